From an optimization exercise on the open Yosys and OpenROAD flow, aimed at a short achievable clock period, few clock cycles per item and low power; shortcuts taken in it are not production practice. At most, simulation tests tie the RTL to the original design; equivalence was not proved. The runs stand in the order in which they began. Some may have run side by side, so a run need not build on the results above it, and the first need not be the original design. The series may have gaps, and a smaller design here may also do less where the tests do not look. The RTL of runs 5 to 10 was laid out without a check of its function. Power is estimated from default activity; no workload was simulated.

`config.mk`:
```
export PLATFORM = sky130hd
export DESIGN_NAME = fragment_reassembly_tracker_core
export DESIGN_NICKNAME = fragment_reassembly_tracker_core
export VERILOG_FILES = /design/flow/design.v
export SDC_FILE = /design/flow/constraint.sdc
export NUM_CORES = 4
export LEC_CHECK = 0
export CAP_MARGIN = 20
export CORE_MARGIN = 2
export CORE_UTILIZATION = 40
export PLACE_DENSITY = 0.6
export SLEW_MARGIN = 20
```
`constraint.sdc`:
```
create_clock -name core_clock -period 7.5 [get_ports {clk_i}]
set_input_delay 1.5000 -clock core_clock [delete_from_list [all_inputs] [get_ports {clk_i}]]
set_output_delay 1.5000 -clock core_clock [all_outputs]
set_load 0.01 [all_outputs]
```
`run.sh`:
```
#!/bin/bash
# synth_recipe.tcl (not shown) runs the flow's synth.tcl, then flattens the netlist and writes it again
# the make line also repeats each setting of config.mk as NAME=value (left out here)
make -C /OpenROAD-flow-scripts/flow DESIGN_CONFIG=/design/flow/config.mk WORK_HOME=/design/flow/orfs CLKGATE_MAP_FILE= SYNTH_SCRIPT=/design/flow/synth_recipe.tcl finish
```
`design.v`:
```
package frt_pkg;
  localparam int unsigned FRT_MAX_FRAGS = 64;
  localparam int unsigned FUNC_W    = 1;
  localparam int unsigned KIND_W    = 2;
  localparam int unsigned MSG_W     = 16;
  localparam int unsigned FRAG_W    = 8;
  localparam int unsigned CNT_W     = 7;
  localparam int unsigned BYTES_W   = 16;
  localparam int unsigned OFFSET_W  = 24;
  localparam int unsigned ACTION_W  = 3;
  localparam int unsigned CFG_IDX_W = 2;
  localparam logic [FUNC_W-1:0] FUNC_START  = 1'b0;
  localparam logic [FUNC_W-1:0] FUNC_PACKET = 1'b1;
  localparam logic [KIND_W-1:0] KIND_DATA = 2'd0;
  localparam logic [KIND_W-1:0] KIND_NACK = 2'd1;
  localparam logic [CFG_IDX_W-1:0] CFG_MSG_HDR   = 2'd0;
  localparam logic [CFG_IDX_W-1:0] CFG_PKT_HDR   = 2'd1;
  localparam logic [CFG_IDX_W-1:0] CFG_PAGE      = 2'd2;
  localparam logic [CFG_IDX_W-1:0] CFG_FULL_FRAG = 2'd3;
  typedef enum logic [ACTION_W-1:0] {
    ACT_CLEARED         = 3'd0,
    ACT_ACCEPTED        = 3'd1,
    ACT_IGNORED         = 3'd2,
    ACT_DROPPED         = 3'd3,
    ACT_RESEND          = 3'd4,
    ACT_NACK_UNANSWERED = 3'd5,
    ACT_OTHER           = 3'd6
  } action_e;
endpackage
module fragment_reassembly_tracker_core #(
  parameter int unsigned MAX_FRAGS = frt_pkg::FRT_MAX_FRAGS
) (
  input  logic                            clk_i,
  input  logic                            rst_ni,
  input  logic                            cfg_we_i,
  input  logic [frt_pkg::CFG_IDX_W-1:0]   cfg_index_i,
  input  logic [frt_pkg::BYTES_W-1:0]     cfg_data_i,
  input  logic                            in_valid_i,
  output logic                            in_ready_o,
  input  logic [frt_pkg::FUNC_W-1:0]      func_i,
  input  logic [frt_pkg::KIND_W-1:0]      packet_kind_i,
  input  logic [frt_pkg::MSG_W-1:0]       message_number_i,
  input  logic [frt_pkg::FRAG_W-1:0]      fragment_number_i,
  input  logic [frt_pkg::CNT_W-1:0]       total_fragments_i,
  input  logic [frt_pkg::BYTES_W-1:0]     fragment_bytes_i,
  input  logic [frt_pkg::BYTES_W-1:0]     header_bytes_i,
  input  logic [frt_pkg::BYTES_W-1:0]     max_data_bytes_i,
  input  logic                            request_pending_i,
  output logic                            out_valid_o,
  input  logic                            out_ready_i,
  output logic [frt_pkg::ACTION_W-1:0]    action_o,
  output logic [frt_pkg::OFFSET_W-1:0]    page_offset_o,
  output logic [frt_pkg::BYTES_W-1:0]     copy_bytes_o,
  output logic [frt_pkg::BYTES_W-1:0]     resend_fragment_bytes_o,
  output logic                            message_complete_o
);
  localparam int unsigned IdxW     = (MAX_FRAGS > 1) ? $clog2(MAX_FRAGS) : 1;
  localparam int unsigned BW       = frt_pkg::BYTES_W;
  localparam int unsigned AluW     = frt_pkg::OFFSET_W;
  localparam int unsigned DivW     = BW + 1;
  localparam int unsigned MulSteps = frt_pkg::FRAG_W;
  localparam int unsigned StepW    = $clog2(DivW + 1);
  localparam logic [2:0] S_IDLE = 3'd0;
  localparam logic [2:0] S_EVAL = 3'd1;
  localparam logic [2:0] S_MUL  = 3'd2;
  localparam logic [2:0] S_OFFS = 3'd3;
  localparam logic [2:0] S_DIV  = 3'd4;
  localparam logic [2:0] S_RSUM = 3'd5;
  localparam logic [2:0] S_DONE = 3'd6;
  function automatic logic [BW-1:0] sub_sat(input logic [BW-1:0] a, input logic [BW-1:0] b);
    sub_sat = (a > b) ? a - b : '0;
  endfunction
  logic [2:0] state_q, state_d;
  logic [BW-1:0] mh_q, ph_q, page_q, full_q;
  logic [frt_pkg::FUNC_W-1:0]  func_q;
  logic [frt_pkg::KIND_W-1:0]  kind_q;
  logic [frt_pkg::MSG_W-1:0]   msg_q;
  logic [frt_pkg::FRAG_W-1:0]  frag_q;
  logic [frt_pkg::CNT_W-1:0]   total_q;
  logic [BW-1:0]               fbytes_q, hbytes_q, maxd_q;
  logic                        pend_q;
  logic [frt_pkg::MSG_W-1:0]   cur_msg_q, cur_msg_d;
  logic                        active_q, active_d;
  logic [MAX_FRAGS-1:0]        map_q, map_d;
  logic [frt_pkg::CNT_W-1:0]   count_q, count_d;
  logic [BW-1:0]               first_q, first_d;
  logic [AluW-1:0]             acc_q, mcand_q;
  logic [frt_pkg::FRAG_W-1:0]  mplier_q;
  logic [BW-1:0]               rem_q;
  logic [DivW-1:0]             dvd_q;
  logic [StepW-1:0]            step_q, step_d;
  logic                        need_div_q, need_div_d;
  logic                        need_rsum_q, need_rsum_d;
  logic                        is_nack_q, is_nack_d;
  frt_pkg::action_e            res_action_q;
  logic [AluW-1:0]             res_offset_q;
  logic [BW-1:0]               res_copy_q, res_resend_q;
  logic                        res_complete_q;
  logic                        out_valid_q, out_valid_d;
  frt_pkg::action_e            out_action_q;
  logic [AluW-1:0]             out_offset_q;
  logic [BW-1:0]               out_copy_q, out_resend_q;
  logic                        out_complete_q;
  logic                        in_accept, out_free;
  logic [frt_pkg::MSG_W-1:0]   next_msg;
  logic                        opens, frag_zero, new_open, frag_in, seen, msg_match, msg_only;
  logic [IdxW-1:0]             frag_idx;
  logic [BW-1:0]               data_len, zero_len;
  logic [frt_pkg::CNT_W-1:0]   count_inc;
  logic [MAX_FRAGS-1:0]        base_map;
  logic [frt_pkg::FRAG_W:0]    frag_p1, total_ext;
  logic                        last_frag, more_frags;
  logic [DivW-1:0]             mod_sum;
  frt_pkg::action_e            eval_action;
  logic [BW-1:0]               eval_copy, eval_resend, eval_first;
  logic                        eval_complete, eval_mul, eval_div, eval_rsum;
  logic                        eval_accept, eval_set_first;
  logic [frt_pkg::FRAG_W-1:0]  eval_mplier;
  logic [AluW-1:0]             alu_a, alu_b;
  logic                        alu_sub;
  logic [AluW:0]               alu_r;
  logic                        alu_neg;
  logic [DivW-1:0]             div_sh;
  logic [BW-1:0]               div_rem_next;
  assign in_ready_o = (state_q == S_IDLE);
  assign in_accept  = in_valid_i && in_ready_o;
  assign out_free   = !out_valid_q || out_ready_i;
  assign next_msg   = cur_msg_q + frt_pkg::MSG_W'(1);
  assign opens      = !active_q || (next_msg == msg_q);
  assign frag_zero  = (frag_q == '0);
  assign new_open   = opens && frag_zero && pend_q;
  assign frag_in    = (frag_q < frt_pkg::FRAG_W'(MAX_FRAGS));
  assign frag_idx   = frag_q[IdxW-1:0];
  assign seen       = !new_open && map_q[frag_idx];
  assign msg_match  = new_open || (active_q && (cur_msg_q == msg_q));
  assign msg_only   = frag_zero && ({1'b0, fbytes_q} == ({1'b0, ph_q} + {1'b0, mh_q}));
  assign data_len   = sub_sat(fbytes_q, hbytes_q);
  assign zero_len   = sub_sat(data_len, mh_q);
  assign count_inc  = (new_open ? '0 : count_q) + frt_pkg::CNT_W'(1);
  assign base_map   = new_open ? '0 : map_q;
  assign frag_p1    = {1'b0, frag_q} + (frt_pkg::FRAG_W + 1)'(1);
  assign total_ext  = (frt_pkg::FRAG_W + 1)'(total_q);
  assign last_frag  = (frag_p1 == total_ext);
  assign more_frags = (frag_p1 < total_ext);
  assign mod_sum    = {1'b0, mh_q} + {1'b0, page_q};
  always_comb begin
    eval_action    = frt_pkg::ACT_IGNORED;
    eval_copy      = '0;
    eval_resend    = '0;
    eval_first     = '0;
    eval_complete  = 1'b0;
    eval_mul       = 1'b0;
    eval_div       = 1'b0;
    eval_rsum      = 1'b0;
    eval_accept    = 1'b0;
    eval_set_first = 1'b0;
    eval_mplier    = frag_q;
    if (func_q == frt_pkg::FUNC_START) begin
      eval_action = frt_pkg::ACT_CLEARED;
    end else if (kind_q == frt_pkg::KIND_NACK) begin
      if (pend_q) begin
        eval_action = frt_pkg::ACT_RESEND;
        eval_mul    = !frag_zero;
        if (frag_zero) begin
          eval_copy = sub_sat(maxd_q, mh_q);
        end else if (last_frag) begin
          if (maxd_q == '0) begin
            eval_copy = mod_sum[DivW-1] ? '1 : mod_sum[BW-1:0];
          end else begin
            eval_div = 1'b1;
          end
        end else begin
          eval_copy = maxd_q;
        end
        if (more_frags) begin
          eval_resend = full_q;
        end else begin
          eval_rsum = 1'b1;
        end
      end else begin
        eval_action = frt_pkg::ACT_NACK_UNANSWERED;
      end
    end else if (kind_q != frt_pkg::KIND_DATA) begin
      eval_action = frt_pkg::ACT_OTHER;
    end else if (opens && !new_open) begin
      eval_action = frt_pkg::ACT_IGNORED;
    end else if (!msg_match) begin
      eval_action = frt_pkg::ACT_IGNORED;
    end else if (!frag_in) begin
      eval_action = frt_pkg::ACT_DROPPED;
    end else if (seen) begin
      eval_action = frt_pkg::ACT_IGNORED;
    end else if (!msg_only && frag_zero && !pend_q) begin
      eval_action = frt_pkg::ACT_DROPPED;
    end else begin
      eval_action   = frt_pkg::ACT_ACCEPTED;
      eval_accept   = 1'b1;
      eval_complete = (count_inc == total_q);
      if (msg_only) begin
        eval_set_first = 1'b1;
      end else if (frag_zero) begin
        eval_set_first = 1'b1;
        eval_first     = zero_len;
        eval_copy      = zero_len;
      end else begin
        eval_copy   = data_len;
        eval_mul    = 1'b1;
        eval_mplier = frag_q - frt_pkg::FRAG_W'(1);
      end
    end
  end
  assign div_sh = {rem_q, dvd_q[DivW-1]};
  always_comb begin
    alu_a   = '0;
    alu_b   = '0;
    alu_sub = 1'b0;
    case (state_q)
      S_MUL: begin
        alu_a = acc_q;
        alu_b = mcand_q;
      end
      S_OFFS: begin
        alu_a   = acc_q;
        alu_b   = is_nack_q ? AluW'(mh_q) : AluW'(first_q);
        alu_sub = is_nack_q;
      end
      S_DIV: begin
        alu_a   = AluW'(div_sh);
        alu_b   = AluW'(maxd_q);
        alu_sub = 1'b1;
      end
      S_RSUM: begin
        alu_a = AluW'(ph_q);
        alu_b = AluW'(res_copy_q);
      end
      default: begin
        alu_sub = 1'b0;
      end
    endcase
  end
  assign alu_r        = {1'b0, alu_a} + (alu_sub ? ~{1'b0, alu_b} : {1'b0, alu_b})
                      + (AluW + 1)'(alu_sub);
  assign alu_neg      = alu_r[AluW];
  assign div_rem_next = alu_neg ? div_sh[BW-1:0] : alu_r[BW-1:0];
  always_comb begin
    state_d     = state_q;
    step_d      = step_q;
    need_div_d  = need_div_q;
    need_rsum_d = need_rsum_q;
    is_nack_d   = is_nack_q;
    cur_msg_d   = cur_msg_q;
    active_d    = active_q;
    map_d       = map_q;
    count_d     = count_q;
    first_d     = first_q;
    out_valid_d = out_valid_q;
    if (out_ready_i) begin
      out_valid_d = 1'b0;
    end
    case (state_q)
      S_IDLE: begin
        if (in_accept) begin
          state_d = S_EVAL;
        end
      end
      S_EVAL: begin
        step_d      = '0;
        need_div_d  = eval_div;
        need_rsum_d = eval_rsum;
        is_nack_d   = (kind_q == frt_pkg::KIND_NACK);
        if (func_q == frt_pkg::FUNC_START) begin
          cur_msg_d = '0;
          active_d  = 1'b0;
          map_d     = '0;
          count_d   = '0;
          first_d   = '0;
        end else if (eval_accept) begin
          cur_msg_d       = msg_q;
          active_d        = 1'b1;
          map_d           = base_map;
          map_d[frag_idx] = 1'b1;
          count_d         = count_inc;
          if (eval_set_first) begin
            first_d = eval_first;
          end
        end
        if (eval_mul) begin
          state_d = S_MUL;
        end else if (eval_rsum) begin
          state_d = S_RSUM;
        end else begin
          state_d = S_DONE;
        end
      end
      S_MUL: begin
        step_d = step_q + StepW'(1);
        if (step_q == StepW'(MulSteps - 1)) begin
          state_d = S_OFFS;
        end
      end
      S_OFFS: begin
        step_d = '0;
        if (need_div_q) begin
          state_d = S_DIV;
        end else if (need_rsum_q) begin
          state_d = S_RSUM;
        end else begin
          state_d = S_DONE;
        end
      end
      S_DIV: begin
        step_d = step_q + StepW'(1);
        if (step_q == StepW'(DivW - 1)) begin
          state_d = need_rsum_q ? S_RSUM : S_DONE;
        end
      end
      S_RSUM: begin
        state_d = S_DONE;
      end
      S_DONE: begin
        if (out_free) begin
          out_valid_d = 1'b1;
          state_d     = S_IDLE;
        end
      end
      default: begin
        state_d = S_IDLE;
      end
    endcase
  end
  always_ff @(posedge clk_i or negedge rst_ni) begin
    if (!rst_ni) begin
      state_q     <= S_IDLE;
      mh_q        <= BW'(32);
      ph_q        <= BW'(28);
      page_q      <= BW'(4096);
      full_q      <= BW'(1500);
      step_q      <= '0;
      need_div_q  <= 1'b0;
      need_rsum_q <= 1'b0;
      is_nack_q   <= 1'b0;
      cur_msg_q   <= '0;
      active_q    <= 1'b0;
      map_q       <= '0;
      count_q     <= '0;
      first_q     <= '0;
      out_valid_q <= 1'b0;
    end else begin
      state_q     <= state_d;
      step_q      <= step_d;
      need_div_q  <= need_div_d;
      need_rsum_q <= need_rsum_d;
      is_nack_q   <= is_nack_d;
      cur_msg_q   <= cur_msg_d;
      active_q    <= active_d;
      map_q       <= map_d;
      count_q     <= count_d;
      first_q     <= first_d;
      out_valid_q <= out_valid_d;
      if (cfg_we_i) begin
        case (cfg_index_i)
          frt_pkg::CFG_MSG_HDR:   mh_q   <= cfg_data_i;
          frt_pkg::CFG_PKT_HDR:   ph_q   <= cfg_data_i;
          frt_pkg::CFG_PAGE:      page_q <= cfg_data_i;
          frt_pkg::CFG_FULL_FRAG: full_q <= cfg_data_i;
          default: begin
            mh_q <= mh_q;
          end
        endcase
      end
    end
  end
  always_ff @(posedge clk_i) begin
    if (in_accept) begin
      func_q   <= func_i;
      kind_q   <= packet_kind_i;
      msg_q    <= message_number_i;
      frag_q   <= fragment_number_i;
      total_q  <= total_fragments_i;
      fbytes_q <= fragment_bytes_i;
      hbytes_q <= header_bytes_i;
      maxd_q   <= max_data_bytes_i;
      pend_q   <= request_pending_i;
    end
    case (state_q)
      S_EVAL: begin
        res_action_q   <= eval_action;
        res_offset_q   <= '0;
        res_copy_q     <= eval_copy;
        res_resend_q   <= eval_resend;
        res_complete_q <= eval_complete;
        acc_q          <= '0;
        mcand_q        <= AluW'(maxd_q);
        mplier_q       <= eval_mplier;
        rem_q          <= '0;
        dvd_q          <= mod_sum;
      end
      S_MUL: begin
        if (mplier_q[0]) begin
          acc_q <= alu_r[AluW-1:0];
        end
        mcand_q  <= {mcand_q[AluW-2:0], 1'b0};
        mplier_q <= {1'b0, mplier_q[frt_pkg::FRAG_W-1:1]};
      end
      S_OFFS: begin
        res_offset_q <= (is_nack_q && alu_neg) ? '0 : alu_r[AluW-1:0];
      end
      S_DIV: begin
        rem_q <= div_rem_next;
        dvd_q <= {dvd_q[DivW-2:0], 1'b0};
        if (step_q == StepW'(DivW - 1)) begin
          res_copy_q <= div_rem_next;
        end
      end
      S_RSUM: begin
        res_resend_q <= (alu_r[AluW:BW] != '0) ? '1 : alu_r[BW-1:0];
      end
      S_DONE: begin
        if (out_free) begin
          out_action_q   <= res_action_q;
          out_offset_q   <= res_offset_q;
          out_copy_q     <= res_copy_q;
          out_resend_q   <= res_resend_q;
          out_complete_q <= res_complete_q;
        end
      end
      default: begin
        rem_q <= rem_q;
      end
    endcase
  end
  assign out_valid_o             = out_valid_q;
  assign action_o                = out_action_q;
  assign page_offset_o           = out_offset_q;
  assign copy_bytes_o            = out_copy_q;
  assign resend_fragment_bytes_o = out_resend_q;
  assign message_complete_o      = out_complete_q;
endmodule
```
==> run notes, run 1 <==
Synth area leader=edfxtp_1; Non-Filler Instances=3471; drt drc=0; final worst-path setup slack=approximately 1300 ps; worst-case clock buffer depth=3; Worst Path Required=around 8100 ps; row count=94; post-DP HPWL=approximately 64000 µm; Worst-path clk slew=approximately 70 ps; Post-DP Area=29100 µm²; Synth Flop Type=edfxtp_1; Clock Sinks=472; Internal=6.78 mW; CP arrival=approximately 6700 ps; ranking of synthesized cells by area=edfxtp_1, dfrtp_1, ha_1; Switch Pwr=about 4.7 mW; DR pass1 iterations=13; CTS Buf Count=53; clk latency of the worst-skew pair=620 ps; Initial DRC Count=2149; fmax=162 MHz; share of layout cells above drive strength 1=approximately a tenth; vias in the first global route=20100; RSZ-0062 raised after global routing=false; Routed WL=~84000 µm; core area=65700 µm²; Flop pwr share=35.0%; cts hold-fix bufs=0; Layout Skew=a little over 20 ps; Cell Area, Synth=around 27000 µm²; part of the power in combinational logic=a little over two fifths; count of pins over their slew limit=0; Clock Power Share=23.2%; pre-CTS setup slack=1420 ps; share of the synthesized area in the top cell type=roughly 33%; Hold Violations, Final=0; Slew HR=29.3%; largest net degree at the start of global routing=115; GRT Residual Overflow=0; first-pass GRT wire length=126000 µm; routability cong.=0.965; synth warn=1; IO Count=168; die area=~69000 µm²; dpl cells=3370; area delta synth->final=16.3%; design area=30900 µm²; Post-Syn Instances=2430; starting density of the core=40.4%; nets=2795; Slew @ Worst Pin=roughly 1100 ps; Post CTS Setup Buffer Count=0; Post-synth EDFFs=slightly below 300; CP Max Fanout=16; Tmin final=6160 ps; Leakage=12.2 nW; vias per inst=5.88; Final period util=82.2%; wire length per cell=24.1 µm; #FFs+latches synth=472; via count=around 20000; switch share=41.0%; fin util=47.0%; asr flop ratio synth=approximately two fifths; status=finished clean; peak supply drop=about 0.00017 V; Setup violations, final=0; nature of the critical path endpoint=flip-flop; commonest cells after routing, fill and taps aside=edfxtp_1, nand2_1, nor2_1; Max H-tree Level=2; DRT antenna net count=0; syn_nets=roughly 2700; Fin Setup TNS=0 ps; Worst Setup Start Kind=flip-flop; Worst Hold Class=flip-flop to flip-flop; # resized after CTS=0; Setup CP Type=flip-flop to flip-flop; register area share after synthesis=about half; gr usage total=24.2%; initial antenna violation count=0; Root Buffer=clkbuf_16; PortBufs=167; CTS tree=done; max-cap viol count=0; power per cell area=between 300 and 400 nW/µm²; Die Y=262 µm; commonest non-fill, non-tap cell in the layout=edfxtp_1; Avg Synthesized Cell Area=10.9 µm²; DIE WIDTH=262 µm; synth unique cells=94
==> layout make-up <==
class,count,area [µm²]
antenna,1,2.50
clock buffer,75,1530
clock inverter,25,264
fill,5968,34800
inverter,96,360
multi-input combinational,1742,12500
sequential,472,13300
tap,864,1080
timing repair buffer,196,1900
==> Yosys cell counts, drive strengths merged (7+ instances only) <==
cell    number
edfxtp     292
a31o         7
a21oi      149
inv         94
nor3        41
a22o        41
xor2        50
mux2i       33
nor3b        8
or3         12
mux4        18
a222oi      15
a32o        64
nor4        21
buf         34
o21bai      15
o22ai       20
ha         122
a221oi      16
o211ai      16
nand3       57
nand2b      30
a31oi       13
nor2       187
nand3b       9
dfrtp      168
xnor2      101
a211oi      18
a211o       16
mux2        50
or2         10
clkbuf      86
and2        27
and3        35
o21ai      124
or4         12
a21o        48
nor2b       21
nand2      213
o21a        21
nand4       19
dfstp       12
==> registers in the layout, summed over array words and instances, names as in the netlist, 17 cells and up <==
register	flops
map_q	64
acc_q	24
mcand_q	24
dvd_q	17
res_offset_q	24
out_offset_q	24
==> critical path, stage by stage (launching register included) <==
cell and delay (ps):
edfxtp_1 430, inv_1 80, ha_1 160, inv_1 60, fa_1 420, a21o_1 180
a21oi_1 220, o21ai_0 120, a21oi_1 260, o21bai_1 150, a2111o_1 410, nand2_1 440
nor2_1 140, ha_1 370, nor2b_1 140, o21ai_0 100, a21o_1 210, a211oi_1 390
nor3_1 90, o21ai_0 200, a21oi_1 100, a211oi_2 230, buf_4 280, nor4b_4 680
a22o_1 220
==> path summary, 6_finish.rpt <==
check / slack [ps] / cells past startpoint / startpoint / end
worst max-delay path: 1340 / 24 / fbytes_q[0] / first_q[12]
worst min-delay path: 420 / 0 / res_offset_q[4] / out_offset_q[4]
worst max register to register: 1340 / 24 / fbytes_q[0] / first_q[12]
worst min register to register: 420 / 0 / res_offset_q[4] / out_offset_q[4]
max in group asynchronous: 5460 / 2 / rst_ni / full_q[15]
min in group asynchronous: 900 / 1 / rst_ni / map_q[52]
==> metrics by stage <==
step,power [mW],hold WS (ps)
finish,11.5,417
global placement,8.79,405
detailed placement,8.81,405
global route,12.1,425
floorplan,7.05,400
CTS,11.5,419
==> power by group through the flow <==
stage               clock [mW]  sequential [mW]  combinational, mW
floorplan                    0             3.82               3.23
global placement             0             4.05               4.74
detailed placement           0             4.06               4.75
CTS                       2.71             4.01               4.78
global route              2.82             4.07               5.21
finish                    2.66             4.02               4.81
==> layer usage <==
metal | vias to the layer above | GRT usage (%) | routed length, µm
li1 | 9395 | - | -
met1 | 10200 | 33.6 | 37300
met2 | 721 | 40.3 | 39800
met3 | 118 | 3.01 | 4600
met4 | 0 | 6.19 | 2040
met5 | - | 0 | 0
==> kinds of logic (layout without fill, tap and decap cells) <==
family	count (synthesis)	after routing	synth area share (%)
other	0	1	0
XOR/XNOR	151	151	5.00
multiplexers	101	101	4.89
adder cells (fa/ha/maj)	128	128	6.19
AND/OR/NAND/NOR	720	720	13.4
flip-flops	472	472	50.0
buffers and inverters	216	392	3.30
AO/OA/AOI/OAI	642	642	17.2
Testbench counts, summed over its fixed seeds: cycles 30,625, items 3,355.
==> run 2, diff against run 1 <==
==> design.v (replaced) <==
package frt_pkg;
  localparam int unsigned FRT_MAX_FRAGS = 64;
  localparam int unsigned FUNC_W    = 1;
  localparam int unsigned KIND_W    = 2;
  localparam int unsigned MSG_W     = 16;
  localparam int unsigned FRAG_W    = 8;
  localparam int unsigned CNT_W     = 7;
  localparam int unsigned BYTES_W   = 16;
  localparam int unsigned OFFSET_W  = 24;
  localparam int unsigned ACTION_W  = 3;
  localparam int unsigned CFG_IDX_W = 2;
  localparam logic [FUNC_W-1:0] FUNC_START  = 1'b0;
  localparam logic [FUNC_W-1:0] FUNC_PACKET = 1'b1;
  localparam logic [KIND_W-1:0] KIND_DATA = 2'd0;
  localparam logic [KIND_W-1:0] KIND_NACK = 2'd1;
  localparam logic [CFG_IDX_W-1:0] CFG_MSG_HDR   = 2'd0;
  localparam logic [CFG_IDX_W-1:0] CFG_PKT_HDR   = 2'd1;
  localparam logic [CFG_IDX_W-1:0] CFG_PAGE      = 2'd2;
  localparam logic [CFG_IDX_W-1:0] CFG_FULL_FRAG = 2'd3;
  typedef enum logic [ACTION_W-1:0] {
    ACT_CLEARED         = 3'd0,
    ACT_ACCEPTED        = 3'd1,
    ACT_IGNORED         = 3'd2,
    ACT_DROPPED         = 3'd3,
    ACT_RESEND          = 3'd4,
    ACT_NACK_UNANSWERED = 3'd5,
    ACT_OTHER           = 3'd6
  } action_e;
endpackage
module fragment_reassembly_tracker_core #(
  parameter int unsigned MAX_FRAGS = frt_pkg::FRT_MAX_FRAGS
) (
  input  logic                            clk_i,
  input  logic                            rst_ni,
  input  logic                            cfg_we_i,
  input  logic [frt_pkg::CFG_IDX_W-1:0]   cfg_index_i,
  input  logic [frt_pkg::BYTES_W-1:0]     cfg_data_i,
  input  logic                            in_valid_i,
  output logic                            in_ready_o,
  input  logic [frt_pkg::FUNC_W-1:0]      func_i,
  input  logic [frt_pkg::KIND_W-1:0]      packet_kind_i,
  input  logic [frt_pkg::MSG_W-1:0]       message_number_i,
  input  logic [frt_pkg::FRAG_W-1:0]      fragment_number_i,
  input  logic [frt_pkg::CNT_W-1:0]       total_fragments_i,
  input  logic [frt_pkg::BYTES_W-1:0]     fragment_bytes_i,
  input  logic [frt_pkg::BYTES_W-1:0]     header_bytes_i,
  input  logic [frt_pkg::BYTES_W-1:0]     max_data_bytes_i,
  input  logic                            request_pending_i,
  output logic                            out_valid_o,
  input  logic                            out_ready_i,
  output logic [frt_pkg::ACTION_W-1:0]    action_o,
  output logic [frt_pkg::OFFSET_W-1:0]    page_offset_o,
  output logic [frt_pkg::BYTES_W-1:0]     copy_bytes_o,
  output logic [frt_pkg::BYTES_W-1:0]     resend_fragment_bytes_o,
  output logic                            message_complete_o
);
  localparam int unsigned IdxW  = (MAX_FRAGS > 1) ? $clog2(MAX_FRAGS) : 1;
  localparam int unsigned BW    = frt_pkg::BYTES_W;
  localparam int unsigned OW    = frt_pkg::OFFSET_W;
  localparam int unsigned FW    = frt_pkg::FRAG_W;
  localparam int unsigned CW    = frt_pkg::CNT_W;
  localparam int unsigned MW    = frt_pkg::MSG_W;
  localparam int unsigned DivW  = BW + 1;
  localparam int unsigned StepW = $clog2(DivW + 1);
  function automatic logic [BW-1:0] sub_sat(input logic [BW-1:0] a, input logic [BW-1:0] b);
    sub_sat = (a > b) ? a - b : '0;
  endfunction
  logic [BW-1:0]        mh_q, ph_q, page_q, full_q;
  logic [MW-1:0]        cur_msg_q;
  logic                 active_q;
  logic [MAX_FRAGS-1:0] map_q;
  logic [CW-1:0]        count_q;
  logic [BW-1:0]        first_q;
  logic                 v1_q;
  logic                 start_q, nack_q, data_q, pend_q, msg_only_q;
  logic [MW-1:0]        msg_q;
  logic [FW-1:0]        frag_q, mplier_q;
  logic [CW-1:0]        total_q;
  logic [BW-1:0]        dlen_q, maxd_q;
  logic                 div_q;
  logic [StepW-1:0]     step_q;
  logic [BW-1:0]        rem_q;
  logic                 out_valid_q;
  logic [2:0]           out_action_q;
  logic [OW-1:0]        out_offset_q;
  logic [BW-1:0]        out_copy_q, out_resend_q;
  logic                 out_complete_q;
  logic                 in_accept, move;
  assign move       = v1_q && !div_q && (!out_valid_q || out_ready_i);
  assign in_ready_o = !v1_q || move;
  assign in_accept  = in_valid_i && in_ready_o;
  logic [DivW-1:0]      hdr_sum;
  logic                 in_nack, in_frag_zero, in_last, in_div;
  logic [FW:0]          in_frag_p1;
  assign hdr_sum      = {1'b0, ph_q} + {1'b0, mh_q};
  assign in_nack      = (func_i == frt_pkg::FUNC_PACKET) && (packet_kind_i == frt_pkg::KIND_NACK);
  assign in_frag_zero = (fragment_number_i == '0);
  assign in_frag_p1   = {1'b0, fragment_number_i} + (FW + 1)'(1);
  assign in_last      = (in_frag_p1 == (FW + 1)'(total_fragments_i));
  assign in_div       = in_nack && request_pending_i && !in_frag_zero && in_last
                     && (max_data_bytes_i != '0);
  always_ff @(posedge clk_i) begin
    if (in_accept) begin
      start_q    <= (func_i == frt_pkg::FUNC_START);
      nack_q     <= in_nack;
      data_q     <= (func_i == frt_pkg::FUNC_PACKET) && (packet_kind_i == frt_pkg::KIND_DATA);
      pend_q     <= request_pending_i;
      msg_q      <= message_number_i;
      frag_q     <= fragment_number_i;
      mplier_q   <= in_nack ? fragment_number_i : fragment_number_i - FW'(1);
      total_q    <= total_fragments_i;
      dlen_q     <= sub_sat(fragment_bytes_i, header_bytes_i);
      maxd_q     <= max_data_bytes_i;
      msg_only_q <= in_frag_zero && ({1'b0, fragment_bytes_i} == hdr_sum);
    end
  end
  logic [DivW-1:0]      dvd;
  logic [DivW-1:0]      div_sh;
  logic [DivW:0]        div_tr;
  logic [BW-1:0]        rem_next;
  assign dvd      = {1'b0, mh_q} + {1'b0, page_q};
  assign div_sh   = {rem_q, dvd[DivW-1-step_q]};
  assign div_tr   = {1'b0, div_sh} - {2'b0, maxd_q};
  assign rem_next = div_tr[DivW] ? div_sh[BW-1:0] : div_tr[BW-1:0];
  always_ff @(posedge clk_i or negedge rst_ni) begin
    if (!rst_ni) begin
      div_q  <= 1'b0;
      step_q <= '0;
      rem_q  <= '0;
    end else if (in_accept) begin
      div_q  <= in_div;
      step_q <= '0;
      rem_q  <= '0;
    end else if (div_q) begin
      rem_q  <= rem_next;
      step_q <= step_q + StepW'(1);
      if (step_q == StepW'(DivW - 1)) begin
        div_q <= 1'b0;
      end
    end
  end
  logic [MW-1:0]        next_msg;
  logic                 frag_zero, frag_in, opens, new_open, seen, msg_match;
  logic                 last_frag, more_frags;
  logic [IdxW-1:0]      frag_idx;
  logic [BW-1:0]        zero_len;
  logic [CW-1:0]        count_inc;
  logic [DivW-1:0]      mod_sum;
  logic [OW-1:0]        prod;
  logic [OW:0]          offs_sum, offs_add;
  logic [FW:0]          frag_p1;
  assign next_msg   = cur_msg_q + MW'(1);
  assign frag_zero  = (frag_q == '0);
  assign frag_in    = (frag_q < FW'(MAX_FRAGS));
  assign frag_idx   = frag_q[IdxW-1:0];
  assign opens      = !active_q || (next_msg == msg_q);
  assign new_open   = opens && frag_zero && pend_q;
  assign seen       = !new_open && map_q[frag_idx];
  assign msg_match  = new_open || (active_q && (cur_msg_q == msg_q));
  assign zero_len   = sub_sat(dlen_q, mh_q);
  assign count_inc  = (new_open ? '0 : count_q) + CW'(1);
  assign frag_p1    = {1'b0, frag_q} + (FW + 1)'(1);
  assign last_frag  = (frag_p1 == (FW + 1)'(total_q));
  assign more_frags = (frag_p1 < (FW + 1)'(total_q));
  assign mod_sum    = dvd;
  assign prod     = OW'(mplier_q) * OW'(maxd_q);
  assign offs_add = nack_q ? ~{{(OW + 1 - BW){1'b0}}, mh_q} + (OW + 1)'(1)
                           : {{(OW + 1 - BW){1'b0}}, first_q};
  assign offs_sum = {1'b0, prod} + offs_add;
  logic [2:0]           r_action;
  logic [OW-1:0]        r_offset;
  logic [BW-1:0]        r_copy, r_resend;
  logic                 r_complete, r_accept;
  logic [DivW:0]        rs_sum;
  always_comb begin
    r_action   = frt_pkg::ACT_IGNORED;
    r_offset   = '0;
    r_copy     = '0;
    r_resend   = '0;
    r_complete = 1'b0;
    r_accept   = 1'b0;
    rs_sum     = '0;
    if (start_q) begin
      r_action = frt_pkg::ACT_CLEARED;
    end else if (nack_q) begin
      if (pend_q) begin
        r_action = frt_pkg::ACT_RESEND;
        if (frag_zero) begin
          r_copy = sub_sat(maxd_q, mh_q);
        end else if (last_frag) begin
          if (maxd_q == '0) begin
            r_copy = mod_sum[DivW-1] ? '1 : mod_sum[BW-1:0];
          end else begin
            r_copy = rem_q;
          end
        end else begin
          r_copy = maxd_q;
        end
        if (!frag_zero) begin
          r_offset = offs_sum[OW] ? '0 : offs_sum[OW-1:0];
        end
        rs_sum = {2'b0, ph_q} + {2'b0, r_copy};
        if (more_frags) begin
          r_resend = full_q;
        end else begin
          r_resend = (rs_sum[DivW:BW] != '0) ? '1 : rs_sum[BW-1:0];
        end
      end else begin
        r_action = frt_pkg::ACT_NACK_UNANSWERED;
      end
    end else if (!data_q) begin
      r_action = frt_pkg::ACT_OTHER;
    end else if (opens && !new_open) begin
      r_action = frt_pkg::ACT_IGNORED;
    end else if (!msg_match) begin
      r_action = frt_pkg::ACT_IGNORED;
    end else if (!frag_in) begin
      r_action = frt_pkg::ACT_DROPPED;
    end else if (seen) begin
      r_action = frt_pkg::ACT_IGNORED;
    end else if (!msg_only_q && frag_zero && !pend_q) begin
      r_action = frt_pkg::ACT_DROPPED;
    end else begin
      r_action   = frt_pkg::ACT_ACCEPTED;
      r_accept   = 1'b1;
      r_complete = (count_inc == total_q);
      if (msg_only_q) begin
        r_copy = '0;
      end else if (frag_zero) begin
        r_copy = zero_len;
      end else begin
        r_copy   = dlen_q;
        r_offset = offs_sum[OW-1:0];
      end
    end
  end
  always_ff @(posedge clk_i or negedge rst_ni) begin
    if (!rst_ni) begin
      mh_q        <= BW'(32);
      ph_q        <= BW'(28);
      page_q      <= BW'(4096);
      full_q      <= BW'(1500);
      cur_msg_q   <= '0;
      active_q    <= 1'b0;
      map_q       <= '0;
      count_q     <= '0;
      first_q     <= '0;
      v1_q        <= 1'b0;
      out_valid_q <= 1'b0;
    end else begin
      if (cfg_we_i) begin
        case (cfg_index_i)
          frt_pkg::CFG_MSG_HDR:   mh_q   <= cfg_data_i;
          frt_pkg::CFG_PKT_HDR:   ph_q   <= cfg_data_i;
          frt_pkg::CFG_PAGE:      page_q <= cfg_data_i;
          default:                full_q <= cfg_data_i;
        endcase
      end
      if (in_accept) begin
        v1_q <= 1'b1;
      end else if (move) begin
        v1_q <= 1'b0;
      end
      if (move) begin
        out_valid_q <= 1'b1;
      end else if (out_ready_i) begin
        out_valid_q <= 1'b0;
      end
      if (move) begin
        if (start_q) begin
          cur_msg_q <= '0;
          active_q  <= 1'b0;
          map_q     <= '0;
          count_q   <= '0;
          first_q   <= '0;
        end else if (r_accept) begin
          cur_msg_q <= msg_q;
          active_q  <= 1'b1;
          map_q     <= (new_open ? '0 : map_q) | (MAX_FRAGS'(1) << frag_idx);
          count_q   <= count_inc;
          if (frag_zero) begin
            first_q <= msg_only_q ? '0 : zero_len;
          end
        end
      end
    end
  end
  always_ff @(posedge clk_i) begin
    if (move) begin
      out_action_q   <= r_action;
      out_offset_q   <= r_offset;
      out_copy_q     <= r_copy;
      out_resend_q   <= r_resend;
      out_complete_q <= r_complete;
    end
  end
  assign out_valid_o             = out_valid_q;
  assign action_o                = out_action_q;
  assign page_offset_o           = out_offset_q;
  assign copy_bytes_o            = out_copy_q;
  assign resend_fragment_bytes_o = out_resend_q;
  assign message_complete_o      = out_complete_q;
endmodule
==> run notes, run 2 <==
initial antenna violation count=3; Hold Violations, Final=0; Fin Setup TNS=0 ps; Final period util=between 90% and 100%; Worst Hold Class=flip-flop to flip-flop; asr flop ratio synth=58.5%; Post-Syn Instances=2733; power per cell area=269 nW/µm²; Tmin final=around 7000 ps; syn_nets=3133; fmax=145 MHz; nets=3265; critical path cell sequence=nor4_1 -> nand2_1 -> nor2_1 -> nand3_1 -> xnor2_1 -> mux2i_1 -> fa_1 -> inv_1 -> fa_1 -> fa_1 -> inv_1 -> fa_1 -> inv_1 -> ha_1 -> a21oi_1 -> o21ai_0 -> a211oi_1 -> a21oi_1 -> o211ai_1 -> nand3_1 -> a211o_1 -> a211oi_1; via count=21300; DRT antenna net count=0; post-DP HPWL=62900 µm; most common cell in the netlist=nand2_1; Worst Setup Start Kind=flip-flop; CP Max Fanout=24; DIE WIDTH=258 µm; Die Y=approximately 260 µm; IO Count=roughly 170; largest stage delay on the critical path=660 ps; Synth area leader=dfrtp_1; most used cell along the critical path=fa_1; Clock Sinks=328; synth warn=1; design area=around 30000 µm²; Setup CP Type=flip-flop to flip-flop; Top Registers=map_q: 64 flops, out_offset_q: 24 flops; clk latency of the worst-skew pair=approximately 580 ps; switch share=between 30 and 40%; status=finished clean; wire length on met2=37700 µm; Avg Synthesized Cell Area=9.47 µm²; Synth Flop Type=dfrtp_1; detailed-routing wirelength on met1=36200 µm; fin util=46.5%; synth unique cells=86; PortBufs=167; worst-case clock buffer depth=3; CTS Buf Count=40; RSZ-0062 raised after global routing=false; #FFs+latches synth=328; share of the synthesized area in the top cell type=17.4%; core area=64200 µm²; die area=approximately 67000 µm²; count of pins over their slew limit=0; drt drc=0; Internal=~4.8 mW; part of the power in combinational logic=46.4%; share of layout cells above drive strength 1=7.08%; # resized after CTS=0; Max H-tree Level=2; Post-DP Area=28400 µm²; cts hold-fix bufs=0; Clock Power Share=25.9%; Initial DRC Count=1614; Root Buffer=clkbuf_16; worst path buffer plus inverter count=3; Post CTS Setup Buffer Count=0; Synth top cells by count=nand2_1, inv_1, o21ai_0; gr usage total=24.2%; Worst-path clk slew=60 ps; CP arrival=7260 ps; top sig layer=met5; slowest CP cell=nor4_1; Routed WL=81700 µm; wire length per cell=21.8 µm; GRT Residual Overflow=0; vias per inst=5.66; max-cap viol count=0; max FFs per register=64; Leakage=roughly 13 nW; Non-Filler Instances=3752; nature of the critical path endpoint=flip-flop; Switch Pwr=3.18 mW; DR pass1 iterations=6; final worst-path setup slack=594 ps; Most flops, register=map_q; Cell Area, Synth=between 20000 and 30000 µm²; Setup violations, final=0; Slew HR=29.0%; first-pass GRT wire length=between 100000 and 150000 µm; Worst Path Required=7860 ps; cell family with most CP delay=adder cells; metal3 WL=4740 µm; row count=93; vias in the first global route=21100; peak supply drop=approximately 0.00022 V; Layout Skew=40.2 ps; register area share after synthesis=~34%; commonest cells after routing, fill and taps aside=nand2_1, inv_1, o21ai_0; ranking of synthesized cells by area=dfrtp_1, edfxtp_1, ha_1; CTS tree=done; starting density of the core=40.3%; pre-CTS setup slack=653 ps; Flop pwr share=27.7%; largest net degree at the start of global routing=81; Post-synth EDFFs=136; area delta synth->final=15.4%; routability cong.=0.920; commonest non-fill, non-tap cell in the layout=nand2_1; dpl cells=3678; Slew @ Worst Pin=1060 ps
[run 2: cell types whose count changed after synthesis, sizes merged, moves of 69 or more]
cell | before | now
and2 | 27 | 96
edfxtp | 292 | 136
fa | 6 | 113
inv | 94 | 262
nand2 | 213 | 289
o21ai | 124 | 196
[run 2: metrics by stage]
stage,power (mW),hold WS [ps]
after global routing,8.57,507
after detailed placement,5.93,469
final,8.03,477
after floorplan,4.84,444
after CTS,8.04,482
after global placement,5.91,458
[run 2: final cells by class]
| type | instances | area, µm² |
|---|---|---|
| fillers | 6040 | 34400 |
| multi-input cells | 2039 | 15600 |
| flip-flops and latches | 328 | 8900 |
| repair buffers | 193 | 1870 |
| clock buffers | 59 | 1200 |
| well taps | 855 | 1070 |
| inverters | 263 | 988 |
| clock inverters | 14 | 209 |
| diodes | 1 | 2.50 |
[run 2: metal layers]
metal / vias up / GRT usage, %
li1: 9903 / -
met1: 10500 / 32.9
met2: 681 / 39.4
met3: 155 / 3.35
met4: 6 / 9.12
met5: - / 0
[run 2: final timing paths]
check / startpoint / to / slack (ps) / cells after the start
max in group asynchronous: rst_ni / map_q[62] / 5130 / 2
min in group asynchronous: rst_ni / cur_msg_q[6] / 920 / 1
max reg2reg: mh_q[6] / out_offset_q[17] / 590 / 22
min: map_q[1] / map_q[1] / 480 / 2
max: mh_q[6] / out_offset_q[17] / 590 / 22
min reg2reg: map_q[1] / map_q[1] / 480 / 2
[run 2: worst register-to-register path: stages, from the launching register on]
cell and delay, ps:
dfrtp_1 510, nor4_1 660, nand2_1 160, nor2_1 230, nand3_1 120, xnor2_1 150, mux2i_1 260, fa_1 440
inv_1 90, fa_1 450, fa_1 560, inv_1 50, fa_1 470, inv_1 40, ha_1 330, a21oi_1 210
o21ai_0 190, a211oi_1 320, a21oi_1 140, o211ai_1 230, nand3_1 100, a211o_1 600, a211oi_1 370
[run 2: power groups by stage]
stage / logic [mW] / clock network (mW) / registers [mW]
final: 3.72 / 2.08 / 2.23
after detailed placement: 3.67 / 0 / 2.26
after global routing: 4.13 / 2.20 / 2.24
after global placement: 3.66 / 0 / 2.25
after floorplan: 2.66 / 0 / 2.18
after CTS: 3.70 / 2.12 / 2.22
[run 2: logic make-up (layout without fill, tap and decap cells)]
group | count (synthesis) | after routing | synth area share, %
and+or+nand+nor | 832 | 832 | 15.9
AOI/OAI and AO/OA | 633 | 633 | 16.0
buffers and inverters | 366 | 529 | 5.43
DFF | 328 | 328 | 34.4
adders and majority gates | 294 | 294 | 17.5
xor gates and xnor gates | 178 | 178 | 6.08
muxes | 102 | 102 | 4.69
other | 0 | 1 | 0
Testbench counts for the RTL of run 2, summed over its fixed seeds: cycles 3,626, items 3,355.
==> run 3, diff against run 2 <==
--- a/config.mk
+++ b/config.mk
@@ -5,8 +5,10 @@
 export SDC_FILE = /design/flow/constraint.sdc
 export NUM_CORES = 4
 export LEC_CHECK = 0
+export ABC_CLOCK_PERIOD_IN_PS = 3000
 export CAP_MARGIN = 20
 export CORE_MARGIN = 2
 export CORE_UTILIZATION = 40
 export PLACE_DENSITY = 0.6
+export SETUP_SLACK_MARGIN = 3.5
 export SLEW_MARGIN = 20
==> run notes, run 3 <==
share of the synthesized area in the top cell type=17.4%; cell family with most CP delay=adder cells; row count=93; Leakage=13.7 nW; Synth top cells by count=nand2_1, inv_1, o21ai_0; RSZ-0062 raised after global routing=true; fmax=roughly 170 MHz; CP Max Fanout=8; fillers=between 5000 and 6000; drt drc=0; largest stage delay on the critical path=520 ps; first-pass GRT wire length=131000 µm; Clock Sinks=328; DRT antenna net count=0; worst path buffer plus inverter count=6; Die Y=258 µm; wire length per cell=about 22 µm; Max H-tree Level=2; die area=between 60000 and 70000 µm²; #FFs+latches synth=328; vias per inst=5.72; Routed WL=85400 µm; Layout Skew=25.3 ps; Root Buffer=clkbuf_16; Post-synth EDFFs=between 100 and 150; Avg Synthesized Cell Area=around 9.5 µm²; Worst Path Required=between 7000 and 8000 ps; post-DP HPWL=62400 µm; asr flop ratio synth=58.5%; core area=64200 µm²; cts hold-fix bufs=0; IO Count=~170; Post-Syn Instances=2733; Slew @ Worst Pin=1080 ps; worst-case clock buffer depth=3; HP Start=map_q[52]; Setup CP Type=flip-flop to flip-flop; Fin Setup TNS=0 ps; max-cap viol count=0; synth warn=1; Top Registers=map_q: 64 flops, out_offset_q: 24 flops; peak supply drop=between 0.0002 and 0.00025 V; largest net degree at the start of global routing=94; count of pins over their slew limit=0; slowest CP cell=fa_2; Post-DP Area=29000 µm²; Initial DRC Count=1899; CP arrival=around 6300 ps; Synth Flop Type=dfrtp_1; initial antenna violation count=5; nature of the critical path endpoint=flip-flop; synth unique cells=between 80 and 90; via count=22200; Worst Setup Start Kind=flip-flop; syn_nets=3133; max FFs per register=64; starting density of the core=around two fifths; Worst-path clk slew=60 ps; Most flops, register=map_q; share of layout cells above drive strength 1=19.1%; DIE WIDTH=258 µm; register area share after synthesis=34.4%; PortBufs=167; commonest non-fill, non-tap cell in the layout=nand2_1; status=finished clean; Setup violations, final=0; Worst Hold Class=flip-flop to flip-flop; clk latency of the worst-skew pair=580 ps; power per cell area=~270 nW/µm²; most common cell in the netlist=nand2_1; most used cell along the critical path=inv_2; GRT Residual Overflow=0; Slew HR=27.8%; design area=32500 µm²; commonest cells after routing, fill and taps aside=nand2_1, inv_1, dfrtp_1; ranking of synthesized cells by area=dfrtp_1, edfxtp_1, ha_1; Worst R2R Start=mh_q[0]; Hold Violations, Final=0; Cell Area, Synth=25900 µm²; vias in the first global route=22500; routability cong.=between 0.9 and 1; CTS Buf Count=39; Synth area leader=dfrtp_1; Final period util=approximately 78%; gr usage total=about a quarter; CP Launch Point=mh_q[0]; nets=3399; Tmin final=5850 ps; DR pass1 iterations=9; area delta synth->final=25.5%; CTS tree=done
-- run 3: cell counts after synthesis --
Identical to the previous run, type by type.
-- run 3: worst reg2reg max path, cell delays in order (launching register included) --
cell      delay (ps)
dfrtp_2          450
inv_2             90
ha_4             150
nand3_4           90
nor3_4           140
buf_6            140
nand3_4          120
nor4_4           190
xnor2_2           90
mux2i_2          260
fa_2             500
inv_2             70
fa_1             420
fa_1             500
inv_2             40
fa_2             520
inv_2             50
ha_4             160
a21oi_4          150
o21ai_4           80
a211oi_2         280
a21oi_2           90
o211ai_1         200
nand3_1          120
a211o_4          400
buf_12           160
a211oi_2         230
-- run 3: what timing repair did --
action	CTS	global route
cloned	4	2
setup buffers	110	20
hold endpoints to repair	0	0
resized for setup	181	92
endpoints found under the setup margin	129	128
pin swaps	100	56
-- run 3: per-layer routing --
metal	global-route usage (%)	up-vias	wire length (µm)
met2	41.5	830	39400
met1	34.1	11000	37100
li1	-	10200	-
met4	9.86	2	3740
met5	0	-	11
met3	3.22	182	5110
-- run 3: path summary, 6_finish.rpt --
kind	slack [ps]	end	cells after the start
max	1650	out_offset_q[5]	26
min	480	map_q[52]	2
max reg2reg	1650	out_offset_q[5]	26
min reg2reg	480	map_q[52]	2
max in group asynchronous	5000	cur_msg_q[8]	2
min in group asynchronous	990	cur_msg_q[0]	1
-- run 3: cell families (layout without fill, tap and decap cells) --
kind of cell	after synthesis	in the layout	share of synthesized area [%]
AOI/OAI and AO/OA	633	634	16.0
xor gates and xnor gates	178	178	6.08
adders and majority gates	294	294	17.5
buffers and inverters	366	662	5.43
DFF	328	328	34.4
muxes	102	102	4.69
other	0	1	0
and+or+nand+nor	832	832	15.9
-- run 3: area by class of cell --
type / instances / area [µm²] / area share, %
Clock buffer: 54 / 1110 / 3.43
Multi-Input combinational cell: 2040 / 17100 / 52.6
Sequential cell: 328 / 8920 / 27.5
Clock inverter: 18 / 195 / 0.601
Antenna cell: 1 / 2.50 / 0.00770
Tap cell: 855 / 1070 / 3.29
Inverter: 263 / 1030 / 3.16
Timing Repair Buffer: 327 / 3060 / 9.43
-- run 3: per-stage QoR --
| stage | power, mW | setup WS, ps | utilization [%] | instances | hold WS [ps] |
|---|---|---|---|---|---|
| floorplan | 5.21 | 1930 | - | 2733 | 445 |
| global placement | 6.23 | 1110 | 45.2 | 3677 | 461 |
| detailed placement | 6.31 | 946 | 45.2 | 3677 | 469 |
| CTS | 8.74 | 1720 | 49.7 | 3863 | 483 |
| global route | 9.40 | 1340 | 50.6 | 3885 | 500 |
| finish | 8.84 | 1650 | 50.6 | 3886 | 482 |
-- run 3: where the power goes --
part	switching, mW	internal [mW]	leakage, nW
Combinational	2.62	2.03	9.19
Sequential	0.164	2.05	3.84
Clock	0.830	1.15	0.633
Total	3.61	5.23	13.7
==> run 4, diff against run 3 <==
--- a/config.mk
+++ b/config.mk
@@ -5,10 +5,10 @@
 export SDC_FILE = /design/flow/constraint.sdc
 export NUM_CORES = 4
 export LEC_CHECK = 0
-export ABC_CLOCK_PERIOD_IN_PS = 3000
+export ABC_CLOCK_PERIOD_IN_PS = 2000
 export CAP_MARGIN = 20
 export CORE_MARGIN = 2
 export CORE_UTILIZATION = 40
 export PLACE_DENSITY = 0.6
-export SETUP_SLACK_MARGIN = 3.5
+export SETUP_SLACK_MARGIN = 4.5
 export SLEW_MARGIN = 20
==> run notes, run 4 <==
power per cell area=266 nW/µm²; RSZ-0062 raised after global routing=true; fmax=169 MHz; drt drc=0; Flop pwr share=about a quarter; CP arrival=about 6300 ps; commonest cells after routing, fill and taps aside=nand2_1, inv_1, buf_4; DIE WIDTH=258 µm; Setup CP Type=flip-flop to flip-flop; max-cap viol count=0; synth warn=1; mux cell area share after synthesis=between 4 and 5%; Worst Hold Class=flip-flop to flip-flop; Post-Syn Instances=2733; most common cell in the netlist=nand2_1; Synth Flop Type=dfrtp_1; Hold Violations, Final=0; initial antenna violation count=2; ranking of synthesized cells by area=dfrtp_1, edfxtp_1, ha_1; simple-gate share of the synthesized area=15.9%; CTS tree=done; final hold slack=478 ps; status=finished clean; CTS Buf Count=40; post-synthesis adder-cell area fraction=17.5%; vias in the first global route=approximately 23000; Tmin final=5910 ps; Top Registers=map_q: 64 flops, out_offset_q: 24 flops; Setup crit end=out_offset_q[4]; Most flops, register=map_q; setup slack, reg-to-reg=1590 ps; gr usage total=25.8%; Initial DRC Count=approximately 1700; Final period util=78.8%; reg2reg end=out_offset_q[4]; Avg Synthesized Cell Area=9.47 µm²; nature of the critical path endpoint=flip-flop; hold depth=2; XOR/XNOR Fraction of Synth Area=6.08%; Clock Sinks=roughly 330; #FFs+latches synth=328; syn_nets=3133; DR pass1 iterations=7; worst r2r path cells=26; Root Buffer=clkbuf_16; area delta synth->final=30.4%; Synth top cells by count=nand2_1, inv_1, o21ai_0; share of the synthesized area in the top cell type=about 17%; Setup violations, final=0; compound-cell area share of the yosys netlist=16.0%; starting density of the core=40.3%; final worst-path setup slack=between 1500 and 2000 ps; Worst-path clk slew=60 ps; peak supply drop=roughly 0.00021 V; asr flop ratio synth=58.5%; Slew @ Worst Pin=about 1100 ps; Leakage=14.3 nW; PortBufs=167; Clock Power Share=22.4%; Worst R2R Start=mh_q[0]; Cell Area, Synth=25900 µm²; Fin Setup TNS=0 ps; Max H-tree Level=2; Routed WL=a little under 90000 µm; wire length per cell=22.4 µm; synth unique cells=86; Layout Skew=around 33 ps; IO Count=168; CP Launch Point=mh_q[0]; Worst Setup Start Kind=flip-flop; clk latency of the worst-skew pair=roughly 590 ps; Switch Pwr=3.70 mW; post-DP HPWL=62500 µm; Slew HR=29.6%; nets=about 3500; routability cong.=0.952; row count=93; Synth area leader=dfrtp_1; Worst Path Required=7910 ps; Post-synth EDFFs=136; commonest non-fill, non-tap cell in the layout=nand2_1; via count=22600; die area=66800 µm²; count of pins over their slew limit=0; largest net degree at the start of global routing=75; worst-case clock buffer depth=3; Internal=5.26 mW; core area=roughly 64000 µm²; Die Y=258 µm; register area share after synthesis=between 30% and 40%; largest family of logic cells by synthesized area=adder cells; DRT antenna net count=0; max FFs per register=64; share of layout cells above drive strength 1=23.6%; pre-CTS setup slack=935 ps; CP Max Fanout=15; part of the power in combinational logic=between 50 and 60%; GRT Residual Overflow=0; first-pass GRT wire length=134000 µm; cts hold-fix bufs=0; switch share=a little over 40%; vias per inst=5.73
## run 4: metal layers
| layer | vias up | part of all wire (%) | wire [µm] | GRT usage, % |
|---|---|---|---|---|
| met5 | - | 0 | 0 | 0 |
| met4 | 0 | 4.9 | 4300 | 11.7 |
| met3 | 232 | 6.0 | 5280 | 3.52 |
| met2 | 833 | 46 | 41000 | 42.0 |
| met1 | 11200 | 43 | 37900 | 34.4 |
| li1 | 10300 | - | - | - |
## run 4: power groups by stage
stage	clock (mW)	sequential [mW]	combinational, mW
detailed placement	0	2.25	4.07
finish	2.01	2.21	4.74
global placement	0	2.25	3.98
global route	2.11	2.22	5.21
CTS	2.05	2.21	4.50
floorplan	0	2.18	3.03
## run 4: how the worst min path moves through the flow
stage / start / slack (ps) / to
2_1_floorplan: map_q[42] / 440 / map_q[42]
3_3_place_gp: map_q[60] / 460 / map_q[60]
3_5_place_dp: map_q[40] / 470 / map_q[40]
4_1_cts: map_q[40] / 480 / map_q[40]
5_1_grt: map_q[48] / 500 / map_q[48]
6_report: map_q[48] / 480 / map_q[48]
## run 4: critical path, stage by stage (launching register included)
cell	delay [ps]
dfrtp_2	450
inv_2	100
ha_4	140
nand3_4	90
nor3_4	210
buf_4	150
nand3_1	80
xnor2_1	150
mux2i_1	220
fa_1	450
inv_1	80
fa_1	450
fa_1	550
inv_1	50
fa_1	470
inv_1	60
ha_4	280
o21a_1	130
nor2_2	60
o21ai_1	160
nand4b_1	150
a21oi_2	170
o211ai_1	110
a21o_1	200
a211o_4	380
buf_12	170
a211oi_2	230
## run 4: cell type report
type                    count  area, µm²
well taps                 855       1070
multi-input cells        2044      17800
diodes                      2       5.00
repair buffers            378       3540
clock buffers              52       1120
repair inverters            1       16.3
fillers                  5769      30500
clock inverters            21        216
flip-flops and latches    328       8920
inverters                 263       1030
## run 4: what timing repair did
| action | CTS | global route |
|---|---|---|
| endpoints found under the hold margin | 0 | 0 |
| endpoints found under the setup margin | 216 | 205 |
| gates cloned | 13 | 1 |
| gates resized for setup | 407 | 124 |
| pin swaps | 133 | 90 |
| setup buffers | 124 | 55 |
## run 4: cells by family (layout without fill, tap and decap cells)
kind of cell	count (synthesis)	after routing
mux	102	102
xor+xnor	178	178
simple gates	832	832
compound gates	633	638
buf+inv	366	715
fa+ha+maj	294	294
flops	328	328
other cells	0	2
## run 4: through the flow
stage,instance area (µm²),power [mW],std cells,utilization [%]
detailed placement,29000,6.33,3676,45.2
floorplan,26600,5.21,2733,-
global route,33700,9.54,3942,52.5
finish,33700,8.96,3944,52.5
global placement,29000,6.23,3676,45.2
CTS,32700,8.76,3886,51.0
==> run 5, diff against run 4 <==
==> design.v (replaced) <==
package frt_pkg;
  localparam int unsigned FRT_MAX_FRAGS = 64;
  localparam int unsigned FUNC_W    = 1;
  localparam int unsigned KIND_W    = 2;
  localparam int unsigned MSG_W     = 16;
  localparam int unsigned FRAG_W    = 8;
  localparam int unsigned CNT_W     = 7;
  localparam int unsigned BYTES_W   = 16;
  localparam int unsigned OFFSET_W  = 24;
  localparam int unsigned ACTION_W  = 3;
  localparam int unsigned CFG_IDX_W = 2;
  localparam logic [FUNC_W-1:0] FUNC_START  = 1'b0;
  localparam logic [FUNC_W-1:0] FUNC_PACKET = 1'b1;
  localparam logic [KIND_W-1:0] KIND_DATA = 2'd0;
  localparam logic [KIND_W-1:0] KIND_NACK = 2'd1;
  localparam logic [CFG_IDX_W-1:0] CFG_MSG_HDR   = 2'd0;
  localparam logic [CFG_IDX_W-1:0] CFG_PKT_HDR   = 2'd1;
  localparam logic [CFG_IDX_W-1:0] CFG_PAGE      = 2'd2;
  localparam logic [CFG_IDX_W-1:0] CFG_FULL_FRAG = 2'd3;
  typedef enum logic [ACTION_W-1:0] {
    ACT_CLEARED         = 3'd0,
    ACT_ACCEPTED        = 3'd1,
    ACT_IGNORED         = 3'd2,
    ACT_DROPPED         = 3'd3,
    ACT_RESEND          = 3'd4,
    ACT_NACK_UNANSWERED = 3'd5,
    ACT_OTHER           = 3'd6
  } action_e;
endpackage
module fragment_reassembly_tracker_core #(
  parameter int unsigned MAX_FRAGS = frt_pkg::FRT_MAX_FRAGS
) (
  input  logic                            clk_i,
  input  logic                            rst_ni,
  input  logic                            cfg_we_i,
  input  logic [frt_pkg::CFG_IDX_W-1:0]   cfg_index_i,
  input  logic [frt_pkg::BYTES_W-1:0]     cfg_data_i,
  input  logic                            in_valid_i,
  output logic                            in_ready_o,
  input  logic [frt_pkg::FUNC_W-1:0]      func_i,
  input  logic [frt_pkg::KIND_W-1:0]      packet_kind_i,
  input  logic [frt_pkg::MSG_W-1:0]       message_number_i,
  input  logic [frt_pkg::FRAG_W-1:0]      fragment_number_i,
  input  logic [frt_pkg::CNT_W-1:0]       total_fragments_i,
  input  logic [frt_pkg::BYTES_W-1:0]     fragment_bytes_i,
  input  logic [frt_pkg::BYTES_W-1:0]     header_bytes_i,
  input  logic [frt_pkg::BYTES_W-1:0]     max_data_bytes_i,
  input  logic                            request_pending_i,
  output logic                            out_valid_o,
  input  logic                            out_ready_i,
  output logic [frt_pkg::ACTION_W-1:0]    action_o,
  output logic [frt_pkg::OFFSET_W-1:0]    page_offset_o,
  output logic [frt_pkg::BYTES_W-1:0]     copy_bytes_o,
  output logic [frt_pkg::BYTES_W-1:0]     resend_fragment_bytes_o,
  output logic                            message_complete_o
);
  localparam int unsigned IdxW  = (MAX_FRAGS > 1) ? $clog2(MAX_FRAGS) : 1;
  localparam int unsigned BW    = frt_pkg::BYTES_W;
  localparam int unsigned OW    = frt_pkg::OFFSET_W;
  localparam int unsigned FW    = frt_pkg::FRAG_W;
  localparam int unsigned CW    = frt_pkg::CNT_W;
  localparam int unsigned MW    = frt_pkg::MSG_W;
  localparam int unsigned DivW  = BW + 1;
  localparam int unsigned StepW = $clog2(DivW + 1);
  function automatic logic [BW-1:0] sub_sat(input logic [BW-1:0] a, input logic [BW-1:0] b);
    sub_sat = (a > b) ? a - b : '0;
  endfunction
  logic [BW-1:0]        mh_q, ph_q, page_q, full_q;
  logic [MW-1:0]        cur_msg_q;
  logic                 active_q;
  logic [MAX_FRAGS-1:0] map_q;
  logic [CW-1:0]        count_q;
  logic [BW-1:0]        first_q;
  logic                 div_done_q;
  logic [StepW-1:0]     step_q;
  logic [BW-1:0]        rem_q;
  logic                 out_valid_q;
  logic [2:0]           out_action_q;
  logic [OW:0]          out_offs_a_q, out_offs_b_q;
  logic [BW-1:0]        out_copy_q;
  logic                 out_rs_full_q, out_rs_sum_q;
  logic                 out_complete_q;
  logic                 is_start, is_nack, is_data, pend;
  logic                 frag_zero, frag_in, last_frag, more_frags, maxd_zero, need_div;
  logic [IdxW-1:0]      frag_idx;
  logic [FW:0]          frag_p1;
  logic [DivW-1:0]      dvd, hdr_sum;
  assign is_start   = (func_i == frt_pkg::FUNC_START);
  assign is_nack    = !is_start && (packet_kind_i == frt_pkg::KIND_NACK);
  assign is_data    = !is_start && (packet_kind_i == frt_pkg::KIND_DATA);
  assign pend       = request_pending_i;
  assign frag_zero  = (fragment_number_i == '0);
  assign frag_in    = (fragment_number_i < FW'(MAX_FRAGS));
  assign frag_idx   = fragment_number_i[IdxW-1:0];
  assign frag_p1    = {1'b0, fragment_number_i} + (FW + 1)'(1);
  assign last_frag  = (frag_p1 == (FW + 1)'(total_fragments_i));
  assign more_frags = (frag_p1 < (FW + 1)'(total_fragments_i));
  assign maxd_zero  = (max_data_bytes_i == '0);
  assign need_div   = is_nack && pend && !frag_zero && last_frag && !maxd_zero;
  assign dvd        = {1'b0, mh_q} + {1'b0, page_q};
  assign hdr_sum    = {1'b0, ph_q} + {1'b0, mh_q};
  logic                 in_accept;
  assign in_ready_o = (!need_div || div_done_q) && (!out_valid_q || out_ready_i);
  assign in_accept  = in_valid_i && in_ready_o;
  logic [DivW-1:0]      div_sh;
  logic [DivW:0]        div_tr;
  logic [BW-1:0]        rem_next;
  assign div_sh   = {rem_q, dvd[DivW-1-step_q]};
  assign div_tr   = {1'b0, div_sh} - {2'b0, max_data_bytes_i};
  assign rem_next = div_tr[DivW] ? div_sh[BW-1:0] : div_tr[BW-1:0];
  always_ff @(posedge clk_i or negedge rst_ni) begin
    if (!rst_ni) begin
      div_done_q <= 1'b0;
      step_q     <= '0;
      rem_q      <= '0;
    end else if (in_accept) begin
      div_done_q <= 1'b0;
      step_q     <= '0;
      rem_q      <= '0;
    end else if (in_valid_i && need_div && !div_done_q) begin
      rem_q  <= rem_next;
      step_q <= step_q + StepW'(1);
      if (step_q == StepW'(DivW - 1)) begin
        div_done_q <= 1'b1;
      end
    end
  end
  logic [MW-1:0]        next_msg;
  logic                 msg_only, opens, new_open, seen, msg_match;
  logic [BW-1:0]        data_len, len_op, zero_len;
  logic [CW-1:0]        count_inc;
  logic [OW:0]          offs_a, offs_b;
  assign next_msg   = cur_msg_q + MW'(1);
  assign opens      = !active_q || (next_msg == message_number_i);
  assign new_open   = opens && frag_zero && pend;
  assign seen       = !new_open && map_q[frag_idx];
  assign msg_match  = new_open || (active_q && (cur_msg_q == message_number_i));
  assign msg_only   = frag_zero && ({1'b0, fragment_bytes_i} == hdr_sum);
  assign data_len   = sub_sat(fragment_bytes_i, header_bytes_i);
  assign len_op     = is_nack ? max_data_bytes_i : data_len;
  assign zero_len   = sub_sat(len_op, mh_q);
  assign count_inc  = (new_open ? '0 : count_q) + CW'(1);
  frt_offs u_offs (
    .nack_i  (is_nack),
    .frag_i  (fragment_number_i),
    .maxd_i  (max_data_bytes_i),
    .first_i (first_q),
    .mh_i    (mh_q),
    .sum_a_o (offs_a),
    .sum_b_o (offs_b)
  );
  logic [2:0]           r_action;
  logic                 r_offs_on;
  logic [BW-1:0]        r_copy;
  logic                 r_rs_full, r_rs_sum;
  logic                 r_complete, r_accept;
  always_comb begin
    r_action   = frt_pkg::ACT_IGNORED;
    r_offs_on  = 1'b0;
    r_copy     = '0;
    r_rs_full  = 1'b0;
    r_rs_sum   = 1'b0;
    r_complete = 1'b0;
    r_accept   = 1'b0;
    if (is_start) begin
      r_action = frt_pkg::ACT_CLEARED;
    end else if (is_nack) begin
      if (pend) begin
        r_action  = frt_pkg::ACT_RESEND;
        r_offs_on = !frag_zero;
        if (frag_zero) begin
          r_copy = zero_len;
        end else if (last_frag) begin
          r_copy = maxd_zero ? (dvd[DivW-1] ? '1 : dvd[BW-1:0]) : rem_q;
        end else begin
          r_copy = max_data_bytes_i;
        end
        r_rs_full = more_frags;
        r_rs_sum  = !more_frags;
      end else begin
        r_action = frt_pkg::ACT_NACK_UNANSWERED;
      end
    end else if (!is_data) begin
      r_action = frt_pkg::ACT_OTHER;
    end else if (opens && !new_open) begin
      r_action = frt_pkg::ACT_IGNORED;
    end else if (!msg_match) begin
      r_action = frt_pkg::ACT_IGNORED;
    end else if (!frag_in) begin
      r_action = frt_pkg::ACT_DROPPED;
    end else if (seen) begin
      r_action = frt_pkg::ACT_IGNORED;
    end else if (!msg_only && frag_zero && !pend) begin
      r_action = frt_pkg::ACT_DROPPED;
    end else begin
      r_action   = frt_pkg::ACT_ACCEPTED;
      r_accept   = 1'b1;
      r_complete = (count_inc == total_fragments_i);
      if (msg_only) begin
        r_copy = '0;
      end else if (frag_zero) begin
        r_copy = zero_len;
      end else begin
        r_copy    = data_len;
        r_offs_on = 1'b1;
      end
    end
  end
  always_ff @(posedge clk_i or negedge rst_ni) begin
    if (!rst_ni) begin
      mh_q        <= BW'(32);
      ph_q        <= BW'(28);
      page_q      <= BW'(4096);
      full_q      <= BW'(1500);
      cur_msg_q   <= '0;
      active_q    <= 1'b0;
      map_q       <= '0;
      count_q     <= '0;
      first_q     <= '0;
      out_valid_q <= 1'b0;
    end else begin
      if (cfg_we_i) begin
        case (cfg_index_i)
          frt_pkg::CFG_MSG_HDR:   mh_q   <= cfg_data_i;
          frt_pkg::CFG_PKT_HDR:   ph_q   <= cfg_data_i;
          frt_pkg::CFG_PAGE:      page_q <= cfg_data_i;
          default:                full_q <= cfg_data_i;
        endcase
      end
      if (in_accept) begin
        out_valid_q <= 1'b1;
      end else if (out_ready_i) begin
        out_valid_q <= 1'b0;
      end
      if (in_accept) begin
        if (is_start) begin
          cur_msg_q <= '0;
          active_q  <= 1'b0;
          map_q     <= '0;
          count_q   <= '0;
          first_q   <= '0;
        end else if (r_accept) begin
          cur_msg_q <= message_number_i;
          active_q  <= 1'b1;
          map_q     <= (new_open ? '0 : map_q) | (MAX_FRAGS'(1) << frag_idx);
          count_q   <= count_inc;
          if (frag_zero) begin
            first_q <= msg_only ? '0 : zero_len;
          end
        end
      end
    end
  end
  always_ff @(posedge clk_i) begin
    if (in_accept) begin
      out_action_q   <= r_action;
      out_offs_a_q   <= offs_a & {(OW + 1){r_offs_on}};
      out_offs_b_q   <= offs_b & {(OW + 1){r_offs_on}};
      out_copy_q     <= r_copy;
      out_rs_full_q  <= r_rs_full;
      out_rs_sum_q   <= r_rs_sum;
      out_complete_q <= r_complete;
    end
  end
  logic [OW:0]          offs_sum;
  logic [DivW:0]        rs_sum;
  assign offs_sum = out_offs_a_q + out_offs_b_q;
  assign rs_sum = {2'b0, ph_q} + {2'b0, out_copy_q};
  always_comb begin
    if (out_rs_full_q) begin
      resend_fragment_bytes_o = full_q;
    end else if (out_rs_sum_q) begin
      resend_fragment_bytes_o = (rs_sum[DivW:BW] != '0) ? '1 : rs_sum[BW-1:0];
    end else begin
      resend_fragment_bytes_o = '0;
    end
  end
  assign out_valid_o        = out_valid_q;
  assign action_o           = out_action_q;
  assign page_offset_o      = (offs_sum[OW] && (out_action_q == frt_pkg::ACT_RESEND)) ? '0
                                                                                : offs_sum[OW-1:0];
  assign copy_bytes_o       = out_copy_q;
  assign message_complete_o = out_complete_q;
endmodule
module frt_offs (
  input  logic        nack_i,
  input  logic [7:0]  frag_i,
  input  logic [15:0] maxd_i,
  input  logic [15:0] first_i,
  input  logic [15:0] mh_i,
  output logic [24:0] sum_a_o,
  output logic [24:0] sum_b_o
);
  logic t0, t1, t2, t3, t4, t5, t6, t7, t8, t9, t10, t11, t12, t13, t14, t15, t16, t17, t18, t19, t20, t21, t22, t23, t24, t25, t26, t27, t28, t29, t30, t31, t32, t33, t34, t35, t36, t37, t38, t39, t40, t41, t42, t43, t44, t45, t46, t47, t48, t49, t50, t51, t52, t53, t54, t55, t56, t57, t58, t59, t60, t61, t62, t63, t64, t65, t66, t67, t68, t69, t70, t71, t72, t73, t74, t75, t76, t77, t78, t79, t80, t81, t82, t83, t84, t85, t86, t87, t88, t89, t90, t91, t92, t93, t94, t95, t96, t97, t98, t99, t100, t101, t102, t103, t104, t105, t106, t107, t108, t109, t110, t111, t112, t113, t114, t115, t116, t117, t118, t119, t120, t121, t122, t123, t124, t125, t126, t127, t128, t129, t130, t131, t132, t133, t134, t135, t136, t137, t138, t139, t140, t141, t142, t143, t144, t145, t146, t147, t148, t149, t150, t151, t152, t153, t154, t155, t156, t157, t158, t159, t160, t161, t162, t163, t164, t165, t166, t167, t168, t169, t170, t171, t172, t173, t174, t175, t176, t177, t178, t179, t180, t181, t182, t183, t184, t185, t186, t187, t188, t189, t190, t191, t192, t193, t194, t195, t196, t197, t198, t199, t200, t201, t202, t203, t204, t205, t206, t207, t208, t209, t210, t211, t212, t213, t214, t215, t216, t217, t218, t219, t220, t221, t222, t223, t224, t225, t226, t227, t228, t229, t230, t231, t232, t233, t234, t235, t236, t237, t238, t239, t240, t241, t242, t243, t244, t245, t246, t247, t248, t249, t250, t251, t252, t253, t254, t255, t256, t257, t258, t259, t260, t261, t262, t263, t264, t265, t266, t267, t268, t269, t270, t271, t272, t273, t274, t275, t276, t277, t278, t279, t280, t281, t282, t283, t284, t285, t286, t287, t288, t289, t290, t291, t292, t293, t294, t295, t296, t297, t298, t299, t300, t301, t302, t303, t304, t305, t306, t307, t308, t309, t310, t311, t312, t313, t314, t315, t316, t317, t318, t319, t320, t321, t322, t323, t324, t325, t326, t327, t328, t329, t330, t331, t332, t333, t334, t335, t336, t337, t338, t339, t340, t341, t342, t343, t344, t345, t346, t347, t348, t349, t350, t351, t352, t353, t354, t355, t356, t357, t358, t359, t360, t361, t362, t363, t364, t365, t366, t367, t368, t369, t370, t371, t372, t373, t374, t375, t376, t377, t378, t379, t380, t381, t382, t383, t384, t385, t386, t387, t388, t389, t390, t391, t392, t393, t394, t395;
  assign t0 = (frag_i[0] & maxd_i[0]);
  assign t1 = (!nack_i & first_i[0]);
  assign t2 = (nack_i ? ~mh_i[0] : ~maxd_i[0]);
  assign t3 = (frag_i[0] & maxd_i[1]);
  assign t4 = (frag_i[1] & maxd_i[0]);
  assign t5 = (!nack_i & first_i[1]);
  assign t6 = (nack_i ? ~mh_i[1] : ~maxd_i[1]);
  assign t7 = (frag_i[0] & maxd_i[2]);
  assign t8 = (frag_i[1] & maxd_i[1]);
  assign t9 = (frag_i[2] & maxd_i[0]);
  assign t10 = (!nack_i & first_i[2]);
  assign t11 = (nack_i ? ~mh_i[2] : ~maxd_i[2]);
  assign t12 = (frag_i[0] & maxd_i[3]);
  assign t13 = (frag_i[1] & maxd_i[2]);
  assign t14 = (frag_i[2] & maxd_i[1]);
  assign t15 = (frag_i[3] & maxd_i[0]);
  assign t16 = (!nack_i & first_i[3]);
  assign t17 = (nack_i ? ~mh_i[3] : ~maxd_i[3]);
  assign t18 = (frag_i[0] & maxd_i[4]);
  assign t19 = (frag_i[1] & maxd_i[3]);
  assign t20 = (frag_i[2] & maxd_i[2]);
  assign t21 = (frag_i[3] & maxd_i[1]);
  assign t22 = (frag_i[4] & maxd_i[0]);
  assign t23 = (!nack_i & first_i[4]);
  assign t24 = (nack_i ? ~mh_i[4] : ~maxd_i[4]);
  assign t25 = (frag_i[0] & maxd_i[5]);
  assign t26 = (frag_i[1] & maxd_i[4]);
  assign t27 = (frag_i[2] & maxd_i[3]);
  assign t28 = (frag_i[3] & maxd_i[2]);
  assign t29 = (frag_i[4] & maxd_i[1]);
  assign t30 = (frag_i[5] & maxd_i[0]);
  assign t31 = (!nack_i & first_i[5]);
  assign t32 = (nack_i ? ~mh_i[5] : ~maxd_i[5]);
  assign t33 = (frag_i[0] & maxd_i[6]);
  assign t34 = (frag_i[1] & maxd_i[5]);
  assign t35 = (frag_i[2] & maxd_i[4]);
  assign t36 = (frag_i[3] & maxd_i[3]);
  assign t37 = (frag_i[4] & maxd_i[2]);
  assign t38 = (frag_i[5] & maxd_i[1]);
  assign t39 = (nack_i ? (frag_i[6] & maxd_i[0]) : first_i[6]);
  assign t40 = (nack_i ? ~mh_i[6] : ~maxd_i[6]);
  assign t41 = (frag_i[0] & maxd_i[7]);
  assign t42 = (frag_i[1] & maxd_i[6]);
  assign t43 = (frag_i[2] & maxd_i[5]);
  assign t44 = (frag_i[3] & maxd_i[4]);
  assign t45 = (frag_i[4] & maxd_i[3]);
  assign t46 = (frag_i[5] & maxd_i[2]);
  assign t47 = (nack_i ? (frag_i[6] & maxd_i[1]) : first_i[7]);
  assign t48 = (nack_i & frag_i[7] & maxd_i[0]);
  assign t49 = (nack_i ? ~mh_i[7] : ~maxd_i[7]);
  assign t50 = (frag_i[0] & maxd_i[8]);
  assign t51 = (frag_i[1] & maxd_i[7]);
  assign t52 = (frag_i[2] & maxd_i[6]);
  assign t53 = (frag_i[3] & maxd_i[5]);
  assign t54 = (frag_i[4] & maxd_i[4]);
  assign t55 = (frag_i[5] & maxd_i[3]);
  assign t56 = (nack_i ? (frag_i[6] & maxd_i[2]) : first_i[8]);
  assign t57 = (nack_i & frag_i[7] & maxd_i[1]);
  assign t58 = (nack_i ? ~mh_i[8] : ~maxd_i[8]);
  assign t59 = (frag_i[0] & maxd_i[9]);
  assign t60 = (frag_i[1] & maxd_i[8]);
  assign t61 = (frag_i[2] & maxd_i[7]);
  assign t62 = (frag_i[3] & maxd_i[6]);
  assign t63 = (frag_i[4] & maxd_i[5]);
  assign t64 = (frag_i[5] & maxd_i[4]);
  assign t65 = (nack_i ? (frag_i[6] & maxd_i[3]) : first_i[9]);
  assign t66 = (nack_i & frag_i[7] & maxd_i[2]);
  assign t67 = (nack_i ? ~mh_i[9] : ~maxd_i[9]);
  assign t68 = (frag_i[0] & maxd_i[10]);
  assign t69 = (frag_i[1] & maxd_i[9]);
  assign t70 = (frag_i[2] & maxd_i[8]);
  assign t71 = (frag_i[3] & maxd_i[7]);
  assign t72 = (frag_i[4] & maxd_i[6]);
  assign t73 = (frag_i[5] & maxd_i[5]);
  assign t74 = (nack_i ? (frag_i[6] & maxd_i[4]) : first_i[10]);
  assign t75 = (nack_i & frag_i[7] & maxd_i[3]);
  assign t76 = (nack_i ? ~mh_i[10] : ~maxd_i[10]);
  assign t77 = (frag_i[0] & maxd_i[11]);
  assign t78 = (frag_i[1] & maxd_i[10]);
  assign t79 = (frag_i[2] & maxd_i[9]);
  assign t80 = (frag_i[3] & maxd_i[8]);
  assign t81 = (frag_i[4] & maxd_i[7]);
  assign t82 = (frag_i[5] & maxd_i[6]);
  assign t83 = (nack_i ? (frag_i[6] & maxd_i[5]) : first_i[11]);
  assign t84 = (nack_i & frag_i[7] & maxd_i[4]);
  assign t85 = (nack_i ? ~mh_i[11] : ~maxd_i[11]);
  assign t86 = (frag_i[0] & maxd_i[12]);
  assign t87 = (frag_i[1] & maxd_i[11]);
  assign t88 = (frag_i[2] & maxd_i[10]);
  assign t89 = (frag_i[3] & maxd_i[9]);
  assign t90 = (frag_i[4] & maxd_i[8]);
  assign t91 = (frag_i[5] & maxd_i[7]);
  assign t92 = (nack_i ? (frag_i[6] & maxd_i[6]) : first_i[12]);
  assign t93 = (nack_i & frag_i[7] & maxd_i[5]);
  assign t94 = (nack_i ? ~mh_i[12] : ~maxd_i[12]);
  assign t95 = (frag_i[0] & maxd_i[13]);
  assign t96 = (frag_i[1] & maxd_i[12]);
  assign t97 = (frag_i[2] & maxd_i[11]);
  assign t98 = (frag_i[3] & maxd_i[10]);
  assign t99 = (frag_i[4] & maxd_i[9]);
  assign t100 = (frag_i[5] & maxd_i[8]);
  assign t101 = (nack_i ? (frag_i[6] & maxd_i[7]) : first_i[13]);
  assign t102 = (nack_i & frag_i[7] & maxd_i[6]);
  assign t103 = (nack_i ? ~mh_i[13] : ~maxd_i[13]);
  assign t104 = (frag_i[0] & maxd_i[14]);
  assign t105 = (frag_i[1] & maxd_i[13]);
  assign t106 = (frag_i[2] & maxd_i[12]);
  assign t107 = (frag_i[3] & maxd_i[11]);
  assign t108 = (frag_i[4] & maxd_i[10]);
  assign t109 = (frag_i[5] & maxd_i[9]);
  assign t110 = (nack_i ? (frag_i[6] & maxd_i[8]) : first_i[14]);
  assign t111 = (nack_i & frag_i[7] & maxd_i[7]);
  assign t112 = (nack_i ? ~mh_i[14] : ~maxd_i[14]);
  assign t113 = (frag_i[0] & maxd_i[15]);
  assign t114 = (frag_i[1] & maxd_i[14]);
  assign t115 = (frag_i[2] & maxd_i[13]);
  assign t116 = (frag_i[3] & maxd_i[12]);
  assign t117 = (frag_i[4] & maxd_i[11]);
  assign t118 = (frag_i[5] & maxd_i[10]);
  assign t119 = (nack_i ? (frag_i[6] & maxd_i[9]) : first_i[15]);
  assign t120 = (nack_i & frag_i[7] & maxd_i[8]);
  assign t121 = (nack_i ? ~mh_i[15] : ~maxd_i[15]);
  assign t122 = (frag_i[1] & maxd_i[15]);
  assign t123 = (frag_i[2] & maxd_i[14]);
  assign t124 = (frag_i[3] & maxd_i[13]);
  assign t125 = (frag_i[4] & maxd_i[12]);
  assign t126 = (frag_i[5] & maxd_i[11]);
  assign t127 = (nack_i & frag_i[6] & maxd_i[10]);
  assign t128 = (nack_i & frag_i[7] & maxd_i[9]);
  assign t129 = (frag_i[2] & maxd_i[15]);
  assign t130 = (frag_i[3] & maxd_i[14]);
  assign t131 = (frag_i[4] & maxd_i[13]);
  assign t132 = (frag_i[5] & maxd_i[12]);
  assign t133 = (nack_i & frag_i[6] & maxd_i[11]);
  assign t134 = (nack_i & frag_i[7] & maxd_i[10]);
  assign t135 = (frag_i[3] & maxd_i[15]);
  assign t136 = (frag_i[4] & maxd_i[14]);
  assign t137 = (frag_i[5] & maxd_i[13]);
  assign t138 = (nack_i & frag_i[6] & maxd_i[12]);
  assign t139 = (nack_i & frag_i[7] & maxd_i[11]);
  assign t140 = (frag_i[4] & maxd_i[15]);
  assign t141 = (frag_i[5] & maxd_i[14]);
  assign t142 = (nack_i & frag_i[6] & maxd_i[13]);
  assign t143 = (nack_i & frag_i[7] & maxd_i[12]);
  assign t144 = (frag_i[5] & maxd_i[15]);
  assign t145 = (nack_i & frag_i[6] & maxd_i[14]);
  assign t146 = (nack_i & frag_i[7] & maxd_i[13]);
  assign t147 = (nack_i & frag_i[6] & maxd_i[15]);
  assign t148 = (nack_i & frag_i[7] & maxd_i[14]);
  assign t149 = (nack_i & frag_i[7] & maxd_i[15]);
  assign t150 = ~t0;
  assign t151 = ~t122;
  assign t152 = ~t129;
  assign t153 = ~t135;
  assign t154 = ~t140;
  assign t155 = ~t144;
  assign t156 = ~t147;
  assign t157 = ~t149;
  assign t158 = ~t149;
  assign t159 = ~t149;
  assign t160 = t18 ^ t19;
  assign t161 = t18 & t19;
  assign t162 = t25 ^ t26 ^ t27;
  assign t163 = (t25 & t26) | (t25 & t27) | (t26 & t27);
  assign t164 = t28 ^ t29;
  assign t165 = t28 & t29;
  assign t166 = t33 ^ t34 ^ t35;
  assign t167 = (t33 & t34) | (t33 & t35) | (t34 & t35);
  assign t168 = t36 ^ t37 ^ t38;
  assign t169 = (t36 & t37) | (t36 & t38) | (t37 & t38);
  assign t170 = t41 ^ t42 ^ t43;
  assign t171 = (t41 & t42) | (t41 & t43) | (t42 & t43);
  assign t172 = t44 ^ t45 ^ t46;
  assign t173 = (t44 & t45) | (t44 & t46) | (t45 & t46);
  assign t174 = t47 ^ t48;
  assign t175 = t47 & t48;
  assign t176 = t50 ^ t51 ^ t52;
  assign t177 = (t50 & t51) | (t50 & t52) | (t51 & t52);
  assign t178 = t53 ^ t54 ^ t55;
  assign t179 = (t53 & t54) | (t53 & t55) | (t54 & t55);
  assign t180 = t56 ^ t57 ^ t58;
  assign t181 = (t56 & t57) | (t56 & t58) | (t57 & t58);
  assign t182 = t59 ^ t60 ^ t61;
  assign t183 = (t59 & t60) | (t59 & t61) | (t60 & t61);
  assign t184 = t62 ^ t63 ^ t64;
  assign t185 = (t62 & t63) | (t62 & t64) | (t63 & t64);
  assign t186 = t65 ^ t66 ^ t67;
  assign t187 = (t65 & t66) | (t65 & t67) | (t66 & t67);
  assign t188 = t68 ^ t69 ^ t70;
  assign t189 = (t68 & t69) | (t68 & t70) | (t69 & t70);
  assign t190 = t71 ^ t72 ^ t73;
  assign t191 = (t71 & t72) | (t71 & t73) | (t72 & t73);
  assign t192 = t74 ^ t75 ^ t76;
  assign t193 = (t74 & t75) | (t74 & t76) | (t75 & t76);
  assign t194 = t77 ^ t78 ^ t79;
  assign t195 = (t77 & t78) | (t77 & t79) | (t78 & t79);
  assign t196 = t80 ^ t81 ^ t82;
  assign t197 = (t80 & t81) | (t80 & t82) | (t81 & t82);
  assign t198 = t83 ^ t84 ^ t85;
  assign t199 = (t83 & t84) | (t83 & t85) | (t84 & t85);
  assign t200 = t86 ^ t87 ^ t88;
  assign t201 = (t86 & t87) | (t86 & t88) | (t87 & t88);
  assign t202 = t89 ^ t90 ^ t91;
  assign t203 = (t89 & t90) | (t89 & t91) | (t90 & t91);
  assign t204 = t92 ^ t93 ^ t94;
  assign t205 = (t92 & t93) | (t92 & t94) | (t93 & t94);
  assign t206 = t95 ^ t96 ^ t97;
  assign t207 = (t95 & t96) | (t95 & t97) | (t96 & t97);
  assign t208 = t98 ^ t99 ^ t100;
  assign t209 = (t98 & t99) | (t98 & t100) | (t99 & t100);
  assign t210 = t101 ^ t102 ^ t103;
  assign t211 = (t101 & t102) | (t101 & t103) | (t102 & t103);
  assign t212 = t104 ^ t105 ^ t106;
  assign t213 = (t104 & t105) | (t104 & t106) | (t105 & t106);
  assign t214 = t107 ^ t108 ^ t109;
  assign t215 = (t107 & t108) | (t107 & t109) | (t108 & t109);
  assign t216 = t110 ^ t111 ^ t112;
  assign t217 = (t110 & t111) | (t110 & t112) | (t111 & t112);
  assign t218 = t113 ^ t114 ^ t115;
  assign t219 = (t113 & t114) | (t113 & t115) | (t114 & t115);
  assign t220 = t116 ^ t117 ^ t118;
  assign t221 = (t116 & t117) | (t116 & t118) | (t117 & t118);
  assign t222 = t119 ^ t120 ^ t121;
  assign t223 = (t119 & t120) | (t119 & t121) | (t120 & t121);
  assign t224 = t123 ^ t124 ^ t125;
  assign t225 = (t123 & t124) | (t123 & t125) | (t124 & t125);
  assign t226 = t126 ^ t127 ^ t128;
  assign t227 = (t126 & t127) | (t126 & t128) | (t127 & t128);
  assign t228 = t130 ^ t131 ^ t132;
  assign t229 = (t130 & t131) | (t130 & t132) | (t131 & t132);
  assign t230 = t133 ^ t134;
  assign t231 = t133 & t134;
  assign t232 = t136 ^ t137 ^ t138;
  assign t233 = (t136 & t137) | (t136 & t138) | (t137 & t138);
  assign t234 = t3 ^ t4;
  assign t235 = t3 & t4;
  assign t236 = t7 ^ t8 ^ t9;
  assign t237 = (t7 & t8) | (t7 & t9) | (t8 & t9);
  assign t238 = t12 ^ t13 ^ t14;
  assign t239 = (t12 & t13) | (t12 & t14) | (t13 & t14);
  assign t240 = t15 ^ t16;
  assign t241 = t15 & t16;
  assign t242 = t160 ^ t20 ^ t21;
  assign t243 = (t160 & t20) | (t160 & t21) | (t20 & t21);
  assign t244 = t22 ^ t23 ^ t24;
  assign t245 = (t22 & t23) | (t22 & t24) | (t23 & t24);
  assign t246 = t162 ^ t164 ^ t30;
  assign t247 = (t162 & t164) | (t162 & t30) | (t164 & t30);
  assign t248 = t31 ^ t32 ^ t161;
  assign t249 = (t31 & t32) | (t31 & t161) | (t32 & t161);
  assign t250 = t166 ^ t168 ^ t39;
  assign t251 = (t166 & t168) | (t166 & t39) | (t168 & t39);
  assign t252 = t40 ^ t163 ^ t165;
  assign t253 = (t40 & t163) | (t40 & t165) | (t163 & t165);
  assign t254 = t170 ^ t172 ^ t174;
  assign t255 = (t170 & t172) | (t170 & t174) | (t172 & t174);
  assign t256 = t49 ^ t167 ^ t169;
  assign t257 = (t49 & t167) | (t49 & t169) | (t167 & t169);
  assign t258 = t176 ^ t178 ^ t180;
  assign t259 = (t176 & t178) | (t176 & t180) | (t178 & t180);
  assign t260 = t171 ^ t173 ^ t175;
  assign t261 = (t171 & t173) | (t171 & t175) | (t173 & t175);
  assign t262 = t182 ^ t184 ^ t186;
  assign t263 = (t182 & t184) | (t182 & t186) | (t184 & t186);
  assign t264 = t177 ^ t179 ^ t181;
  assign t265 = (t177 & t179) | (t177 & t181) | (t179 & t181);
  assign t266 = t188 ^ t190 ^ t192;
  assign t267 = (t188 & t190) | (t188 & t192) | (t190 & t192);
  assign t268 = t183 ^ t185 ^ t187;
  assign t269 = (t183 & t185) | (t183 & t187) | (t185 & t187);
  assign t270 = t194 ^ t196 ^ t198;
  assign t271 = (t194 & t196) | (t194 & t198) | (t196 & t198);
  assign t272 = t189 ^ t191 ^ t193;
  assign t273 = (t189 & t191) | (t189 & t193) | (t191 & t193);
  assign t274 = t200 ^ t202 ^ t204;
  assign t275 = (t200 & t202) | (t200 & t204) | (t202 & t204);
  assign t276 = t195 ^ t197 ^ t199;
  assign t277 = (t195 & t197) | (t195 & t199) | (t197 & t199);
  assign t278 = t206 ^ t208 ^ t210;
  assign t279 = (t206 & t208) | (t206 & t210) | (t208 & t210);
  assign t280 = t201 ^ t203 ^ t205;
  assign t281 = (t201 & t203) | (t201 & t205) | (t203 & t205);
  assign t282 = t212 ^ t214 ^ t216;
  assign t283 = (t212 & t214) | (t212 & t216) | (t214 & t216);
  assign t284 = t207 ^ t209 ^ t211;
  assign t285 = (t207 & t209) | (t207 & t211) | (t209 & t211);
  assign t286 = t218 ^ t220 ^ t222;
  assign t287 = (t218 & t220) | (t218 & t222) | (t220 & t222);
  assign t288 = t213 ^ t215 ^ t217;
  assign t289 = (t213 & t215) | (t213 & t217) | (t215 & t217);
  assign t290 = t224 ^ t226 ^ t151;
  assign t291 = (t224 & t226) | (t224 & t151) | (t226 & t151);
  assign t292 = t219 ^ t221 ^ t223;
  assign t293 = (t219 & t221) | (t219 & t223) | (t221 & t223);
  assign t294 = t228 ^ t230 ^ t122;
  assign t295 = (t228 & t230) | (t228 & t122) | (t230 & t122);
  assign t296 = t152 ^ t225 ^ t227;
  assign t297 = (t152 & t225) | (t152 & t227) | (t225 & t227);
  assign t298 = t232 ^ t139 ^ t129;
  assign t299 = (t232 & t139) | (t232 & t129) | (t139 & t129);
  assign t300 = t153 ^ t229 ^ t231;
  assign t301 = (t153 & t229) | (t153 & t231) | (t229 & t231);
  assign t302 = t141 ^ t142 ^ t143;
  assign t303 = (t141 & t142) | (t141 & t143) | (t142 & t143);
  assign t304 = t135 ^ t154 ^ t233;
  assign t305 = (t135 & t154) | (t135 & t233) | (t154 & t233);
  assign t306 = t145 ^ t146 ^ t140;
  assign t307 = (t145 & t146) | (t145 & t140) | (t146 & t140);
  assign t308 = t234 ^ t5;
  assign t309 = t234 & t5;
  assign t310 = t236 ^ t10 ^ t11;
  assign t311 = (t236 & t10) | (t236 & t11) | (t10 & t11);
  assign t312 = t238 ^ t240 ^ t17;
  assign t313 = (t238 & t240) | (t238 & t17) | (t240 & t17);
  assign t314 = t242 ^ t244 ^ t239;
  assign t315 = (t242 & t244) | (t242 & t239) | (t244 & t239);
  assign t316 = t246 ^ t248 ^ t243;
  assign t317 = (t246 & t248) | (t246 & t243) | (t248 & t243);
  assign t318 = t250 ^ t252 ^ t247;
  assign t319 = (t250 & t252) | (t250 & t247) | (t252 & t247);
  assign t320 = t254 ^ t256 ^ t251;
  assign t321 = (t254 & t256) | (t254 & t251) | (t256 & t251);
  assign t322 = t258 ^ t260 ^ t255;
  assign t323 = (t258 & t260) | (t258 & t255) | (t260 & t255);
  assign t324 = t262 ^ t264 ^ t259;
  assign t325 = (t262 & t264) | (t262 & t259) | (t264 & t259);
  assign t326 = t266 ^ t268 ^ t263;
  assign t327 = (t266 & t268) | (t266 & t263) | (t268 & t263);
  assign t328 = t270 ^ t272 ^ t267;
  assign t329 = (t270 & t272) | (t270 & t267) | (t272 & t267);
  assign t330 = t274 ^ t276 ^ t271;
  assign t331 = (t274 & t276) | (t274 & t271) | (t276 & t271);
  assign t332 = t278 ^ t280 ^ t275;
  assign t333 = (t278 & t280) | (t278 & t275) | (t280 & t275);
  assign t334 = t282 ^ t284 ^ t279;
  assign t335 = (t282 & t284) | (t282 & t279) | (t284 & t279);
  assign t336 = t286 ^ t288 ^ t283;
  assign t337 = (t286 & t288) | (t286 & t283) | (t288 & t283);
  assign t338 = t290 ^ t292 ^ t287;
  assign t339 = (t290 & t292) | (t290 & t287) | (t292 & t287);
  assign t340 = t294 ^ t296 ^ t291;
  assign t341 = (t294 & t296) | (t294 & t291) | (t296 & t291);
  assign t342 = t298 ^ t300 ^ t295;
  assign t343 = (t298 & t300) | (t298 & t295) | (t300 & t295);
  assign t344 = t302 ^ t304 ^ t299;
  assign t345 = (t302 & t304) | (t302 & t299) | (t304 & t299);
  assign t346 = t306 ^ t155 ^ t303;
  assign t347 = (t306 & t155) | (t306 & t303) | (t155 & t303);
  assign t348 = t148 ^ t144 ^ t156;
  assign t349 = (t148 & t144) | (t148 & t156) | (t144 & t156);
  assign t350 = t1 ^ t2;
  assign t351 = t1 & t2;
  assign t352 = t308 ^ t6 ^ t0;
  assign t353 = (t308 & t6) | (t308 & t0) | (t6 & t0);
  assign t354 = t310 ^ t235 ^ t309;
  assign t355 = (t310 & t235) | (t310 & t309) | (t235 & t309);
  assign t356 = t312 ^ t237 ^ t311;
  assign t357 = (t312 & t237) | (t312 & t311) | (t237 & t311);
  assign t358 = t314 ^ t241 ^ t313;
  assign t359 = (t314 & t241) | (t314 & t313) | (t241 & t313);
  assign t360 = t316 ^ t245 ^ t315;
  assign t361 = (t316 & t245) | (t316 & t315) | (t245 & t315);
  assign t362 = t318 ^ t249 ^ t317;
  assign t363 = (t318 & t249) | (t318 & t317) | (t249 & t317);
  assign t364 = t320 ^ t253 ^ t319;
  assign t365 = (t320 & t253) | (t320 & t319) | (t253 & t319);
  assign t366 = t322 ^ t257 ^ t321;
  assign t367 = (t322 & t257) | (t322 & t321) | (t257 & t321);
  assign t368 = t324 ^ t261 ^ t323;
  assign t369 = (t324 & t261) | (t324 & t323) | (t261 & t323);
  assign t370 = t326 ^ t265 ^ t325;
  assign t371 = (t326 & t265) | (t326 & t325) | (t265 & t325);
  assign t372 = t328 ^ t269 ^ t327;
  assign t373 = (t328 & t269) | (t328 & t327) | (t269 & t327);
  assign t374 = t330 ^ t273 ^ t329;
  assign t375 = (t330 & t273) | (t330 & t329) | (t273 & t329);
  assign t376 = t332 ^ t277 ^ t331;
  assign t377 = (t332 & t277) | (t332 & t331) | (t277 & t331);
  assign t378 = t334 ^ t281 ^ t333;
  assign t379 = (t334 & t281) | (t334 & t333) | (t281 & t333);
  assign t380 = t336 ^ t285 ^ t335;
  assign t381 = (t336 & t285) | (t336 & t335) | (t285 & t335);
  assign t382 = t338 ^ t289 ^ t337;
  assign t383 = (t338 & t289) | (t338 & t337) | (t289 & t337);
  assign t384 = t340 ^ t293 ^ t339;
  assign t385 = (t340 & t293) | (t340 & t339) | (t293 & t339);
  assign t386 = t342 ^ t297 ^ t341;
  assign t387 = (t342 & t297) | (t342 & t341) | (t297 & t341);
  assign t388 = t344 ^ t301 ^ t343;
  assign t389 = (t344 & t301) | (t344 & t343) | (t301 & t343);
  assign t390 = t346 ^ t305 ^ t345;
  assign t391 = (t346 & t305) | (t346 & t345) | (t305 & t345);
  assign t392 = t348 ^ t307 ^ t347;
  assign t393 = (t348 & t307) | (t348 & t347) | (t307 & t347);
  assign t394 = t147 ^ t157 ^ t349;
  assign t395 = (t147 & t157) | (t147 & t349) | (t157 & t349);
  assign sum_a_o = {t159, t158, t394, t392, t390, t388, t386, t384, t382, t380, t378, t376, t374, t372, t370, t368, t366, t364, t362, t360, t358, t356, t354, t352, t350};
  assign sum_b_o = {1'b0, t395, t393, t391, t389, t387, t385, t383, t381, t379, t377, t375, t373, t371, t369, t367, t365, t363, t361, t359, t357, t355, t353, t351, t150};
endmodule
--- a/config.mk
+++ b/config.mk
@@ -5,10 +5,8 @@
 export SDC_FILE = /design/flow/constraint.sdc
 export NUM_CORES = 4
 export LEC_CHECK = 0
-export ABC_CLOCK_PERIOD_IN_PS = 2000
 export CAP_MARGIN = 20
 export CORE_MARGIN = 2
 export CORE_UTILIZATION = 40
 export PLACE_DENSITY = 0.6
-export SETUP_SLACK_MARGIN = 4.5
 export SLEW_MARGIN = 20
==> run notes, run 5 <==
commonest cells after routing, fill and taps aside=nand2_1, nor2_1, inv_1; Worst Path Required=7930 ps; largest stage delay on the critical path=about 700 ps; nets=3020; count of pins over their slew limit=0; #FFs+latches synth=~260; synth warn=1; most common cell in the netlist=nand2_1; RSZ-0062 raised after global routing=false; Slew HR=30.5%; share of the synthesized area in the top cell type=19.7%; ranking of synthesized cells by area=dfrtp_1, fa_1, edfxtp_1; worst-case clock buffer depth=3; starting density of the core=40.4%; Leakage=about 11 nW; CP arrival=about 6800 ps; Routed WL=around 77000 µm; wire length on met2=35100 µm; Hold Violations, Final=0; Fin Setup TNS=0 ps; DR pass1 iterations=5; Worst Setup Start Kind=flip-flop; Setup violations, final=0; IO Count=168; Post-Syn Instances=2536; peak supply drop=0.000178 V; WHS Endpoint=map_q[30]; Tmin final=6410 ps; syn_nets=2905; Clock Sinks=261; clk latency of the worst-skew pair=590 ps; wire length per cell=22.3 µm; cts hold-fix bufs=0; setup slack, reg-to-reg=1090 ps; fillers=5461; slowest CP cell=a2111oi_2; core area=~56000 µm²; commonest non-fill, non-tap cell in the layout=nand2_1; first-pass GRT wire length=about 120000 µm; status=finished clean; via count=19700; routability cong.=0.949; pre-CTS setup slack=about 890 ps; drt drc=0; Layout Skew=15.6 ps; Final period util=a little under nine tenths; Die Y=243 µm; # resized after CTS=0; Cell Area, Synth=22800 µm²; Synth Flop Type=dfrtp_1; final hold slack=476 ps; area occupied by multi-input gates=14700 µm²; PortBufs=167; Post CTS Setup Buffer Count=0; vias in the first global route=19500; Root Buffer=clkbuf_16; row count=87; asr flop ratio synth=73.2%; DRT antenna net count=0; Synth area leader=dfrtp_1; Top Registers=map_q: 64 flops, out_offs_a_q: 24 flops, out_offs_b_q: 24 flops; fmax=156 MHz; Setup CP Type=flip-flop to flip-flop; Synth top cells by count=nand2_1, nor2_1, inv_1; max-cap viol count=0; GRT Residual Overflow=0; hold depth=2; metal3 WL=4650 µm; max FFs per register=64; CTS tree=done; Seq. cell area=6900 µm²; top sig layer=met4; Initial DRC Count=1614; register area share after synthesis=30.3%; power per cell area=just over 200 nW/µm²; reg2reg end=rem_q[5]; critical path cell sequence=ha_1 -> fa_1 -> a21o_1 -> a221oi_1 -> a22oi_1 -> a311oi_1 -> xor2_1 -> mux2i_1 -> nor2_1 -> nor3_1 -> nor3_1 -> ha_1 -> nor2b_1 -> o21ai_0 -> a21boi_0 -> o31ai_1 -> a21oi_1 -> a21o_1 -> a2111oi_2 -> buf_4 -> mux2i_1 -> o21ai_0; Max H-tree Level=1; vias per inst=5.74; CP Max Fanout=20; die area=58900 µm²; Power Total=5.34 mW; share of layout cells above drive strength 1=9.01%; post-DP HPWL=59600 µm; synth unique cells=99; Most flops, register=map_q; Post-synth EDFFs=70; DIE WIDTH=243 µm; Worst R2R Start=mh_q[0]; worst r2r path cells=22; CTS Buf Count=31; Worst-path clk slew=roughly 60 ps; nature of the critical path endpoint=flip-flop; largest net degree at the start of global routing=76; area delta synth->final=15.1%; gr usage total=25.5%; Worst Hold Class=flip-flop to flip-flop; Slew @ Worst Pin=1040 ps; HP Start=map_q[30]; initial antenna violation count=0; Avg Synthesized Cell Area=~9 µm²; detailed-routing wirelength on met1=34900 µm; # diodes=0; final worst-path setup slack=1090 ps; fin util=46.5%; CP Launch Point=mh_q[0]
[run 5: metal layers]
layer  vias up  global-route usage [%]
met4         0                    6.71
met5         -                       0
met1      9763                    36.6
li1       9163                       -
met2       659                    40.9
met3       107                    3.10
[run 5: power breakdown]
| group | switching, mW | internal (mW) | total (mW) |
|---|---|---|---|
| Clock | 0.643 | 0.900 | 1.54 |
| Sequential | 0.108 | 1.56 | 1.67 |
| Combinational | 1.24 | 0.892 | 2.13 |
| Total | 1.99 | 3.35 | 5.34 |
[run 5: area by class of cell]
cell class | count | share of cell area, %
Multi-Input combinational cell | 1963 | 56.0
Sequential cell | 261 | 26.3
Tap cell | 756 | 3.61
Inverter | 190 | 2.72
Clock buffer | 44 | 3.43
Timing Repair Buffer | 204 | 7.45
Clock inverter | 13 | 0.496
[run 5: worst max-delay path by stage]
stage | to | cells past startpoint
floorplan | out_copy_q[5] | 24
global placement | out_copy_q[14] | 28
detailed placement | out_copy_q[12] | 28
CTS | page_offset_o[22] | 13
global route | rem_q[5] | 22
finish | rem_q[5] | 22
[run 5: cells by family after synthesis]
family / synth area share [%]
AND/OR/NAND/NOR: 17.1
buffers and inverters: 5.38
AO/OA/AOI/OAI: 18.6
flip-flops: 30.3
multiplexers: 4.87
adder cells (fa/ha/maj): 18.3
XOR/XNOR: 5.49
[run 5: metrics by stage]
step	std cells	instance area, µm²
finish	3431	26200
global route	3431	26200
CTS	3431	26200
detailed placement	3374	25200
global placement	3374	25200
floorplan	2536	22800
[run 5: critical path: cells and delay by family (launching register included)]
kind            cells  cell delay, ps
compound gates     11            3290
xor+xnor            1             280
simple gates        4             500
buf+inv             1             380
mux                 2             310
fa+ha+maj           3             970
flops               1             510
==> run 6, diff against run 5 <==
--- a/config.mk
+++ b/config.mk
@@ -9,4 +9,5 @@
 export CORE_MARGIN = 2
 export CORE_UTILIZATION = 40
 export PLACE_DENSITY = 0.6
+export SETUP_SLACK_MARGIN = 3.0
 export SLEW_MARGIN = 20
==> run notes, run 6 <==
Post-Syn Instances=2536; Root Buffer=clkbuf_16; Setup violations, final=0; Max H-tree Level=2; GRT Residual Overflow=0; CP arrival=5680 ps; fmax=between 150 and 200 MHz; Clock Sinks=261; share of the synthesized area in the top cell type=19.7%; CP Max Fanout=4; synth warn=1; #FFs+latches synth=261; vias in the first global route=21200; DIE WIDTH=243 µm; core area=approximately 56000 µm²; first-pass GRT wire length=128000 µm; largest net degree at the start of global routing=80; cts hold-fix bufs=0; worst-case clock buffer depth=3; Top Registers=map_q: 64 flops, out_offs_a_q: 24 flops, out_offs_b_q: 24 flops; die area=58900 µm²; CTS Buf Count=35; Layout Skew=17.9 ps; Slew @ Worst Pin=a little over 900 ps; DR pass1 iterations=5; wire length per cell=~23 µm; Worst Setup Start Kind=flip-flop; Leakage=13.3 nW; CTS tree=done; Synth Flop Type=dfrtp_1; PortBufs=about 170; register area share after synthesis=30.3%; Post-synth EDFFs=70; via count=approximately 21000; RSZ-0062 raised after global routing=true; Final period util=a little over two thirds; Initial DRC Count=1881; Cell Area, Synth=~23000 µm²; max-cap viol count=0; asr flop ratio synth=73.2%; starting density of the core=40.4%; Setup CP Type=flip-flop to flip-flop; Routed WL=86100 µm; Seq. cell area=6900 µm²; Die Y=about 240 µm; Worst Path Required=between 7000 and 8000 ps; largest stage delay on the critical path=approximately 630 ps; Synth area leader=dfrtp_1; routability cong.=0.967; area delta synth->final=35.2%; Power Total=6.43 mW; initial antenna violation count=1; Hold Violations, Final=0; power per cell area=about 210 nW/µm²; share of layout cells above drive strength 1=29.7%; row count=87; ranking of synthesized cells by area=dfrtp_1, fa_1, edfxtp_1; vias per inst=5.86; gr usage total=28.1%; clk latency of the worst-skew pair=560 ps; nets=3255; Synth top cells by count=nand2_1, nor2_1, inv_1; DRT antenna net count=0; Worst Hold Class=flip-flop to flip-flop; commonest non-fill, non-tap cell in the layout=nand2_1; status=finished clean; Most flops, register=map_q; IO Count=between 150 and 200; Fin Setup TNS=0 ps; area occupied by multi-input gates=~17000 µm²; syn_nets=2905; max FFs per register=64; Avg Synthesized Cell Area=approximately 9 µm²; most used cell along the critical path=buf_4; Tmin final=5200 ps; count of pins over their slew limit=0; nature of the critical path endpoint=flip-flop; post-DP HPWL=61000 µm; fillers=5083; commonest cells after routing, fill and taps aside=nand2_1, nor2_1, buf_4; synth unique cells=99; drt drc=0; most common cell in the netlist=nand2_1; slowest CP cell=dfstp_2; peak supply drop=0.000156 V; Slew HR=between 30% and 40%; Worst-path clk slew=60 ps
[run 6: layout make-up]
class	instances	area share, %
Timing Repair Buffer	423	12.9
Clock buffer	45	3.10
Timing Repair inverter	2	0.0488
Inverter	190	2.59
Sequential cell	261	22.4
Multi-Input combinational cell	1973	55.1
Antenna cell	1	0.00813
Tap cell	756	3.07
Clock inverter	18	0.784
[run 6: critical path: cells and delay by family, from the launching register on]
| family | cells | cell delay, ps |
|---|---|---|
| AOI/OAI and AO/OA | 6 | 970 |
| and+or+nand+nor | 4 | 640 |
| DFF | 1 | 630 |
| adders and majority gates | 3 | 690 |
| xor gates and xnor gates | 1 | 250 |
| buffers and inverters | 14 | 1790 |
| muxes | 1 | 150 |
[run 6: kinds of logic after synthesis]
| group | share of synthesized area, % |
|---|---|
| flops | 30.3 |
| compound gates | 18.6 |
| xor+xnor | 5.49 |
| simple gates | 17.1 |
| buf+inv | 5.38 |
| mux | 4.87 |
| fa+ha+maj | 18.3 |
[run 6: repair_timing]
action                                  in CTS  in global routing
gates cloned                                17                  5
endpoints found under the setup margin     255                198
endpoints found under the hold margin        0                  0
setup buffers                              163                 52
pin swaps                                  199                130
gates resized for setup                    655                172
[run 6: power breakdown]
| part | total, mW | internal (mW) | switching [mW] | leakage [nW] |
|---|---|---|---|---|
| registers | 1.67 | 1.56 | 0.111 | 3.22 |
| clock network | 1.79 | 1.08 | 0.707 | 0.588 |
| logic | 2.97 | 1.30 | 1.67 | 9.51 |
| total | 6.43 | 3.94 | 2.49 | 13.3 |
[run 6: routing by layer]
metal  track usage [%]  vias up  share of wire (%)
li1                  -     9648                  -
met1              39.2    10700                 43
met2              43.9      935                 46
met3              6.00      183                8.8
met4              8.55        2                3.1
met5                 0        -              0.017
[run 6: worst paths after layout]
| check | cells past startpoint | slack (ps) | start | end |
|---|---|---|---|---|
| min reg2reg | 2 | 470 | map_q[26] | map_q[26] |
| min in group asynchronous | 1 | 980 | rst_ni | map_q[18] |
| min | 2 | 470 | map_q[26] | map_q[26] |
| max in group asynchronous | 2 | 5060 | rst_ni | ph_q[1] |
| max | 29 | 2300 | mh_q[5] | rem_q[2] |
| max reg2reg | 29 | 2300 | mh_q[5] | rem_q[2] |
[run 6: per-stage QoR]
stage | util [%] | hold slack, ps | cell area [µm²] | instances | setup WS [ps]
2_1_floorplan | - | 441 | 23300 | 2536 | 2250
3_3_place_gp | 45.2 | 456 | 25500 | 3368 | 698
3_5_place_dp | 45.2 | 463 | 25500 | 3368 | 921
4_1_cts | 52.6 | 476 | 29600 | 3611 | 2280
5_1_grt | 54.6 | 499 | 30800 | 3668 | 2090
6_report | 54.6 | 469 | 30800 | 3669 | 2300
==> run 7, diff against run 6 <==
--- a/design.v
+++ b/design.v
@@ -78,7 +78,7 @@
   logic [2:0]           out_action_q;
   logic [OW:0]          out_offs_a_q, out_offs_b_q;
   logic [BW-1:0]        out_copy_q;
-  logic                 out_rs_full_q, out_rs_sum_q;
+  logic                 out_rs_full_q;
   logic                 out_complete_q;
   logic                 is_start, is_nack, is_data, pend;
   logic                 frag_zero, frag_in, last_frag, more_frags, maxd_zero, need_div;
@@ -102,32 +102,50 @@
   logic                 in_accept;
   assign in_ready_o = (!need_div || div_done_q) && (!out_valid_q || out_ready_i);
   assign in_accept  = in_valid_i && in_ready_o;
+  logic                 div_step, dbit_q, cfg_we_q;
+  logic [StepW-1:0]     step_d;
   logic [DivW-1:0]      div_sh;
-  logic [DivW:0]        div_tr;
+  logic [DivW:0]        div_tr, dvd_ext;
   logic [BW-1:0]        rem_next;
-  assign div_sh   = {rem_q, dvd[DivW-1-step_q]};
+  assign div_step = in_valid_i && need_div && !div_done_q && !cfg_we_q;
+  assign dvd_ext  = {dvd, 1'b0};
+  assign div_sh   = {rem_q, dbit_q};
   assign div_tr   = {1'b0, div_sh} - {2'b0, max_data_bytes_i};
   assign rem_next = div_tr[DivW] ? div_sh[BW-1:0] : div_tr[BW-1:0];
+  always_comb begin
+    step_d = step_q;
+    if (in_accept) begin
+      step_d = '0;
+    end else if (div_step) begin
+      step_d = step_q + StepW'(1);
+    end
+  end
   always_ff @(posedge clk_i or negedge rst_ni) begin
     if (!rst_ni) begin
       div_done_q <= 1'b0;
       step_q     <= '0;
       rem_q      <= '0;
-    end else if (in_accept) begin
-      div_done_q <= 1'b0;
-      step_q     <= '0;
-      rem_q      <= '0;
-    end else if (in_valid_i && need_div && !div_done_q) begin
-      rem_q  <= rem_next;
-      step_q <= step_q + StepW'(1);
-      if (step_q == StepW'(DivW - 1)) begin
-        div_done_q <= 1'b1;
+      dbit_q     <= 1'b0;
+      cfg_we_q   <= 1'b0;
+    end else begin
+      step_q   <= step_d;
+      dbit_q   <= dvd_ext[DivW-step_d];
+      cfg_we_q <= cfg_we_i;
+      if (in_accept) begin
+        div_done_q <= 1'b0;
+        rem_q      <= '0;
+      end else if (div_step) begin
+        rem_q <= rem_next;
+        if (step_q == StepW'(DivW - 1)) begin
+          div_done_q <= 1'b1;
+        end
       end
     end
   end
   logic [MW-1:0]        next_msg;
   logic                 msg_only, opens, new_open, seen, msg_match;
-  logic [BW-1:0]        data_len, len_op, zero_len;
+  logic [BW-1:0]        data_len, zero_len;
+  logic [BW+1:0]        zl_diff;
   logic [CW-1:0]        count_inc;
   logic [OW:0]          offs_a, offs_b;
   assign next_msg   = cur_msg_q + MW'(1);
@@ -137,8 +155,10 @@
   assign msg_match  = new_open || (active_q && (cur_msg_q == message_number_i));
   assign msg_only   = frag_zero && ({1'b0, fragment_bytes_i} == hdr_sum);
   assign data_len   = sub_sat(fragment_bytes_i, header_bytes_i);
-  assign len_op     = is_nack ? max_data_bytes_i : data_len;
-  assign zero_len   = sub_sat(len_op, mh_q);
+  assign zl_diff    = {2'b0, is_nack ? max_data_bytes_i : fragment_bytes_i}
+                    + {2'b11, is_nack ? '1 : ~header_bytes_i}
+                    + {2'b11, ~mh_q} + (BW + 2)'(2);
+  assign zero_len   = zl_diff[BW+1] ? '0 : zl_diff[BW-1:0];
   assign count_inc  = (new_open ? '0 : count_q) + CW'(1);
   frt_offs u_offs (
     .nack_i  (is_nack),
@@ -152,14 +172,13 @@
   logic [2:0]           r_action;
   logic                 r_offs_on;
   logic [BW-1:0]        r_copy;
-  logic                 r_rs_full, r_rs_sum;
+  logic                 r_rs_full;
   logic                 r_complete, r_accept;
   always_comb begin
     r_action   = frt_pkg::ACT_IGNORED;
     r_offs_on  = 1'b0;
     r_copy     = '0;
     r_rs_full  = 1'b0;
-    r_rs_sum   = 1'b0;
     r_complete = 1'b0;
     r_accept   = 1'b0;
     if (is_start) begin
@@ -176,7 +195,6 @@
           r_copy = max_data_bytes_i;
         end
         r_rs_full = more_frags;
-        r_rs_sum  = !more_frags;
       end else begin
         r_action = frt_pkg::ACT_NACK_UNANSWERED;
       end
@@ -258,7 +276,6 @@
       out_offs_b_q   <= offs_b & {(OW + 1){r_offs_on}};
       out_copy_q     <= r_copy;
       out_rs_full_q  <= r_rs_full;
-      out_rs_sum_q   <= r_rs_sum;
       out_complete_q <= r_complete;
     end
   end
@@ -269,7 +286,7 @@
   always_comb begin
     if (out_rs_full_q) begin
       resend_fragment_bytes_o = full_q;
-    end else if (out_rs_sum_q) begin
+    end else if (out_action_q == frt_pkg::ACT_RESEND) begin
       resend_fragment_bytes_o = (rs_sum[DivW:BW] != '0) ? '1 : rs_sum[BW-1:0];
     end else begin
       resend_fragment_bytes_o = '0;
--- a/config.mk
+++ b/config.mk
@@ -8,6 +8,8 @@
 export CAP_MARGIN = 20
 export CORE_MARGIN = 2
 export CORE_UTILIZATION = 40
+export CTS_BUF_LIST = sky130_fd_sc_hd__clkbuf_8
+export CTS_CLUSTER_DIAMETER = 60
+export CTS_CLUSTER_SIZE = 20
 export PLACE_DENSITY = 0.6
-export SETUP_SLACK_MARGIN = 3.0
 export SLEW_MARGIN = 20
==> run notes, run 7 <==
status=finished clean; IO Count=168; fillers=5607; row count=88; via count=19800; most common cell in the netlist=nand2_1; power per cell area=slightly above 200 nW/µm²; register area share after synthesis=between 20 and 30%; PortBufs=167; CP Max Fanout=15; DR pass1 iterations=7; core area=57600 µm²; HP Start=first_q[0]; wire length per cell=21.8 µm; Post-Syn Instances=between 2000 and 3000; setup slack, reg-to-reg=2050 ps; Final period util=91.0%; Cell Area, Synth=23300 µm²; Setup CP Type=flip-flop to output port; reg2reg end=map_q[18]; first-pass GRT wire length=114000 µm; Avg Synthesized Cell Area=9.20 µm²; vias per inst=5.74; starting density of the core=40.4%; GRT Residual Overflow=0; # resized after CTS=0; #FFs+latches synth=262; syn_nets=approximately 3000; largest net degree at the start of global routing=103; ranking of synthesized cells by area=dfrtp_1, fa_1, edfxtp_1; Layout Skew=50.5 ps; Root Buffer=clkbuf_8; Synth Flop Type=dfrtp_1; worst r2r path cells=12; CTS tree=done; worst-case clock buffer depth=3; Worst R2R Start=mh_q[0]; critical path depth in cells=14; commonest cells after routing, fill and taps aside=nand2_1, nor2_1, inv_1; share of the synthesized area in the top cell type=19.4%; Initial DRC Count=1502; CTS Buf Count=36; die area=60200 µm²; area delta synth->final=14.1%; nets=3035; cell family with most CP delay=compound AO/OA/AOI/OAI gates; Max H-tree Level=2; Post-synth EDFFs=69; drt drc=0; Slew HR=20.2%; Worst-path clk slew=80 ps; routability cong.=0.953; max FFs per register=64; count of pins over their slew limit=0; final hold slack=roughly 480 ps; Post CTS Setup Buffer Count=0; Worst Hold Class=flip-flop to flip-flop; nature of the critical path endpoint=output port; post-DP HPWL=58200 µm; slowest CP cell=a2111oi_0; Clock Sinks=262; share of layout cells above drive strength 1=about 8.7%; asr flop ratio synth=73.7%; clk latency of the worst-skew pair=650 ps; Slew @ Worst Pin=1190 ps; Top Registers=map_q: 64 flops, out_offs_a_q: 24 flops, out_offs_b_q: 24 flops; Die Y=about 250 µm; gr usage total=24.7%; Synth area leader=dfrtp_1; peak supply drop=0.000119 V; cts hold-fix bufs=0; Worst Setup Start Kind=flip-flop; Synth top cells by count=nand2_1, nor2_1, inv_1; Leakage=11.2 nW; WHS Endpoint=first_q[0]; Most flops, register=map_q; DRT antenna net count=0; Fin Setup TNS=0 ps; Hold Violations, Final=0; fmax=147 MHz; synth unique cells=100; max-cap viol count=0; critical path cell sequence=ha_1 -> inv_1 -> fa_1 -> nor2b_1 -> o21a_1 -> o21ai_0 -> a2111oi_0 -> nor3_1 -> nor3_1 -> a221o_1 -> a221o_1 -> nor2_1 -> o21ai_0 -> clkdlybuf4s50_1; initial antenna violation count=4; DIE WIDTH=245 µm; CP arrival=about 5300 ps; Routed WL=approximately 75000 µm; largest stage delay on the critical path=850 ps; vias in the first global route=around 20000; synth warn=1; RSZ-0062 raised after global routing=false; worst path buffer plus inverter count=2; Worst Path Required=~6000 ps; Tmin final=between 6000 and 7000 ps; hold depth=2; commonest non-fill, non-tap cell in the layout=nand2_1; Setup violations, final=0
run 7: cell types whose count changed in the layout (fill, tap and decap cells not counted), moves of 51 or more:
cell	before	now
o21ai_0	79	153
o2bb2ai_1	1	52
buf_6	68	0
clkdlybuf4s50_1	51	165
buf_4	186	26
inv_1	159	214
run 7: cells by family (layout without fill, tap and decap cells):
group	after synthesis	after routing	synth area share, %
flops	262	262	29.7
other cells	0	3	0
compound gates	602	602	17.8
xor+xnor	147	147	5.53
simple gates	807	807	16.8
buf+inv	339	483	5.87
fa+ha+maj	280	280	19.3
mux	94	94	4.98
run 7: per-stage QoR:
stage / worst slack [ps] / area, µm² / total power, mW / utilization (%) / std cells
after floorplan: 1240 / 23300 / 3.33 / - / 2531
after global placement: 1110 / 25700 / 4.06 / 44.6 / 3375
after detailed placement: 963 / 25700 / 4.08 / 44.6 / 3375
after CTS: 750 / 26500 / 5.52 / 46.1 / 3439
after global routing: 319 / 26600 / 5.86 / 46.1 / 3441
final: 678 / 26600 / 5.49 / 46.1 / 3443
run 7: worst max path at each step:
stage	start	end	slack, ps
3_3_place_gp	fragment_number_i[0]	count_q[5]	1110
4_1_cts	out_copy_q[0]	resend_fragment_bytes_o[2]	750
3_5_place_dp	fragment_number_i[0]	map_q[20]	960
2_1_floorplan	fragment_number_i[1]	out_action_q[0]	1240
5_1_grt	out_copy_q[0]	resend_fragment_bytes_o[2]	320
6_report	out_copy_q[0]	resend_fragment_bytes_o[2]	680
run 7: final cells by class:
cell class | count | area [µm²] | share of cell area (%)
Timing Repair Buffer | 196 | 1930 | 7.28
Multi-Input combinational cell | 1930 | 15000 | 56.6
Clock buffer | 36 | 495 | 1.86
Sequential cell | 262 | 6920 | 26.0
Clock inverter | 28 | 380 | 1.43
Tap cell | 765 | 957 | 3.60
Antenna cell | 3 | 7.51 | 0.0283
Inverter | 223 | 840 | 3.16
run 7: worst register-to-register path: cells and delay by family (launching register included):
| kind | cells | cell delay [ps] |
|---|---|---|
| DFF | 1 | 490 |
| and+or+nand+nor | 4 | 1860 |
| xor gates and xnor gates | 1 | 210 |
| adders and majority gates | 2 | 740 |
| AOI/OAI and AO/OA | 5 | 2060 |
run 7: power by group:
group,leakage (nW),internal (mW),switching (mW)
Clock,0.428,0.725,0.688
Sequential,3.22,1.59,0.105
Combinational,7.54,1.00,1.38
run 7: layer usage:
| layer | track usage (%) | share of wire (%) | vias up |
|---|---|---|---|
| met5 | 0 | 0.021 | - |
| met4 | 10.1 | 3.8 | 2 |
| met3 | 4.42 | 7.2 | 141 |
| met2 | 40.4 | 47 | 755 |
| met1 | 32.4 | 42 | 9726 |
| li1 | - | - | 9150 |
==> run 8, diff against run 7 <==
--- a/design.v
+++ b/design.v
@@ -73,7 +73,6 @@
   logic [BW-1:0]        first_q;
   logic                 div_done_q;
   logic [StepW-1:0]     step_q;
-  logic [BW-1:0]        rem_q;
   logic                 out_valid_q;
   logic [2:0]           out_action_q;
   logic [OW:0]          out_offs_a_q, out_offs_b_q;
@@ -107,9 +106,9 @@
   logic [DivW-1:0]      div_sh;
   logic [DivW:0]        div_tr, dvd_ext;
   logic [BW-1:0]        rem_next;
-  assign div_step = in_valid_i && need_div && !div_done_q && !cfg_we_q;
+  assign div_step = in_valid_i && need_div && !div_done_q && !cfg_we_q && !out_valid_q;
   assign dvd_ext  = {dvd, 1'b0};
-  assign div_sh   = {rem_q, dbit_q};
+  assign div_sh   = {out_copy_q, dbit_q};
   assign div_tr   = {1'b0, div_sh} - {2'b0, max_data_bytes_i};
   assign rem_next = div_tr[DivW] ? div_sh[BW-1:0] : div_tr[BW-1:0];
   always_comb begin
@@ -124,7 +123,6 @@
     if (!rst_ni) begin
       div_done_q <= 1'b0;
       step_q     <= '0;
-      rem_q      <= '0;
       dbit_q     <= 1'b0;
       cfg_we_q   <= 1'b0;
     end else begin
@@ -133,9 +131,7 @@
       cfg_we_q <= cfg_we_i;
       if (in_accept) begin
         div_done_q <= 1'b0;
-        rem_q      <= '0;
       end else if (div_step) begin
-        rem_q <= rem_next;
         if (step_q == StepW'(DivW - 1)) begin
           div_done_q <= 1'b1;
         end
@@ -190,7 +186,7 @@
         if (frag_zero) begin
           r_copy = zero_len;
         end else if (last_frag) begin
-          r_copy = maxd_zero ? (dvd[DivW-1] ? '1 : dvd[BW-1:0]) : rem_q;
+          r_copy = maxd_zero ? (dvd[DivW-1] ? '1 : dvd[BW-1:0]) : out_copy_q;
         end else begin
           r_copy = max_data_bytes_i;
         end
@@ -274,11 +270,21 @@
       out_action_q   <= r_action;
       out_offs_a_q   <= offs_a & {(OW + 1){r_offs_on}};
       out_offs_b_q   <= offs_b & {(OW + 1){r_offs_on}};
-      out_copy_q     <= r_copy;
       out_rs_full_q  <= r_rs_full;
       out_complete_q <= r_complete;
     end
   end
+  always_ff @(posedge clk_i or negedge rst_ni) begin
+    if (!rst_ni) begin
+      out_copy_q <= '0;
+    end else if (in_accept) begin
+      out_copy_q <= r_copy;
+    end else if (out_valid_q && out_ready_i) begin
+      out_copy_q <= '0;
+    end else if (div_step) begin
+      out_copy_q <= rem_next;
+    end
+  end
   logic [OW:0]          offs_sum;
   logic [DivW:0]        rs_sum;
   assign offs_sum = out_offs_a_q + out_offs_b_q;
==> run notes, run 8 <==
Slew HR=34.9%; routability cong.=0.963; cts hold-fix bufs=0; status=finished clean; critical path cell sequence=clkdlybuf4s50_1 -> inv_1 -> ha_1 -> nor3b_1 -> nand3_1 -> and3_1 -> nand3_1 -> nor2_1 -> nor2_1 -> clkdlybuf4s50_1; largest stage delay on the critical path=670 ps; clk latency of the worst-skew pair=680 ps; commonest cells after routing, fill and taps aside=inv_1, nand2_1, nor2_1; Layout Skew=~47 ps; fin util=46.2%; DR pass1 iterations=8; worst path buffer plus inverter count=3; nets=2960; Clock Sinks=246; Initial DRC Count=1323; Tmin final=6510 ps; CTS tree=done; fmax=154 MHz; final worst-path setup slack=994 ps; Most flops, register=map_q; max-cap viol count=0; Power Total=5.16 mW; # resized after CTS=0; Synth top cells by count=inv_1, nand2_1, nor2_1; DRT antenna net count=0; share of the synthesized area in the top cell type=19.9%; CP arrival=5010 ps; Post-DP Area=25300 µm²; Setup violations, final=0; synth unique cells=92; Fin Setup TNS=0 ps; CTS Buf Count=29; syn_nets=2832; Final period util=86.8%; post-DP HPWL=63400 µm; Leakage=11.3 nW; Setup CP Type=input pin to output port; grt peak-use layer=met2; Post-Syn Instances=2446; commonest non-fill, non-tap cell in the layout=inv_1; Avg Synthesized Cell Area=9.30 µm²; wire length per cell=23.8 µm; most common cell in the netlist=inv_1; first-pass GRT wire length=121000 µm; Post CTS Setup Buffer Count=0; DIE WIDTH=243 µm; count of pins over their slew limit=0; die area=just under 60000 µm²; Worst Setup Start Kind=input pin; Worst-path clk slew=90 ps; Root Buffer=clkbuf_8; vias per inst=5.84; Top Registers=map_q: 64 flops, out_offs_a_q: 24 flops, out_offs_b_q: 24 flops; Max H-tree Level=1; #FFs+latches synth=246; IO Count=approximately 170; GRT Residual Overflow=0; Non-Filler Instances=3354; cell family with most CP delay=buffers and inverters; ranking of synthesized cells by area=dfrtp_1, fa_1, ha_1; Routed WL=between 70000 and 80000 µm; met1 Use GR=36.1%; Synth area leader=dfrtp_1; Slew @ Worst Pin=slightly below 1000 ps; asr flop ratio synth=about four fifths; core area=roughly 56000 µm²; nature of the critical path endpoint=output port; vias in the first global route=a little under 20000; met2 GRT Util=45.0%; design area=26000 µm²; drt drc=0; final hold slack=slightly below 500 ps; Post-synth EDFFs=53; PortBufs=~170; share of layout cells above drive strength 1=9.16%; synth warn=1; power per cell area=199 nW/µm²; via count=19600; starting density of the core=40.4%; initial antenna violation count=1; Worst Hold Class=flip-flop to flip-flop; Die Y=243 µm; peak supply drop=0.000161 V; CP Max Fanout=11; worst-case clock buffer depth=3; GR Util met3=3.21%; row count=87; Hold Violations, Final=0; dpl cells=3299; RSZ-0062 raised after global routing=false; largest net degree at the start of global routing=67; pre-CTS setup slack=623 ps; register area share after synthesis=between 20% and 30%; max FFs per register=64; area delta synth->final=14.2%; Synth Flop Type=dfrtp_1; slowest CP cell=clkdlybuf4s50_1; Worst Path Required=6000 ps; Cell Area, Synth=22800 µm²; gr usage total=26.6%
run 8: power breakdown:
part,total (mW),internal (mW),switching (mW)
Sequential,1.60,1.47,0.128
Combinational,2.42,1.00,1.41
Clock,1.14,0.491,0.653
run 8: cell families (layout without fill, tap and decap cells):
kind of cell             Yosys count  in the layout  synth area share [%]
AO/OA/AOI/OAI                    601            601                  18.4
XOR/XNOR                         140            140                  5.39
adder cells (fa/ha/maj)          280            280                  19.8
buffers and inverters            324            475                  5.58
flip-flops                       246            246                  28.3
multiplexers                     101            101                  6.02
other                              0              1                     0
AND/OR/NAND/NOR                  754            754                  16.5
run 8: area by class of cell:
cell class / instances / area (µm²)
fillers: 5423 / 30300
multi-input cells: 1876 / 15100
flip-flops and latches: 246 / 6440
repair buffers: 217 / 2050
well taps: 756 / 946
inverters: 204 / 766
clock buffers: 29 / 399
clock inverters: 25 / 309
diodes: 1 / 2.50
run 8: final timing paths:
check / from / endpoint / slack [ps] / cells past startpoint
setup / recovery: fragment_number_i[1] / in_ready_o / 990 / 10
hold / removal: first_q[15] / first_q[15] / 490 / 1
setup reg to reg: mh_q[0] / map_q[58] / 2160 / 13
hold reg to reg: first_q[15] / first_q[15] / 490 / 1
max in group asynchronous: rst_ni / first_q[1] / 5300 / 2
min in group asynchronous: rst_ni / map_q[5] / 790 / 1
run 8: worst register-to-register path: cells and delay by family, from the launching register on:
family,cells,cell delay [ps]
buffers and inverters,1,510
AND/OR/NAND/NOR,5,1980
adder cells (fa/ha/maj),2,700
AO/OA/AOI/OAI,5,1590
flip-flops,1,450
run 8: routing by layer:
metal	vias up	part of all wire (%)	wire length (µm)
met5	-	0	0
met4	0	2.9	2340
met3	125	5.5	4380
met2	639	47	37900
met1	9819	44	35200
li1	9019	-	-
==> run 9, diff against run 8 <==
--- a/config.mk
+++ b/config.mk
@@ -8,8 +8,8 @@
 export CAP_MARGIN = 20
 export CORE_MARGIN = 2
 export CORE_UTILIZATION = 40
-export CTS_BUF_LIST = sky130_fd_sc_hd__clkbuf_8
-export CTS_CLUSTER_DIAMETER = 60
-export CTS_CLUSTER_SIZE = 20
+export CTS_BUF_LIST = sky130_fd_sc_hd__clkbuf_16
+export CTS_CLUSTER_DIAMETER = 100
+export CTS_CLUSTER_SIZE = 30
 export PLACE_DENSITY = 0.6
 export SLEW_MARGIN = 20
==> run notes, run 9 <==
Post CTS Setup Buffer Count=0; gr usage total=26.6%; reg2reg end=map_q[58]; Max H-tree Level=1; Synth area leader=dfrtp_1; PortBufs=167; area delta synth->final=13.3%; dpl cells=3299; Synth top cells by count=inv_1, nand2_1, nor2_1; fmax=154 MHz; most common cell in the netlist=inv_1; Worst Path Required=6000 ps; Setup violations, final=0; Non-Filler Instances=around 3300; routability cong.=0.963; power per cell area=193 nW/µm²; wire length per cell=about 24 µm; status=finished clean; vias in the first global route=between 15000 and 20000; row count=87; commonest non-fill, non-tap cell in the layout=inv_1; via count=19500; nets=2946; peak supply drop=0.000147 V; asr flop ratio synth=78.5%; Post-Syn Instances=2446; syn_nets=~2800; pre-CTS setup slack=623 ps; hold depth=1; final worst-path setup slack=1020 ps; Initial DRC Count=1365; Top Registers=map_q: 64 flops, out_offs_a_q: 24 flops, out_offs_b_q: 24 flops; DRT antenna net count=0; Synth Flop Type=dfrtp_1; worst r2r path cells=13; Final period util=between 80% and 90%; Worst Hold Class=flip-flop to flip-flop; Layout Skew=33.7 ps; Most flops, register=map_q; Slew @ Worst Pin=roughly 1000 ps; Worst R2R Start=mh_q[0]; CP arrival=4980 ps; setup slack, reg-to-reg=2190 ps; fin util=a little under half; max-cap viol count=0; Clock Sinks=between 200 and 250; Post-DP Area=25300 µm²; Die Y=243 µm; synth unique cells=about 90; nature of the critical path endpoint=output port; Slew HR=33.4%; Post-synth EDFFs=53; first-pass GRT wire length=120000 µm; drt drc=0; count of pins over their slew limit=0; post-DP HPWL=between 60000 and 70000 µm; ranking of synthesized cells by area=dfrtp_1, fa_1, ha_1; share of layout cells above drive strength 1=8.17%; DIE WIDTH=243 µm; # resized after CTS=0; initial antenna violation count=0; register area share after synthesis=approximately 28%; cts hold-fix bufs=0; die area=~60000 µm²; DR pass1 iterations=6; Hold Violations, Final=0; commonest cells after routing, fill and taps aside=inv_1, nand2_1, nor2_1; CTS tree=done; CP Max Fanout=11; Leakage=11.2 nW; fillers=5431; design area=25800 µm²; Power Total=around 5 mW; synth warn=1; IO Count=168; Cell Area, Synth=22800 µm²; core area=56300 µm²; worst-case clock buffer depth=3; vias per inst=slightly below 6; Fin Setup TNS=0 ps; #FFs+latches synth=246; Routed WL=79400 µm; final hold slack=491 ps; CTS Buf Count=15; Avg Synthesized Cell Area=~9.3 µm²; Worst-path clk slew=roughly 100 ps; HP Start=first_q[15]; RSZ-0062 raised after global routing=false; max FFs per register=64; GRT Residual Overflow=0; starting density of the core=between 40% and 50%; Setup CP Type=input pin to output port; Root Buffer=clkbuf_16; Worst Setup Start Kind=input pin; clk latency of the worst-skew pair=about 550 ps; Tmin final=6480 ps; share of the synthesized area in the top cell type=around 20%; largest net degree at the start of global routing=67; WHS Endpoint=first_q[15]
run 9: cell count changes in the layout (fill, tap and decap cells not counted), moves of 2 or more:
cell        delta
bufinv_16      -2
clkinvlp_4     -3
inv_8          -5
inv_12         -2
clkbuf_8      -29
clkbuf_16     +15
run 9: routing by layer:
| metal | share of wire (%) | up-vias | track usage [%] |
|---|---|---|---|
| met2 | 48 | 650 | 44.8 |
| met3 | 5.8 | 113 | 3.71 |
| met4 | 2.8 | 0 | 6.55 |
| met5 | 0 | - | 0 |
| li1 | - | 8981 | - |
| met1 | 44 | 9778 | 35.9 |
run 9: power breakdown:
group	switching, mW	internal, mW
clock network	0.550	0.400
registers	0.127	1.47
logic	1.41	1.00
total	2.09	2.87
run 9: layout make-up:
| type | instances | area (µm²) | area share, % |
|---|---|---|---|
| clock buffer | 15 | 375 | 1.46 |
| timing repair buffer | 217 | 2050 | 7.96 |
| clock inverter | 11 | 134 | 0.519 |
| inverter | 204 | 766 | 2.97 |
| tap | 756 | 946 | 3.67 |
| antenna | 1 | 2.50 | 0.00971 |
| multi-input combinational | 1876 | 15100 | 58.4 |
| sequential | 246 | 6440 | 25.0 |
run 9: worst max path at each step:
stage	startpoint	endpoint	cells past startpoint
final	fragment_number_i[1]	in_ready_o	10
after global routing	func_i[0]	out_copy_q[6]	16
after CTS	fragment_number_i[1]	in_ready_o	10
after detailed placement	func_i[0]	first_q[7]	14
after global placement	func_i[0]	out_copy_q[7]	16
after floorplan	fragment_number_i[5]	dbit_q	16
run 9: cells by family (layout without fill, tap and decap cells):
family,count (synthesis),in the layout,synth area share [%]
multiplexers,101,101,6.02
flip-flops,246,246,28.3
AND/OR/NAND/NOR,754,754,16.5
buffers and inverters,324,447,5.58
adder cells (fa/ha/maj),280,280,19.8
AO/OA/AOI/OAI,601,601,18.4
other,0,1,0
XOR/XNOR,140,140,5.39
run 9: critical path: stages:
cell and delay (ps):
clkdlybuf4s50_1 670, inv_1 530, ha_1 430, nor3b_1 440, nand3_1 180, and3_1 210
nand3_1 150, nor2_1 60, nor2_1 220, clkdlybuf4s50_1 590
==> run 10, diff against run 9 <==
--- a/config.mk
+++ b/config.mk
@@ -8,8 +8,10 @@
 export CAP_MARGIN = 20
 export CORE_MARGIN = 2
 export CORE_UTILIZATION = 40
-export CTS_BUF_LIST = sky130_fd_sc_hd__clkbuf_16
-export CTS_CLUSTER_DIAMETER = 100
-export CTS_CLUSTER_SIZE = 30
+export CTS_BUF_LIST = sky130_fd_sc_hd__clkbuf_8
+export CTS_CLUSTER_DIAMETER = 60
+export CTS_CLUSTER_SIZE = 20
 export PLACE_DENSITY = 0.6
+export SETUP_SLACK_MARGIN = 2.0
 export SLEW_MARGIN = 20
+export TNS_END_PERCENT = 0
==> run notes, run 10 <==
status=finished clean; core area=56300 µm²; ranking of synthesized cells by area=dfrtp_1, fa_1, ha_1; PortBufs=between 150 and 200; simple-gate share of the synthesized area=16.5%; Initial DRC Count=1814; Post-synth EDFFs=53; register area share after synthesis=28.3%; commonest non-fill, non-tap cell in the layout=inv_1; XOR/XNOR Fraction of Synth Area=5.39%; gr usage total=a little over a quarter; largest family of logic cells by synthesized area=adder cells; CTS Buf Count=29; via count=about 20000; Synth Flop Type=dfrtp_1; nature of the critical path endpoint=output port; Slew @ Worst Pin=972 ps; Clock Power Share=21.4%; initial antenna violation count=2; Clock Sinks=between 200 and 250; peak supply drop=0.000167 V; Worst-path clk slew=100 ps; CTS tree=done; Most flops, register=map_q; GRT Residual Overflow=0; Die Y=roughly 240 µm; CP Max Fanout=8; fillers=around 5400; wire length per cell=24.1 µm; post-DP HPWL=between 60000 and 70000 µm; asr flop ratio synth=between 70% and 80%; Top Registers=map_q: 64 flops, out_offs_a_q: 24 flops, out_offs_b_q: 24 flops; #FFs+latches synth=246; first-pass GRT wire length=124000 µm; Max H-tree Level=1; synth unique cells=92; DR pass1 iterations=5; Switch Pwr=2.23 mW; Worst Setup Start Kind=input pin; Root Buffer=clkbuf_8; DIE WIDTH=about 240 µm; Synth area leader=dfrtp_1; Setup violations, final=0; Layout Skew=74.9 ps; Hold Violations, Final=0; count of pins over their slew limit=0; Seq. cell area=6440 µm²; commonest cells after routing, fill and taps aside=inv_1, nand2_1, nor2_1; largest net degree at the start of global routing=111; Internal=2.93 mW; Worst Path Required=6000 ps; Flop pwr share=31.0%; fmax=around 170 MHz; nets=2973; Worst Hold Class=flip-flop to flip-flop; Routed WL=81100 µm; starting density of the core=40.4%; die area=58800 µm²; area occupied by multi-input gates=approximately 15000 µm²; CP arrival=4290 ps; Setup CP Type=input pin to output port; clk latency of the worst-skew pair=700 ps; vias per inst=5.89; Post-Syn Instances=approximately 2400; Avg Synthesized Cell Area=9.30 µm²; Slew HR=35.2%; Cell Area, Synth=22800 µm²; Synth top cells by count=inv_1, nand2_1, nor2_1; part of the power in combinational logic=~48%; Fin Setup TNS=0 ps; worst-case clock buffer depth=3; syn_nets=around 2800; routability cong.=0.980; Tmin final=around 5800 ps; most common cell in the netlist=inv_1; row count=87; share of the synthesized area in the top cell type=19.9%; pre-CTS setup slack=about 750 ps; drt drc=0; RSZ-0062 raised after global routing=true; synth warn=1; max FFs per register=64; compound-cell area share of the yosys netlist=18.4%; vias in the first global route=20100; share of layout cells above drive strength 1=10.6%; final worst-path setup slack=1710 ps; max-cap viol count=0; area delta synth->final=15.3%; post-synthesis adder-cell area fraction=19.8%; switch share=43.3%; power per cell area=197 nW/µm²; IO Count=168; Final period util=77.2%; mux cell area share after synthesis=6.02%; DRT antenna net count=0; Leakage=11.5 nW
[run 10: cell counts after synthesis]
No cell type changed its count.
[run 10: final timing paths]
kind	depth (start not counted)	from	end	slack [ps]
worst max-delay path	8	max_data_bytes_i[1]	in_ready_o	1710
worst min-delay path	1	map_q[12]	map_q[12]	490
worst max register to register	11	mh_q[1]	first_q[6]	2530
worst min register to register	1	map_q[12]	map_q[12]	490
max in group asynchronous	2	rst_ni	out_copy_q[2]	5050
min in group asynchronous	1	rst_ni	map_q[56]	900
[run 10: metrics by stage]
stage               total power [mW]  area (µm²)  hold WS, ps  util (%)  instances
finish                          5.16       26200          490      46.6       3369
global route                    5.48       26200          513      46.6       3368
CTS                             5.16       26200          492      46.5       3363
detailed placement              4.01       25200          470      44.8       3295
global placement                3.98       25200          466      44.8       3295
floorplan                       3.14       22800          448         -       2446
[run 10: power by group through the flow]
stage	combinational, mW	clock [mW]	sequential (mW)
finish	2.46	1.10	1.60
global route	2.69	1.18	1.61
CTS	2.42	1.14	1.60
detailed placement	2.38	0	1.62
global placement	2.36	0	1.62
floorplan	1.59	0	1.56
[run 10: kinds of logic (layout without fill, tap and decap cells)]
| kind of cell | count (synthesis) | in the layout |
|---|---|---|
| and+or+nand+nor | 754 | 755 |
| AOI/OAI and AO/OA | 601 | 601 |
| buffers and inverters | 324 | 487 |
| adders and majority gates | 280 | 280 |
| DFF | 246 | 246 |
| xor gates and xnor gates | 140 | 140 |
| muxes | 101 | 101 |
| other | 0 | 3 |
[run 10: cell type report]
class	count	share of cell area [%]
Inverter	204	2.93
Antenna cell	3	0.0286
Multi-Input combinational cell	1877	57.9
Sequential cell	246	24.5
Clock buffer	30	1.57
Tap cell	756	3.61
Clock inverter	24	1.07
Timing Repair Buffer	229	8.35
[run 10: metal layers]
| layer | up-vias | track usage, % | routed length (µm) |
|---|---|---|---|
| met2 | 748 | 44.1 | 37300 |
| met5 | - | 0 | 0 |
| met1 | 9894 | 36.6 | 34900 |
| li1 | 9028 | - | - |
| met3 | 168 | 4.95 | 5860 |
| met4 | 0 | 9.31 | 3030 |
[run 10: repair_timing]
action / CTS / global route
gates resized for setup: 64 / 16
setup buffers: 12 / 2
gates cloned: 2 / 1
hold buffers: 0 / 0
setup endpoints to repair: 73 / 75
pin swaps: 5 / 2
hold endpoints to repair: 0 / 0
[run 10: critical path: stages]
cell             delay, ps
clkdlybuf4s50_1        690
nor4_1                 460
nand4_1                330
and3_1                 330
nand3_1                150
nor2_1                  70
nor2_2                 190
clkdlybuf4s50_1        570
==> run 11, diff against run 10 <==
--- a/design.v
+++ b/design.v
@@ -111,10 +111,19 @@
   assign div_sh   = {out_copy_q, dbit_q};
   assign div_tr   = {1'b0, div_sh} - {2'b0, max_data_bytes_i};
   assign rem_next = div_tr[DivW] ? div_sh[BW-1:0] : div_tr[BW-1:0];
+  logic [StepW-1:0]     dvd_lz;
+  always_comb begin
+    dvd_lz = StepW'(DivW - 1);
+    for (int i = 0; i < DivW; i++) begin
+      if (dvd[i]) begin
+        dvd_lz = StepW'(DivW - 1 - i);
+      end
+    end
+  end
   always_comb begin
     step_d = step_q;
-    if (in_accept) begin
-      step_d = '0;
+    if (in_accept || cfg_we_q) begin
+      step_d = dvd_lz;
     end else if (div_step) begin
       step_d = step_q + StepW'(1);
     end
@@ -122,7 +131,7 @@
   always_ff @(posedge clk_i or negedge rst_ni) begin
     if (!rst_ni) begin
       div_done_q <= 1'b0;
-      step_q     <= '0;
+      step_q     <= StepW'(4);
       dbit_q     <= 1'b0;
       cfg_we_q   <= 1'b0;
     end else begin
--- a/config.mk
+++ b/config.mk
@@ -12,6 +12,6 @@
 export CTS_CLUSTER_DIAMETER = 60
 export CTS_CLUSTER_SIZE = 20
 export PLACE_DENSITY = 0.6
-export SETUP_SLACK_MARGIN = 2.0
+export SETUP_SLACK_MARGIN = 3.0
 export SLEW_MARGIN = 20
 export TNS_END_PERCENT = 0
==> run notes, run 11 <==
status=finished clean; share of layout cells above drive strength 1=11.9%; dpl cells=3268; max FFs per register=64; Hold Violations, Final=0; syn_nets=2820; Post-synth EDFFs=53; Clock Sinks=approximately 250; core area=roughly 55000 µm²; cts hold-fix bufs=0; PortBufs=167; ranking of synthesized cells by area=dfrtp_1, fa_1, ha_1; final hold slack=489 ps; peak supply drop=around 0.00012 V; Slew HR=31.7%; Tmin final=5540 ps; most common cell in the netlist=inv_1; Layout Skew=39.0 ps; synth unique cells=77; DRT antenna net count=0; Slew @ Worst Pin=1010 ps; CTS Buf Count=29; area delta synth->final=16.4%; register area share after synthesis=28.7%; DR pass1 iterations=6; IO Count=168; CTS tree=done; Synth area leader=dfrtp_1; CP arrival=6060 ps; initial antenna violation count=6; Die Y=between 200 and 250 µm; Post-Syn Instances=2434; Routed WL=between 70000 and 80000 µm; vias in the first global route=between 15000 and 20000; first-pass GRT wire length=109000 µm; Setup CP Type=input pin to flip-flop; Worst Hold Class=flip-flop to flip-flop; gr usage total=24.1%; GRT Residual Overflow=0; row count=86; share of the synthesized area in the top cell type=roughly a fifth; Power Total=5.11 mW; DIE WIDTH=around 240 µm; Initial DRC Count=1233; nature of the critical path endpoint=flip-flop; Worst Setup Start Kind=input pin; commonest cells after routing, fill and taps aside=inv_1, nand2_1, nor2_1; die area=57900 µm²; count of pins over their slew limit=0; RSZ-0062 raised after global routing=true; max-cap viol count=0; post-DP HPWL=54300 µm; drt drc=0; Worst Path Required=8020 ps; wire length per cell=20.9 µm; Synth Flop Type=dfrtp_1; synth warn=1; Non-Filler Instances=3357; nets=about 3000; Root Buffer=clkbuf_8; Cell Area, Synth=22400 µm²; via count=between 15000 and 20000; Synth top cells by count=inv_1, nand2_1, nor2_1; routability cong.=0.920; Setup violations, final=0; largest net degree at the start of global routing=73; asr flop ratio synth=78.5%; starting density of the core=40.6%; Top Registers=map_q: 64 flops, out_offs_a_q: 24 flops, out_offs_b_q: 24 flops; worst-case clock buffer depth=3; vias per inst=5.73; Leakage=between 10 and 15 nW; clk latency of the worst-skew pair=roughly 660 ps; Fin Setup TNS=0 ps; Worst-path clk slew=90 ps; design area=26100 µm²; CP Max Fanout=17; Most flops, register=map_q; power per cell area=196 nW/µm²; commonest non-fill, non-tap cell in the layout=inv_1; fmax=180 MHz; Final period util=around 74%; Max H-tree Level=1; Avg Synthesized Cell Area=between 9 and 10 µm²; #FFs+latches synth=246; Post-DP Area=24900 µm²
## run 11: cells by family (layout without fill, tap and decap cells)
kind of cell	after synthesis	after routing	synth area share [%]
and+or+nand+nor	720	722	15.4
buffers and inverters	333	504	5.69
xor gates and xnor gates	152	152	5.94
AOI/OAI and AO/OA	617	617	18.9
muxes	86	86	5.32
other	0	2	0
DFF	246	246	28.7
adders and majority gates	280	280	20.1
## run 11: cell type report
type                       count  area (µm²)
tap                          748         936
clock inverter                24         208
antenna                        2        5.00
inverter                     215         821
clock buffer                  29         399
multi-input combinational   1857       15000
sequential                   246        6440
fill                        5321       29100
timing repair buffer         236        2230
## run 11: per-stage QoR
| step | worst slack (ps) | util [%] |
|---|---|---|
| floorplan | 2140 | - |
| global placement | 908 | 45.1 |
| detailed placement | 726 | 45.1 |
| CTS | 2020 | 46.9 |
| global route | 1820 | 47.2 |
| finish | 1960 | 47.2 |
## run 11: final timing paths
path	start	to	slack, ps	depth (start not counted)
worst max-delay path	fragment_number_i[5]	dbit_q	1960	22
worst max register to register	mh_q[0]	dbit_q	2240	18
worst min register to register	map_q[42]	map_q[42]	490	1
max in group asynchronous	rst_ni	out_copy_q[1]	5280	2
worst min-delay path	map_q[42]	map_q[42]	490	1
min in group asynchronous	rst_ni	cur_msg_q[7]	780	1
## run 11: repair_timing
item | CTS | global route
resized for setup | 171 | 29
pin swaps | 26 | 20
setup buffers | 22 | 8
gates cloned | 4 | 0
setup endpoints to repair | 270 | 213
## run 11: metal layers
metal | track usage (%) | wire length, µm | vias to the layer above
met4 | 7.10 | 2100 | 6
met1 | 33.3 | 31100 | 9583
met5 | 0 | 28 | -
met3 | 4.24 | 4810 | 123
li1 | - | - | 8918
met2 | 38.7 | 32100 | 617
## run 11: worst max-delay path, cell delays in order
cell             delay, ps
clkdlybuf4s50_1        510
and2_4                 190
nand4_1                130
xnor2_1                170
ha_1                   340
nand3_1                130
nor2_1                 160
nand3_2                120
or4_1                  500
buf_6                  190
mux2_4                 310
nand2_2                 90
o31ai_4                110
inv_4                  120
ha_4                   230
inv_4                   80
nor3_2                  40
a31oi_1                220
or3b_1                 360
a21oi_1                140
o2111ai_1              140
a221oi_1               280
## run 11: where the power goes
| group | switching, mW | leakage (nW) | total, mW | internal [mW] |
|---|---|---|---|---|
| clock network | 0.606 | 0.308 | 1.03 | 0.427 |
| logic | 1.47 | 7.98 | 2.52 | 1.05 |
| registers | 0.0865 | 3.06 | 1.56 | 1.47 |
| total | 2.17 | 11.3 | 5.11 | 2.94 |
Testbench counts for the RTL of run 11, summed over its fixed seeds: cycles 3,573, items 3,355.
==> run 12, diff against run 11 <==
--- a/config.mk
+++ b/config.mk
@@ -8,9 +8,9 @@
 export CAP_MARGIN = 20
 export CORE_MARGIN = 2
 export CORE_UTILIZATION = 40
-export CTS_BUF_LIST = sky130_fd_sc_hd__clkbuf_8
-export CTS_CLUSTER_DIAMETER = 60
-export CTS_CLUSTER_SIZE = 20
+export CTS_BUF_LIST = sky130_fd_sc_hd__clkbuf_16
+export CTS_CLUSTER_DIAMETER = 80
+export CTS_CLUSTER_SIZE = 25
 export PLACE_DENSITY = 0.6
 export SETUP_SLACK_MARGIN = 3.0
 export SLEW_MARGIN = 20
==> run notes, run 12 <==
PortBufs=167; compound-cell area share of the yosys netlist=18.9%; synth unique cells=slightly below 80; peak supply drop=0.000150 V; Worst Setup Start Kind=input pin; clk latency of the worst-skew pair=580 ps; Fin Setup TNS=0 ps; Synth top cells by count=inv_1, nand2_1, nor2_1; gr usage total=24.0%; largest family of logic cells by synthesized area=adder cells; Slew HR=31.3%; Post-Syn Instances=2434; starting density of the core=40.6%; share of the synthesized area in the top cell type=20.1%; CP arrival=5850 ps; Leakage=11.5 nW; max FFs per register=64; Worst Hold Class=flip-flop to flip-flop; #FFs+latches synth=approximately 250; drt drc=0; commonest non-fill, non-tap cell in the layout=inv_1; post-synthesis adder-cell area fraction=between 20% and 30%; syn_nets=2820; Most flops, register=map_q; CTS tree=done; Synth Flop Type=dfrtp_1; Tmin final=5400 ps; worst-case clock buffer depth=3; vias per inst=5.75; core area=55200 µm²; mux cell area share after synthesis=5.32%; area delta synth->final=17.9%; Top Registers=map_q: 64 flops, out_offs_a_q: 24 flops, out_offs_b_q: 24 flops; GRT Residual Overflow=0; Avg Synthesized Cell Area=just over 9 µm²; max-cap viol count=0; commonest cells after routing, fill and taps aside=inv_1, nand2_1, nor2_1; first-pass GRT wire length=108000 µm; asr flop ratio synth=around four fifths; share of layout cells above drive strength 1=roughly an eighth; Worst-path clk slew=90 ps; Worst Path Required=7950 ps; register area share after synthesis=28.7%; Setup violations, final=0; cts hold-fix bufs=0; Cell Area, Synth=about 22000 µm²; most common cell in the netlist=inv_1; CTS Buf Count=21; DR pass1 iterations=6; Slew @ Worst Pin=1020 ps; Hold Violations, Final=0; Post-synth EDFFs=53; die area=57900 µm²; Layout Skew=36.3 ps; IO Count=168; ranking of synthesized cells by area=dfrtp_1, fa_1, ha_1; Die Y=241 µm; Setup CP Type=input pin to flip-flop; initial antenna violation count=6; largest net degree at the start of global routing=73; Routed WL=between 70000 and 80000 µm; DRT antenna net count=0; routability cong.=slightly above 0.9; Synth area leader=dfrtp_1; status=finished clean; simple-gate share of the synthesized area=between 10% and 20%; row count=86; CP Max Fanout=29; Max H-tree Level=1; DIE WIDTH=241 µm; wire length per cell=21.0 µm; Initial DRC Count=1471; vias in the first global route=19000; XOR/XNOR Fraction of Synth Area=5.94%; Clock Sinks=~250; final hold slack=489 ps; Final period util=72.0%; Root Buffer=clkbuf_16; via count=19300; nets=2979; synth warn=1; count of pins over their slew limit=0; post-DP HPWL=54300 µm; fmax=between 150 and 200 MHz; RSZ-0062 raised after global routing=true; nature of the critical path endpoint=flip-flop; power per cell area=roughly 200 nW/µm²
[run 12: cell count changes in the layout (fill, tap and decap cells not counted), sizes merged, moves of 3 or more]
cell / delta
dlymetal6s2s: +3
clkinvlp: -5
buf: +16
clkdlybuf4s50: -3
clkbuf: -3
clkinv: -3
[run 12: layout make-up]
| cell class | count | area, µm² |
|---|---|---|
| fillers | 5256 | 28800 |
| multi-input cells | 1857 | 15100 |
| flip-flops and latches | 246 | 6440 |
| repair buffers | 252 | 2380 |
| well taps | 748 | 936 |
| inverters | 215 | 821 |
| clock buffers | 22 | 551 |
| clock inverters | 16 | 190 |
| diodes | 3 | 7.51 |
[run 12: timing repair]
item,in CTS,in global routing
setup endpoints to repair,270,213
cloned,4,2
resized for setup,185,45
setup buffers,29,15
pin swaps,33,32
[run 12: worst paths after layout]
check / startpoint / end / slack (ps) / cells past startpoint
worst max-delay path: func_i[0] / dbit_q / 2100 / 24
worst min-delay path: map_q[42] / map_q[42] / 490 / 1
worst max register to register: mh_q[0] / dbit_q / 2110 / 20
worst min register to register: map_q[42] / map_q[42] / 490 / 1
max in group asynchronous: rst_ni / out_copy_q[2] / 5170 / 2
min in group asynchronous: rst_ni / cur_msg_q[6] / 870 / 1
[run 12: critical path, stage by stage]
cell and delay [ps]:
clkdlybuf4s50_1 470, buf_6 160, nand3b_1 80, buf_4 190
buf_4 230, nor2_1 140, buf_6 200, nand3_1 100
or4_1 540, buf_6 140, mux2_4 290, nand2_2 90
o31ai_4 90, inv_4 110, ha_4 230, inv_4 80
nor3_2 40, a31oi_1 250, buf_4 170, buf_4 90
o211ai_1 70, a21oi_1 170, o2111ai_1 140, a221oi_1 280
[run 12: cells by family after synthesis]
group           count (synthesis)
compound gates                617
flops                         246
mux                            86
xor+xnor                      152
simple gates                  720
buf+inv                       333
fa+ha+maj                     280
[run 12: through the flow]
step | utilization [%] | cells | cell area, µm² | power, mW | setup WS [ps]
after global routing | 47.8 | 3356 | 26400 | 5.70 | 1960
final | 47.8 | 3359 | 26400 | 5.35 | 2100
after floorplan | - | 2434 | 22600 | 3.25 | 2140
after global placement | 45.1 | 3267 | 24900 | 3.94 | 908
after detailed placement | 45.1 | 3268 | 24900 | 3.99 | 726
after CTS | 47.4 | 3339 | 26100 | 5.28 | 2140
[run 12: power breakdown]
part,internal [mW],switching (mW)
Combinational,1.08,1.50
Sequential,1.47,0.0864
Clock,0.583,0.636
[run 12: routing by layer]
| layer | share of wire (%) | global-route usage (%) | vias to the layer above |
|---|---|---|---|
| met5 | 0.024 | 0 | - |
| met4 | 3.0 | 6.93 | 4 |
| met3 | 6.6 | 3.39 | 123 |
| met2 | 46 | 38.7 | 665 |
| met1 | 45 | 33.7 | 9578 |
| li1 | - | - | 8938 |
==> run 13, diff against run 12 <==
--- a/design.v
+++ b/design.v
@@ -132,11 +132,15 @@
     if (!rst_ni) begin
       div_done_q <= 1'b0;
       step_q     <= StepW'(4);
-      dbit_q     <= 1'b0;
+      dbit_q     <= 1'b1;
       cfg_we_q   <= 1'b0;
     end else begin
       step_q   <= step_d;
-      dbit_q   <= dvd_ext[DivW-step_d];
+      if (in_accept || cfg_we_q) begin
+        dbit_q <= (dvd != '0);
+      end else if (div_step) begin
+        dbit_q <= dvd_ext[DivW-1-step_q];
+      end
       cfg_we_q <= cfg_we_i;
       if (in_accept) begin
         div_done_q <= 1'b0;
==> flow/run.sh (new file) <==
#!/bin/bash
# The standard layout, with the input and output ports buffered by buf_4
# cells instead of the default port buffer. Full tool output: flow.log.
set -euo pipefail
export BUFFER_PORTS_ARGS="-buffer_cell sky130_fd_sc_hd__buf_4"
bash standard.sh > flow.log 2>&1
==> standard.sh (new file) <==
#!/bin/bash
# synth_recipe.tcl (not shown) runs the flow's synth.tcl, then flattens the netlist and writes it again
# the make line also repeats each setting of config.mk as NAME=value (left out here)
make -C /OpenROAD-flow-scripts/flow DESIGN_CONFIG=/design/flow/config.mk WORK_HOME=/design/flow/orfs CLKGATE_MAP_FILE= SYNTH_SCRIPT=/design/flow/synth_recipe.tcl "${@:-finish}"
--- a/config.mk
+++ b/config.mk
@@ -8,9 +8,9 @@
 export CAP_MARGIN = 20
 export CORE_MARGIN = 2
 export CORE_UTILIZATION = 40
-export CTS_BUF_LIST = sky130_fd_sc_hd__clkbuf_16
-export CTS_CLUSTER_DIAMETER = 80
-export CTS_CLUSTER_SIZE = 25
+export CTS_BUF_LIST = sky130_fd_sc_hd__clkbuf_8
+export CTS_CLUSTER_DIAMETER = 60
+export CTS_CLUSTER_SIZE = 20
 export PLACE_DENSITY = 0.6
 export SETUP_SLACK_MARGIN = 3.0
 export SLEW_MARGIN = 20
removed: run.sh
==> run notes, run 13 <==
status=finished clean; Worst Hold Class=flip-flop to flip-flop; area delta synth->final=13.5%; Switch Pwr=about 2.2 mW; nature of the critical path endpoint=output port; Flop pwr share=30.0%; nets=between 3000 and 4000; register area share after synthesis=about 28%; syn_nets=approximately 3000; Tmin final=between 5000 and 6000 ps; Setup violations, final=0; DRT antenna net count=0; Top Registers=map_q: 64 flops, out_offs_a_q: 24 flops, out_offs_b_q: 24 flops; fmax=between 150 and 200 MHz; Synth area leader=dfrtp_1; vias in the first global route=19800; most common cell in the netlist=nand2_1; Clock Power Share=between 20 and 25%; Worst Path Required=approximately 6000 ps; IO Count=168; synth warn=1; cts hold-fix bufs=0; max-cap viol count=0; Avg Synthesized Cell Area=8.94 µm²; peak supply drop=0.000143 V; fillers=~5600; Leakage=11.6 nW; Max H-tree Level=2; initial antenna violation count=10; RSZ-0062 raised after global routing=true; fin util=45.7%; Power Total=5.22 mW; Routed WL=76700 µm; drt drc=0; #FFs+latches synth=246; asr flop ratio synth=78.5%; Layout Skew=~36 ps; starting density of the core=40.3%; Setup CP Type=input pin to output port; GRT Residual Overflow=0; final hold slack=roughly 500 ps; wire length per cell=roughly 22 µm; Synth Flop Type=dfrtp_1; critical path cell sequence=buf_4 -> and2_2 -> nand3_1 -> xnor2_1 -> ha_1 -> nand4_1 -> nor2_4 -> o21a_4 -> nor4b_4 -> nor2_1 -> buf_4; largest net degree at the start of global routing=100; power per cell area=199 nW/µm²; row count=88; Worst Setup Start Kind=input pin; clk latency of the worst-skew pair=approximately 640 ps; Slew @ Worst Pin=1090 ps; ranking of synthesized cells by area=dfrtp_1, fa_1, ha_1; first-pass GRT wire length=118000 µm; DIE WIDTH=245 µm; core area=approximately 57000 µm²; most used cell along the critical path=buf_4; CTS tree=done; via count=20300; CTS Buf Count=35; Slew HR=~27%; part of the power in combinational logic=45.4%; count of pins over their slew limit=0; Cell Area, Synth=23100 µm²; share of the synthesized area in the top cell type=around a fifth; max FFs per register=64; Worst-path clk slew=~80 ps; Synth top cells by count=nand2_1, nor2_1, inv_1; slowest CP cell=buf_4; switch share=42.9%; Initial DRC Count=1662; PortBufs=167; vias per inst=5.82; commonest cells after routing, fill and taps aside=nand2_1, nor2_1, inv_1; Most flops, register=map_q; CP Max Fanout=33; Fin Setup TNS=0 ps; Internal=2.98 mW; die area=~60000 µm²; Hold Violations, Final=0; Die Y=245 µm; post-DP HPWL=59000 µm; Final period util=73.3%; Clock Sinks=246; synth unique cells=85; gr usage total=around a quarter; worst-case clock buffer depth=3; commonest non-fill, non-tap cell in the layout=nand2_1; share of layout cells above drive strength 1=between 15 and 20%; CP arrival=roughly 4000 ps; largest stage delay on the critical path=about 340 ps; Post-Syn Instances=around 2600; Root Buffer=clkbuf_8; routability cong.=0.936; DR pass1 iterations=6; Post-synth EDFFs=between 50 and 60
-- run 13: cell types whose count changed after synthesis, moves of 16 or more --
cell | previous run | this run
o2bb2ai_1 | 67 | 16
nand3_1 | 39 | 55
nor2b_1 | 19 | 38
nor2_1 | 202 | 218
a21oi_1 | 136 | 153
a32o_1 | 0 | 65
xnor2_1 | 90 | 70
a22o_1 | 22 | 4
nand2_1 | 207 | 228
-- run 13: power by group through the flow --
stage | Clock [mW] | Combinational (mW) | Sequential [mW]
3_5_place_dp | 0 | 2.32 | 1.59
2_1_floorplan | 0 | 1.66 | 1.54
6_report | 1.29 | 2.37 | 1.57
3_3_place_gp | 0 | 2.29 | 1.59
5_1_grt | 1.38 | 2.62 | 1.58
4_1_cts | 1.33 | 2.36 | 1.57
-- run 13: routing by layer --
metal,global-route usage (%),share of wire (%),wire length (µm)
met5,0,0.070,54
met4,7.78,3.0,2330
met3,4.17,6.3,4830
met2,40.2,46,35500
met1,35.8,44,34000
-- run 13: cells by family (layout without fill, tap and decap cells) --
group | count (synthesis) | count (layout) | synth area share, %
fa+ha+maj | 280 | 280 | 19.4
xor+xnor | 137 | 137 | 5.19
other cells | 0 | 6 | 0
buf+inv | 347 | 479 | 5.78
mux | 92 | 92 | 4.97
compound gates | 642 | 643 | 18.9
flops | 246 | 246 | 27.8
simple gates | 843 | 846 | 17.9
-- run 13: layout make-up --
| type | instances | area (µm²) | share of cell area [%] |
|---|---|---|---|
| timing repair buffer | 199 | 1560 | 5.93 |
| sequential | 246 | 6440 | 24.5 |
| antenna | 6 | 15.0 | 0.0572 |
| multi-input combinational | 1998 | 15600 | 59.6 |
| inverter | 217 | 823 | 3.13 |
| clock buffer | 37 | 509 | 1.94 |
| clock inverter | 26 | 313 | 1.19 |
| tap | 765 | 957 | 3.64 |
-- run 13: critical path: cells and delay by family --
family	cells	cell delay, ps
AND/OR/NAND/NOR	6	1240
buffers and inverters	2	520
adder cells (fa/ha/maj)	1	300
AO/OA/AOI/OAI	1	270
XOR/XNOR	1	150
-- run 13: repair_timing --
| item | in CTS | in global routing |
|---|---|---|
| cloned | 4 | 0 |
| hold endpoints to repair | 0 | 0 |
| pin swaps | 13 | 8 |
| setup buffers | 9 | 2 |
| gates resized for setup | 38 | 0 |
| setup endpoints to repair | 255 | 253 |
-- run 13: path summary, 6_finish.rpt --
path	from	to	slack [ps]	depth (start not counted)
min reg2reg	map_q[16]	map_q[16]	500	1
max	fragment_number_i[5]	in_ready_o	2000	11
min in group asynchronous	rst_ni	cur_msg_q[10]	890	1
max in group asynchronous	rst_ni	full_q[11]	5510	2
max reg2reg	cur_msg_q[0]	out_complete_q	2390	18
min	map_q[16]	map_q[16]	500	1
-- run 13: metrics by stage --
step           instances  cell area [µm²]  worst slack [ps]
2_1_floorplan       2587            23300              2590
3_3_place_gp        3410            25200              1210
3_5_place_dp        3410            25200              1110
4_1_cts             3486            26200              2020
5_1_grt             3491            26300              1780
6_report            3494            26300              2000
Testbench counts for the RTL of run 13, summed over its fixed seeds: cycles 3,573, items 3,355.
==> run 14, diff against run 13 <==
--- a/config.mk
+++ b/config.mk
@@ -14,4 +14,4 @@
 export PLACE_DENSITY = 0.6
 export SETUP_SLACK_MARGIN = 3.0
 export SLEW_MARGIN = 20
-export TNS_END_PERCENT = 0
+export TNS_END_PERCENT = 100
==> run notes, run 14 <==
Worst-path clk slew=90 ps; metal3 WL=6220 µm; gr usage total=25.1%; CP Max Fanout=3; vias in the first global route=20300; Synth area leader=dfrtp_1; Initial DRC Count=around 1800; worst r2r path cells=14; Post-synth EDFFs=53; Max H-tree Level=2; area delta synth->final=22.6%; vias per inst=roughly 5.9; RSZ-0062 raised after global routing=true; Worst Hold Class=flip-flop to flip-flop; Leakage=roughly 12 nW; max-cap viol count=0; share of layout cells above drive strength 1=23.2%; DR pass1 iterations=7; Layout Skew=33.7 ps; nature of the critical path endpoint=output port; power per cell area=a little under 200 nW/µm²; top sig layer=met5; IO Count=168; commonest cells after routing, fill and taps aside=buf_4, nand2_1, inv_1; Clock Power Share=23.1%; commonest non-fill, non-tap cell in the layout=buf_4; via count=21300; GRT Residual Overflow=0; routability cong.=0.991; part of the power in combinational logic=48.6%; wire length per cell=22.2 µm; clk latency of the worst-skew pair=620 ps; DRT antenna net count=0; register area share after synthesis=27.8%; Post-DP Area=25400 µm²; Cell Area, Synth=23100 µm²; starting density of the core=40.3%; Routed WL=79700 µm; Tmin final=5410 ps; initial antenna violation count=5; row count=88; Worst Path Required=6000 ps; switch share=41.7%; Flop pwr share=roughly 28%; Avg Synthesized Cell Area=8.94 µm²; most common cell in the netlist=nand2_1; ranking of synthesized cells by area=dfrtp_1, fa_1, ha_1; #FFs+latches synth=246; Synth Flop Type=dfrtp_1; Setup CP Type=flip-flop to output port; Fin Setup TNS=0 ps; Setup violations, final=0; CP arrival=slightly below 4000 ps; wire length on met2=36900 µm; Root Buffer=clkbuf_8; share of the synthesized area in the top cell type=19.4%; Post-Syn Instances=2587; fin util=49.4%; largest net degree at the start of global routing=108; hold depth=1; count of pins over their slew limit=0; Synth top cells by count=nand2_1, nor2_1, inv_1; PortBufs=167; Clock Sinks=246; Top Registers=map_q: 64 flops, out_offs_a_q: 24 flops, out_offs_b_q: 24 flops; design area=28400 µm²; detailed-routing wirelength on met1=roughly 33000 µm; asr flop ratio synth=78.5%; Final period util=72.2%; worst-case clock buffer depth=3; fmax=185 MHz; Die Y=245 µm; synth unique cells=85; Switch Pwr=2.31 mW; syn_nets=2973; core area=57500 µm²; Slew @ Worst Pin=1070 ps; CTS Buf Count=34; synth warn=1; first-pass GRT wire length=117000 µm; nets=3181; DIE WIDTH=245 µm; Most flops, register=map_q; Internal=approximately 3.2 mW; CTS tree=done; die area=59800 µm²; max FFs per register=64; Hold Violations, Final=0; status=finished clean; Worst Setup Start Kind=flip-flop; Slew HR=28.4%; drt drc=0; peak supply drop=0.000139 V; post-DP HPWL=~58000 µm
run 14: cell counts after synthesis:
Identical to the previous run, type by type.
run 14: power by group through the flow:
| stage | Clock (mW) | Sequential, mW | Combinational [mW] |
|---|---|---|---|
| final | 1.28 | 1.57 | 2.69 |
| after global placement | 0 | 1.59 | 2.30 |
| after floorplan | 0 | 1.54 | 1.70 |
| after CTS | 1.32 | 1.57 | 2.43 |
| after global routing | 1.38 | 1.58 | 2.93 |
| after detailed placement | 0 | 1.59 | 2.34 |
run 14: metal layers:
layer	GRT usage, %	vias to the layer above
met5	0	-
met4	9.67	4
met3	3.79	179
met2	40.4	865
met1	34.1	10600
li1	-	9621
run 14: layout make-up:
| class | instances | area [µm²] |
|---|---|---|
| clock buffer | 36 | 495 |
| inverter | 217 | 831 |
| fill | 5425 | 29100 |
| timing repair buffer | 298 | 2810 |
| antenna | 2 | 5.00 |
| sequential | 246 | 6440 |
| tap | 765 | 957 |
| multi-input combinational | 1998 | 16500 |
| clock inverter | 25 | 309 |
run 14: per-stage QoR:
step	setup slack, ps	std cells	power [mW]	hold WS (ps)
2_1_floorplan	2600	2587	3.24	457
3_3_place_gp	1310	3409	3.89	469
3_5_place_dp	1140	3409	3.94	478
4_1_cts	1950	3504	5.32	500
5_1_grt	1880	3587	5.89	508
6_report	2090	3587	5.54	496
run 14: what timing repair did:
action / CTS / global route
resized for setup: 113 / 134
cloned: 4 / 13
setup buffers: 30 / 68
hold buffers: 0 / 0
endpoints found under the setup margin: 271 / 167
pin swaps: 48 / 90
run 14: kinds of logic (layout without fill, tap and decap cells):
logic type	Yosys count	count (layout)	synth area share [%]
AOI/OAI and AO/OA	642	644	18.9
other	0	2	0
xor gates and xnor gates	137	137	5.19
muxes	92	92	4.97
adders and majority gates	280	280	19.4
buffers and inverters	347	576	5.78
and+or+nand+nor	843	845	17.9
DFF	246	246	27.8
run 14: worst max-delay path: stages (launching register included):
cell	delay [ps]
edfxtp_1	440
ha_4	190
fa_2	340
a21oi_2	140
o21bai_2	80
a211oi_2	280
o211ai_1	150
and3_4	220
o31a_1	320
a21oi_2	190
o31ai_2	100
xor2_1	140
and2_4	170
buf_12	130
nor4_4	250
buf_4	160
run 14: final timing paths:
| check | start | endpoint | slack [ps] |
|---|---|---|---|
| min | map_q[54] | map_q[54] | 500 |
| max in group asynchronous | rst_ni | ph_q[1] | 4950 |
| min reg2reg | map_q[54] | map_q[54] | 500 |
| min in group asynchronous | rst_ni | cur_msg_q[13] | 940 |
| max | out_offs_a_q[0] | page_offset_o[14] | 2090 |
| max reg2reg | mh_q[0] | out_copy_q[3] | 3070 |
==> run 15, diff against run 14 <==
--- a/design.v
+++ b/design.v
@@ -132,15 +132,11 @@
     if (!rst_ni) begin
       div_done_q <= 1'b0;
       step_q     <= StepW'(4);
-      dbit_q     <= 1'b1;
+      dbit_q     <= 1'b0;
       cfg_we_q   <= 1'b0;
     end else begin
       step_q   <= step_d;
-      if (in_accept || cfg_we_q) begin
-        dbit_q <= (dvd != '0);
-      end else if (div_step) begin
-        dbit_q <= dvd_ext[DivW-1-step_q];
-      end
+      dbit_q   <= dvd_ext[DivW-step_d];
       cfg_we_q <= cfg_we_i;
       if (in_accept) begin
         div_done_q <= 1'b0;
--- a/config.mk
+++ b/config.mk
@@ -14,4 +14,4 @@
 export PLACE_DENSITY = 0.6
 export SETUP_SLACK_MARGIN = 3.0
 export SLEW_MARGIN = 20
-export TNS_END_PERCENT = 100
+export TNS_END_PERCENT = 0
==> run notes, run 15 <==
Routed WL=71700 µm; nature of the critical path endpoint=output port; most used cell along the critical path=a21oi_2; Fin Setup TNS=0 ps; register area share after synthesis=28.7%; RSZ-0062 raised after global routing=true; CTS Buf Count=34; Cell Area, Synth=around 22000 µm²; final worst-path setup slack=between 2000 and 2500 ps; worst r2r path cells=18; core area=55200 µm²; share of the synthesized area in the top cell type=20.1%; Max H-tree Level=2; vias in the first global route=18800; commonest cells after routing, fill and taps aside=inv_1, nand2_1, buf_4; Tmin final=between 5000 and 6000 ps; critical path cell sequence=ha_2 -> fa_2 -> a21oi_2 -> o21bai_1 -> a21oi_1 -> o21bai_2 -> a21oi_2 -> o21ai_2 -> a21o_1 -> o211ai_1 -> a21oi_2 -> xor2_2 -> buf_4 -> and2_4 -> nor3_4 -> buf_6; slowest CP cell=fa_2; peak supply drop=0.000150 V; ranking of synthesized cells by area=dfrtp_1, fa_1, ha_1; Clock Sinks=roughly 250; clk latency of the worst-skew pair=640 ps; #FFs+latches synth=around 250; Avg Synthesized Cell Area=9.20 µm²; cts hold-fix bufs=0; CP Max Fanout=6; Top Registers=map_q: 64 flops, out_offs_a_q: 24 flops, out_offs_b_q: 24 flops; fin util=46.4%; syn_nets=approximately 2800; largest net degree at the start of global routing=80; DIE WIDTH=241 µm; hold depth=1; Worst Setup Start Kind=flip-flop; die area=57900 µm²; final hold slack=486 ps; Die Y=241 µm; synth unique cells=77; HP Start=first_q[14]; initial antenna violation count=5; Worst R2R Start=mh_q[0]; Hold Violations, Final=0; wire length per cell=21.5 µm; Root Buffer=clkbuf_8; starting density of the core=40.6%; setup slack, reg-to-reg=about 2300 ps; Final period util=71.0%; CP arrival=~3800 ps; Leakage=11.4 nW; Initial DRC Count=~1600; row count=86; largest stage delay on the critical path=around 390 ps; PortBufs=roughly 170; nets=~3000; most common cell in the netlist=inv_1; post-DP HPWL=about 55000 µm; vias per inst=5.81; routability cong.=slightly above 0.9; synth warn=1; via count=19400; cell family with most CP delay=compound AO/OA/AOI/OAI gates; first-pass GRT wire length=110000 µm; Post-Syn Instances=2434; power per cell area=205 nW/µm²; dpl cells=between 3000 and 4000; Slew @ Worst Pin=1170 ps; Post-synth EDFFs=53; asr flop ratio synth=78.5%; worst path buffer plus inverter count=2; GRT Residual Overflow=0; Worst-path clk slew=80 ps; IO Count=168; Non-Filler Instances=about 3300; Worst Path Required=6000 ps; CTS tree=done; pre-CTS setup slack=~900 ps; count of pins over their slew limit=0; Layout Skew=42.3 ps; commonest non-fill, non-tap cell in the layout=inv_1; Setup CP Type=flip-flop to output port; Slew HR=a little over a fifth; DR pass1 iterations=5; Setup violations, final=0; Synth area leader=dfrtp_1; reg2reg end=dbit_q; Synth Flop Type=dfrtp_1; worst-case clock buffer depth=3; fmax=approximately 190 MHz; max FFs per register=64; DRT antenna net count=0; status=finished clean; drt drc=0; Worst Hold Class=flip-flop to flip-flop; gr usage total=24.7%; WHS Endpoint=first_q[14]; Most flops, register=map_q; Synth top cells by count=inv_1, nand2_1, nor2_1; share of layout cells above drive strength 1=between 10% and 20%; area delta synth->final=14.4%; max-cap viol count=0
-- run 15: kinds of logic (layout without fill, tap and decap cells) --
logic type	count (synthesis)	after routing	synth area share, %
simple gates	720	723	15.4
compound gates	617	617	18.9
buf+inv	333	489	5.69
fa+ha+maj	280	280	20.1
flops	246	246	28.7
xor+xnor	152	152	5.94
mux	86	86	5.32
other cells	0	1	0
-- run 15: area by class of cell --
| class | instances | area [µm²] |
|---|---|---|
| inverters | 215 | 825 |
| clock inverters | 26 | 248 |
| clock buffers | 36 | 495 |
| diodes | 1 | 2.50 |
| repair buffers | 212 | 1670 |
| well taps | 748 | 936 |
| flip-flops and latches | 246 | 6440 |
| fillers | 5349 | 29600 |
| multi-input cells | 1858 | 15000 |
-- run 15: worst reg2reg max path: cells and delay by family, from the launching register on --
family                     cells  cell delay (ps)
buffers and inverters          2              190
DFF                            1              470
and+or+nand+nor                3              560
adders and majority gates      3              960
xor gates and xnor gates       1              570
AOI/OAI and AO/OA              9             2440
-- run 15: worst max path at each step --
stage / start / end / slack [ps] / cells past startpoint
3_5_place_dp: fragment_number_i[0] / dbit_q / 900 / 20
2_1_floorplan: fragment_number_i[3] / dbit_q / 2140 / 21
3_3_place_gp: fragment_number_i[0] / dbit_q / 1070 / 20
6_report: out_offs_b_q[0] / page_offset_o[20] / 2170 / 16
4_1_cts: out_offs_a_q[1] / page_offset_o[23] / 2190 / 15
5_1_grt: out_offs_b_q[0] / page_offset_o[7] / 1980 / 16
-- run 15: metrics by stage --
| step | area (µm²) | total power [mW] |
|---|---|---|
| 6_report | 25600 | 5.26 |
| 5_1_grt | 25600 | 5.60 |
| 4_1_cts | 25400 | 5.23 |
| 3_5_place_dp | 24400 | 4.00 |
| 3_3_place_gp | 24400 | 3.97 |
| 2_1_floorplan | 22600 | 3.25 |
-- run 15: where the power goes --
part	total, mW	internal [mW]	switching (mW)
registers	1.56	1.47	0.0891
logic	2.52	1.01	1.51
clock network	1.17	0.497	0.673
total	5.26	2.98	2.27
-- run 15: metal layers --
metal | track usage (%) | up-vias | wire, µm | share of wire (%)
li1 | - | 8876 | - | -
met1 | 35.2 | 9768 | 31700 | 44
met2 | 38.9 | 667 | 33200 | 46
met3 | 4.08 | 113 | 4990 | 7.0
met4 | 6.93 | 8 | 1830 | 2.5
met5 | 0 | - | 54 | 0.075
-- run 15: what timing repair did --
action	4_1_cts	5_1_grt
cloned	2	1
setup buffers	18	6
endpoints found under the setup margin	197	212
pin swaps	18	16
resized for setup	45	34
Testbench counts for the RTL of run 15, summed over its fixed seeds: cycles 3,573, items 3,355.
==> run 16, diff against run 15 <==
--- a/design.v
+++ b/design.v
@@ -132,11 +132,15 @@
     if (!rst_ni) begin
       div_done_q <= 1'b0;
       step_q     <= StepW'(4);
-      dbit_q     <= 1'b0;
+      dbit_q     <= 1'b1;
       cfg_we_q   <= 1'b0;
     end else begin
       step_q   <= step_d;
-      dbit_q   <= dvd_ext[DivW-step_d];
+      if (in_accept || cfg_we_q) begin
+        dbit_q <= (dvd != '0);
+      end else if (div_step) begin
+        dbit_q <= dvd_ext[DivW-1-step_q];
+      end
       cfg_we_q <= cfg_we_i;
       if (in_accept) begin
         div_done_q <= 1'b0;
==> flow/run.sh (replaced) <==
#!/bin/bash
# The standard layout, with the input and output ports buffered by buf_2
# cells instead of the default port buffer. Full tool output: flow.log.
set -euo pipefail
export BUFFER_PORTS_ARGS="-buffer_cell sky130_fd_sc_hd__buf_2"
bash standard.sh > flow.log 2>&1
--- a/config.mk
+++ b/config.mk
@@ -8,9 +8,9 @@
 export CAP_MARGIN = 20
 export CORE_MARGIN = 2
 export CORE_UTILIZATION = 40
-export CTS_BUF_LIST = sky130_fd_sc_hd__clkbuf_8
-export CTS_CLUSTER_DIAMETER = 60
-export CTS_CLUSTER_SIZE = 20
+export CTS_BUF_LIST = sky130_fd_sc_hd__clkbuf_16
+export CTS_CLUSTER_DIAMETER = 90
+export CTS_CLUSTER_SIZE = 28
 export PLACE_DENSITY = 0.6
 export SETUP_SLACK_MARGIN = 3.0
 export SLEW_MARGIN = 20
==> run notes, run 16 <==
post-DP HPWL=60100 µm; Max H-tree Level=1; IO Count=168; CTS tree=done; Leakage=11.3 nW; max FFs per register=64; syn_nets=2973; CP arrival=around 4000 ps; wire length per cell=21.9 µm; initial antenna violation count=11; Hold Violations, Final=0; Synth top cells by count=nand2_1, nor2_1, inv_1; core area=57500 µm²; #FFs+latches synth=246; most common cell in the netlist=nand2_1; Layout Skew=19.2 ps; area delta synth->final=10.5%; Final period util=71.9%; share of layout cells above drive strength 1=approximately 15%; nature of the critical path endpoint=output port; Synth Flop Type=dfrtp_1; wire length on met2=between 30000 and 40000 µm; gr usage total=24.9%; Setup violations, final=0; worst r2r path cells=14; worst-case clock buffer depth=3; die area=59800 µm²; Synth area leader=dfrtp_1; Worst Setup Start Kind=input pin; drt drc=0; DIE WIDTH=about 240 µm; metal3 WL=around 6300 µm; Top Registers=map_q: 64 flops, out_offs_a_q: 24 flops, out_offs_b_q: 24 flops; Root Buffer=clkbuf_16; CP Max Fanout=35; hold depth=1; Slew @ Worst Pin=1070 ps; GRT Residual Overflow=0; commonest non-fill, non-tap cell in the layout=nand2_1; Post-synth EDFFs=53; vias per inst=5.86; dpl cells=3414; starting density of the core=40.3%; cts hold-fix bufs=0; Setup CP Type=input pin to output port; share of the synthesized area in the top cell type=just under 20%; max-cap viol count=0; Initial DRC Count=1710; routability cong.=0.944; via count=approximately 20000; DR pass1 iterations=6; Slew HR=28.2%; status=finished clean; synth warn=1; fmax=185 MHz; Worst Hold Class=flip-flop to flip-flop; first-pass GRT wire length=115000 µm; Routed WL=75700 µm; Non-Filler Instances=around 3500; DRT antenna net count=0; PortBufs=167; top sig layer=met5; vias in the first global route=19700; clk latency of the worst-skew pair=550 ps; peak supply drop=0.000182 V; CTS Buf Count=19; Worst Path Required=approximately 6000 ps; RSZ-0062 raised after global routing=true; ranking of synthesized cells by area=dfrtp_1, fa_1, ha_1; synth unique cells=85; largest net degree at the start of global routing=around 100; row count=88; Worst-path clk slew=90 ps; power per cell area=196 nW/µm²; commonest cells after routing, fill and taps aside=nand2_1, nor2_1, inv_1; detailed-routing wirelength on met1=~32000 µm; Cell Area, Synth=roughly 23000 µm²; Tmin final=about 5400 ps; Avg Synthesized Cell Area=8.94 µm²; Fin Setup TNS=0 ps; Post-Syn Instances=between 2000 and 3000; asr flop ratio synth=~78%; count of pins over their slew limit=0; Most flops, register=map_q; register area share after synthesis=between 20% and 30%; nets=3062; Die Y=245 µm; Clock Sinks=about 250
[run 16: changes by cell type in the layout (fill, tap and decap cells not counted), moves of 17 or more]
| cell | before | now |
|---|---|---|
| xnor2_1 | 88 | 69 |
| buf_2 | 0 | 160 |
| clkbuf_16 | 0 | 19 |
| a22o_1 | 22 | 4 |
| clkbuf_8 | 37 | 1 |
| a32o_1 | 0 | 65 |
| a21oi_1 | 129 | 150 |
| o2bb2ai_1 | 67 | 16 |
| nand2_1 | 204 | 225 |
| nor2_1 | 198 | 215 |
| buf_4 | 202 | 30 |
| nor2b_1 | 17 | 37 |
[run 16: power by group]
group / switching [mW] / total, mW / internal, mW
Combinational: 1.42 / 2.34 / 0.921
Sequential: 0.101 / 1.57 / 1.47
Clock: 0.599 / 1.10 / 0.504
[run 16: path summary, 6_finish.rpt]
path	from	endpoint	slack, ps
worst max-delay path	fragment_number_i[4]	in_ready_o	2100
worst min-delay path	map_q[54]	map_q[54]	500
worst max register to register	mh_q[0]	map_q[26]	2310
worst min register to register	map_q[54]	map_q[54]	500
max in group asynchronous	rst_ni	out_copy_q[1]	5040
min in group asynchronous	rst_ni	cur_msg_q[9]	990
[run 16: what timing repair did]
item                                    CTS  global route
resized for setup                        31             0
hold endpoints to repair                  0             0
gates cloned                              1             0
endpoints found under the setup margin  270           270
pin swaps                                 7             2
setup buffers                             4             1
[run 16: logic make-up after synthesis]
group / Yosys count / share of synthesized area (%)
AND/OR/NAND/NOR: 843 / 17.9
AO/OA/AOI/OAI: 642 / 18.9
buffers and inverters: 347 / 5.78
adder cells (fa/ha/maj): 280 / 19.4
flip-flops: 246 / 27.8
XOR/XNOR: 137 / 5.19
multiplexers: 92 / 4.97
[run 16: cell type report]
type / count / area (µm²)
Antenna cell: 2 / 5.00
Clock inverter: 14 / 163
Multi-Input combinational cell: 1995 / 15600
Sequential cell: 246 / 6440
Inverter: 217 / 820
Clock buffer: 19 / 475
Tap cell: 765 / 957
Fill cell: 5716 / 31900
Timing Repair Buffer: 197 / 1120
[run 16: per-stage QoR]
stage | hold WS, ps | util [%] | power (mW) | setup slack (ps) | cell area (µm²)
2_1_floorplan | 457 | - | 3.20 | 2590 | 23300
3_3_place_gp | 469 | 43.1 | 3.84 | 1600 | 24800
5_1_grt | 514 | 44.5 | 5.34 | 1910 | 25600
6_report | 497 | 44.5 | 5.01 | 2100 | 25600
3_5_place_dp | 479 | 43.1 | 3.88 | 1510 | 24800
4_1_cts | 500 | 44.4 | 5.00 | 2150 | 25500
[run 16: worst max-delay path: stages]
cell and delay (ps):
buf_6 250, and2_2 310, nand3_1 130, xnor2_1 150
ha_1 310, nand4_1 90, nor2_1 120, o21a_1 140
buf_4 240, nor4b_4 300, nor2_1 150, buf_2 170
[run 16: metal layers]
layer	GRT usage, %	up-vias
met1	33.6	10000
li1	-	9368
met4	8.57	18
met5	0	-
met2	39.0	702
met3	5.99	147
Testbench counts for the RTL of run 16, summed over its fixed seeds: cycles 3,573, items 3,355.
==> run 17, diff against run 16 <==
--- a/config.mk
+++ b/config.mk
@@ -9,8 +9,8 @@
 export CORE_MARGIN = 2
 export CORE_UTILIZATION = 40
 export CTS_BUF_LIST = sky130_fd_sc_hd__clkbuf_16
-export CTS_CLUSTER_DIAMETER = 90
-export CTS_CLUSTER_SIZE = 28
+export CTS_CLUSTER_DIAMETER = 100
+export CTS_CLUSTER_SIZE = 34
 export PLACE_DENSITY = 0.6
 export SETUP_SLACK_MARGIN = 3.0
 export SLEW_MARGIN = 20
==> run notes, run 17 <==
largest net degree at the start of global routing=slightly above 100; worst-case clock buffer depth=3; Routed WL=between 70000 and 80000 µm; asr flop ratio synth=between 70% and 80%; Layout Skew=36.1 ps; via count=20300; CP Launch Point=fragment_number_i[4]; row count=88; register area share after synthesis=27.8%; Setup violations, final=0; post-DP HPWL=60100 µm; Root Buffer=clkbuf_16; DIE WIDTH=245 µm; Leakage=11.4 nW; cts hold-fix bufs=0; Synth Flop Type=dfrtp_1; die area=59800 µm²; Synth top cells by count=nand2_1, nor2_1, inv_1; Fin Setup TNS=0 ps; syn_nets=2973; power per cell area=199 nW/µm²; Hold Violations, Final=0; share of the synthesized area in the top cell type=around a fifth; synth unique cells=85; share of layout cells above drive strength 1=about 15%; synth warn=1; Post-DP Area=~25000 µm²; initial antenna violation count=12; PortBufs=about 170; clk latency of the worst-skew pair=570 ps; starting density of the core=40.3%; pre-CTS setup slack=1510 ps; Post-synth EDFFs=between 50 and 60; hold depth=1; most common cell in the netlist=nand2_1; nets=3061; setup slack, reg-to-reg=2300 ps; area delta synth->final=10.9%; peak supply drop=between 0.00015 and 0.0002 V; max-cap viol count=0; Slew HR=~29%; CTS Buf Count=18; Worst Setup Start Kind=input pin; Post-Syn Instances=2587; Cell Area, Synth=23100 µm²; DR pass1 iterations=5; #FFs+latches synth=246; WHS Endpoint=map_q[53]; ranking of synthesized cells by area=dfrtp_1, fa_1, ha_1; commonest cells after routing, fill and taps aside=nand2_1, nor2_1, inv_1; GRT Residual Overflow=0; Worst-path clk slew=90 ps; fmax=186 MHz; first-pass GRT wire length=115000 µm; reg2reg end=map_q[33]; Clock Sinks=246; routability cong.=around 0.94; drt drc=0; core area=57500 µm²; DRT antenna net count=0; Tmin final=between 5000 and 6000 ps; Slew @ Worst Pin=1070 ps; Initial DRC Count=1721; status=finished clean; vias in the first global route=about 20000; HP Start=map_q[53]; IO Count=between 150 and 200; Synth area leader=dfrtp_1; max FFs per register=64; RSZ-0062 raised after global routing=true; CP arrival=3880 ps; Setup CP Type=input pin to output port; Avg Synthesized Cell Area=8.94 µm²; Worst Path Required=approximately 6000 ps; CTS tree=done; commonest non-fill, non-tap cell in the layout=nand2_1; count of pins over their slew limit=0; wire length per cell=approximately 22 µm; fillers=5697; worst r2r path cells=14; Most flops, register=map_q; Die Y=245 µm; gr usage total=24.9%; Worst R2R Start=mh_q[0]; Max H-tree Level=1; Top Registers=map_q: 64 flops, out_offs_a_q: 24 flops, out_offs_b_q: 24 flops; CP Max Fanout=35; vias per inst=5.87; Final period util=71.7%; design area=~26000 µm²; nature of the critical path endpoint=output port; final worst-path setup slack=around 2100 ps; Worst Hold Class=flip-flop to flip-flop
run 17: where the power goes:
part	switching (mW)	internal [mW]
combinational	1.42	0.921
sequential	0.101	1.47
clock	0.660	0.534
total	2.18	2.92
run 17: cells by family after synthesis:
group | after synthesis | synth area share [%]
AOI/OAI and AO/OA | 642 | 18.9
xor gates and xnor gates | 137 | 5.19
adders and majority gates | 280 | 19.4
buffers and inverters | 347 | 5.78
DFF | 246 | 27.8
muxes | 92 | 4.97
and+or+nand+nor | 843 | 17.9
run 17: repair_timing:
item,4_1_cts,5_1_grt
setup buffers,4,1
pin swaps,7,2
endpoints found under the setup margin,270,270
gates cloned,1,0
gates resized for setup,31,0
run 17: critical path: stages:
cell     delay (ps)
buf_6           240
and2_2          310
nand3_1         130
xnor2_1         140
ha_1            310
nand4_1         100
nor2_1          120
o21a_1          130
buf_4           250
nor4b_4         300
nor2_1          150
buf_2           180
run 17: how the worst max path moves through the flow:
stage,end,depth (start not counted)
after floorplan,first_q[0],18
after global placement,first_q[15],17
after detailed placement,first_q[0],17
after CTS,page_offset_o[21],15
after global routing,page_offset_o[9],15
final,in_ready_o,12
run 17: metal layers:
| metal | global-route usage [%] | wire length [µm] | vias up |
|---|---|---|---|
| met4 | 9.09 | 2930 | 18 |
| met3 | 5.93 | 6110 | 144 |
| met5 | 0 | 117 | - |
| met1 | 33.6 | 32500 | 10000 |
| met2 | 38.9 | 34300 | 712 |
| li1 | - | - | 9361 |
run 17: cell type report:
type | count | area (µm²) | area share, %
repair buffers | 197 | 1120 | 4.36
well taps | 765 | 957 | 3.73
diodes | 3 | 7.51 | 0.0293
flip-flops and latches | 246 | 6440 | 25.1
clock buffers | 19 | 475 | 1.85
clock inverters | 13 | 259 | 1.01
inverters | 217 | 820 | 3.19
multi-input cells | 1995 | 15600 | 60.7
run 17: per-stage QoR:
step                      hold slack [ps]  power (mW)  util, %  std cells
after floorplan                       457        3.20        -       2587
final                                 498        5.10     44.6       3455
after CTS                             499        5.10     44.6       3451
after global placement                469        3.84     43.1       3414
after detailed placement              479        3.88     43.1       3414
after global routing                  511        5.44     44.6       3453
==> run 18, diff against run 17 <==
--- a/config.mk
+++ b/config.mk
@@ -7,11 +7,11 @@
 export LEC_CHECK = 0
 export CAP_MARGIN = 20
 export CORE_MARGIN = 2
-export CORE_UTILIZATION = 40
+export CORE_UTILIZATION = 50
 export CTS_BUF_LIST = sky130_fd_sc_hd__clkbuf_16
-export CTS_CLUSTER_DIAMETER = 100
-export CTS_CLUSTER_SIZE = 34
-export PLACE_DENSITY = 0.6
+export CTS_CLUSTER_DIAMETER = 90
+export CTS_CLUSTER_SIZE = 28
+export PLACE_DENSITY = 0.65
 export SETUP_SLACK_MARGIN = 3.0
 export SLEW_MARGIN = 20
 export TNS_END_PERCENT = 0
==> run notes, run 18 <==
Seq. cell area=roughly 6400 µm²; wire length per cell=22.5 µm; RSZ-0062 raised after global routing=true; commonest cells after routing, fill and taps aside=nand2_1, inv_1, nor2_1; Setup violations, final=0; met1 Use GR=44.1%; gr usage total=30.7%; core area=45600 µm²; synth warn=1; Routed WL=74100 µm; Clock Sinks=approximately 250; syn_nets=2973; Leakage=between 10 and 15 nW; Final period util=72.6%; grt peak-use layer=met2; peak supply drop=0.000221 V; CP arrival=between 3000 and 4000 ps; DR pass1 iterations=6; DRT antenna net count=0; Hold Violations, Final=0; PortBufs=167; share of layout cells above drive strength 1=approximately 15%; die area=48000 µm²; GRT Residual Overflow=0; nature of the critical path endpoint=output port; worst-case clock buffer depth=3; share of the synthesized area in the top cell type=slightly below 20%; Post-Syn Instances=2587; met2 GRT Util=48.7%; Worst Path Required=around 6000 ps; Layout Skew=14.5 ps; IO Count=168; CTS Buf Count=16; asr flop ratio synth=78.5%; commonest non-fill, non-tap cell in the layout=nand2_1; count of pins over their slew limit=0; Worst Setup Start Kind=flip-flop; Post-synth EDFFs=53; initial antenna violation count=1; fillers=about 4200; Fin Setup TNS=0 ps; largest net degree at the start of global routing=114; Worst-path clk slew=100 ps; Synth top cells by count=nand2_1, nor2_1, inv_1; area occupied by multi-input gates=about 16000 µm²; Top Registers=map_q: 64 flops, out_offs_a_q: 24 flops, out_offs_b_q: 24 flops; power per cell area=195 nW/µm²; clk latency of the worst-skew pair=approximately 540 ps; ranking of synthesized cells by area=dfrtp_1, fa_1, ha_1; fin util=around 56%; drt drc=0; Synth area leader=dfrtp_1; Slew @ Worst Pin=1100 ps; design area=25500 µm²; Slew HR=26.7%; status=finished clean; most common cell in the netlist=nand2_1; #FFs+latches synth=246; Initial DRC Count=1906; area delta synth->final=10.2%; max-cap viol count=0; post-DP HPWL=57000 µm; Root Buffer=clkbuf_16; max FFs per register=64; Synth Flop Type=dfrtp_1; first-pass GRT wire length=114000 µm; Max H-tree Level=1; Post-DP Area=24600 µm²; CTS tree=done; Worst Hold Class=flip-flop to flip-flop; Most flops, register=map_q; vias in the first global route=19500; via count=20600; DIE WIDTH=219 µm; starting density of the core=50.8%; GR Util met3=3.74%; Avg Synthesized Cell Area=8.94 µm²; Setup CP Type=flip-flop to output port; routability cong.=0.991; row count=just under 80; vias per inst=a little over 6; nets=between 3000 and 4000; Cell Area, Synth=23100 µm²; synth unique cells=85; register area share after synthesis=between 20 and 30%; fmax=between 150 and 200 MHz; Tmin final=5450 ps; CP Max Fanout=3; Die Y=219 µm
## run 18: timing repair
action | in CTS | in global routing
gates resized for setup | 32 | 8
hold buffers | 0 | 0
cloned | 4 | 0
endpoints found under the hold margin | 0 | 0
setup endpoints to repair | 271 | 260
pin swaps | 10 | 14
setup buffers | 7 | 10
## run 18: layout make-up
cell class                      count  share of cell area [%]
Timing Repair Buffer              209                    4.89
Antenna cell                        1                 0.00982
Clock buffer                       17                    1.67
Sequential cell                   246                    25.3
Clock inverter                     11                   0.545
Inverter                          217                    3.22
Multi-Input combinational cell   1998                    61.5
Tap cell                          600                    2.95
## run 18: worst max-delay path, cell delays in order (launching register included)
cell and delay, ps:
edfxtp_1 440, ha_4 200, fa_2 400, a21oi_2 160, o21bai_2 90, a211oi_2 300
o211ai_1 180, and3_4 190, o31a_1 290, a21oi_4 210, o31ai_4 80, xor2_2 160
buf_4 140, and2_4 160, nor4_2 250, buf_2 160
## run 18: metal layers
| metal | routed length [µm] | part of all wire (%) | up-vias |
|---|---|---|---|
| li1 | - | - | 9400 |
| met3 | 5190 | 7.0 | 110 |
| met1 | 32700 | 44 | 10300 |
| met2 | 33900 | 46 | 784 |
| met5 | 0 | 0 | - |
| met4 | 2290 | 3.1 | 0 |
## run 18: logic make-up after synthesis
group / Yosys count / share of synthesized area [%]
xor+xnor: 137 / 5.19
mux: 92 / 4.97
compound gates: 642 / 18.9
simple gates: 843 / 17.9
buf+inv: 347 / 5.78
flops: 246 / 27.8
fa+ha+maj: 280 / 19.4
## run 18: worst paths after layout
path	from	endpoint	slack, ps	cells past startpoint
max in group asynchronous	rst_ni	out_copy_q[0]	5060	2
worst min register to register	map_q[32]	map_q[32]	500	1
worst max register to register	mh_q[0]	map_q[62]	2240	14
worst max-delay path	out_offs_a_q[0]	page_offset_o[14]	2050	15
min in group asynchronous	rst_ni	count_q[4]	1080	1
worst min-delay path	map_q[32]	map_q[32]	500	1
## run 18: report_power, final
part | internal (mW) | switching [mW] | total (mW)
combinational | 0.930 | 1.42 | 2.35
clock | 0.475 | 0.570 | 1.05
sequential | 1.47 | 0.0998 | 1.57
## run 18: metrics by stage
stage	hold slack (ps)	setup slack (ps)	power, mW	cells
after CTS	503	2100	4.95	3287
after detailed placement	479	1120	3.87	3248
final	505	2050	4.96	3299
after global placement	471	1190	3.83	3248
after floorplan	457	2590	3.20	2587
after global routing	517	1870	5.27	3298

[port drivers added, routing unchanged]
Ports are ideal in the flow. The routed layouts listed here were re-timed in OpenROAD.
Step 1, drivers: a clkbuf_16 drives clk_i and a buf_2 each remaining input, both assumed.
Step 2 times the ports against the registers' clock, not the clock port: input delays grow and output delays shrink by t, the midpoint of the rising clock arrivals with the driver on.
a / b / c = no drivers / after step 1 / after step 2; a / b = the first two.
run | t, ns | slack for setup (ns) | worst setup path at the end | latest minus earliest clock arrival (ns) | pins driven straight from the clock port
run 1 | 0.666 | 1.336 / 1.336 / 1.336 | register to register | 0.020 / 0.020 | 1
run 2 | 0.621 | 0.594 / 0.594 / 0.594 | register to register | 0.041 / 0.041 | 1
run 3 | 0.633 | 1.651 / 1.651 / 1.651 | register to register | 0.026 / 0.025 | 1
run 4 | 0.637 | 1.593 / 1.593 / 1.593 | register to register | 0.034 / 0.035 | 1
run 5 | 0.649 | 1.088 / 1.088 / 0.813 | input to register | 0.015 / 0.015 | 1
run 6 | 0.607 | 2.298 / 2.243 / 1.754 | input to register | 0.017 / 0.017 | 1
run 7 | 0.676 | 0.678 / 0.621 / 0.747 | input to register | 0.054 / 0.054 | 1
run 8 | 0.716 | 0.994 / 0.972 / 0.548 | input to register | 0.048 / 0.047 | 1
run 9 | 0.586 | 1.024 / 1.002 / 0.566 | input to register | 0.034 / 0.034 | 1
run 10 | 0.711 | 1.713 / 1.683 / 1.235 | input to register | 0.075 / 0.075 | 1
run 11 | 0.691 | 1.959 / 1.979 / 1.288 | input to register | 0.039 / 0.040 | 1
run 12 | 0.613 | 2.101 / 2.112 / 1.521 | input to register | 0.036 / 0.036 | 1
run 13 | 0.680 | 2.001 / 1.966 / 1.414 | input to register | 0.035 / 0.036 | 1
run 14 | 0.662 | 2.087 / 2.030 / 2.014 | input to register | 0.034 / 0.034 | 1
run 15 | 0.670 | 2.173 / 2.116 / 1.582 | input to register | 0.047 / 0.046 | 1
run 16 | 0.597 | 2.105 / 2.067 / 1.609 | input to register | 0.019 / 0.019 | 1
run 17 | 0.608 | 2.125 / 2.084 / 1.586 | input to register | 0.036 / 0.036 | 1
run 18 | 0.593 | 2.054 / 1.994 / 1.524 | input to register | 0.015 / 0.014 | 1
After both steps every run listed still meets setup and hold. The setup slack of run 11, which loses most, moves by +0.020 ns with the drivers and by -0.671 ns with both steps.
